This design comes from an exercise in tuning for small area on the open sky130 flow, not from production work. At most, simulation tests tie the RTL to the original design; equivalence was not proved. Runs are listed by start time; runs that overlapped did not see each other's results, and the first one shown may already differ from the original design. Not every run is shown, and edits may drop behaviour that the tests do not exercise. Function not checked in runs 2 to 5, 7, 8 and 15: the RTL went through the layout flow alone. Power figures rest on the tool's default switching activity, not on a simulated workload. The flow treats the clock pin as an ideal source, which a real chip does not have.

==> design/flow/design.v <==
package noc_sw_pkg;
    localparam logic [2:0] OP_RD = 3'b001;
    localparam logic [2:0] OP_WR = 3'b010;
    localparam logic [7:0] DEF_PERM_BASE = 8'h40;
    typedef enum logic [1:0] {
        IDLE,
        DEST,
        BODY,
        SKIP
    } parser_state_e;
    function automatic logic [7:0] frame_len(input logic [7:0] hdr);
        logic [7:0] a;
        logic [7:0] d;
        a = 8'd1 << hdr[7:6];
        d = 8'd1 << hdr[5:3];
        if (hdr[2:0] == OP_WR) begin
            frame_len = a + d + 8'd3;
        end else begin
            frame_len = a + 8'd3;
        end
    endfunction
endpackage
module rewind_fifo #(
    parameter int DEPTH = 256
) (
    input  logic                    clk,
    input  logic                    reset_n,
    input  logic                    i_push,
    input  logic [8:0]              i_wdata,
    input  logic                    i_commit,
    input  logic                    i_rewind,
    input  logic                    i_pop,
    output logic [8:0]              o_rdata,
    output logic                    o_empty,
    output logic [$clog2(DEPTH):0]  o_free
);
    localparam int AW = $clog2(DEPTH);
    localparam logic [AW:0] ONE = (AW+1)'(1);
    logic [8:0]  r_mem [DEPTH];
    logic [AW:0] r_wr;
    logic [AW:0] r_cm;
    logic [AW:0] r_rd;
    logic [AW:0] w_wbase;
    assign w_wbase = i_rewind ? r_cm : r_wr;
    always_ff @(posedge clk) begin
        if (i_push) begin
            r_mem[w_wbase[AW-1:0]] <= i_wdata;
        end
    end
    always_ff @(posedge clk or negedge reset_n) begin
        if (!reset_n) begin
            r_wr <= '0;
            r_cm <= '0;
            r_rd <= '0;
        end else begin
            if (i_push) begin
                r_wr <= w_wbase + ONE;
            end else if (i_rewind) begin
                r_wr <= r_cm;
            end
            if (i_push && i_commit) begin
                r_cm <= w_wbase + ONE;
            end
            if (i_pop) begin
                r_rd <= r_rd + ONE;
            end
        end
    end
    assign o_rdata = r_mem[r_rd[AW-1:0]];
    assign o_empty = (r_rd == r_cm);
    assign o_free  = (AW+1)'(DEPTH) - (r_cm - r_rd);
endmodule
module noc_cmd_parser #(
    parameter int         DEPTH     = 256,
    parameter int         FRAMES    = 8,
    parameter logic [7:0] PERM_BASE = noc_sw_pkg::DEF_PERM_BASE,
    parameter int         NUM_PORTS = 4
) (
    input  logic        clk,
    input  logic        reset_n,
    input  logic        noc_to_dev_ctl,
    input  logic [7:0]  noc_to_dev_data,
    output logic        out_valid,
    input  logic        out_ready,
    output logic [8:0]  out_word,
    output logic [1:0]  out_port,
    output logic        out_sop,
    output logic        out_eop,
    output logic        drop_pulse
);
    localparam int AW = $clog2(DEPTH);
    localparam int FW = $clog2(FRAMES);
    noc_sw_pkg::parser_state_e r_state;
    noc_sw_pkg::parser_state_e w_state_nxt;
    logic [7:0]    r_cnt;
    logic [7:0]    w_cnt_nxt;
    logic [1:0]    r_port;
    logic [1:0]    w_port_nxt;
    logic          r_drop;
    logic          w_push;
    logic          w_commit;
    logic          w_rewind;
    logic          w_drop;
    logic          w_hdr;
    logic          w_in_frame;
    logic          w_op_ok;
    logic          w_room;
    logic          w_dest_ok;
    logic [1:0]    w_dest_idx;
    logic [7:0]    w_len;
    logic [AW:0]   w_free;
    logic [8:0]    w_rdata;
    logic          w_empty;
    logic          w_load;
    logic [1:0]    r_desc [FRAMES];
    logic [FW:0]   r_dwr;
    logic [FW:0]   r_drd;
    logic [FW:0]   w_drd_nx;
    logic          w_dfull;
    logic          w_dpop;
    logic [1:0]    w_head_port;
    logic [7:0]    r_orem;
    logic [7:0]    w_olen;
    assign w_hdr      = noc_to_dev_ctl && (noc_to_dev_data != 8'h00);
    assign w_in_frame = (r_state == noc_sw_pkg::DEST) || (r_state == noc_sw_pkg::BODY);
    assign w_op_ok    = (noc_to_dev_data[2:0] == noc_sw_pkg::OP_RD) ||
                        (noc_to_dev_data[2:0] == noc_sw_pkg::OP_WR);
    assign w_len      = noc_sw_pkg::frame_len(noc_to_dev_data);
    assign w_room     = (w_free >= (AW+1)'(w_len)) && !w_dfull;
    assign w_dest_ok  = ({1'b0, noc_to_dev_data} >= {1'b0, PERM_BASE}) &&
                        ({1'b0, noc_to_dev_data} <
                         {1'b0, PERM_BASE} + 9'(NUM_PORTS));
    assign w_dest_idx = noc_to_dev_data[1:0] - PERM_BASE[1:0];
    always_ff @(posedge clk or negedge reset_n) begin
        if (!reset_n) begin
            r_state <= noc_sw_pkg::IDLE;
            r_cnt   <= '0;
            r_port  <= '0;
            r_drop  <= 1'b0;
        end else begin
            r_state <= w_state_nxt;
            r_cnt   <= w_cnt_nxt;
            r_port  <= w_port_nxt;
            r_drop  <= w_drop;
        end
    end
    always_comb begin
        w_state_nxt = r_state;
        w_cnt_nxt   = r_cnt;
        w_port_nxt  = r_port;
        w_push      = 1'b0;
        w_commit    = 1'b0;
        w_rewind    = 1'b0;
        w_drop      = 1'b0;
        if (w_in_frame && noc_to_dev_ctl) begin
            w_rewind    = 1'b1;
            w_drop      = 1'b1;
            w_state_nxt = noc_sw_pkg::IDLE;
            w_cnt_nxt   = '0;
        end
        if (w_hdr) begin
            if (!w_op_ok) begin
                w_drop      = 1'b1;
                w_state_nxt = noc_sw_pkg::SKIP;
            end else if (!w_room) begin
                w_drop      = 1'b1;
                w_state_nxt = noc_sw_pkg::IDLE;
            end else begin
                w_push      = 1'b1;
                w_cnt_nxt   = w_len - 8'd1;
                w_state_nxt = noc_sw_pkg::DEST;
            end
        end else if (!noc_to_dev_ctl) begin
            case (r_state)
                noc_sw_pkg::DEST: begin
                    if (w_dest_ok) begin
                        w_push      = 1'b1;
                        w_cnt_nxt   = r_cnt - 8'd1;
                        w_port_nxt  = w_dest_idx;
                        w_state_nxt = noc_sw_pkg::BODY;
                    end else begin
                        w_rewind    = 1'b1;
                        w_drop      = 1'b1;
                        w_state_nxt = noc_sw_pkg::SKIP;
                    end
                end
                noc_sw_pkg::BODY: begin
                    w_push = 1'b1;
                    if (r_cnt == 8'd1) begin
                        w_commit    = 1'b1;
                        w_cnt_nxt   = '0;
                        w_state_nxt = noc_sw_pkg::IDLE;
                    end else begin
                        w_cnt_nxt = r_cnt - 8'd1;
                    end
                end
                default: ;
            endcase
        end
    end
    rewind_fifo #(
        .DEPTH (DEPTH)
    ) u_buf (
        .clk      (clk),
        .reset_n  (reset_n),
        .i_push   (w_push),
        .i_wdata  ({noc_to_dev_ctl, noc_to_dev_data}),
        .i_commit (w_commit),
        .i_rewind (w_rewind),
        .i_pop    (w_load),
        .o_rdata  (w_rdata),
        .o_empty  (w_empty),
        .o_free   (w_free)
    );
    assign w_dfull  = (r_dwr[FW] != r_drd[FW]) &&
                      (r_dwr[FW-1:0] == r_drd[FW-1:0]);
    assign w_dpop   = out_valid && out_ready && out_eop;
    assign w_drd_nx = r_drd + (FW+1)'(1);
    assign w_head_port = w_dpop ? r_desc[w_drd_nx[FW-1:0]] :
                                  r_desc[r_drd[FW-1:0]];
    always_ff @(posedge clk) begin
        if (w_commit) begin
            r_desc[r_dwr[FW-1:0]] <= r_port;
        end
    end
    always_ff @(posedge clk or negedge reset_n) begin
        if (!reset_n) begin
            r_dwr <= '0;
            r_drd <= '0;
        end else begin
            if (w_commit) begin
                r_dwr <= r_dwr + (FW+1)'(1);
            end
            if (w_dpop) begin
                r_drd <= w_drd_nx;
            end
        end
    end
    assign w_load = (!out_valid || out_ready) && !w_empty;
    assign w_olen = noc_sw_pkg::frame_len(w_rdata[7:0]);
    always_ff @(posedge clk or negedge reset_n) begin
        if (!reset_n) begin
            out_valid <= 1'b0;
            out_word  <= 9'h100;
            out_port  <= '0;
            out_sop   <= 1'b0;
            out_eop   <= 1'b0;
            r_orem    <= '0;
        end else if (w_load) begin
            out_valid <= 1'b1;
            out_word  <= w_rdata;
            out_sop   <= w_rdata[8];
            if (w_rdata[8]) begin
                out_port <= w_head_port;
                out_eop  <= 1'b0;
                r_orem   <= w_olen - 8'd1;
            end else begin
                out_eop <= (r_orem == 8'd1);
                r_orem  <= r_orem - 8'd1;
            end
        end else if (out_ready) begin
            out_valid <= 1'b0;
            out_sop   <= 1'b0;
            out_eop   <= 1'b0;
        end
    end
    assign drop_pulse = r_drop;
endmodule
==> design/flow/run.sh <==
#!/bin/bash
# synth_recipe.tcl (not shown) runs the flow's synth.tcl, then flattens the netlist and writes it again
# the make line also repeats each setting of config.mk as NAME=value (left out here)
make -C /OpenROAD-flow-scripts/flow DESIGN_CONFIG=/design/flow/config.mk WORK_HOME=/design/flow/orfs CLKGATE_MAP_FILE= SYNTH_SCRIPT=/design/flow/synth_recipe.tcl finish
==> design/flow/config.mk <==
export PLATFORM = sky130hd
export DESIGN_NAME = noc_cmd_parser
export DESIGN_NICKNAME = noc_cmd_parser
export VERILOG_FILES = /design/flow/design.v
export SDC_FILE = /design/flow/constraint.sdc
export NUM_CORES = 4
export LEC_CHECK = 0
export CAP_MARGIN = 20
export CORE_MARGIN = 2
export CORE_UTILIZATION = 40
export SLEW_MARGIN = 20
==> design/flow/constraint.sdc <==
create_clock -name core_clock -period 9.0 [get_ports {clk}]
set_input_delay 1.8000 -clock core_clock [delete_from_list [all_inputs] [get_ports {clk}]]
set_output_delay 1.8000 -clock core_clock [all_outputs]
set_load 0.01 [all_outputs]
==> out/metrics.csv, run 1 <==
stage,metric,value,unit
run_status,status,finished clean,
floorplanning,num ports,27,
yosys,Ys Warns,2,
routing,"wirelength, routed",263.8,mm
critical_path,crit path capture type,flop,
yosys,Post-Syn Instances,4715,
critical_path,Worst R2R Setup Slack,1.47,ns
cts,H-Tree Depth,4,
critical_path,R2R depth,19,
yosys,Yosys reg bits,2390,
timing,final worst path period share,83.67,%
critical_path,crit path buf inv count,4,
yosys,synth unique cells,81,
global_routing,largest net degree at the start of global routing,151,
power_and_ir_drop,Total Power,33.56,mW
critical_path,CP Max Fanout,27,
timing,Worst-Margin Slew,1.224,ns
critical_path,"Largest stage delay, worst path",1.01,ns
timing,hold slack,0.4816,ns
routing,drt via density,5.917,
final_layout,Layout fillers,19911,
timing,Slew HR,17.25,%
global_routing,total track usage,21.54,%
timing,Fmax,132.8,MHz
power_and_ir_drop,worst vdd ir,0.0002315,V
power_and_ir_drop,combinational share of power,32.8,%
place,Placed Cells incl. Taps,7807,
yosys,area of the mapped netlist,95750,sq um
critical_path,Setup CP Type,flop to flop,
global_routing,initial antenna violation count,10,
floorplanning,Initial Utilization,40.26,%
global_routing,vias in the first global route,48405,
power_and_ir_drop,Seq pwr share,37.8,%
routing,DR WL/cell,31.99,um
routing,Residual DRC,0,
timing,Final Skew,0.05827,ns
final_layout,Area growth syn-to-layout,12.57,%
critical_path,FF-to-FF Start,u_buf.r_rd[0]$_DFFE_PN0P_,
yosys,leading area contributor after synthesis,edfxtp_1,
final_layout,Final #Nets,4944,
critical_path,Worst setup startpoint,u_buf.r_rd[0]$_DFFE_PN0P_,
cts,clk buf depth,3,
power_and_ir_drop,Clk pwr share,29.3,%
floorplanning,CORE AREA,237900,sq um
critical_path,Critical Path Slowest Stage Cell,dfrtp_4,
critical_path,CP required,9.77,ns
place,Placed Area,100000,sq um
floorplanning,die area,243300,sq um
routing,Routed Antenna Nets,0,
critical_path,Crit. path cell count,19,
place,Detail Placement HPWL,166.6,mm
final_layout,Final Non-Filler Cells,8247,
cts,Post-CTS Setup Bufs,0,
critical_path,CP startpoint kind,flop,
final_layout,"leading cell type in the layout, fill and taps excluded",edfxtp_1,
yosys,Synth area leaders,"edfxtp_1 (73%), mux4_2 (14%), dfrtp_1 (1.8%)",
timing,setup TNS,0,ns
place,gpl congestion,0.9120,
place,Port Buffers,26,
timing,fin worst setup slack,1.470,ns
global_routing,total grt overflow,0,
power_and_ir_drop,Net Sw Frac,33.60,%
critical_path,data arrival time of the worst path,8.30,ns
routing,vias,48799,
power_and_ir_drop,PD cells,311.4,nW/um^2
cts,CTS Buf Count,231,
global_routing,first-pass GRT wire length,373.7,mm
cts,CTS Hold Bufs,0,
cts,clock sink total,2390,
cts,"Clk Latency, worst-skew pair",0.89,ns
yosys,Post-synth top flop,edfxtp_1,
timing,number of setup violations in the final report,0,
power_and_ir_drop,Lkg Pwr,33.77,nW
final_layout,Final Instance Area,107800,sq um
final_layout,most frequent cells in the layout,"edfxtp_1 (2320), mux4_2 (612), nor2_1 (321)",
yosys,async set or reset register ratio after synthesis,2.929,%
floorplanning,Die W,493.3,um
yosys,post-synth top area share,72.76,%
cts,"Clk pin slew, worst setup/hold paths",0.06,ns
yosys,register area share after synthesis,74.59,%
cts,PostCTS Resize Cnt,0,
timing,Tmin final,7.530,ns
critical_path,"most used cell, CP",inv_1,
power_and_ir_drop,sw power,11.28,mW
yosys,Post-synth EDFFs,2320,
cts,CTS tree,built,
final_layout,share of cells above drive strength 1,23.67,%
timing,Hold Fails Final Rpt,0,
critical_path,crit path cell chain,buf_4 > mux4_2 > mux2i_1 > o311ai_0 > a21oi_1 > a32oi_1 > o211ai_1 > inv_1 > or3_1 > ha_1 > inv_1 > ha_1 > inv_1 > fa_1 > xor2_1 > or3b_2 > nor2_1 > mux2i_1 > o21ai_1,
routing,first-pass detailed-route iteration total,6,
yosys,syn avg cell area,20.31,sq um
place,"worst slack, placed",1.022,ns
routing,Starting DRT DRC Count,6556,
power_and_ir_drop,internal power,22.28,mW
timing,Final Max Tran Viols,0,
critical_path,cell family with most CP delay,compound AO/OA/AOI/OAI gates,
timing,RSZ-0062 raised after global routing,no,
job,max-cap violations,0,
critical_path,Worst Setup EP,r_orem[7]$_DFFE_PN0P_,
floorplanning,Die Y,493.3,um
floorplanning,cell row count,179,
critical_path,FF-to-FF End,r_orem[7]$_DFFE_PN0P_,
cts,clk root buf,clkbuf_16,
final_layout,utilization after layout,45.32,%
hold_path,worst min path class,flop to flop,
-- synthesized netlist by cell type (50+ instances only) --
| library cell | count |
|---|---|
| clkbuf_1 | 80 |
| edfxtp_1 | 2320 |
| o21ai_0 | 51 |
| mux4_2 | 612 |
| dfrtp_1 | 69 |
| nor2_1 | 329 |
| ha_1 | 56 |
| inv_1 | 50 |
| mux2i_1 | 111 |
| nand2_1 | 200 |
| a21oi_1 | 86 |
| nand3_1 | 53 |
| buf_2 | 67 |
-- per-layer routing --
layer	track usage (%)	share of wire (%)	routed length (um)	vias up
li1	-	-	-	19801
met1	30.56	41	108200	26088
met5	0	0.016	41	-
met4	7.502	3.7	9726	6
met2	32.96	46	122100	2455
met3	4.759	9.0	23770	449
-- how the worst min path moves through the flow --
stage / from / to / slack [ns] / depth (start not counted)
global placement: out_word[6]$_DFFE_PN0P_ / out_word[6]$_DFFE_PN0P_ / 0.46 / 2
detailed placement: out_word[6]$_DFFE_PN0P_ / out_word[6]$_DFFE_PN0P_ / 0.47 / 2
CTS: out_word[6]$_DFFE_PN0P_ / out_word[6]$_DFFE_PN0P_ / 0.48 / 2
global route: out_word[6]$_DFFE_PN0P_ / out_word[6]$_DFFE_PN0P_ / 0.51 / 2
floorplan: r_dwr[3]$_DFFE_PN0P_ / r_dwr[3]$_DFFE_PN0P_ / 0.46 / 1
finish: out_word[6]$_DFFE_PN0P_ / out_word[6]$_DFFE_PN0P_ / 0.48 / 2
-- logic make-up (layout without fill, tap and decap cells) --
family	after synthesis	after routing	share of synthesized area, %
flip-flops	2390	2390	74.59
AO/OA/AOI/OAI	402	402	2.906
AND/OR/NAND/NOR	752	752	3.502
multiplexers	752	752	15.96
XOR/XNOR	53	53	0.4848
other	0	5	0
buffers and inverters	307	667	1.764
adder cells (fa/ha/maj)	59	59	0.7945
-- final cells by class --
cell class	instances	area [sq um]	share of cell area [%]
clock inverters	153	1687	1.565
well taps	3167	3963	3.676
repair buffers	179	1685	1.564
diodes	5	12.51	0.01161
flip-flops and latches	2390	71440	66.28
clock buffers	282	6033	5.598
inverters	53	203.9	0.1892
multi-input cells	2018	22760	21.12
-- worst register-to-register path: stages, from the launching register on --
cell and delay (ns):
dfrtp_4 1.01, buf_4 0.58, mux4_2 0.59, mux2i_1 0.19, o311ai_0 0.31, a21oi_1 0.52
a32oi_1 0.34, o211ai_1 0.94, inv_1 0.25, or3_1 0.44, ha_1 0.30, inv_1 0.06
ha_1 0.17, inv_1 0.07, fa_1 0.45, xor2_1 0.25, or3b_2 0.49, nor2_1 0.18
mux2i_1 0.21, o21ai_1 0.07
-- flip-flops by register name (all words and copies together) (netlist names), 8 cells and up --
register     flops
u_buf.r_mem   2304
r_orem           8
r_desc          16
u_buf.r_rd       9
r_cnt            8
out_word         9
u_buf.r_cm       9
u_buf.r_wr       9
-- power groups by stage --
stage / Clock [mW] / Combinational (mW) / Sequential [mW]
final: 9.84 / 11.0 / 12.7
after CTS: 9.96 / 11.0 / 12.7
after detailed placement: 0 / 10.9 / 12.9
after global placement: 0 / 10.9 / 12.9
after global routing: 10.4 / 11.5 / 12.7
after floorplan: 0 / 6.95 / 12.7
==> run 2, diff against run 1 <==
==> design/flow/design.v (replaced) <==
package noc_sw_pkg;
    localparam logic [2:0] OP_RD = 3'b001;
    localparam logic [2:0] OP_WR = 3'b010;
    localparam logic [7:0] DEF_PERM_BASE = 8'h40;
    typedef enum logic [1:0] {
        IDLE,
        DEST,
        BODY,
        SKIP
    } parser_state_e;
    function automatic logic [7:0] frame_len(input logic [1:0] a_code,
                                             input logic [2:0] d_code,
                                             input logic       wr);
        logic [7:0] a;
        logic [7:0] d;
        a = 8'd1 << a_code;
        d = 8'd1 << d_code;
        if (wr) begin
            frame_len = a + d + 8'd3;
        end else begin
            frame_len = a + 8'd3;
        end
    endfunction
endpackage
module rewind_fifo #(
    parameter int DEPTH = 256,
    parameter int W     = 8
) (
    input  logic                      clk,
    input  logic                      i_we,
    input  logic [$clog2(DEPTH)-1:0]  i_waddr,
    input  logic [W-1:0]              i_wdata,
    input  logic [$clog2(DEPTH)-1:0]  i_raddr,
    output logic [W-1:0]              o_rdata
);
    logic [W-1:0] r_mem [DEPTH];
    always_ff @(posedge clk) begin
        if (i_we) begin
            r_mem[i_waddr] <= i_wdata;
        end
    end
    assign o_rdata = r_mem[i_raddr];
endmodule
module noc_cmd_parser #(
    parameter int         DEPTH     = 256,
    parameter int         FRAMES    = 8,
    parameter logic [7:0] PERM_BASE = noc_sw_pkg::DEF_PERM_BASE,
    parameter int         NUM_PORTS = 4
) (
    input  logic        clk,
    input  logic        reset_n,
    input  logic        noc_to_dev_ctl,
    input  logic [7:0]  noc_to_dev_data,
    output logic        out_valid,
    input  logic        out_ready,
    output logic [8:0]  out_word,
    output logic [1:0]  out_port,
    output logic        out_sop,
    output logic        out_eop,
    output logic        drop_pulse
);
    localparam int AW = $clog2(DEPTH);
    localparam int FW = $clog2(FRAMES);
    noc_sw_pkg::parser_state_e r_state;
    noc_sw_pkg::parser_state_e w_state_nxt;
    logic [7:0]    r_cnt;
    logic [7:0]    w_cnt_nxt;
    logic [5:0]    r_hdr;       
    logic          r_drop;
    logic [AW:0]   r_wr;        
    logic [AW:0]   w_wr_nxt;
    logic [AW:0]   r_cm;        
    logic [AW:0]   r_rd;        
    logic [AW:0]   w_used;
    logic [FW:0]   r_nfr;       
    logic          w_we;
    logic [7:0]    w_wdata;
    logic          w_commit;
    logic          w_drop;
    logic          w_hdr;
    logic          w_in_frame;
    logic          w_op_ok;
    logic          w_room;
    logic          w_dest_ok;
    logic [1:0]    w_dest_idx;
    logic [7:0]    w_len;
    logic [AW+1:0] w_need;
    logic [7:0]    w_rdata;
    logic          w_empty;
    logic          w_load;
    logic          w_dpop;
    logic          w_is_hdr;
    logic [7:0]    r_orem;
    logic [7:0]    w_olen;
    logic          r_sop;
    assign w_hdr      = noc_to_dev_ctl && (noc_to_dev_data != 8'h00);
    assign w_in_frame = (r_state == noc_sw_pkg::DEST) || (r_state == noc_sw_pkg::BODY);
    assign w_op_ok    = (noc_to_dev_data[2:0] == noc_sw_pkg::OP_RD) ||
                        (noc_to_dev_data[2:0] == noc_sw_pkg::OP_WR);
    assign w_len      = noc_sw_pkg::frame_len(noc_to_dev_data[7:6],
                                              noc_to_dev_data[5:3],
                                              noc_to_dev_data[1]);
    assign w_used     = r_cm - r_rd;
    assign w_need     = (AW+2)'(w_used) + (AW+2)'(w_len);
    assign w_room     = (w_need <= (AW+2)'(DEPTH)) && !r_nfr[FW];
    assign w_dest_ok  = ({1'b0, noc_to_dev_data} >= {1'b0, PERM_BASE}) &&
                        ({1'b0, noc_to_dev_data} <
                         {1'b0, PERM_BASE} + 9'(NUM_PORTS));
    assign w_dest_idx = noc_to_dev_data[1:0] - PERM_BASE[1:0];
    always_ff @(posedge clk or negedge reset_n) begin
        if (!reset_n) begin
            r_state <= noc_sw_pkg::IDLE;
            r_drop  <= 1'b0;
        end else begin
            r_state <= w_state_nxt;
            r_drop  <= w_drop;
        end
    end
    always_ff @(posedge clk) begin
        r_cnt <= w_cnt_nxt;
        r_wr  <= w_wr_nxt;
        r_hdr <= {noc_to_dev_data[7:3], noc_to_dev_data[1]};
    end
    always_comb begin
        w_state_nxt = r_state;
        w_cnt_nxt   = r_cnt;
        w_wr_nxt    = r_wr;
        w_we        = 1'b0;
        w_wdata     = noc_to_dev_data;
        w_commit    = 1'b0;
        w_drop      = 1'b0;
        if (w_in_frame && noc_to_dev_ctl) begin
            w_drop      = 1'b1;
            w_state_nxt = noc_sw_pkg::IDLE;
        end
        if (w_hdr) begin
            if (!w_op_ok) begin
                w_drop      = 1'b1;
                w_state_nxt = noc_sw_pkg::SKIP;
            end else if (!w_room) begin
                w_drop      = 1'b1;
                w_state_nxt = noc_sw_pkg::IDLE;
            end else begin
                w_cnt_nxt   = w_len - 8'd1;
                w_wr_nxt    = r_cm;
                w_state_nxt = noc_sw_pkg::DEST;
            end
        end else if (!noc_to_dev_ctl) begin
            case (r_state)
                noc_sw_pkg::DEST: begin
                    if (w_dest_ok) begin
                        w_we        = 1'b1;
                        w_wdata     = {r_hdr, w_dest_idx};
                        w_cnt_nxt   = r_cnt - 8'd1;
                        w_wr_nxt    = r_wr + (AW+1)'(2);
                        w_state_nxt = noc_sw_pkg::BODY;
                    end else begin
                        w_drop      = 1'b1;
                        w_state_nxt = noc_sw_pkg::SKIP;
                    end
                end
                noc_sw_pkg::BODY: begin
                    w_we      = 1'b1;
                    w_cnt_nxt = r_cnt - 8'd1;
                    w_wr_nxt  = r_wr + (AW+1)'(1);
                    if (r_cnt == 8'd1) begin
                        w_commit    = 1'b1;
                        w_state_nxt = noc_sw_pkg::IDLE;
                    end
                end
                default: ;
            endcase
        end
    end
    rewind_fifo #(
        .DEPTH (DEPTH),
        .W     (8)
    ) u_buf (
        .clk      (clk),
        .i_we     (w_we),
        .i_waddr  (r_wr[AW-1:0]),
        .i_wdata  (w_wdata),
        .i_raddr  (r_rd[AW-1:0]),
        .o_rdata  (w_rdata)
    );
    assign w_empty = (r_rd == r_cm);
    assign w_load  = (!out_valid || out_ready) && !w_empty;
    assign w_dpop  = out_valid && out_ready && out_eop;
    always_ff @(posedge clk or negedge reset_n) begin
        if (!reset_n) begin
            r_cm  <= '0;
            r_rd  <= '0;
            r_nfr <= '0;
        end else begin
            if (w_commit) begin
                r_cm <= r_wr + (AW+1)'(1);
            end
            if (w_load) begin
                r_rd <= r_rd + (AW+1)'(1);
            end
            if (w_commit && !w_dpop) begin
                r_nfr <= r_nfr + (FW+1)'(1);
            end else if (!w_commit && w_dpop) begin
                r_nfr <= r_nfr - (FW+1)'(1);
            end
        end
    end
    assign w_is_hdr = (r_orem == 8'd0);
    assign w_olen   = noc_sw_pkg::frame_len(w_rdata[7:6], w_rdata[5:3], w_rdata[2]);
    always_ff @(posedge clk or negedge reset_n) begin
        if (!reset_n) begin
            out_valid <= 1'b0;
            r_sop     <= 1'b0;
            out_eop   <= 1'b0;
            r_orem    <= '0;
        end else if (w_load) begin
            out_valid <= 1'b1;
            r_sop     <= w_is_hdr;
            if (w_is_hdr) begin
                out_eop <= 1'b0;
                r_orem  <= w_olen - 8'd1;
            end else begin
                out_eop <= (r_orem == 8'd1);
                r_orem  <= r_orem - 8'd1;
            end
        end else if (out_ready) begin
            out_valid <= 1'b0;
            r_sop     <= 1'b0;
            out_eop   <= 1'b0;
        end
    end
    always_ff @(posedge clk) begin
        if (w_load) begin
            if (w_is_hdr) begin
                out_word[7:0] <= {w_rdata[7:3], 1'b0, w_rdata[2], !w_rdata[2]};
                out_port      <= w_rdata[1:0];
            end else if (r_sop) begin
                out_word[7:0] <= PERM_BASE + 8'(out_port);
            end else begin
                out_word[7:0] <= w_rdata;
            end
        end
    end
    assign out_sop     = r_sop;
    assign out_word[8] = r_sop;
    assign drop_pulse  = r_drop;
endmodule
==> run 2 against run 1 <==
Against the previous run:
- largest cell class unchanged
- via count is 13% lower
- count of clock-buffer cells in the layout decreased by 38
- die area decreased by 11%
- sequential power is 11% lower
- first-iteration DRC count shrank 16%
- non-clock buffer count fell by 32
- clock power decreased by 12%
- register-to-register slack gained 0.24 ns
- flip-flop and latch count shrank 273
- combinational power is 14% lower
- largest power group unchanged
==> out/metrics.csv, run 2 <==
stage,metric,value,unit,change
floorplanning,die area,215300,sq um,-11%
floorplanning,num ports,27,,unchanged
cts,CTS Hold Bufs,0,,unchanged
critical_path,FF-to-FF End,r_orem[6]$_DFFE_PN0P_,,
timing,RSZ-0062 raised after global routing,no,,
place,gpl congestion,0.8368,,-8.2%
yosys,Post-synth EDFFs,2075,,-11%
yosys,post-synth top area share,73.60,%,+0.84 points
timing,Final Skew,0.03582,ns,-0.02245 ns
timing,setup TNS,0,ns,unchanged
routing,vias,42536,,-13%
yosys,"count leader, synth",edfxtp_1,,
yosys,mux cell area share after synthesis,15.76,%,-0.19 points
cts,"Clk pin slew, worst setup/hold paths",0.06,ns,about the same
critical_path,crit path capture type,flop,,
global_routing,largest net degree at the start of global routing,177,,+17%
timing,hold slack,0.5033,ns,+0.02174 ns
final_layout,max reg flops,2048,,-11%
global_routing,first-pass GRT wire length,319.9,mm,-14%
timing,Final Max Tran Viols,0,,unchanged
timing,Slew HR,16.14,%,-1.1 points
run_status,status,finished clean,,
yosys,largest family of logic cells by synthesized area,multiplexers,,
routing,first-pass detailed-route iteration total,7,,+1
timing,Tmin final,7.292,ns,-0.2388 ns
yosys,area of the mapped netlist,84660,sq um,-12%
routing,drt via density,5.877,,-0.68%
cts,CTS Buf Count,208,,-10%
final_layout,most frequent cells in the layout,"edfxtp_1 (2075), mux4_2 (545), nor2_1 (317)",,
global_routing,total grt overflow,0,,unchanged
yosys,Yosys reg bits,2117,,-11%
place,Port Buffers,26,,unchanged
cts,"Clk Latency, worst-skew pair",0.86,ns,-0.03 ns
global_routing,met2 Use GR,32.04,%,-0.92 points
floorplanning,Die W,464.0,um,-5.9%
cts,PostCTS Resize Cnt,0,,unchanged
hold_path,hold path start,r_orem[3]$_DFFE_PN0P_,,
critical_path,Worst R2R Setup Slack,1.71,ns,+0.24 ns
yosys,Post-Syn Instances,4137,,-12%
global_routing,vias in the first global route,41948,,-13%
cts,clk root buf,clkbuf_16,,
critical_path,FF-to-FF Start,r_rd[0]$_DFFE_PN0P_,,
hold_path,Worst Hold Depth,1,,-1
yosys,async set or reset register ratio after synthesis,1.701,%,-1.2 points
yosys,adder-cell share of the synthesized area,0.8720,%,+0.078 points
yosys,Simple-Gate Fraction of Synth Area,3.269,%,-0.23 points
critical_path,CP Max Fanout,56,,+110%
critical_path,R2R depth,21,,+2
yosys,syn avg cell area,20.46,sq um,+0.77%
hold_path,worst min path class,flop to flop,,
yosys,"top cells by count, synth","edfxtp_1 (2075), mux4_2 (545), nor2_1 (319)",,
global_routing,M3 GR Usage,4.186,%,-0.57 points
routing,Starting DRT DRC Count,5539,,-16%
hold_path,Hold EP,r_orem[3]$_DFFE_PN0P_,,
yosys,Synth area leaders,"edfxtp_1 (74%), mux4_2 (14%), nor2_1 (1.4%)",,
yosys,register area share after synthesis,74.81,%,+0.22 points
yosys,XOR/XNOR Fraction of Synth Area,0.6474,%,+0.16 points
yosys,Ys Warns,3,,+1
yosys,Post-synth top flop,edfxtp_1,,
global_routing,GRT Max-Usage Layer,met2,,
routing,DR WL/cell,31.13,um,-2.7%
final_layout,Final Instance Area,95100,sq um,-12%
timing,Hold Fails Final Rpt,0,,unchanged
timing,Worst-Margin Slew,1.255,ns,+0.03121 ns
power_and_ir_drop,worst vdd ir,0.0002959,V,+28%
final_layout,Area growth syn-to-layout,12.34,%,
cts,clk buf depth,3,,unchanged
timing,Fmax,137.1,MHz,+3.3%
floorplanning,cell row count,168,,-6.1%
cts,CTS tree,built,,
floorplanning,CORE AREA,210000,sq um,-12%
power_and_ir_drop,PD cells,308.8,nW/um^2,-0.83%
timing,number of setup violations in the final report,0,,unchanged
floorplanning,Die Y,464.0,um,-5.9%
routing,Residual DRC,0,,unchanged
critical_path,data arrival time of the worst path,8.02,ns,-0.28 ns
final_layout,"leading cell type in the layout, fill and taps excluded",edfxtp_1,,
cts,clock sink total,2117,,-11%
final_layout,Final #Nets,4326,,-13%
cts,Post-CTS Setup Bufs,0,,unchanged
critical_path,CP required,9.73,ns,-0.04 ns
routing,Routed Antenna Nets,0,,unchanged
critical_path,CP startpoint kind,flop,,
yosys,leading area contributor after synthesis,edfxtp_1,,
power_and_ir_drop,Lkg Pwr,29.58,nW,-12%
yosys,synth unique cells,79,,-2.5%
floorplanning,Initial Utilization,40.31,%,+0.058 points
timing,final worst path period share,81.02,%,-2.7 points
cts,H-Tree Depth,4,,unchanged
yosys,post-synthesis compound-gate area fraction,2.779,%,-0.13 points
final_layout,share of cells above drive strength 1,22.89,%,-0.77 points
place,Detail Placement HPWL,135.9,mm,-18%
global_routing,initial antenna violation count,4,,-6
routing,"wirelength, routed",225.3,mm,-15%
global_routing,global routing usage on met1,29.70,%,-0.86 points
job,max-cap violations,0,,unchanged
global_routing,total track usage,20.75,%,-0.79 points
place,Placed Area,88370,sq um,-12%
critical_path,Setup CP Type,flop to flop,,
## run 2: cell types whose count changed after synthesis, sizes merged, moves of 23 or more
| cell | before | now |
|---|---|---|
| buf | 174 | 137 |
| dfrtp | 69 | 36 |
| edfxtp | 2320 | 2075 |
| mux4 | 616 | 545 |
| nand2 | 200 | 128 |
| nand3 | 53 | 30 |
## run 2: stage by stage
stage	utilization (%)	setup slack, ns	cells	power, mW
2_1_floorplan	-	2.120	4137	17.41
3_3_place_gp	42.08	1.540	6853	20.87
3_5_place_dp	42.08	1.557	6853	20.90
4_1_cts	45.28	1.747	7234	29.47
5_1_grt	45.28	1.373	7234	30.29
6_report	45.29	1.708	7238	29.37
## run 2: cells by family (layout without fill, tap and decap cells)
group | after synthesis | after routing
multiplexers | 651 | 651
AO/OA/AOI/OAI | 343 | 343
adder cells (fa/ha/maj) | 56 | 56
flip-flops | 2117 | 2117
XOR/XNOR | 61 | 61
other | 0 | 4
buffers and inverters | 287 | 579
AND/OR/NAND/NOR | 622 | 622
## run 2: worst max-delay path, cell delays in order, from the launching register on
cell and delay (ns):
dfrtp_4 0.99, buf_12 0.47, mux4_2 0.60, mux4_2 0.56, nand2b_1 0.18, a2111oi_1 0.90, nor3_1 0.09, a21oi_1 0.71
inv_1 0.14, nand2_1 0.13, ha_1 0.13, inv_1 0.04, ha_1 0.20, fa_1 0.45, xor2_1 0.21, nor3b_1 0.30
nor2b_1 0.22, nor2b_1 0.26, nand3b_1 0.15, a21oi_1 0.08, o21ai_1 0.18, a21oi_1 0.08
## run 2: power by group
| part | leakage (nW) | internal [mW] | switching [mW] |
|---|---|---|---|
| clock | 3.28 | 4.87 | 3.76 |
| sequential | 19.1 | 11.0 | 0.297 |
| combinational | 7.17 | 3.85 | 5.62 |
## run 2: area by class of cell
class / count / area [sq um]
timing repair buffer: 147 / 1450
clock inverter: 137 / 1353
inverter: 51 / 196.4
clock buffer: 244 / 5360
multi-input combinational: 1733 / 19880
sequential: 2117 / 63340
antenna: 4 / 10.01
tap: 2805 / 3510
fill: 17514 / 114900
## run 2: how the worst max path moves through the flow
| stage | endpoint | cells past startpoint | slack [ns] | from |
|---|---|---|---|---|
| 2_1_floorplan | r_cnt[0]$_DFFE_PP_ | 19 | 2.12 | noc_to_dev_data[3] |
| 3_3_place_gp | r_orem[6]$_DFFE_PN0P_ | 21 | 1.54 | r_rd[0]$_DFFE_PN0P_ |
| 3_5_place_dp | r_cnt[1]$_DFFE_PP_ | 20 | 1.56 | noc_to_dev_data[3] |
| 4_1_cts | r_orem[6]$_DFFE_PN0P_ | 21 | 1.75 | r_rd[0]$_DFFE_PN0P_ |
| 5_1_grt | r_orem[6]$_DFFE_PN0P_ | 21 | 1.37 | r_rd[0]$_DFFE_PN0P_ |
| 6_report | r_orem[6]$_DFFE_PN0P_ | 21 | 1.71 | r_rd[0]$_DFFE_PN0P_ |
## run 2: routing by layer
metal | vias to the layer above | share of wire [%]
met4 | 2 | 3.0
met2 | 2070 | 47
met3 | 315 | 8.9
li1 | 17320 | -
met1 | 22829 | 41
met5 | - | 0.080
==> run 3, diff against run 2 <==
--- a/design/flow/design.v
+++ b/design/flow/design.v
@@ -33,13 +33,47 @@
     input  logic [$clog2(DEPTH)-1:0]  i_raddr,
     output logic [W-1:0]              o_rdata
 );
-    logic [W-1:0] r_mem [DEPTH];
+    localparam int AW = $clog2(DEPTH);
+    localparam int NG = (DEPTH + 2) / 3;
+    logic [W-1:0]      r_mem [DEPTH];
+    logic [3*NG-1:0]   w_rsel;
+    logic [NG-1:0]     w_grp_n [W];
     always_ff @(posedge clk) begin
         if (i_we) begin
             r_mem[i_waddr] <= i_wdata;
         end
     end
-    assign o_rdata = r_mem[i_raddr];
+    always_comb begin
+        w_rsel = '0;
+        for (int i = 0; i < DEPTH; i++) begin
+            w_rsel[i] = (i_raddr == AW'(i));
+        end
+    end
+    for (genvar b = 0; b < W; b++) begin : g_bit
+        for (genvar g = 0; g < NG; g++) begin : g_grp
+            rewind_fifo_aoi u_aoi (
+                .a0 (r_mem[3*g][b]),
+                .s0 (w_rsel[3*g]),
+                .a1 ((3*g+1 < DEPTH) ? r_mem[(3*g+1) % DEPTH][b] : 1'b0),
+                .s1 (w_rsel[3*g+1]),
+                .a2 ((3*g+2 < DEPTH) ? r_mem[(3*g+2) % DEPTH][b] : 1'b0),
+                .s2 (w_rsel[3*g+2]),
+                .y_n(w_grp_n[b][g])
+            );
+        end
+        assign o_rdata[b] = !(&w_grp_n[b]);
+    end
+endmodule
+module rewind_fifo_aoi (
+    input  logic a0,
+    input  logic s0,
+    input  logic a1,
+    input  logic s1,
+    input  logic a2,
+    input  logic s2,
+    output logic y_n
+);
+    assign y_n = !((a0 && s0) || (a1 && s1) || (a2 && s2));
 endmodule
 module noc_cmd_parser #(
     parameter int         DEPTH     = 256,
--- a/design/flow/config.mk
+++ b/design/flow/config.mk
@@ -9,3 +9,4 @@
 export CORE_MARGIN = 2
 export CORE_UTILIZATION = 40
 export SLEW_MARGIN = 20
+export SYNTH_HIERARCHICAL = 1
==> run 3 against run 2 <==
Against the previous run:
- sequential share of layout area increased by 4.8 points
- critical endpoint is now r_orem[7]$_DFFE_PN0P_
- global-route usage is 1.4 points higher
- first-iteration DRC count up 70%
- still clean on timing, DRC and antenna
==> out/metrics.csv, run 3 <==
stage,metric,value,unit,change
run_status,status,finished clean,,
yosys,adder-cell share of the synthesized area,0.9016,%,+0.030 points
timing,Final Max Tran Viols,0,,unchanged
critical_path,"Largest stage delay, worst path",0.81,ns,-0.18 ns
critical_path,Critical Path Slowest Stage Cell,or4_1,,
cts,PostCTS Resize Cnt,0,,unchanged
power_and_ir_drop,Clk pwr share,38.6,%,+9.2 points
critical_path,Setup CP Type,flop to flop,,
power_and_ir_drop,PD cells,253.8,nW/um^2,-18%
timing,number of setup violations in the final report,0,,unchanged
floorplanning,CORE AREA,192800,sq um,-8.2%
final_layout,utilization after layout,46.01,%,+0.72 points
cts,"Clk pin slew, worst setup/hold paths",0.06,ns,about the same
global_routing,first-pass GRT wire length,317.6,mm,-0.71%
floorplanning,Die Y,444.8,um,-4.2%
final_layout,Final Instance Area,88700,sq um,-6.7%
cts,H-Tree Depth,4,,unchanged
floorplanning,Initial Utilization,40.31,%,about the same
yosys,Post-synth EDFFs,2075,,unchanged
routing,Residual DRC,0,,unchanged
cts,Post-CTS Setup Bufs,0,,unchanged
final_layout,Area growth syn-to-layout,14.14,%,
cts,CTS tree,built,,
cts,"Clk Latency, worst-skew pair",0.85,ns,about the same
yosys,Yosys reg bits,2117,,unchanged
routing,Starting DRT DRC Count,9427,,+70%
power_and_ir_drop,worst vdd ir,0.0002590,V,-12%
yosys,mux cell area share after synthesis,0.2415,%,-16 points
floorplanning,num ports,27,,unchanged
cts,clock sink total,2117,,unchanged
yosys,async set or reset register ratio after synthesis,1.701,%,unchanged
power_and_ir_drop,combinational share of power,12.2,%,-20 points
yosys,synth unique cells,59,,-25%
power_and_ir_drop,Seq pwr share,49.2,%,+11 points
power_and_ir_drop,Lkg Pwr,27.36,nW,-7.5%
floorplanning,cell row count,161,,-4.2%
place,Placed Area,81810,sq um,-7.4%
final_layout,max reg flops,2048,,unchanged
timing,fin worst setup slack,1.327,ns,-0.3815 ns
timing,Tmin final,7.673,ns,+0.3815 ns
routing,first-pass detailed-route iteration total,14,,+7
yosys,post-synth top area share,80.18,%,+6.6 points
power_and_ir_drop,Net Sw Frac,25.65,%,-7.3 points
final_layout,most frequent cells in the layout,"edfxtp_1 (2075), a222oi_1 (688), nor2_1 (561)",,
timing,setup TNS,0,ns,unchanged
timing,Worst-Margin Slew,1.253,ns,-0.002055 ns
critical_path,crit path capture type,flop,,
critical_path,cell family with most CP delay,simple AND/OR/NAND/NOR gates,,
global_routing,initial antenna violation count,11,,+7
critical_path,CP Max Fanout,11,,-80%
yosys,largest family of logic cells by synthesized area,compound AO/OA/AOI/OAI gates,,
routing,DR WL/cell,31.22,um,+0.29%
place,Port Buffers,26,,unchanged
final_layout,Final Non-Filler Cells,7186,,-0.72%
timing,RSZ-0062 raised after global routing,no,,
final_layout,share of cells above drive strength 1,9.437,%,-13 points
yosys,Synth area leaders,"edfxtp_1 (80%), a222oi_1 (8.9%), nor2_1 (2.7%)",,
final_layout,Final #Nets,4546,,+5.1%
cts,clk root buf,clkbuf_16,,
cts,CTS Buf Count,205,,-1.4%
yosys,register area share after synthesis,81.49,%,+6.7 points
power_and_ir_drop,internal power,16.74,mW,-15%
critical_path,CP required,9.73,ns,about the same
global_routing,total grt overflow,0,,unchanged
place,"worst slack, placed",1.629,ns,+0.07163 ns
hold_path,worst min path class,flop to flop,,
yosys,post-synthesis compound-gate area fraction,9.752,%,+7.0 points
routing,Routed Antenna Nets,0,,unchanged
timing,Slew HR,16.22,%,+0.080 points
critical_path,crit path cell chain,nor2b_1 > nand2_1 > buf_4 > nor2_1 > a222oi_1 > nand4_1 > nor4_1 > nand4_1 > or4_1 > or3_1 > ha_1 > inv_1 > ha_1 > fa_1 > a21o_1 > a21oi_1 > xnor2_1 > o21a_1 > nor3_1 > xor2_1 > a21oi_1,,
floorplanning,die area,197800,sq um,-8.1%
cts,clk buf depth,3,,unchanged
critical_path,CP startpoint kind,flop,,
yosys,XOR/XNOR Fraction of Synth Area,0.7181,%,+0.071 points
yosys,syn avg cell area,18.46,sq um,-9.8%
timing,Fmax,130.3,MHz,-5.0%
yosys,leading area contributor after synthesis,edfxtp_1,,
routing,"wirelength, routed",224.3,mm,-0.43%
critical_path,data arrival time of the worst path,8.40,ns,+0.38 ns
yosys,Ys Warns,10,,+7
routing,vias,45814,,+7.7%
routing,drt via density,6.375,,+8.5%
critical_path,crit path buf inv count,2,,-1
timing,final worst path period share,85.26,%,+4.2 points
timing,Final Skew,0.03988,ns,+0.004060 ns
global_routing,vias in the first global route,43925,,+4.7%
yosys,Simple-Gate Fraction of Synth Area,6.221,%,+3.0 points
place,gpl congestion,0.9297,,+11%
place,Detail Placement HPWL,140.5,mm,+3.4%
yosys,area of the mapped netlist,77710,sq um,-8.2%
floorplanning,Die W,444.8,um,-4.2%
cts,CTS Hold Bufs,0,,unchanged
global_routing,largest net degree at the start of global routing,199,,+12%
yosys,Post-Syn Instances,4210,,+1.8%
final_layout,Layout fillers,16140,,-7.8%
timing,Hold Fails Final Rpt,0,,unchanged
global_routing,total track usage,22.12,%,+1.4 points
final_layout,"leading cell type in the layout, fill and taps excluded",edfxtp_1,,
yosys,"top cells by count, synth","edfxtp_1 (2075), a222oi_1 (688), nor2_1 (563)",,
power_and_ir_drop,sw power,5.776,mW,-40%
yosys,"count leader, synth",edfxtp_1,,
yosys,Post-synth top flop,edfxtp_1,,
job,max-cap violations,0,,unchanged
place,Placed Cells incl. Taps,6799,,-0.79%
==> run 3: changes by cell type in the layout (fill, tap and decap cells not counted), moves of 42 or more <==
cell      delta
a222oi_1   +687
nor2_1     +244
nand4_1    +184
a21oi_1     -42
a22oi_1     -49
mux4_2     -545
mux2i_1     -86
==> run 3: final timing paths <==
| check | startpoint | endpoint | slack [ns] | depth (start not counted) |
|---|---|---|---|---|
| setup / recovery | r_rd[1]$_DFFE_PN0P_ | r_orem[7]$_DFFE_PN0P_ | 1.33 | 21 |
| hold / removal | r_nfr[3]$_DFFE_PN0P_ | r_nfr[3]$_DFFE_PN0P_ | 0.50 | 1 |
| setup reg to reg | r_rd[1]$_DFFE_PN0P_ | r_orem[7]$_DFFE_PN0P_ | 1.33 | 21 |
| hold reg to reg | r_nfr[3]$_DFFE_PN0P_ | r_nfr[3]$_DFFE_PN0P_ | 0.50 | 1 |
| max in group asynchronous | reset_n | r_rd[4]$_DFFE_PN0P_ | 7.30 | 1 |
| min in group asynchronous | reset_n | r_orem[7]$_DFFE_PN0P_ | 1.08 | 1 |
==> run 3: power groups by stage <==
stage                     registers (mW)  clock network, mW  logic (mW)
final                               11.1               8.69        2.74
after global routing                11.1               9.15        2.91
after CTS                           11.1               8.77        2.72
after detailed placement            11.3                  0        2.70
after global placement              11.3                  0        2.68
after floorplan                     11.3                  0        1.43
==> run 3: worst register-to-register path, cell delays in order, from the launching register on <==
cell and delay [ns]:
dfrtp_1 0.62, nor2b_1 0.21, nand2_1 0.80, buf_4 0.43, nor2_1 0.23, a222oi_1 0.63
nand4_1 0.40, nor4_1 0.60, nand4_1 0.33, or4_1 0.81, or3_1 0.42, ha_1 0.28
inv_1 0.05, ha_1 0.22, fa_1 0.40, a21o_1 0.17, a21oi_1 0.16, xnor2_1 0.11
o21a_1 0.21, nor3_1 0.23, xor2_1 0.18, a21oi_1 0.09
==> run 3: kinds of logic (layout without fill, tap and decap cells) <==
| logic type | Yosys count | after routing |
|---|---|---|
| flip-flops | 2117 | 2117 |
| AND/OR/NAND/NOR | 1035 | 1035 |
| AO/OA/AOI/OAI | 795 | 795 |
| buffers and inverters | 129 | 540 |
| XOR/XNOR | 62 | 62 |
| adder cells (fa/ha/maj) | 53 | 53 |
| multiplexers | 18 | 18 |
| other | 1 | 40 |
==> run 3: metal layers <==
layer / share of wire [%] / GRT usage, % / wire (um)
met1: 39 / 30.77 / 87230
met2: 45 / 33.41 / 102000
met4: 4.0 / 9.022 / 8939
met3: 12 / 5.396 / 26150
met5: 0.027 / 0 / 60
==> run 3: final cells by class <==
type	instances	area, sq um	share of cell area [%]
repair buffers	119	1066	1.202
flip-flops and latches	2117	63330	71.40
multi-input cells	1995	14130	15.93
clock inverters	141	1519	1.712
clock buffers	237	5314	5.991
well taps	2526	3161	3.563
inverters	43	161.4	0.1820
diodes	8	20.02	0.02257
==> run 3: modules after synthesis, one instance, submodules excluded, excerpt <==
| module | area [sq um] | copies in the design | flip-flops and latches | cells inside |
|---|---|---|---|---|
| rewind_fifo_aoi | 10.01 | 688 | 0 | 1 |
| noc_cmd_parser | 5130 | 1 | 69 | 548 |
==> run 3: through the flow <==
step / power, mW / hold WS (ns)
global route: 23.15 / 0.5247
global placement: 13.95 / 0.4727
detailed placement: 13.99 / 0.4838
CTS: 22.56 / 0.4980
finish: 22.51 / 0.4956
floorplan: 12.70 / 0.4563
==> run 4, diff against run 3 <==
--- a/design/flow/config.mk
+++ b/design/flow/config.mk
@@ -8,5 +8,7 @@
 export CAP_MARGIN = 20
 export CORE_MARGIN = 2
 export CORE_UTILIZATION = 40
+export CTS_BUF_LIST = sky130_fd_sc_hd__clkbuf_8
+export CTS_CLUSTER_SIZE = 30
 export SLEW_MARGIN = 20
 export SYNTH_HIERARCHICAL = 1
==> run 4 against run 3 <==
Against the previous run:
- first-iteration DRC count fell by 1.1%
- clock power fell by 12%
- worst hold slack got worse by 0.0043 ns
- critical path type unchanged
- synthesized cell count did not move
- via count rose by 1.7%
- still clean on timing, DRC and antenna
- register-to-register slack got worse by 0.05 ns
==> out/metrics.csv, run 4 <==
stage,metric,value,unit,change
yosys,area of the mapped netlist,77710,sq um,unchanged
hold_path,worst min path class,flop to flop,,
floorplanning,num ports,27,,unchanged
cts,"Clk Latency, worst-skew pair",1.06,ns,+0.21 ns
timing,Slew HR,15.12,%,-1.1 points
critical_path,FF-to-FF End,r_orem[7]$_DFFE_PN0P_,,
timing,Final Skew,0.09185,ns,+0.05197 ns
critical_path,CP Max Fanout,11,,unchanged
cts,CTS tree,built,,
cts,clk buf depth,4,,+1
floorplanning,Die W,444.8,um,unchanged
yosys,register area share after synthesis,81.49,%,unchanged
final_layout,Area growth syn-to-layout,13.29,%,
final_layout,max reg flops,2048,,unchanged
yosys,syn avg cell area,18.46,sq um,unchanged
yosys,leading area contributor after synthesis,edfxtp_1,,
timing,RSZ-0062 raised after global routing,no,,
global_routing,vias in the first global route,44990,,+2.4%
critical_path,Worst R2R Setup Slack,1.28,ns,-0.05 ns
routing,DR WL/cell,30.57,um,-2.1%
global_routing,initial antenna violation count,15,,+4
routing,Starting DRT DRC Count,9320,,-1.1%
critical_path,data arrival time of the worst path,8.58,ns,+0.18 ns
final_layout,"leading cell type in the layout, fill and taps excluded",edfxtp_1,,
cts,clock sink total,2117,,unchanged
routing,first-pass detailed-route iteration total,12,,-2
routing,Residual DRC,0,,unchanged
global_routing,global routing usage on met1,30.52,%,-0.25 points
final_layout,Final #Nets,4689,,+3.1%
timing,Tmin final,7.719,ns,+0.04573 ns
yosys,async set or reset register ratio after synthesis,1.701,%,unchanged
place,Detail Placement HPWL,140.5,mm,unchanged
cts,CTS Hold Bufs,0,,unchanged
global_routing,largest net degree at the start of global routing,199,,unchanged
timing,Final Max Tran Viols,0,,unchanged
cts,Post-CTS Setup Bufs,0,,unchanged
timing,setup TNS,0,ns,unchanged
timing,Hold Fails Final Rpt,0,,unchanged
yosys,"count leader, synth",edfxtp_1,,
power_and_ir_drop,PD cells,243.8,nW/um^2,-3.9%
routing,Routed Antenna Nets,0,,unchanged
routing,vias,46572,,+1.7%
yosys,synth unique cells,59,,unchanged
final_layout,most frequent cells in the layout,"edfxtp_1 (2075), a222oi_1 (688), nor2_1 (561)",,
global_routing,GRT Max-Usage Layer,met2,,
run_status,status,finished clean,,
critical_path,Worst setup startpoint,r_rd[1]$_DFFE_PN0P_,,
timing,Worst-Margin Slew,1.272,ns,+0.01860 ns
global_routing,first-pass GRT wire length,320.3,mm,+0.85%
global_routing,M3 GR Usage,5.824,%,+0.43 points
power_and_ir_drop,worst vdd ir,0.0001766,V,-32%
place,gpl congestion,0.9297,,unchanged
timing,final worst path period share,85.77,%,+0.51 points
routing,"wirelength, routed",226.5,mm,+0.95%
critical_path,crit path buf inv count,2,,unchanged
yosys,post-synth top area share,80.18,%,unchanged
cts,"Clk pin slew, worst setup/hold paths",0.06,ns,about the same
critical_path,CP required,9.86,ns,+0.13 ns
floorplanning,CORE AREA,192800,sq um,unchanged
floorplanning,Die Y,444.8,um,unchanged
global_routing,total track usage,22.28,%,+0.16 points
cts,clk root buf,clkbuf_8,,
yosys,Post-synth EDFFs,2075,,unchanged
yosys,Yosys reg bits,2117,,unchanged
floorplanning,cell row count,161,,unchanged
critical_path,Crit. path cell count,21,,unchanged
timing,number of setup violations in the final report,0,,unchanged
power_and_ir_drop,Lkg Pwr,27.57,nW,+0.78%
critical_path,crit path cell chain,nor2b_1 > nand2_1 > buf_4 > nor2_1 > a222oi_1 > nand4_1 > nor4_1 > nand4_1 > or4_1 > or3_1 > ha_1 > inv_1 > ha_1 > fa_1 > a21o_1 > a21oi_1 > xnor2_1 > o21a_1 > nor3_1 > xor2_1 > a21oi_1,,
critical_path,R2R depth,21,,unchanged
final_layout,share of cells above drive strength 1,11.37,%,+1.9 points
global_routing,met2 Use GR,33.77,%,+0.37 points
cts,PostCTS Resize Cnt,0,,unchanged
routing,drt via density,6.287,,-1.4%
job,max-cap violations,0,,unchanged
critical_path,crit path capture type,flop,,
critical_path,Critical Path Slowest Stage Cell,or4_1,,
timing,Fmax,129.6,MHz,-0.59%
critical_path,"Largest stage delay, worst path",0.81,ns,about the same
yosys,"top cells by count, synth","edfxtp_1 (2075), a222oi_1 (688), nor2_1 (563)",,
yosys,Synth area leaders,"edfxtp_1 (80%), a222oi_1 (8.9%), nor2_1 (2.7%)",,
critical_path,CP startpoint kind,flop,,
critical_path,Setup CP Type,flop to flop,,
cts,CTS Buf Count,347,,+69%
yosys,Ys Warns,10,,unchanged
cts,H-Tree Depth,5,,+1
global_routing,total grt overflow,0,,unchanged
yosys,Post-synth top flop,edfxtp_1,,
critical_path,FF-to-FF Start,r_rd[1]$_DFFE_PN0P_,,
critical_path,cell family with most CP delay,simple AND/OR/NAND/NOR gates,,
critical_path,Worst Setup EP,r_orem[7]$_DFFE_PN0P_,,
floorplanning,die area,197800,sq um,unchanged
yosys,Post-Syn Instances,4210,,unchanged
place,Port Buffers,26,,unchanged
floorplanning,Initial Utilization,40.31,%,unchanged
power_and_ir_drop,Total Power,21.47,mW,-4.6%
[run 4: routing by layer]
| metal | up-vias | wire, um |
|---|---|---|
| met5 | - | 45 |
| met4 | 8 | 8540 |
| met3 | 477 | 27340 |
| met2 | 3139 | 103400 |
| met1 | 23656 | 87190 |
| li1 | 19292 | - |
[run 4: Yosys stat by module (local to each module, per instance), a selection]
module | cells inside | flops+latches | copies in the design | cell area, sq um
noc_cmd_parser | 548 | 69 | 1 | 5130
rewind_fifo_aoi | 1 | 0 | 688 | 10.01
[run 4: power breakdown]
| part | total (mW) | internal, mW | switching [mW] |
|---|---|---|---|
| Clock | 7.64 | 3.94 | 3.70 |
| Sequential | 11.1 | 11.0 | 0.131 |
| Combinational | 2.75 | 0.829 | 1.92 |
[run 4: final cells by class]
type	instances	area, sq um
Antenna cell	11	27.53
Clock buffer	353	4858
Clock inverter	243	1294
Fill cell	16353	104700
Inverter	43	161.4
Multi-Input combinational cell	1995	14130
Sequential cell	2117	63330
Tap cell	2526	3161
Timing Repair Buffer	120	1081
[run 4: logic make-up after synthesis]
group,share of synthesized area (%)
multiplexers,0.2415
adder cells (fa/ha/maj),0.9016
XOR/XNOR,0.7181
AND/OR/NAND/NOR,6.221
other,0.004825
AO/OA/AOI/OAI,9.752
buffers and inverters,0.6681
flip-flops,81.49
[run 4: how the worst min path moves through the flow]
stage | from | to | slack, ns | cells after the start
after global placement | r_nfr[2]$_DFFE_PN0P_ | r_nfr[2]$_DFFE_PN0P_ | 0.47 | 2
after detailed placement | r_nfr[2]$_DFFE_PN0P_ | r_nfr[2]$_DFFE_PN0P_ | 0.48 | 2
after CTS | r_nfr[2]$_DFFE_PN0P_ | r_nfr[2]$_DFFE_PN0P_ | 0.50 | 2
final | r_nfr[2]$_DFFE_PN0P_ | r_nfr[2]$_DFFE_PN0P_ | 0.49 | 2
after global routing | r_nfr[3]$_DFFE_PN0P_ | r_nfr[3]$_DFFE_PN0P_ | 0.52 | 1
after floorplan | r_nfr[2]$_DFFE_PN0P_ | r_nfr[2]$_DFFE_PN0P_ | 0.46 | 2
[run 4: worst register-to-register path: cells and delay by family, from the launching register on]
kind | cells | cell delay [ns]
flops | 1 | 0.62
compound gates | 5 | 1.25
fa+ha+maj | 3 | 0.90
simple gates | 9 | 4.02
xor+xnor | 2 | 0.29
buf+inv | 2 | 0.48
[run 4: metrics by stage]
step	utilization (%)	setup WS (ns)	cell area, sq um	hold WS (ns)	cells
floorplan	-	2.301	77830	0.4563	4241
global placement	42.41	1.505	81750	0.4727	6797
detailed placement	42.44	1.629	81810	0.4838	6799
CTS	45.63	1.588	87960	0.4970	7395
global route	45.66	1.165	88020	0.5243	7399
finish	45.67	1.281	88040	0.4913	7408
==> run 5, diff against run 4 <==
--- a/design/flow/design.v
+++ b/design/flow/design.v
@@ -21,10 +21,20 @@
             frame_len = a + 8'd3;
         end
     endfunction
+    function automatic logic [7:0] frame_len_m1(input logic [1:0] a_code,
+                                                input logic [2:0] d_code,
+                                                input logic       wr);
+        logic [7:0] a;
+        logic [7:0] d;
+        a = 8'd1 << a_code;
+        d = wr ? (8'd1 << d_code) : 8'd0;
+        frame_len_m1 = a + d + 8'd2;
+    endfunction
 endpackage
 module rewind_fifo #(
     parameter int DEPTH = 256,
-    parameter int W     = 8
+    parameter int W     = 8,
+    parameter int NB    = 4
 ) (
     input  logic                      clk,
     input  logic                      i_we,
@@ -34,34 +44,50 @@
     output logic [W-1:0]              o_rdata
 );
     localparam int AW = $clog2(DEPTH);
-    localparam int NG = (DEPTH + 2) / 3;
+    localparam int BD = DEPTH / NB;           
+    localparam int BW = $clog2(BD);
+    localparam int NG = (BD + 2) / 3;         
     logic [W-1:0]      r_mem [DEPTH];
-    logic [3*NG-1:0]   w_rsel;
-    logic [NG-1:0]     w_grp_n [W];
+    logic [BD-1:0]     w_rsel;
+    logic [NG-1:0]     w_grp_n [NB][W];
+    logic [W-1:0]      w_bank [NB];
     always_ff @(posedge clk) begin
         if (i_we) begin
             r_mem[i_waddr] <= i_wdata;
         end
     end
     always_comb begin
-        w_rsel = '0;
-        for (int i = 0; i < DEPTH; i++) begin
-            w_rsel[i] = (i_raddr == AW'(i));
-        end
-    end
-    for (genvar b = 0; b < W; b++) begin : g_bit
-        for (genvar g = 0; g < NG; g++) begin : g_grp
-            rewind_fifo_aoi u_aoi (
-                .a0 (r_mem[3*g][b]),
-                .s0 (w_rsel[3*g]),
-                .a1 ((3*g+1 < DEPTH) ? r_mem[(3*g+1) % DEPTH][b] : 1'b0),
-                .s1 (w_rsel[3*g+1]),
-                .a2 ((3*g+2 < DEPTH) ? r_mem[(3*g+2) % DEPTH][b] : 1'b0),
-                .s2 (w_rsel[3*g+2]),
-                .y_n(w_grp_n[b][g])
-            );
-        end
-        assign o_rdata[b] = !(&w_grp_n[b]);
+        for (int i = 0; i < BD; i++) begin
+            w_rsel[i] = (i_raddr[BW-1:0] == BW'(i));
+        end
+    end
+    for (genvar k = 0; k < NB; k++) begin : g_bank
+        for (genvar b = 0; b < W; b++) begin : g_bit
+            for (genvar g = 0; g < NG; g++) begin : g_grp
+                if (3*g+2 < BD) begin : g_3
+                    rewind_fifo_aoi u_aoi (
+                        .a0 (r_mem[k*BD+3*g][b]),
+                        .s0 (w_rsel[3*g]),
+                        .a1 (r_mem[k*BD+3*g+1][b]),
+                        .s1 (w_rsel[3*g+1]),
+                        .a2 (r_mem[k*BD+3*g+2][b]),
+                        .s2 (w_rsel[3*g+2]),
+                        .y_n(w_grp_n[k][b][g])
+                    );
+                end else if (3*g+1 < BD) begin : g_2
+                    assign w_grp_n[k][b][g] = !((r_mem[k*BD+3*g][b] && w_rsel[3*g]) ||
+                                                (r_mem[k*BD+3*g+1][b] && w_rsel[3*g+1]));
+                end else begin : g_1
+                    assign w_grp_n[k][b][g] = !(r_mem[k*BD+3*g][b] && w_rsel[3*g]);
+                end
+            end
+            assign w_bank[k][b] = !(&w_grp_n[k][b]);
+        end
+    end
+    if (NB == 1) begin : g_one
+        assign o_rdata = w_bank[0];
+    end else begin : g_sel
+        assign o_rdata = w_bank[i_raddr[AW-1:BW]];
     end
 endmodule
 module rewind_fifo_aoi (
@@ -118,6 +144,7 @@
     logic          w_dest_ok;
     logic [1:0]    w_dest_idx;
     logic [7:0]    w_len;
+    logic [7:0]    w_len_m1;
     logic [AW+1:0] w_need;
     logic [7:0]    w_rdata;
     logic          w_empty;
@@ -125,7 +152,7 @@
     logic          w_dpop;
     logic          w_is_hdr;
     logic [7:0]    r_orem;
-    logic [7:0]    w_olen;
+    logic [7:0]    w_olen_m1;
     logic          r_sop;
     assign w_hdr      = noc_to_dev_ctl && (noc_to_dev_data != 8'h00);
     assign w_in_frame = (r_state == noc_sw_pkg::DEST) || (r_state == noc_sw_pkg::BODY);
@@ -134,6 +161,9 @@
     assign w_len      = noc_sw_pkg::frame_len(noc_to_dev_data[7:6],
                                               noc_to_dev_data[5:3],
                                               noc_to_dev_data[1]);
+    assign w_len_m1   = noc_sw_pkg::frame_len_m1(noc_to_dev_data[7:6],
+                                                 noc_to_dev_data[5:3],
+                                                 noc_to_dev_data[1]);
     assign w_used     = r_cm - r_rd;
     assign w_need     = (AW+2)'(w_used) + (AW+2)'(w_len);
     assign w_room     = (w_need <= (AW+2)'(DEPTH)) && !r_nfr[FW];
@@ -157,8 +187,8 @@
     end
     always_comb begin
         w_state_nxt = r_state;
-        w_cnt_nxt   = r_cnt;
-        w_wr_nxt    = r_wr;
+        w_cnt_nxt   = r_cnt - 8'd1;
+        w_wr_nxt    = r_wr + ((r_state == noc_sw_pkg::DEST) ? (AW+1)'(2) : (AW+1)'(1));
         w_we        = 1'b0;
         w_wdata     = noc_to_dev_data;
         w_commit    = 1'b0;
@@ -175,7 +205,7 @@
                 w_drop      = 1'b1;
                 w_state_nxt = noc_sw_pkg::IDLE;
             end else begin
-                w_cnt_nxt   = w_len - 8'd1;
+                w_cnt_nxt   = w_len_m1;
                 w_wr_nxt    = r_cm;
                 w_state_nxt = noc_sw_pkg::DEST;
             end
@@ -185,8 +215,6 @@
                     if (w_dest_ok) begin
                         w_we        = 1'b1;
                         w_wdata     = {r_hdr, w_dest_idx};
-                        w_cnt_nxt   = r_cnt - 8'd1;
-                        w_wr_nxt    = r_wr + (AW+1)'(2);
                         w_state_nxt = noc_sw_pkg::BODY;
                     end else begin
                         w_drop      = 1'b1;
@@ -195,8 +223,6 @@
                 end
                 noc_sw_pkg::BODY: begin
                     w_we      = 1'b1;
-                    w_cnt_nxt = r_cnt - 8'd1;
-                    w_wr_nxt  = r_wr + (AW+1)'(1);
                     if (r_cnt == 8'd1) begin
                         w_commit    = 1'b1;
                         w_state_nxt = noc_sw_pkg::IDLE;
@@ -227,7 +253,7 @@
             r_nfr <= '0;
         end else begin
             if (w_commit) begin
-                r_cm <= r_wr + (AW+1)'(1);
+                r_cm <= w_wr_nxt;    
             end
             if (w_load) begin
                 r_rd <= r_rd + (AW+1)'(1);
@@ -240,7 +266,7 @@
         end
     end
     assign w_is_hdr = (r_orem == 8'd0);
-    assign w_olen   = noc_sw_pkg::frame_len(w_rdata[7:6], w_rdata[5:3], w_rdata[2]);
+    assign w_olen_m1 = noc_sw_pkg::frame_len_m1(w_rdata[7:6], w_rdata[5:3], w_rdata[2]);
     always_ff @(posedge clk or negedge reset_n) begin
         if (!reset_n) begin
             out_valid <= 1'b0;
@@ -252,7 +278,7 @@
             r_sop     <= w_is_hdr;
             if (w_is_hdr) begin
                 out_eop <= 1'b0;
-                r_orem  <= w_olen - 8'd1;
+                r_orem  <= w_olen_m1;
             end else begin
                 out_eop <= (r_orem == 8'd1);
                 r_orem  <= r_orem - 8'd1;
--- a/design/flow/config.mk
+++ b/design/flow/config.mk
@@ -7,8 +7,8 @@
 export LEC_CHECK = 0
 export CAP_MARGIN = 20
 export CORE_MARGIN = 2
-export CORE_UTILIZATION = 40
-export CTS_BUF_LIST = sky130_fd_sc_hd__clkbuf_8
-export CTS_CLUSTER_SIZE = 30
+export CORE_UTILIZATION = 60
+export CTS_CLUSTER_DIAMETER = 100
+export CTS_CLUSTER_SIZE = 25
 export SLEW_MARGIN = 20
 export SYNTH_HIERARCHICAL = 1
==> run 5 against run 4 <==
Against the previous run:
- via count fell by 5.6%
- flip-flop and latch count did not move
- wire length fell by 1.1%
- sequential share of layout area rose by 4.3 points
- cell count fell by 21%
- cell area fell by 5.9%
- register-to-register slack improved by 0.19 ns
- critical path type unchanged
==> out/metrics.csv, run 5 <==
stage,metric,value,unit,change
global_routing,largest net degree at the start of global routing,200,,+0.50%
floorplanning,num ports,27,,unchanged
critical_path,CP required,9.61,ns,-0.25 ns
cts,clk root buf,clkbuf_16,,
timing,Fmax,132.8,MHz,+2.5%
yosys,Yosys reg bits,2117,,unchanged
cts,Post-CTS Setup Bufs,0,,unchanged
cts,CTS Buf Count,95,,-73%
global_routing,first-pass GRT wire length,311.9,mm,-2.6%
place,Detail Placement HPWL,144.4,mm,+2.8%
critical_path,CP Max Fanout,18,,+7
final_layout,most frequent cells in the layout,"edfxtp_1 (2058), a222oi_1 (672), nor2_1 (296)",,
floorplanning,cell row count,131,,-19%
critical_path,CP startpoint kind,flop,,
hold_path,hold path start,r_nfr[3]$_DFFE_PN0P_,,
yosys,Ys Warns,13,,+3
final_layout,"leading cell type in the layout, fill and taps excluded",edfxtp_1,,
floorplanning,Die Y,361.8,um,-19%
job,max-cap violations,0,,unchanged
yosys,Post-Syn Instances,3979,,-5.5%
final_layout,share of cells above drive strength 1,8.541,%,-2.8 points
yosys,register area share after synthesis,82.21,%,+0.72 points
place,Placed Cells incl. Taps,5727,,-16%
place,Port Buffers,26,,unchanged
final_layout,Layout fillers,8559,,-48%
hold_path,worst min path class,flop to flop,,
final_layout,Final #Nets,4235,,-9.7%
place,gpl congestion,0.9168,,-1.4%
cts,"Clk Latency, worst-skew pair",0.77,ns,-0.29 ns
timing,Final Skew,0.02988,ns,-0.06197 ns
cts,clock sink total,2117,,unchanged
cts,H-Tree Depth,3,,-2
cts,"Clk pin slew, worst setup/hold paths",0.11,ns,+0.05 ns
floorplanning,Die W,361.8,um,-19%
timing,final worst path period share,83.69,%,-2.1 points
critical_path,Worst setup startpoint,r_rd[2]$_DFFE_PN0P_,,
yosys,"top cells by count, synth","edfxtp_1 (2058), a222oi_1 (672), nor2_1 (359)",,
yosys,async set or reset register ratio after synthesis,1.701,%,unchanged
timing,number of setup violations in the final report,0,,unchanged
cts,clk buf depth,3,,-1
power_and_ir_drop,Lkg Pwr,25.52,nW,-7.4%
routing,"wirelength, routed",224.0,mm,-1.1%
floorplanning,Initial Utilization,60.32,%,+20 points
timing,Worst-Margin Slew,1.371,ns,+0.09938 ns
critical_path,crit path capture type,flop,,
yosys,Synth area leaders,"edfxtp_1 (80%), a222oi_1 (8.8%), nor2_1 (1.8%)",,
global_routing,total track usage,33.92,%,+12 points
routing,vias,43949,,-5.6%
floorplanning,CORE AREA,127400,sq um,-34%
final_layout,Area growth syn-to-layout,7.806,%,
yosys,synth unique cells,68,,+15%
yosys,leading area contributor after synthesis,edfxtp_1,,
floorplanning,die area,130900,sq um,-34%
routing,Routed Antenna Nets,0,,unchanged
timing,Hold Fails Final Rpt,0,,unchanged
yosys,syn avg cell area,19.31,sq um,+4.6%
cts,PostCTS Resize Cnt,0,,unchanged
routing,Starting DRT DRC Count,9675,,+3.8%
run_status,status,finished clean,,
yosys,"count leader, synth",edfxtp_1,,
cts,CTS tree,built,,
routing,drt via density,7.515,,+20%
cts,CTS Hold Bufs,0,,unchanged
timing,setup TNS,0,ns,unchanged
power_and_ir_drop,PD cells,249.9,nW/um^2,+2.5%
routing,Residual DRC,0,,unchanged
timing,RSZ-0062 raised after global routing,no,,
global_routing,total grt overflow,0,,unchanged
timing,Slew HR,8.236,%,-6.9 points
critical_path,FF-to-FF Start,r_rd[2]$_DFFE_PN0P_,,
global_routing,vias in the first global route,41780,,-7.1%
timing,hold slack,0.5150,ns,+0.02369 ns
timing,Tmin final,7.532,ns,-0.1870 ns
yosys,post-synth top area share,80.44,%,+0.26 points
critical_path,data arrival time of the worst path,8.14,ns,-0.44 ns
final_layout,Final Non-Filler Cells,5848,,-21%
yosys,area of the mapped netlist,76830,sq um,-1.1%
critical_path,Setup CP Type,flop to flop,,
routing,first-pass detailed-route iteration total,15,,+3
power_and_ir_drop,worst vdd ir,0.0002263,V,+28%
yosys,Post-synth EDFFs,2058,,-0.82%
final_layout,max reg flops,2048,,unchanged
global_routing,initial antenna violation count,23,,+8
routing,DR WL/cell,38.30,um,+25%
timing,Final Max Tran Viols,0,,unchanged
yosys,Post-synth top flop,edfxtp_1,,
run 5: critical path, stage by stage (launching register included):
cell	delay [ns]
dfrtp_1	0.61
nor2b_1	0.33
nand3_1	0.76
nor2_2	1.12
a222oi_1	0.23
nand4_1	0.51
nor4_1	0.22
buf_4	0.20
a31oi_1	0.17
a2bb2oi_1	1.10
nor2b_1	0.35
nor3b_1	0.26
ha_1	0.20
ha_1	0.18
inv_1	0.06
fa_1	0.41
inv_1	0.07
a21o_1	0.11
a21oi_1	0.07
xor2_1	0.16
o21ai_0	0.14
a21oi_1	0.09
run 5: report_power, final:
| group | switching, mW | internal (mW) | leakage, nW | total [mW] |
|---|---|---|---|---|
| clock | 2.89 | 1.97 | 1.26 | 4.86 |
| sequential | 0.179 | 10.9 | 19.1 | 11.1 |
| combinational | 3.31 | 1.39 | 5.12 | 4.71 |
run 5: final timing paths:
path | endpoint | slack (ns) | depth (start not counted)
worst max-delay path | r_orem[5]$_DFFE_PN0P_ | 1.47 | 21
worst min register to register | r_nfr[3]$_DFFE_PN0P_ | 0.51 | 1
worst min-delay path | r_nfr[3]$_DFFE_PN0P_ | 0.51 | 1
min in group asynchronous | r_cm[0]$_DFFE_PN0P_ | 1.17 | 1
max in group asynchronous | r_cm[3]$_DFFE_PN0P_ | 7.27 | 1
worst max register to register | r_orem[5]$_DFFE_PN0P_ | 1.47 | 21
run 5: cell type report:
| cell class | instances | area, sq um | area share [%] |
|---|---|---|---|
| clock buffer | 106 | 2461 | 2.971 |
| sequential | 2117 | 63160 | 76.26 |
| multi-input combinational | 1743 | 13480 | 16.28 |
| antenna | 6 | 15.01 | 0.01813 |
| clock inverter | 8 | 122.6 | 0.1480 |
| timing repair buffer | 153 | 1304 | 1.574 |
| inverter | 53 | 198.9 | 0.2402 |
| tap | 1662 | 2079 | 2.511 |
run 5: metal layers:
metal | wire length [um] | part of all wire (%) | GRT usage, % | up-vias
met2 | 102900 | 46 | 51.89 | 3078
li1 | - | - | - | 17873
met3 | 28640 | 13 | 8.514 | 423
met4 | 9200 | 4.1 | 12.78 | 20
met1 | 83100 | 37 | 47.83 | 22555
met5 | 138 | 0.062 | 0 | -
run 5: cell families after synthesis:
| logic type | share of synthesized area [%] |
|---|---|
| buf+inv | 0.6400 |
| xor+xnor | 0.5423 |
| compound gates | 10.09 |
| simple gates | 5.016 |
| flops | 82.21 |
| fa+ha+maj | 1.046 |
| mux | 0.4527 |
run 5: modules after synthesis (local to each module, per instance), a selection:
module           copies in the design  cells
noc_cmd_parser                      1    501
rewind_fifo_aoi                   672      1
run 5: stage by stage:
stage	cell area (sq um)	worst slack, ns	util, %	power (mW)
2_1_floorplan	76830	2.120	-	13.64
3_3_place_gp	80170	1.986	62.95	15.79
3_5_place_dp	80200	1.956	62.97	15.87
4_1_cts	82780	1.911	65.00	20.56
5_1_grt	82810	1.364	65.02	21.18
6_report	82820	1.468	65.03	20.69
==> run 6, diff against run 5 <==
--- a/design/flow/design.v
+++ b/design/flow/design.v
@@ -21,20 +21,10 @@
             frame_len = a + 8'd3;
         end
     endfunction
-    function automatic logic [7:0] frame_len_m1(input logic [1:0] a_code,
-                                                input logic [2:0] d_code,
-                                                input logic       wr);
-        logic [7:0] a;
-        logic [7:0] d;
-        a = 8'd1 << a_code;
-        d = wr ? (8'd1 << d_code) : 8'd0;
-        frame_len_m1 = a + d + 8'd2;
-    endfunction
 endpackage
 module rewind_fifo #(
     parameter int DEPTH = 256,
-    parameter int W     = 8,
-    parameter int NB    = 4
+    parameter int W     = 8
 ) (
     input  logic                      clk,
     input  logic                      i_we,
@@ -44,50 +34,40 @@
     output logic [W-1:0]              o_rdata
 );
     localparam int AW = $clog2(DEPTH);
-    localparam int BD = DEPTH / NB;           
-    localparam int BW = $clog2(BD);
-    localparam int NG = (BD + 2) / 3;         
+    localparam int NG = (DEPTH + 2) / 3;
     logic [W-1:0]      r_mem [DEPTH];
-    logic [BD-1:0]     w_rsel;
-    logic [NG-1:0]     w_grp_n [NB][W];
-    logic [W-1:0]      w_bank [NB];
+    logic [DEPTH-1:0]  w_rsel;
+    logic [NG-1:0]     w_grp_n [W];
     always_ff @(posedge clk) begin
         if (i_we) begin
             r_mem[i_waddr] <= i_wdata;
         end
     end
     always_comb begin
-        for (int i = 0; i < BD; i++) begin
-            w_rsel[i] = (i_raddr[BW-1:0] == BW'(i));
-        end
-    end
-    for (genvar k = 0; k < NB; k++) begin : g_bank
-        for (genvar b = 0; b < W; b++) begin : g_bit
-            for (genvar g = 0; g < NG; g++) begin : g_grp
-                if (3*g+2 < BD) begin : g_3
-                    rewind_fifo_aoi u_aoi (
-                        .a0 (r_mem[k*BD+3*g][b]),
-                        .s0 (w_rsel[3*g]),
-                        .a1 (r_mem[k*BD+3*g+1][b]),
-                        .s1 (w_rsel[3*g+1]),
-                        .a2 (r_mem[k*BD+3*g+2][b]),
-                        .s2 (w_rsel[3*g+2]),
-                        .y_n(w_grp_n[k][b][g])
-                    );
-                end else if (3*g+1 < BD) begin : g_2
-                    assign w_grp_n[k][b][g] = !((r_mem[k*BD+3*g][b] && w_rsel[3*g]) ||
-                                                (r_mem[k*BD+3*g+1][b] && w_rsel[3*g+1]));
-                end else begin : g_1
-                    assign w_grp_n[k][b][g] = !(r_mem[k*BD+3*g][b] && w_rsel[3*g]);
-                end
-            end
-            assign w_bank[k][b] = !(&w_grp_n[k][b]);
-        end
-    end
-    if (NB == 1) begin : g_one
-        assign o_rdata = w_bank[0];
-    end else begin : g_sel
-        assign o_rdata = w_bank[i_raddr[AW-1:BW]];
+        for (int i = 0; i < DEPTH; i++) begin
+            w_rsel[i] = (i_raddr == AW'(i));
+        end
+    end
+    for (genvar b = 0; b < W; b++) begin : g_bit
+        for (genvar g = 0; g < NG; g++) begin : g_grp
+            if (3*g+2 < DEPTH) begin : g_3
+                rewind_fifo_aoi u_aoi (
+                    .a0 (r_mem[3*g][b]),
+                    .s0 (w_rsel[3*g]),
+                    .a1 (r_mem[3*g+1][b]),
+                    .s1 (w_rsel[3*g+1]),
+                    .a2 (r_mem[3*g+2][b]),
+                    .s2 (w_rsel[3*g+2]),
+                    .y_n(w_grp_n[b][g])
+                );
+            end else if (3*g+1 < DEPTH) begin : g_2
+                assign w_grp_n[b][g] = !((r_mem[3*g][b] && w_rsel[3*g]) ||
+                                         (r_mem[3*g+1][b] && w_rsel[3*g+1]));
+            end else begin : g_1
+                assign w_grp_n[b][g] = !(r_mem[3*g][b] && w_rsel[3*g]);
+            end
+        end
+        assign o_rdata[b] = !(&w_grp_n[b]);
     end
 endmodule
 module rewind_fifo_aoi (
@@ -144,7 +124,6 @@
     logic          w_dest_ok;
     logic [1:0]    w_dest_idx;
     logic [7:0]    w_len;
-    logic [7:0]    w_len_m1;
     logic [AW+1:0] w_need;
     logic [7:0]    w_rdata;
     logic          w_empty;
@@ -152,7 +131,7 @@
     logic          w_dpop;
     logic          w_is_hdr;
     logic [7:0]    r_orem;
-    logic [7:0]    w_olen_m1;
+    logic [7:0]    w_olen;
     logic          r_sop;
     assign w_hdr      = noc_to_dev_ctl && (noc_to_dev_data != 8'h00);
     assign w_in_frame = (r_state == noc_sw_pkg::DEST) || (r_state == noc_sw_pkg::BODY);
@@ -161,9 +140,6 @@
     assign w_len      = noc_sw_pkg::frame_len(noc_to_dev_data[7:6],
                                               noc_to_dev_data[5:3],
                                               noc_to_dev_data[1]);
-    assign w_len_m1   = noc_sw_pkg::frame_len_m1(noc_to_dev_data[7:6],
-                                                 noc_to_dev_data[5:3],
-                                                 noc_to_dev_data[1]);
     assign w_used     = r_cm - r_rd;
     assign w_need     = (AW+2)'(w_used) + (AW+2)'(w_len);
     assign w_room     = (w_need <= (AW+2)'(DEPTH)) && !r_nfr[FW];
@@ -205,7 +181,7 @@
                 w_drop      = 1'b1;
                 w_state_nxt = noc_sw_pkg::IDLE;
             end else begin
-                w_cnt_nxt   = w_len_m1;
+                w_cnt_nxt   = w_len - 8'd1;
                 w_wr_nxt    = r_cm;
                 w_state_nxt = noc_sw_pkg::DEST;
             end
@@ -253,7 +229,7 @@
             r_nfr <= '0;
         end else begin
             if (w_commit) begin
-                r_cm <= w_wr_nxt;    
+                r_cm <= r_wr + (AW+1)'(1);
             end
             if (w_load) begin
                 r_rd <= r_rd + (AW+1)'(1);
@@ -266,7 +242,7 @@
         end
     end
     assign w_is_hdr = (r_orem == 8'd0);
-    assign w_olen_m1 = noc_sw_pkg::frame_len_m1(w_rdata[7:6], w_rdata[5:3], w_rdata[2]);
+    assign w_olen   = noc_sw_pkg::frame_len(w_rdata[7:6], w_rdata[5:3], w_rdata[2]);
     always_ff @(posedge clk or negedge reset_n) begin
         if (!reset_n) begin
             out_valid <= 1'b0;
@@ -278,7 +254,7 @@
             r_sop     <= w_is_hdr;
             if (w_is_hdr) begin
                 out_eop <= 1'b0;
-                r_orem  <= w_olen_m1;
+                r_orem  <= w_olen - 8'd1;
             end else begin
                 out_eop <= (r_orem == 8'd1);
                 r_orem  <= r_orem - 8'd1;
==> run 6 against run 5 <==
Against the previous run:
- critical path type unchanged
- still clean
- synthesized cell count rose by 5.2%
- area after synthesis grew 0.94%
- total power shrank 4.3%
- combinational power shrank 18%
- cell area is essentially flat
- non-clock buffer count is 54 lower
- setup slack improved by 0.62 ns
- clock skew is 0.0011 ns lower
- global-route usage shrank 2.0 points
- maximum frequency is 9.0% higher
==> out/metrics.csv, run 6 <==
stage,metric,value,unit,change
critical_path,Worst R2R Setup Slack,2.09,ns,+0.62 ns
final_layout,Area growth syn-to-layout,6.765,%,
place,Detail Placement HPWL,133.0,mm,-7.9%
final_layout,"leading cell type in the layout, fill and taps excluded",edfxtp_1,,
cts,Post-CTS Setup Bufs,0,,unchanged
global_routing,total track usage,31.89,%,-2.0 points
critical_path,Worst setup startpoint,r_rd[2]$_DFFE_PN0P_,,
yosys,synth unique cells,63,,-7.4%
critical_path,FF-to-FF Start,r_rd[2]$_DFFE_PN0P_,,
routing,Residual DRC,0,,unchanged
final_layout,share of cells above drive strength 1,5.342,%,-3.2 points
cts,CTS Hold Bufs,0,,unchanged
floorplanning,Die Y,363.5,um,+0.46%
timing,Hold Fails Final Rpt,0,,unchanged
power_and_ir_drop,worst vdd ir,0.0002426,V,+7.2%
critical_path,Setup CP Type,flop to flop,,
floorplanning,cell row count,131,,unchanged
final_layout,max reg flops,2048,,unchanged
yosys,leading area contributor after synthesis,edfxtp_1,,
final_layout,most frequent cells in the layout,"edfxtp_1 (2058), a222oi_1 (680), nor2_1 (542)",,
critical_path,R2R depth,21,,unchanged
critical_path,CP startpoint kind,flop,,
final_layout,Final #Nets,4367,,+3.1%
global_routing,initial antenna violation count,4,,-83%
cts,CTS Buf Count,94,,-1.1%
critical_path,crit path capture type,flop,,
routing,Routed Antenna Nets,0,,unchanged
yosys,"count leader, synth",edfxtp_1,,
yosys,"top cells by count, synth","edfxtp_1 (2058), a222oi_1 (680), nor2_1 (543)",,
yosys,async set or reset register ratio after synthesis,1.701,%,unchanged
yosys,post-synth top area share,79.69,%,-0.75 points
floorplanning,die area,132100,sq um,+0.93%
timing,setup TNS,0,ns,unchanged
yosys,Synth area leaders,"edfxtp_1 (80%), a222oi_1 (8.8%), nor2_1 (2.6%)",,
floorplanning,Die W,363.5,um,+0.46%
yosys,Yosys reg bits,2117,,unchanged
global_routing,largest net degree at the start of global routing,192,,-4.0%
yosys,Post-synth top flop,edfxtp_1,,
timing,RSZ-0062 raised after global routing,no,,
place,gpl congestion,0.9044,,-1.4%
routing,"wirelength, routed",212.1,mm,-5.3%
critical_path,Worst Setup EP,r_orem[5]$_DFFE_PN0P_,,
timing,Final Max Tran Viols,0,,unchanged
place,Placed Cells incl. Taps,5865,,+2.4%
yosys,Post-synth EDFFs,2058,,unchanged
final_layout,Final Non-Filler Cells,5987,,+2.4%
timing,Slew HR,18.74,%,+11 points
cts,H-Tree Depth,3,,unchanged
global_routing,vias in the first global route,41329,,-1.1%
cts,clk buf depth,3,,unchanged
timing,Fmax,144.7,MHz,+9.0%
critical_path,CP Max Fanout,11,,-7
job,max-cap violations,0,,unchanged
cts,"Clk pin slew, worst setup/hold paths",0.10,ns,about the same
floorplanning,Initial Utilization,60.66,%,+0.33 points
yosys,area of the mapped netlist,77550,sq um,+0.94%
power_and_ir_drop,PD cells,239.3,nW/um^2,-4.2%
timing,final worst path period share,76.80,%,-6.9 points
run_status,status,finished clean,,
critical_path,data arrival time of the worst path,7.55,ns,-0.59 ns
power_and_ir_drop,Lkg Pwr,25.09,nW,-1.7%
yosys,register area share after synthesis,81.44,%,-0.77 points
routing,DR WL/cell,35.43,um,-7.5%
yosys,syn avg cell area,18.53,sq um,-4.1%
cts,CTS tree,built,,
routing,Starting DRT DRC Count,9291,,-4.0%
critical_path,CP required,9.64,ns,+0.03 ns
place,Port Buffers,26,,unchanged
critical_path,FF-to-FF End,r_orem[5]$_DFFE_PN0P_,,
routing,first-pass detailed-route iteration total,14,,-1
place,Placed Area,80210,sq um,about the same
routing,vias,44089,,+0.32%
floorplanning,num ports,27,,unchanged
floorplanning,CORE AREA,127800,sq um,+0.39%
cts,clock sink total,2117,,unchanged
final_layout,Final Instance Area,82800,sq um,about the same
timing,Tmin final,6.912,ns,-0.6202 ns
global_routing,total grt overflow,0,,unchanged
timing,Worst-Margin Slew,1.208,ns,-0.1634 ns
global_routing,first-pass GRT wire length,298.5,mm,-4.3%
yosys,Ys Warns,11,,-2
timing,number of setup violations in the final report,0,,unchanged
timing,Final Skew,0.02879,ns,-0.001091 ns
yosys,Post-Syn Instances,4186,,+5.2%
cts,"Clk Latency, worst-skew pair",0.75,ns,-0.02 ns
routing,drt via density,7.364,,-2.0%
cts,PostCTS Resize Cnt,0,,unchanged
hold_path,worst min path class,flop to flop,,
cts,clk root buf,clkbuf_16,,
run 6: worst min-delay path by stage:
stage / slack (ns) / depth (start not counted) / from / end
global placement: 0.48 / 1 / r_cnt[0]$_DFF_P_ / r_cnt[0]$_DFF_P_
CTS: 0.52 / 1 / r_cnt[0]$_DFF_P_ / r_cnt[0]$_DFF_P_
detailed placement: 0.48 / 1 / r_cnt[0]$_DFF_P_ / r_cnt[0]$_DFF_P_
global route: 0.53 / 1 / r_cnt[0]$_DFF_P_ / r_cnt[0]$_DFF_P_
floorplan: 0.44 / 1 / r_nfr[3]$_DFFE_PN0P_ / r_nfr[3]$_DFFE_PN0P_
finish: 0.51 / 1 / r_cnt[0]$_DFF_P_ / r_cnt[0]$_DFF_P_
run 6: cells by family (layout without fill, tap and decap cells):
logic type / count (synthesis) / in the layout / synth area share, %
and+or+nand+nor: 1015 / 1015 / 6.116
buffers and inverters: 127 / 265 / 0.7631
DFF: 2117 / 2117 / 81.44
xor gates and xnor gates: 60 / 60 / 0.6970
adders and majority gates: 55 / 55 / 0.9455
AOI/OAI and AO/OA: 787 / 787 / 9.695
muxes: 25 / 25 / 0.3388
other: 0 / 1 / 0
run 6: Yosys stat by module (local to each module, per instance), a selection:
module,cell area [sq um],cells
rewind_fifo_aoi,10.01,1
noc_cmd_parser,4955,533
run 6: power by group:
part | switching [mW] | total [mW] | leakage, nW | internal (mW)
Clock | 2.86 | 4.82 | 1.24 | 1.97
Combinational | 2.57 | 3.84 | 4.72 | 1.26
Sequential | 0.199 | 11.2 | 19.1 | 11.0
Total | 5.63 | 19.8 | 25.1 | 14.2
run 6: layout make-up:
class / instances / area (sq um)
timing repair buffer: 99 / 920.9
antenna: 1 / 2.502
clock buffer: 115 / 2495
multi-input combinational: 1942 / 13910
sequential: 2117 / 63160
fill: 8812 / 45050
inverter: 46 / 172.7
clock inverter: 5 / 53.80
tap: 1662 / 2079
run 6: layer usage:
metal	track usage (%)	vias up	wire length, um
met5	0	-	0
met4	12.51	0	9616
met3	4.944	366	21490
met2	48.07	2759	96860
met1	47.56	22592	84150
li1	-	18372	-
run 6: critical path, stage by stage, from the launching register on:
cell	delay [ns]
dfrtp_1	0.61
nor2_1	0.17
nand3_2	0.65
buf_4	0.36
nor2_1	0.21
a222oi_1	0.59
nand4_1	0.33
nor4_1	0.86
and3_1	0.44
nand4_1	0.27
nand2b_1	0.28
ha_1	0.29
inv_1	0.04
ha_1	0.21
fa_1	0.41
a21o_1	0.18
a21oi_1	0.16
xor2_1	0.15
nand2_1	0.12
xor2_1	0.18
a22oi_1	0.08
o22a_1	0.21
run 6: stage by stage:
stage	hold WS (ns)	util, %	worst slack (ns)	power, mW
after floorplan	0.4424	-	2.283	13.61
after global placement	0.4825	62.73	1.823	15.06
after detailed placement	0.4848	62.74	1.825	15.10
after CTS	0.5172	64.73	2.281	19.75
after global routing	0.5289	64.76	1.874	20.44
final	0.5140	64.76	2.088	19.81
==> run 7, diff against run 6 <==
--- a/design/flow/design.v
+++ b/design/flow/design.v
@@ -21,10 +21,20 @@
             frame_len = a + 8'd3;
         end
     endfunction
+    function automatic logic [7:0] frame_len_m1(input logic [1:0] a_code,
+                                                input logic [2:0] d_code,
+                                                input logic       wr);
+        logic [7:0] a;
+        logic [7:0] d;
+        a = 8'd1 << a_code;
+        d = wr ? (8'd1 << d_code) : 8'd0;
+        frame_len_m1 = a + d + 8'd2;
+    endfunction
 endpackage
 module rewind_fifo #(
     parameter int DEPTH = 256,
-    parameter int W     = 8
+    parameter int W     = 8,
+    parameter int NB    = 2
 ) (
     input  logic                      clk,
     input  logic                      i_we,
@@ -34,40 +44,50 @@
     output logic [W-1:0]              o_rdata
 );
     localparam int AW = $clog2(DEPTH);
-    localparam int NG = (DEPTH + 2) / 3;
+    localparam int BD = DEPTH / NB;           
+    localparam int BW = $clog2(BD);
+    localparam int NG = (BD + 2) / 3;         
     logic [W-1:0]      r_mem [DEPTH];
-    logic [DEPTH-1:0]  w_rsel;
-    logic [NG-1:0]     w_grp_n [W];
+    logic [BD-1:0]     w_rsel;
+    logic [NG-1:0]     w_grp_n [NB][W];
+    logic [W-1:0]      w_bank [NB];
     always_ff @(posedge clk) begin
         if (i_we) begin
             r_mem[i_waddr] <= i_wdata;
         end
     end
     always_comb begin
-        for (int i = 0; i < DEPTH; i++) begin
-            w_rsel[i] = (i_raddr == AW'(i));
-        end
-    end
-    for (genvar b = 0; b < W; b++) begin : g_bit
-        for (genvar g = 0; g < NG; g++) begin : g_grp
-            if (3*g+2 < DEPTH) begin : g_3
-                rewind_fifo_aoi u_aoi (
-                    .a0 (r_mem[3*g][b]),
-                    .s0 (w_rsel[3*g]),
-                    .a1 (r_mem[3*g+1][b]),
-                    .s1 (w_rsel[3*g+1]),
-                    .a2 (r_mem[3*g+2][b]),
-                    .s2 (w_rsel[3*g+2]),
-                    .y_n(w_grp_n[b][g])
-                );
-            end else if (3*g+1 < DEPTH) begin : g_2
-                assign w_grp_n[b][g] = !((r_mem[3*g][b] && w_rsel[3*g]) ||
-                                         (r_mem[3*g+1][b] && w_rsel[3*g+1]));
-            end else begin : g_1
-                assign w_grp_n[b][g] = !(r_mem[3*g][b] && w_rsel[3*g]);
+        for (int i = 0; i < BD; i++) begin
+            w_rsel[i] = (i_raddr[BW-1:0] == BW'(i));
+        end
+    end
+    for (genvar k = 0; k < NB; k++) begin : g_bank
+        for (genvar b = 0; b < W; b++) begin : g_bit
+            for (genvar g = 0; g < NG; g++) begin : g_grp
+                if (3*g+2 < BD) begin : g_3
+                    rewind_fifo_aoi u_aoi (
+                        .a0 (r_mem[k*BD+3*g][b]),
+                        .s0 (w_rsel[3*g]),
+                        .a1 (r_mem[k*BD+3*g+1][b]),
+                        .s1 (w_rsel[3*g+1]),
+                        .a2 (r_mem[k*BD+3*g+2][b]),
+                        .s2 (w_rsel[3*g+2]),
+                        .y_n(w_grp_n[k][b][g])
+                    );
+                end else if (3*g+1 < BD) begin : g_2
+                    assign w_grp_n[k][b][g] = !((r_mem[k*BD+3*g][b] && w_rsel[3*g]) ||
+                                                (r_mem[k*BD+3*g+1][b] && w_rsel[3*g+1]));
+                end else begin : g_1
+                    assign w_grp_n[k][b][g] = !(r_mem[k*BD+3*g][b] && w_rsel[3*g]);
+                end
             end
-        end
-        assign o_rdata[b] = !(&w_grp_n[b]);
+            assign w_bank[k][b] = !(&w_grp_n[k][b]);
+        end
+    end
+    if (NB == 1) begin : g_one
+        assign o_rdata = w_bank[0];
+    end else begin : g_sel
+        assign o_rdata = w_bank[i_raddr[AW-1:BW]];
     end
 endmodule
 module rewind_fifo_aoi (
@@ -124,6 +144,7 @@
     logic          w_dest_ok;
     logic [1:0]    w_dest_idx;
     logic [7:0]    w_len;
+    logic [7:0]    w_len_m1;
     logic [AW+1:0] w_need;
     logic [7:0]    w_rdata;
     logic          w_empty;
@@ -131,7 +152,7 @@
     logic          w_dpop;
     logic          w_is_hdr;
     logic [7:0]    r_orem;
-    logic [7:0]    w_olen;
+    logic [7:0]    w_olen_m1;
     logic          r_sop;
     assign w_hdr      = noc_to_dev_ctl && (noc_to_dev_data != 8'h00);
     assign w_in_frame = (r_state == noc_sw_pkg::DEST) || (r_state == noc_sw_pkg::BODY);
@@ -140,6 +161,9 @@
     assign w_len      = noc_sw_pkg::frame_len(noc_to_dev_data[7:6],
                                               noc_to_dev_data[5:3],
                                               noc_to_dev_data[1]);
+    assign w_len_m1   = noc_sw_pkg::frame_len_m1(noc_to_dev_data[7:6],
+                                                 noc_to_dev_data[5:3],
+                                                 noc_to_dev_data[1]);
     assign w_used     = r_cm - r_rd;
     assign w_need     = (AW+2)'(w_used) + (AW+2)'(w_len);
     assign w_room     = (w_need <= (AW+2)'(DEPTH)) && !r_nfr[FW];
@@ -181,7 +205,7 @@
                 w_drop      = 1'b1;
                 w_state_nxt = noc_sw_pkg::IDLE;
             end else begin
-                w_cnt_nxt   = w_len - 8'd1;
+                w_cnt_nxt   = w_len_m1;
                 w_wr_nxt    = r_cm;
                 w_state_nxt = noc_sw_pkg::DEST;
             end
@@ -229,40 +253,36 @@
             r_nfr <= '0;
         end else begin
             if (w_commit) begin
-                r_cm <= r_wr + (AW+1)'(1);
+                r_cm <= w_wr_nxt;    
             end
-            if (w_load) begin
-                r_rd <= r_rd + (AW+1)'(1);
-            end
-            if (w_commit && !w_dpop) begin
-                r_nfr <= r_nfr + (FW+1)'(1);
-            end else if (!w_commit && w_dpop) begin
-                r_nfr <= r_nfr - (FW+1)'(1);
-            end
+            r_rd  <= r_rd + (AW+1)'(w_load);
+            r_nfr <= r_nfr + (FW+1)'(w_commit) - (FW+1)'(w_dpop);
         end
     end
     assign w_is_hdr = (r_orem == 8'd0);
-    assign w_olen   = noc_sw_pkg::frame_len(w_rdata[7:6], w_rdata[5:3], w_rdata[2]);
+    assign w_olen_m1 = noc_sw_pkg::frame_len_m1(w_rdata[7:6], w_rdata[5:3], w_rdata[2]);
     always_ff @(posedge clk or negedge reset_n) begin
         if (!reset_n) begin
             out_valid <= 1'b0;
             r_sop     <= 1'b0;
             out_eop   <= 1'b0;
-            r_orem    <= '0;
         end else if (w_load) begin
             out_valid <= 1'b1;
             r_sop     <= w_is_hdr;
-            if (w_is_hdr) begin
-                out_eop <= 1'b0;
-                r_orem  <= w_olen - 8'd1;
-            end else begin
-                out_eop <= (r_orem == 8'd1);
-                r_orem  <= r_orem - 8'd1;
-            end
+            out_eop   <= (r_orem == 8'd1);
         end else if (out_ready) begin
             out_valid <= 1'b0;
             r_sop     <= 1'b0;
             out_eop   <= 1'b0;
+        end
+    end
+    always_ff @(posedge clk or negedge reset_n) begin
+        if (!reset_n) begin
+            r_orem <= '0;
+        end else if (w_load && w_is_hdr) begin
+            r_orem <= w_olen_m1;
+        end else begin
+            r_orem <= r_orem - 8'(w_load);
         end
     end
     always_ff @(posedge clk) begin
==> run 7 against run 6 <==
Against the previous run:
- still clean
- clock skew increased by 0.016 ns
- register-to-register slack improved by 0.02 ns
- cell count decreased by 0.95%
- largest power group unchanged
==> out/metrics.csv, run 7 <==
stage,metric,value,unit,change
yosys,async set or reset register ratio after synthesis,1.701,%,unchanged
final_layout,Layout fillers,8646,,-1.9%
floorplanning,Die Y,362.3,um,-0.34%
yosys,area of the mapped netlist,77020,sq um,-0.68%
timing,Worst-Margin Slew,1.306,ns,+0.09873 ns
yosys,"top cells by count, synth","edfxtp_1 (2058), a222oi_1 (672), nor2_1 (419)",,
critical_path,"Largest stage delay, worst path",0.82,ns,-0.04 ns
timing,Slew HR,12.90,%,-5.8 points
critical_path,crit path buf inv count,4,,+2
final_layout,area of the multi-input gates,13470,sq um,-3.2%
cts,CTS tree,built,,
final_layout,max reg flops,2048,,unchanged
cts,CTS Buf Count,94,,unchanged
critical_path,CP required,9.60,ns,-0.04 ns
critical_path,data arrival time of the worst path,7.50,ns,-0.05 ns
global_routing,vias in the first global route,41916,,+1.4%
cts,PostCTS Resize Cnt,0,,unchanged
timing,Fmax,145.1,MHz,+0.26%
routing,highest routed layer,met5,,
final_layout,most frequent cells in the layout,"edfxtp_1 (2058), a222oi_1 (672), nor2_1 (376)",,
critical_path,cell family with most CP delay,simple AND/OR/NAND/NOR gates,,
routing,drt via density,7.459,,+1.3%
cts,"Clk Latency, worst-skew pair",0.76,ns,about the same
final_layout,"leading cell type in the layout, fill and taps excluded",edfxtp_1,,
routing,metal2 WL,97.25,mm,+0.41%
timing,hold slack,0.4968,ns,-0.01728 ns
yosys,synth unique cells,62,,-1.6%
routing,DRT met1 WL,83.51,mm,-0.76%
yosys,syn avg cell area,18.93,sq um,+2.2%
run_status,status,finished clean,,
cts,clk root buf,clkbuf_16,,
place,Placed Area,80100,sq um,-0.14%
yosys,Yosys reg bits,2117,,unchanged
final_layout,Area growth syn-to-layout,7.474,%,
cts,clk buf depth,3,,unchanged
place,Detail Placement HPWL,137.6,mm,+3.5%
floorplanning,Initial Utilization,60.40,%,-0.26 points
floorplanning,CORE AREA,127500,sq um,-0.26%
routing,Routed Antenna Nets,0,,unchanged
global_routing,initial antenna violation count,9,,+5
yosys,Ys Warns,13,,+2
critical_path,crit path capture type,flop,,
routing,Starting DRT DRC Count,10207,,+9.9%
timing,fin worst setup slack,2.106,ns,+0.01801 ns
yosys,Post-synth top flop,edfxtp_1,,
routing,first-pass detailed-route iteration total,15,,+1
final_layout,Final #Nets,4321,,-1.1%
power_and_ir_drop,worst vdd ir,0.0001989,V,-18%
critical_path,"most used cell, CP",inv_1,,
timing,Hold Fails Final Rpt,0,,unchanged
global_routing,first-pass GRT wire length,303.7,mm,+1.7%
routing,met3 wire length,26.16,mm,+22%
timing,final worst path period share,76.60,%,-0.20 points
routing,Residual DRC,0,,unchanged
floorplanning,Die W,362.3,um,-0.34%
critical_path,Critical Path Slowest Stage Cell,nor3_1,,
cts,"Clk pin slew, worst setup/hold paths",0.11,ns,about the same
critical_path,CP startpoint kind,flop,,
cts,CTS Hold Bufs,0,,unchanged
routing,vias,44231,,+0.32%
timing,Final Max Tran Viols,0,,unchanged
place,Port Buffers,26,,unchanged
floorplanning,num ports,27,,unchanged
global_routing,total track usage,32.51,%,+0.62 points
floorplanning,cell row count,131,,unchanged
timing,number of setup violations in the final report,0,,unchanged
final_layout,utilization after layout,64.91,%,+0.15 points
final_layout,Final Non-Filler Cells,5930,,-0.95%
cts,H-Tree Depth,3,,unchanged
final_layout,share of cells above drive strength 1,7.406,%,+2.1 points
place,gpl congestion,0.9100,,+0.62%
yosys,Post-Syn Instances,4068,,-2.8%
yosys,Synth area leaders,"edfxtp_1 (80%), a222oi_1 (8.7%), nor2_1 (2.0%)",,
final_layout,Seq. cell area,63160,sq um,unchanged
routing,DR WL/cell,36.33,um,+2.5%
timing,Final Skew,0.04459,ns,+0.01580 ns
yosys,leading area contributor after synthesis,edfxtp_1,,
global_routing,largest net degree at the start of global routing,141,,-27%
routing,"wirelength, routed",215.4,mm,+1.6%
global_routing,total grt overflow,0,,unchanged
yosys,"count leader, synth",edfxtp_1,,
timing,Tmin final,6.894,ns,-0.01801 ns
critical_path,crit path cell chain,and2_1 > nand2b_1 > nor2_1 > buf_4 > a222oi_1 > nand4_1 > nor3_1 > nand3_1 > o22a_1 > nor2b_1 > nand2_1 > ha_1 > inv_1 > ha_1 > inv_1 > fa_1 > inv_1 > a21o_1 > a21oi_1 > xor2_1 > nor2_1 > a21oi_1,,
yosys,Post-synth EDFFs,2058,,unchanged
power_and_ir_drop,PD cells,235.5,nW/um^2,-1.6%
place,"worst slack, placed",2.251,ns,+0.4255 ns
job,max-cap violations,0,,unchanged
place,Placed Cells incl. Taps,5808,,-0.97%
critical_path,CP Max Fanout,25,,+14
cts,clock sink total,2117,,unchanged
yosys,post-synth top area share,80.24,%,+0.55 points
floorplanning,die area,131300,sq um,-0.67%
timing,RSZ-0062 raised after global routing,no,,
yosys,register area share after synthesis,82.00,%,+0.56 points
final_layout,Final Instance Area,82780,sq um,about the same
critical_path,Setup CP Type,flop to flop,,
power_and_ir_drop,Lkg Pwr,25.44,nW,+1.4%
cts,Post-CTS Setup Bufs,0,,unchanged
hold_path,worst min path class,flop to flop,,
timing,setup TNS,0,ns,unchanged
power_and_ir_drop,Total Power,19.50,mW,-1.6%
## run 7: metal layers
metal | up-vias | global-route usage, %
li1 | 18097 | -
met1 | 22681 | 48.76
met2 | 3093 | 48.39
met3 | 352 | 5.871
met4 | 8 | 12.29
met5 | - | 0
## run 7: logic make-up after synthesis
logic type                 after synthesis  share of synthesized area [%]
DFF                                   2117                          82.00
and+or+nand+nor                        923                          5.716
adders and majority gates               62                          1.075
muxes                                   19                         0.2810
buffers and inverters                  126                         0.7651
xor gates and xnor gates                51                         0.5799
AOI/OAI and AO/OA                      770                          9.579
## run 7: final timing paths
path | from | end | slack, ns | depth (start not counted)
min in group asynchronous | reset_n | r_cm[1]$_DFFE_PN0P_ | 1.19 | 1
max | r_rd[6]$_DFF_PN0_ | r_orem[5]$_DFF_PN0_ | 2.11 | 22
max reg2reg | r_rd[6]$_DFF_PN0_ | r_orem[5]$_DFF_PN0_ | 2.11 | 22
min reg2reg | r_nfr[0]$_DFF_PN0_ | r_nfr[0]$_DFF_PN0_ | 0.50 | 1
min | r_nfr[0]$_DFF_PN0_ | r_nfr[0]$_DFF_PN0_ | 0.50 | 1
max in group asynchronous | reset_n | r_rd[4]$_DFF_PN0_ | 7.24 | 1
## run 7: layout make-up
type | count | share of cell area [%]
sequential | 2117 | 76.30
multi-input combinational | 1825 | 16.27
clock buffer | 112 | 3.000
tap | 1662 | 2.512
timing repair buffer | 153 | 1.604
inverter | 56 | 0.2539
clock inverter | 4 | 0.06046
antenna | 1 | 0.003023
## run 7: power breakdown
part / internal [mW] / total, mW / leakage [nW] / switching, mW
Clock: 1.96 / 4.81 / 1.24 / 2.85
Sequential: 11.0 / 11.1 / 19.1 / 0.163
Combinational: 1.03 / 3.57 / 5.06 / 2.54
## run 7: per-module statistics from Yosys, one instance, submodules excluded, excerpt
module	copies in the design	flip-flops and latches
rewind_fifo_aoi	672	0
noc_cmd_parser	1	69
==> run 8, diff against run 7 <==
==> design/flow/flow/run.sh (new file) <==
#!/bin/bash
# The standard layout (standard.sh: ORFS synthesis through finish),
# with one change: clock tree synthesis runs without dummy loads, using the
# same sink clustering as config.mk's CTS_CLUSTER_SIZE / CTS_CLUSTER_DIAMETER.
# make's full output goes to flow_make.log here; each ORFS step keeps its own
# log under orfs/logs/.
set -euo pipefail
export CTS_ARGS="-sink_clustering_enable -repair_clock_nets -dont_use_dummy_load -sink_clustering_size 25 -sink_clustering_max_diameter 100"
bash standard.sh finish > flow_make.log 2>&1
==> design/flow/standard.sh (new file) <==
#!/bin/bash
# synth_recipe.tcl (not shown) runs the flow's synth.tcl, then flattens the netlist and writes it again
# the make line also repeats each setting of config.mk as NAME=value (left out here)
make -C /OpenROAD-flow-scripts/flow DESIGN_CONFIG=/design/flow/config.mk WORK_HOME=/design/flow/orfs CLKGATE_MAP_FILE= SYNTH_SCRIPT=/design/flow/synth_recipe.tcl "${@:-finish}"
removed: design/flow/run.sh
==> run 8 against run 7 <==
Against the previous run:
- largest cell class unchanged
- register-to-register slack got worse by 0.02 ns
- critical endpoint unchanged
- first-iteration DRC count rose by 2.0%
- cell area fell by 0.21%
- sequential share of layout area rose by 0.16 points
- wire length barely moved
- synthesized cell count did not move
==> out/metrics.csv, run 8 <==
stage,metric,value,unit,change
run_status,status,finished clean,,
timing,Fmax,144.6,MHz,-0.33%
final_layout,most frequent cells in the layout,"edfxtp_1 (2058), a222oi_1 (672), nor2_1 (376)",,
global_routing,largest net degree at the start of global routing,141,,unchanged
cts,CTS Buf Count,94,,unchanged
hold_path,worst min path class,flop to flop,,
place,Detail Placement HPWL,137.6,mm,unchanged
cts,clk buf depth,3,,unchanged
power_and_ir_drop,PD cells,234.4,nW/um^2,-0.49%
global_routing,total grt overflow,0,,unchanged
power_and_ir_drop,internal power,13.86,mW,-0.65%
yosys,Post-synth top flop,edfxtp_1,,
global_routing,vias in the first global route,41846,,-0.17%
final_layout,"leading cell type in the layout, fill and taps excluded",edfxtp_1,,
final_layout,Layout fillers,8655,,+0.10%
floorplanning,num ports,27,,unchanged
power_and_ir_drop,combinational share of power,18.5,%,+0.2 points
timing,number of setup violations in the final report,0,,unchanged
cts,CTS Hold Bufs,0,,unchanged
critical_path,FF-to-FF End,r_orem[5]$_DFF_PN0_,,
final_layout,share of cells above drive strength 1,7.279,%,-0.13 points
routing,Starting DRT DRC Count,10416,,+2.0%
critical_path,CP startpoint kind,flop,,
timing,setup TNS,0,ns,unchanged
global_routing,first-pass GRT wire length,303.3,mm,-0.13%
routing,drt via density,7.501,,+0.56%
yosys,synth unique cells,62,,unchanged
routing,"wirelength, routed",215.4,mm,about the same
floorplanning,die area,131300,sq um,unchanged
cts,CTS tree,built,,
cts,Post-CTS Setup Bufs,0,,unchanged
power_and_ir_drop,sw power,5.505,mW,-0.82%
final_layout,Seq. cell area,63160,sq um,unchanged
power_and_ir_drop,Clk pwr share,24.1,%,-0.6 points
cts,H-Tree Depth,3,,unchanged
critical_path,Setup CP Type,flop to flop,,
critical_path,FF-to-FF Start,r_rd[6]$_DFF_PN0_,,
timing,Final Max Tran Viols,0,,unchanged
timing,Slew HR,19.15,%,+6.3 points
floorplanning,CORE AREA,127500,sq um,unchanged
critical_path,R2R depth,22,,unchanged
job,max-cap violations,0,,unchanged
power_and_ir_drop,worst vdd ir,0.0001995,V,+0.31%
yosys,register area share after synthesis,82.00,%,unchanged
floorplanning,Die W,362.3,um,unchanged
critical_path,crit path cell chain,and2_1 > nand2b_1 > nor2_1 > buf_4 > a222oi_1 > nand4_1 > nor3_1 > nand3_1 > o22a_1 > nor2b_1 > nand2_1 > ha_1 > inv_1 > ha_1 > inv_1 > fa_1 > inv_1 > a21o_1 > a21oi_1 > xor2_1 > nor2_1 > a21oi_1,,
critical_path,crit path buf inv count,4,,unchanged
timing,RSZ-0062 raised after global routing,no,,
routing,Residual DRC,0,,unchanged
timing,Final Skew,0.06543,ns,+0.02084 ns
yosys,area of the mapped netlist,77020,sq um,unchanged
routing,Routed Antenna Nets,0,,unchanged
place,gpl congestion,0.9100,,unchanged
critical_path,Critical Path Slowest Stage Cell,nor3_1,,
yosys,Post-synth EDFFs,2058,,unchanged
timing,Hold Fails Final Rpt,0,,unchanged
global_routing,initial antenna violation count,8,,-1
routing,first-pass detailed-route iteration total,15,,unchanged
yosys,syn avg cell area,18.93,sq um,unchanged
place,Placed Cells incl. Taps,5808,,unchanged
cts,"Clk Latency, worst-skew pair",0.75,ns,about the same
yosys,"top cells by count, synth","edfxtp_1 (2058), a222oi_1 (672), nor2_1 (419)",,
final_layout,Final #Nets,4321,,unchanged
critical_path,"Largest stage delay, worst path",0.89,ns,+0.07 ns
critical_path,cell family with most CP delay,simple AND/OR/NAND/NOR gates,,
critical_path,CP required,9.58,ns,-0.02 ns
yosys,Yosys reg bits,2117,,unchanged
yosys,Ys Warns,13,,unchanged
final_layout,utilization after layout,64.78,%,-0.14 points
timing,Worst-Margin Slew,1.209,ns,-0.09718 ns
power_and_ir_drop,Net Sw Frac,28.43,%,-0.035 points
yosys,async set or reset register ratio after synthesis,1.701,%,unchanged
floorplanning,Initial Utilization,60.40,%,unchanged
cts,"Clk pin slew, worst setup/hold paths",0.10,ns,about the same
floorplanning,cell row count,131,,unchanged
final_layout,Area growth syn-to-layout,7.245,%,
yosys,post-synth top area share,80.24,%,unchanged
critical_path,crit path capture type,flop,,
final_layout,area of the multi-input gates,13470,sq um,unchanged
yosys,Synth area leaders,"edfxtp_1 (80%), a222oi_1 (8.7%), nor2_1 (2.0%)",,
hold_path,hold path start,r_nfr[0]$_DFF_PN0_,,
yosys,leading area contributor after synthesis,edfxtp_1,,
critical_path,CP Max Fanout,25,,unchanged
critical_path,Worst R2R Setup Slack,2.08,ns,-0.02 ns
timing,Tmin final,6.917,ns,+0.02313 ns
yosys,Post-Syn Instances,4068,,unchanged
final_layout,Final Non-Filler Cells,5910,,-0.34%
critical_path,data arrival time of the worst path,7.50,ns,about the same
cts,PostCTS Resize Cnt,0,,unchanged
hold_path,Worst Hold Depth,1,,unchanged
cts,clk root buf,clkbuf_16,,
power_and_ir_drop,Lkg Pwr,25.36,nW,-0.30%
global_routing,total track usage,32.49,%,about the same
routing,DR WL/cell,36.44,um,+0.31%
timing,hold slack,0.4954,ns,-0.001332 ns
yosys,"count leader, synth",edfxtp_1,,
hold_path,Hold EP,r_nfr[0]$_DFF_PN0_,,
final_layout,max reg flops,2048,,unchanged
place,Port Buffers,26,,unchanged
floorplanning,Die Y,362.3,um,unchanged
cts,clock sink total,2117,,unchanged
power_and_ir_drop,Seq pwr share,57.4,%,+0.4 points
routing,vias,44328,,+0.22%
critical_path,"most used cell, CP",inv_1,,
timing,final worst path period share,76.85,%,+0.26 points
==> run 8: changes by cell type in the layout (fill, tap and decap cells not counted), sizes merged <==
cell    previous run  this run
clkbuf           114        96
inv               57        55
clkinv             3         1
diode              1         3
==> run 8: cell type report <==
type	count	area share [%]
Clock buffer	94	2.848
Inverter	56	0.2545
Multi-Input combinational cell	1825	16.30
Antenna cell	3	0.009088
Tap cell	1662	2.517
Sequential cell	2117	76.46
Timing Repair Buffer	153	1.607
==> run 8: how the worst max path moves through the flow <==
stage | startpoint | to | slack (ns) | cells past startpoint
after floorplan | noc_to_dev_data[5] | u_buf.r_mem[0][3]$_DFFE_PP_ | 2.14 | 6
after global placement | noc_to_dev_data[3] | r_wr[6]$_DFF_P_ | 2.19 | 21
after detailed placement | noc_to_dev_data[3] | r_wr[3]$_DFF_P_ | 2.25 | 21
after CTS | r_rd[6]$_DFF_PN0_ | r_orem[5]$_DFF_PN0_ | 2.38 | 22
after global routing | r_rd[6]$_DFF_PN0_ | r_orem[5]$_DFF_PN0_ | 1.91 | 22
final | r_rd[6]$_DFF_PN0_ | r_orem[5]$_DFF_PN0_ | 2.08 | 22
==> run 8: per-layer routing <==
| layer | track usage, % | routed length, um | vias to the layer above |
|---|---|---|---|
| met3 | 5.595 | 25780 | 342 |
| met4 | 12.08 | 8366 | 6 |
| met5 | 0 | 34 | - |
| li1 | - | - | 18065 |
| met2 | 48.38 | 97130 | 3109 |
| met1 | 49.01 | 84060 | 22806 |
==> run 8: cells by family after synthesis <==
group | after synthesis | synth area share (%)
simple gates | 923 | 5.716
fa+ha+maj | 62 | 1.075
compound gates | 770 | 9.579
flops | 2117 | 82.00
xor+xnor | 51 | 0.5799
mux | 19 | 0.2810
buf+inv | 126 | 0.7651
==> run 8: Yosys stat by module, one instance, submodules excluded, excerpt <==
module           flops+latches  cells inside
noc_cmd_parser              69           510
rewind_fifo_aoi              0             1
==> run 8: power groups by stage <==
| stage | clock network (mW) | logic [mW] | registers, mW |
|---|---|---|---|
| after floorplan | 0 | 1.87 | 11.3 |
| after global placement | 0 | 3.38 | 11.3 |
| after detailed placement | 0 | 3.45 | 11.3 |
| after CTS | 4.70 | 3.47 | 11.1 |
| after global routing | 5.01 | 3.73 | 11.1 |
| final | 4.66 | 3.58 | 11.1 |
==> run 8: worst register-to-register path: stages, from the launching register on <==
cell      delay [ns]
dfrtp_1         0.58
and2_1          0.51
nand2b_1        0.77
nor2_1          0.35
buf_4           0.29
a222oi_1        0.44
nand4_1         0.37
nor3_1          0.89
nand3_1         0.22
o22a_1          0.41
nor2b_1         0.30
nand2_1         0.11
ha_1            0.29
inv_1           0.07
ha_1            0.17
inv_1           0.06
fa_1            0.41
inv_1           0.08
a21o_1          0.11
a21oi_1         0.07
xor2_1          0.16
nor2_1          0.08
a21oi_1         0.05
==> run 8: metrics by stage <==
| stage | area [sq um] | power [mW] | worst slack, ns |
|---|---|---|---|
| detailed placement | 80100 | 14.79 | 2.251 |
| global route | 82600 | 19.88 | 1.913 |
| global placement | 80080 | 14.70 | 2.191 |
| finish | 82600 | 19.36 | 2.083 |
| floorplan | 77020 | 13.18 | 2.143 |
| CTS | 82450 | 19.29 | 2.380 |
==> run 9, diff against run 8 <==
--- a/design/flow/design.v
+++ b/design/flow/design.v
@@ -34,7 +34,7 @@
 module rewind_fifo #(
     parameter int DEPTH = 256,
     parameter int W     = 8,
-    parameter int NB    = 2
+    parameter int NB    = 1
 ) (
     input  logic                      clk,
     input  logic                      i_we,
@@ -143,9 +143,7 @@
     logic          w_room;
     logic          w_dest_ok;
     logic [1:0]    w_dest_idx;
-    logic [7:0]    w_len;
     logic [7:0]    w_len_m1;
-    logic [AW+1:0] w_need;
     logic [7:0]    w_rdata;
     logic          w_empty;
     logic          w_load;
@@ -158,15 +156,11 @@
     assign w_in_frame = (r_state == noc_sw_pkg::DEST) || (r_state == noc_sw_pkg::BODY);
     assign w_op_ok    = (noc_to_dev_data[2:0] == noc_sw_pkg::OP_RD) ||
                         (noc_to_dev_data[2:0] == noc_sw_pkg::OP_WR);
-    assign w_len      = noc_sw_pkg::frame_len(noc_to_dev_data[7:6],
-                                              noc_to_dev_data[5:3],
-                                              noc_to_dev_data[1]);
     assign w_len_m1   = noc_sw_pkg::frame_len_m1(noc_to_dev_data[7:6],
                                                  noc_to_dev_data[5:3],
                                                  noc_to_dev_data[1]);
     assign w_used     = r_cm - r_rd;
-    assign w_need     = (AW+2)'(w_used) + (AW+2)'(w_len);
-    assign w_room     = (w_need <= (AW+2)'(DEPTH)) && !r_nfr[FW];
+    assign w_room     = (w_used <= (AW+1)'((AW+1)'(DEPTH - 1) - (AW+1)'(w_len_m1))) && !r_nfr[FW];
     assign w_dest_ok  = ({1'b0, noc_to_dev_data} >= {1'b0, PERM_BASE}) &&
                         ({1'b0, noc_to_dev_data} <
                          {1'b0, PERM_BASE} + 9'(NUM_PORTS));
==> design/flow/run.sh (new file) <==
#!/bin/bash
# synth_recipe.tcl (not shown) runs the flow's synth.tcl, then flattens the netlist and writes it again
# the make line also repeats each setting of config.mk as NAME=value (left out here)
make -C /OpenROAD-flow-scripts/flow DESIGN_CONFIG=/design/flow/config.mk WORK_HOME=/design/flow/orfs CLKGATE_MAP_FILE= SYNTH_SCRIPT=/design/flow/synth_recipe.tcl finish
removed: design/flow/flow/run.sh
removed: design/flow/standard.sh
==> run 9 against run 8 <==
Against the previous run:
- still clean on timing, DRC and antenna
- die area hardly changed
- total power is 2.0% lower
- worst hold slack worse by 0.0062 ns
- first-iteration DRC count is 9.3% lower
- non-clock buffer count is 53 lower
- clock skew is 0.031 ns lower
- sequential share of layout area is 0.26 points higher
- via count is 0.98% lower
- global-route usage is 0.73 points higher
- critical path type unchanged
- largest cell class unchanged
- largest power group unchanged
==> out/metrics.csv, run 9 <==
stage,metric,value,unit,change
final_layout,share of cells above drive strength 1,5.603,%,-1.7 points
cts,"Clk pin slew, worst setup/hold paths",0.10,ns,about the same
timing,setup TNS,0,ns,unchanged
final_layout,Area growth syn-to-layout,6.932,%,
critical_path,FF-to-FF Start,r_rd[7]$_DFF_PN0_,,
global_routing,largest net degree at the start of global routing,156,,+11%
global_routing,total track usage,33.23,%,+0.73 points
yosys,"count leader, synth",edfxtp_1,,
floorplanning,Die W,362.2,um,about the same
critical_path,Worst R2R Setup Slack,2.34,ns,+0.25 ns
routing,DRT met1 WL,84.55,mm,+0.58%
yosys,post-synth top area share,80.27,%,about the same
timing,Slew HR,17.37,%,-1.8 points
yosys,Post-synth EDFFs,2058,,unchanged
critical_path,CP startpoint kind,flop,,
timing,RSZ-0062 raised after global routing,no,,
power_and_ir_drop,PD cells,230.4,nW/um^2,-1.7%
routing,met3 wire length,22.75,mm,-12%
yosys,Post-synth top flop,edfxtp_1,,
yosys,synth unique cells,61,,-1.6%
routing,Starting DRT DRC Count,9444,,-9.3%
critical_path,data arrival time of the worst path,7.27,ns,-0.23 ns
floorplanning,CORE AREA,127500,sq um,unchanged
timing,Final Skew,0.03436,ns,-0.03107 ns
cts,clk buf depth,3,,unchanged
timing,Tmin final,6.662,ns,-0.2543 ns
hold_path,Worst Hold Depth,1,,unchanged
routing,vias,43892,,-0.98%
routing,Residual DRC,0,,unchanged
hold_path,worst min path class,flop to flop,,
power_and_ir_drop,Total Power,18.97,mW,-2.0%
cts,Post-CTS Setup Bufs,0,,unchanged
cts,clock sink total,2117,,unchanged
routing,DR WL/cell,37.10,um,+1.8%
cts,PostCTS Resize Cnt,0,,unchanged
cts,H-Tree Depth,3,,unchanged
power_and_ir_drop,worst vdd ir,0.0001741,V,-13%
floorplanning,die area,131200,sq um,about the same
critical_path,FF-to-FF End,r_orem[6]$_DFF_PN0_,,
final_layout,"leading cell type in the layout, fill and taps excluded",edfxtp_1,,
yosys,"top cells by count, synth","edfxtp_1 (2058), a222oi_1 (680), nor2_1 (536)",,
routing,Routed Antenna Nets,0,,unchanged
global_routing,initial antenna violation count,2,,-6
critical_path,crit path capture type,flop,,
timing,Fmax,150.1,MHz,+3.8%
floorplanning,num ports,27,,unchanged
yosys,area of the mapped netlist,76990,sq um,about the same
job,max-cap violations,0,,unchanged
yosys,Ys Warns,13,,unchanged
final_layout,most frequent cells in the layout,"edfxtp_1 (2058), a222oi_1 (680), nor2_1 (528)",,
cts,"Clk Latency, worst-skew pair",0.75,ns,about the same
yosys,register area share after synthesis,82.04,%,about the same
timing,Hold Fails Final Rpt,0,,unchanged
cts,CTS Buf Count,94,,unchanged
routing,highest routed layer,met4,,
yosys,leading area contributor after synthesis,edfxtp_1,,
routing,first-pass detailed-route iteration total,12,,-3
final_layout,Layout fillers,8787,,+1.5%
critical_path,CP Max Fanout,16,,-36%
critical_path,Setup CP Type,flop to flop,,
routing,metal2 WL,102.6,mm,+5.7%
critical_path,R2R depth,18,,-18%
floorplanning,Die Y,362.2,um,about the same
cts,clk root buf,clkbuf_16,,
yosys,async set or reset register ratio after synthesis,1.701,%,unchanged
yosys,Synth area leaders,"edfxtp_1 (80%), a222oi_1 (8.8%), nor2_1 (2.6%)",,
power_and_ir_drop,Lkg Pwr,24.97,nW,-1.5%
timing,number of setup violations in the final report,0,,unchanged
routing,"wirelength, routed",219.5,mm,+1.9%
floorplanning,Initial Utilization,60.37,%,about the same
final_layout,Final #Nets,4281,,-0.93%
yosys,syn avg cell area,18.80,sq um,-0.68%
yosys,Yosys reg bits,2117,,unchanged
global_routing,total grt overflow,0,,unchanged
critical_path,CP required,9.61,ns,+0.03 ns
final_layout,Seq. cell area,63160,sq um,unchanged
cts,CTS Hold Bufs,0,,unchanged
global_routing,first-pass GRT wire length,307.6,mm,+1.4%
floorplanning,cell row count,131,,unchanged
hold_path,Hold EP,r_nfr[0]$_DFF_PN0_,,
yosys,Post-Syn Instances,4094,,+0.64%
cts,CTS tree,built,,
hold_path,hold path start,r_nfr[0]$_DFF_PN0_,,
timing,hold slack,0.4892,ns,-0.006221 ns
run_status,status,finished clean,,
final_layout,max reg flops,2048,,unchanged
timing,Final Max Tran Viols,0,,unchanged
routing,drt via density,7.419,,-1.1%
timing,final worst path period share,74.03,%,-2.8 points
place,gpl congestion,0.9209,,+1.2%
timing,Worst-Margin Slew,1.228,ns,+0.01881 ns
global_routing,vias in the first global route,41902,,+0.13%
final_layout,area of the multi-input gates,13390,sq um,-0.54%
place,Port Buffers,26,,unchanged
place,Detail Placement HPWL,140.1,mm,+1.8%
==> run 9: logic make-up after synthesis <==
kind of cell / Yosys count / share of synthesized area [%]
DFF: 2117 / 82.04
muxes: 22 / 0.3413
adders and majority gates: 51 / 0.8776
xor gates and xnor gates: 44 / 0.5006
buffers and inverters: 117 / 0.7086
AOI/OAI and AO/OA: 748 / 9.452
and+or+nand+nor: 995 / 6.078
==> run 9: worst max path at each step <==
| stage | from | to | slack, ns |
|---|---|---|---|
| after detailed placement | r_rd[7]$_DFF_PN0_ | r_orem[5]$_DFF_PN0_ | 2.62 |
| after CTS | r_rd[7]$_DFF_PN0_ | r_orem[5]$_DFF_PN0_ | 2.60 |
| final | r_rd[7]$_DFF_PN0_ | r_orem[6]$_DFF_PN0_ | 2.34 |
| after global placement | r_rd[7]$_DFF_PN0_ | r_orem[5]$_DFF_PN0_ | 2.58 |
| after global routing | r_rd[7]$_DFF_PN0_ | r_orem[5]$_DFF_PN0_ | 2.28 |
| after floorplan | noc_to_dev_data[4] | u_buf.r_mem[0][6]$_DFFE_PP_ | 2.60 |
==> run 9: cell type report <==
| type | instances | area share [%] |
|---|---|---|
| diodes | 6 | 0.01824 |
| clock buffers | 123 | 3.093 |
| clock inverters | 3 | 0.05472 |
| inverters | 45 | 0.2052 |
| multi-input cells | 1860 | 16.27 |
| flip-flops and latches | 2117 | 76.72 |
| well taps | 1662 | 2.526 |
| repair buffers | 100 | 1.111 |
==> run 9: stage by stage <==
stage	util (%)	cells	setup WS, ns	instance area, sq um
finish	64.56	5916	2.338	82320
global route	64.55	5910	2.283	82310
CTS	64.54	5910	2.596	82300
detailed placement	62.51	5784	2.618	79710
global placement	62.46	5782	2.580	79650
floorplan	-	4094	2.599	76990
==> run 9: where the power goes <==
part	internal [mW]	leakage, nW	switching, mW	total (mW)
sequential	11.0	19.1	0.203	11.2
combinational	0.817	4.57	2.10	2.92
clock	2.00	1.26	2.89	4.89
==> run 9: critical path, cell delays in order (launching register included) <==
cell	delay, ns
dfrtp_1	0.53
and2b_1	0.27
nand2_1	0.89
nor2_1	0.43
a222oi_1	0.72
nand4_1	0.40
nor4_1	0.63
and3_1	0.47
nand4_1	0.34
nor2b_1	0.31
nand2_1	0.08
nor2_1	0.06
ha_1	0.30
ha_1	0.29
a21o_1	0.17
a21oi_1	0.22
o21bai_1	0.13
a21oi_1	0.18
o31ai_1	0.09
==> run 9: Yosys stat by module, one instance, submodules excluded, excerpt <==
module | cells inside | cell area, sq um
rewind_fifo_aoi | 1 | 10.01
noc_cmd_parser | 441 | 4390
==> run 9: per-layer routing <==
metal	vias to the layer above	GRT usage [%]
met5	-	0
met4	0	12.46
met3	399	5.647
met2	2851	52.10
met1	22574	47.59
li1	18068	-
==> run 10, diff against run 9 <==
==> design/flow/flow/run.sh (new file) <==
#!/bin/bash
# The standard layout (standard.sh: ORFS synthesis through finish),
# with one change: clock tree synthesis runs without dummy loads, using the
# same sink clustering as config.mk's CTS_CLUSTER_SIZE / CTS_CLUSTER_DIAMETER.
# make's full output goes to flow_make.log here; each ORFS step keeps its own
# log under orfs/logs/.
set -euo pipefail
export CTS_ARGS="-sink_clustering_enable -repair_clock_nets -dont_use_dummy_load -sink_clustering_size 25 -sink_clustering_max_diameter 100"
bash standard.sh finish > flow_make.log 2>&1
==> design/flow/standard.sh (new file) <==
#!/bin/bash
# synth_recipe.tcl (not shown) runs the flow's synth.tcl, then flattens the netlist and writes it again
# the make line also repeats each setting of config.mk as NAME=value (left out here)
make -C /OpenROAD-flow-scripts/flow DESIGN_CONFIG=/design/flow/config.mk WORK_HOME=/design/flow/orfs CLKGATE_MAP_FILE= SYNTH_SCRIPT=/design/flow/synth_recipe.tcl "${@:-finish}"
removed: design/flow/run.sh
==> run 10 against run 9 <==
Against the previous run:
- wire length shrank 0.16%
- clock skew rose by 0.021 ns
- sequential share of layout area is 0.23 points higher
- combinational power about the same
- utilization fell by 0.19 points
- critical path type unchanged
- critical endpoint unchanged
- largest power group unchanged
- highest routed layer unchanged
==> out/metrics.csv, run 10 <==
stage,metric,value,unit,change
final_layout,max reg flops,2048,,unchanged
routing,Starting DRT DRC Count,9474,,+0.32%
yosys,Post-Syn Instances,4094,,unchanged
power_and_ir_drop,Lkg Pwr,24.87,nW,-0.40%
timing,Tmin final,6.694,ns,+0.03158 ns
hold_path,worst min path class,flop to flop,,
power_and_ir_drop,worst vdd ir,0.0001739,V,about the same
cts,"Clk Latency, worst-skew pair",0.75,ns,about the same
timing,Final Max Tran Viols,0,,unchanged
yosys,register area share after synthesis,82.04,%,unchanged
routing,first-pass detailed-route iteration total,11,,-1
cts,clk root buf,clkbuf_16,,
critical_path,CP startpoint kind,flop,,
yosys,leading area contributor after synthesis,edfxtp_1,,
yosys,"count leader, synth",edfxtp_1,,
final_layout,Final #Nets,4281,,unchanged
cts,clk buf depth,3,,unchanged
yosys,Post-synth top flop,edfxtp_1,,
yosys,"top cells by count, synth","edfxtp_1 (2058), a222oi_1 (680), nor2_1 (536)",,
power_and_ir_drop,PD cells,228.8,nW/um^2,-0.72%
final_layout,"leading cell type in the layout, fill and taps excluded",edfxtp_1,,
cts,CTS tree,built,,
routing,"wirelength, routed",219.1,mm,-0.16%
place,Detail Placement HPWL,140.1,mm,unchanged
critical_path,CP required,9.59,ns,-0.02 ns
run_status,status,finished clean,,
final_layout,Layout fillers,8799,,+0.14%
critical_path,CP Max Fanout,16,,unchanged
final_layout,Area growth syn-to-layout,6.615,%,
cts,Post-CTS Setup Bufs,0,,unchanged
critical_path,Worst R2R Setup Slack,2.31,ns,-0.03 ns
global_routing,vias in the first global route,41888,,-0.033%
global_routing,initial antenna violation count,3,,+1
yosys,Yosys reg bits,2117,,unchanged
final_layout,most frequent cells in the layout,"edfxtp_1 (2058), a222oi_1 (680), nor2_1 (528)",,
final_layout,Final Non-Filler Cells,5882,,-0.57%
yosys,Ys Warns,13,,unchanged
place,Placed Cells incl. Taps,5784,,unchanged
global_routing,largest net degree at the start of global routing,156,,unchanged
timing,final worst path period share,74.38,%,+0.35 points
final_layout,Seq. cell area,63160,sq um,unchanged
routing,vias,43740,,-0.35%
yosys,post-synth top area share,80.27,%,unchanged
floorplanning,cell row count,131,,unchanged
floorplanning,num ports,27,,unchanged
timing,Worst-Margin Slew,1.221,ns,-0.007126 ns
timing,Slew HR,18.40,%,+1.0 points
place,gpl congestion,0.9209,,unchanged
critical_path,data arrival time of the worst path,7.29,ns,+0.02 ns
routing,drt via density,7.436,,+0.23%
yosys,synth unique cells,61,,unchanged
global_routing,total track usage,33.21,%,about the same
timing,number of setup violations in the final report,0,,unchanged
yosys,Synth area leaders,"edfxtp_1 (80%), a222oi_1 (8.8%), nor2_1 (2.6%)",,
critical_path,R2R depth,18,,unchanged
floorplanning,CORE AREA,127500,sq um,unchanged
timing,setup TNS,0,ns,unchanged
floorplanning,Die W,362.2,um,unchanged
critical_path,FF-to-FF End,r_orem[6]$_DFF_PN0_,,
job,max-cap violations,0,,unchanged
cts,CTS Hold Bufs,0,,unchanged
routing,DR WL/cell,37.26,um,+0.42%
critical_path,Worst Setup EP,r_orem[6]$_DFF_PN0_,,
critical_path,Worst setup startpoint,r_rd[7]$_DFF_PN0_,,
routing,Residual DRC,0,,unchanged
cts,"Clk pin slew, worst setup/hold paths",0.10,ns,about the same
place,Port Buffers,26,,unchanged
final_layout,area of the multi-input gates,13390,sq um,unchanged
yosys,Post-synth EDFFs,2058,,unchanged
critical_path,Setup CP Type,flop to flop,,
floorplanning,Initial Utilization,60.37,%,unchanged
final_layout,share of cells above drive strength 1,5.479,%,-0.12 points
timing,Fmax,149.4,MHz,-0.47%
global_routing,total grt overflow,0,,unchanged
floorplanning,Die Y,362.2,um,unchanged
yosys,syn avg cell area,18.80,sq um,unchanged
yosys,async set or reset register ratio after synthesis,1.701,%,unchanged
cts,clock sink total,2117,,unchanged
yosys,area of the mapped netlist,76990,sq um,unchanged
timing,Final Skew,0.05513,ns,+0.02078 ns
critical_path,crit path capture type,flop,,
floorplanning,die area,131200,sq um,unchanged
cts,PostCTS Resize Cnt,0,,unchanged
routing,Routed Antenna Nets,0,,unchanged
cts,CTS Buf Count,94,,unchanged
timing,Hold Fails Final Rpt,0,,unchanged
global_routing,first-pass GRT wire length,307.4,mm,about the same
cts,H-Tree Depth,3,,unchanged
hold_path,Worst Hold Depth,1,,unchanged
critical_path,FF-to-FF Start,r_rd[7]$_DFF_PN0_,,
timing,RSZ-0062 raised after global routing,no,,
-- run 10: cell counts after synthesis --
No cell type changed its count.
-- run 10: kinds of logic (layout without fill, tap and decap cells) --
kind of cell | after synthesis | count (layout) | synth area share, %
AO/OA/AOI/OAI | 748 | 748 | 9.452
XOR/XNOR | 44 | 44 | 0.5006
adder cells (fa/ha/maj) | 51 | 51 | 0.8776
buffers and inverters | 117 | 239 | 0.7086
flip-flops | 2117 | 2117 | 82.04
multiplexers | 22 | 22 | 0.3413
other | 0 | 4 | 0
AND/OR/NAND/NOR | 995 | 995 | 6.078
-- run 10: per-layer routing --
metal  track usage (%)  up-vias  share of wire (%)
met2             52.03     2742                 47
met3             5.676      407                 10
met1             47.51    22555                 38
met4             12.62        0                4.5
met5                 0        -                  0
li1                  -    18036                  -
-- run 10: worst min path at each step --
stage                            start            endpoint
floorplan           r_nfr[0]$_DFF_PN0_  r_nfr[0]$_DFF_PN0_
global placement    r_nfr[0]$_DFF_PN0_  r_nfr[0]$_DFF_PN0_
detailed placement  r_nfr[0]$_DFF_PN0_  r_nfr[0]$_DFF_PN0_
CTS                 r_nfr[0]$_DFF_PN0_  r_nfr[0]$_DFF_PN0_
global route        r_nfr[0]$_DFF_PN0_  r_nfr[0]$_DFF_PN0_
finish              r_nfr[0]$_DFF_PN0_  r_nfr[0]$_DFF_PN0_
-- run 10: report_power, final --
group	total, mW	leakage [nW]	switching, mW	internal (mW)
Clock	4.70	1.16	2.83	1.87
Combinational	2.92	4.57	2.10	0.817
Sequential	11.2	19.1	0.206	11.0
-- run 10: critical path: stages, from the launching register on --
cell and delay (ns):
dfrtp_1 0.53, and2b_1 0.27, nand2_1 0.89, nor2_1 0.43
a222oi_1 0.71, nand4_1 0.39, nor4_1 0.63, and3_1 0.50
nand4_1 0.34, nor2b_1 0.31, nand2_1 0.08, nor2_1 0.06
ha_1 0.30, ha_1 0.29, a21o_1 0.17, a21oi_1 0.22
o21bai_1 0.12, a21oi_1 0.18, o31ai_1 0.09
-- run 10: final cells by class --
type	count	share of cell area, %
diodes	4	0.01220
multi-input cells	1860	16.32
inverters	45	0.2058
repair buffers	100	1.114
well taps	1662	2.534
flip-flops and latches	2117	76.95
clock buffers	94	2.866
-- run 10: through the flow --
stage                     instance area [sq um]  power, mW  hold WS, ns  worst slack [ns]  utilization (%)
after global placement                    79650      14.19       0.4659             2.580            62.46
after global routing                      82070      19.25       0.5117             2.253            64.36
after detailed placement                  79710      14.21       0.4753             2.618            62.51
final                                     82080      18.78       0.4860             2.306            64.37
after floorplan                           76990      12.83       0.4557             2.599                -
after CTS                                 82060      18.72       0.4944             2.566            64.35
-- run 10: Yosys stat by module, one instance, submodules excluded, a selection --
module | flip-flops and latches | cells
rewind_fifo_aoi | 0 | 1
noc_cmd_parser | 69 | 441
==> run 11, diff against run 10 <==
--- a/design/flow/config.mk
+++ b/design/flow/config.mk
@@ -10,5 +10,6 @@
 export CORE_UTILIZATION = 60
 export CTS_CLUSTER_DIAMETER = 100
 export CTS_CLUSTER_SIZE = 25
+export PLACE_DENSITY = 0.8
 export SLEW_MARGIN = 20
 export SYNTH_HIERARCHICAL = 1
==> run 11 against run 10 <==
Against the previous run:
- maximum frequency rose by 4.3%
- flip-flop and latch count is the same
- largest power group unchanged
- critical path depth grew 1
- worst hold slack gained 0.0018 ns
- cell count shrank 0.29%
- largest cell class unchanged
- sequential share of layout area is 0.12 points higher
- first-iteration DRC count rose by 24%
- non-clock buffer count down 15
- total power is 0.90% lower
==> out/metrics.csv, run 11 <==
stage,metric,value,unit,change
run_status,status,finished clean,,
global_routing,initial antenna violation count,5,,+2
critical_path,R2R depth,19,,+1
cts,CTS tree,built,,
routing,DRT met1 WL,68.68,mm,-18%
place,Port Buffers,26,,unchanged
timing,Final Skew,0.07003,ns,+0.01490 ns
timing,Tmin final,6.416,ns,-0.2779 ns
critical_path,Critical Path Slowest Stage Cell,nand2_1,,
cts,CTS Hold Bufs,0,,unchanged
yosys,area of the mapped netlist,76990,sq um,unchanged
power_and_ir_drop,combinational share of power,15.3,%,-0.2 points
routing,first-pass detailed-route iteration total,13,,+2
yosys,"top cells by count, synth","edfxtp_1 (2058), a222oi_1 (680), nor2_1 (536)",,
routing,Residual DRC,0,,unchanged
final_layout,Area growth syn-to-layout,6.444,%,
yosys,async set or reset register ratio after synthesis,1.701,%,unchanged
timing,fin worst setup slack,2.584,ns,+0.2779 ns
timing,number of setup violations in the final report,0,,unchanged
power_and_ir_drop,Seq pwr share,59.9,%,+0.4 points
routing,highest routed layer,met5,,
power_and_ir_drop,internal power,13.65,mW,about the same
critical_path,CP startpoint kind,flop,,
timing,setup TNS,0,ns,unchanged
routing,"wirelength, routed",204.4,mm,-6.7%
power_and_ir_drop,Lkg Pwr,24.80,nW,-0.27%
cts,CTS Buf Count,94,,unchanged
routing,drt via density,7.694,,+3.5%
critical_path,crit path capture type,flop,,
yosys,leading area contributor after synthesis,edfxtp_1,,
critical_path,FF-to-FF End,r_orem[5]$_DFF_PN0_,,
final_layout,Final #Nets,4266,,-0.35%
critical_path,Worst R2R Setup Slack,2.58,ns,+0.28 ns
hold_path,worst min path class,flop to flop,,
power_and_ir_drop,Clk pwr share,24.8,%,-0.2 points
floorplanning,num ports,27,,unchanged
final_layout,"leading cell type in the layout, fill and taps excluded",edfxtp_1,,
cts,"Clk pin slew, worst setup/hold paths",0.10,ns,about the same
global_routing,vias in the first global route,42250,,+0.86%
floorplanning,die area,131200,sq um,unchanged
power_and_ir_drop,Total Power,18.61,mW,-0.90%
yosys,register area share after synthesis,82.04,%,unchanged
global_routing,first-pass GRT wire length,290.9,mm,-5.4%
yosys,synth unique cells,61,,unchanged
cts,clk buf depth,3,,unchanged
routing,DR WL/cell,34.85,um,-6.5%
yosys,Post-synth top flop,edfxtp_1,,
global_routing,total grt overflow,0,,unchanged
global_routing,largest net degree at the start of global routing,215,,+38%
timing,RSZ-0062 raised after global routing,no,,
timing,final worst path period share,71.29,%,-3.1 points
cts,H-Tree Depth,3,,unchanged
critical_path,crit path buf inv count,2,,+2
floorplanning,CORE AREA,127500,sq um,unchanged
power_and_ir_drop,Net Sw Frac,26.65,%,-0.68 points
critical_path,FF-to-FF Start,r_rd[7]$_DFF_PN0_,,
cts,clk root buf,clkbuf_16,,
job,max-cap violations,0,,unchanged
place,"worst slack, placed",2.858,ns,+0.2400 ns
floorplanning,Initial Utilization,60.37,%,unchanged
yosys,Ys Warns,13,,unchanged
yosys,Post-synth EDFFs,2058,,unchanged
routing,met3 wire length,32.53,mm,+43%
yosys,Synth area leaders,"edfxtp_1 (80%), a222oi_1 (8.8%), nor2_1 (2.6%)",,
timing,Slew HR,15.66,%,-2.7 points
critical_path,crit path cell chain,and2b_1 > nand2_1 > nor2_1 > a222oi_1 > nand4_1 > nor4_1 > and3_1 > nand4_1 > nor2b_1 > nand2_1 > nor2_1 > ha_1 > inv_1 > fa_1 > inv_1 > a21o_1 > a21oi_1 > xnor2_1 > mux2i_1,,
power_and_ir_drop,sw power,4.959,mW,-3.4%
timing,Fmax,155.9,MHz,+4.3%
cts,clock sink total,2117,,unchanged
cts,PostCTS Resize Cnt,0,,unchanged
critical_path,CP Max Fanout,16,,unchanged
hold_path,Hold EP,r_nfr[0]$_DFF_PN0_,,
timing,Worst-Margin Slew,1.260,ns,+0.03942 ns
timing,Hold Fails Final Rpt,0,,unchanged
yosys,post-synth top area share,80.27,%,unchanged
yosys,syn avg cell area,18.80,sq um,unchanged
hold_path,Worst Hold Depth,1,,unchanged
critical_path,cell family with most CP delay,simple AND/OR/NAND/NOR gates,,
final_layout,share of cells above drive strength 1,5.094,%,-0.39 points
routing,Routed Antenna Nets,0,,unchanged
global_routing,total track usage,30.62,%,-2.6 points
floorplanning,Die Y,362.2,um,unchanged
place,Detail Placement HPWL,129.1,mm,-7.8%
routing,metal2 WL,91.81,mm,-10%
routing,vias,45128,,+3.2%
place,gpl congestion,0.9603,,+4.3%
cts,Post-CTS Setup Bufs,0,,unchanged
critical_path,data arrival time of the worst path,7.01,ns,-0.28 ns
critical_path,"Largest stage delay, worst path",0.88,ns,about the same
timing,Final Max Tran Viols,0,,unchanged
final_layout,max reg flops,2048,,unchanged
power_and_ir_drop,PD cells,227.1,nW/um^2,-0.74%
cts,"Clk Latency, worst-skew pair",0.72,ns,-0.03 ns
yosys,Post-Syn Instances,4094,,unchanged
yosys,Yosys reg bits,2117,,unchanged
final_layout,most frequent cells in the layout,"edfxtp_1 (2058), a222oi_1 (680), nor2_1 (535)",,
routing,Starting DRT DRC Count,11780,,+24%
critical_path,CP required,9.59,ns,about the same
yosys,"count leader, synth",edfxtp_1,,
floorplanning,cell row count,131,,unchanged
critical_path,Setup CP Type,flop to flop,,
hold_path,hold path start,r_nfr[0]$_DFF_PN0_,,
power_and_ir_drop,worst vdd ir,0.0001902,V,+9.3%
floorplanning,Die W,362.2,um,unchanged
## run 11: kinds of logic after synthesis
kind of cell | after synthesis | synth area share [%]
flip-flops | 2117 | 82.04
AND/OR/NAND/NOR | 995 | 6.078
adder cells (fa/ha/maj) | 51 | 0.8776
XOR/XNOR | 44 | 0.5006
buffers and inverters | 117 | 0.7086
multiplexers | 22 | 0.3413
AO/OA/AOI/OAI | 748 | 9.452
## run 11: worst max-delay path by stage
stage | start | endpoint | cells past startpoint
4_1_cts | r_rd[7]$_DFF_PN0_ | r_orem[5]$_DFF_PN0_ | 19
3_3_place_gp | r_rd[2]$_DFF_PN0_ | r_orem[5]$_DFF_PN0_ | 19
5_1_grt | r_rd[4]$_DFF_PN0_ | r_orem[5]$_DFF_PN0_ | 19
3_5_place_dp | noc_to_dev_data[5] | u_buf.r_mem[120][7]$_DFFE_PP_ | 9
6_report | r_rd[7]$_DFF_PN0_ | r_orem[5]$_DFF_PN0_ | 19
2_1_floorplan | noc_to_dev_data[4] | u_buf.r_mem[0][6]$_DFFE_PP_ | 5
## run 11: metal layers
metal	GRT usage (%)	up-vias
li1	-	17989
met1	41.89	22129
met4	13.38	2
met5	0	-
met3	8.465	630
met2	46.72	4378
## run 11: power groups by stage
stage / sequential (mW) / clock (mW) / combinational, mW
global route: 11.2 / 4.89 / 2.94
floorplan: 11.3 / 0 / 1.51
finish: 11.2 / 4.61 / 2.85
detailed placement: 11.4 / 0 / 2.70
global placement: 11.4 / 0 / 2.65
CTS: 11.1 / 4.60 / 2.71
## run 11: modules after synthesis (local to each module, per instance), excerpt
module | flops+latches | area, sq um | cells
rewind_fifo_aoi | 0 | 10.01 | 1
noc_cmd_parser | 69 | 4390 | 441
## run 11: area by class of cell
type                       instances  area [sq um]
timing repair buffer              85         785.8
multi-input combinational       1860         13400
inverter                          45         168.9
clock buffer                      94          2352
tap                             1662          2079
sequential                      2117         63160
antenna                            2         5.005
fill                            8189         45570
## run 11: metrics by stage
| step | instances | instance area [sq um] | hold slack [ns] | utilization, % |
|---|---|---|---|---|
| global route | 5863 | 81940 | 0.5109 | 64.26 |
| floorplan | 4094 | 76990 | 0.4557 | - |
| global placement | 5764 | 79480 | 0.4642 | 62.33 |
| CTS | 5862 | 81880 | 0.4934 | 64.21 |
| detailed placement | 5768 | 79530 | 0.4712 | 62.36 |
| finish | 5865 | 81950 | 0.4878 | 64.26 |
==> run 12, diff against run 11 <==
--- a/design/flow/config.mk
+++ b/design/flow/config.mk
@@ -7,7 +7,7 @@
 export LEC_CHECK = 0
 export CAP_MARGIN = 20
 export CORE_MARGIN = 2
-export CORE_UTILIZATION = 60
+export CORE_UTILIZATION = 70
 export CTS_CLUSTER_DIAMETER = 100
 export CTS_CLUSTER_SIZE = 25
 export PLACE_DENSITY = 0.8
==> run 12 against run 11 <==
Against the previous run:
- flip-flop and latch count is the same
- total power shrank 0.27%
- synthesized cell count is the same
- count of clock-buffer cells in the layout is the same
- first-iteration DRC count shrank 12%
- non-clock buffer count grew 1
- clock power is essentially flat
- sequential share of layout area grew 0.29 points
- die area shrank 14%
- clock skew shrank 0.0088 ns
- sequential power is essentially flat
==> out/metrics.csv, run 12 <==
stage,metric,value,unit,change
yosys,register area share after synthesis,82.04,%,unchanged
routing,"wirelength, routed",201.3,mm,-1.5%
cts,clk root buf,clkbuf_16,,
final_layout,max reg flops,2048,,unchanged
final_layout,share of cells above drive strength 1,4.974,%,-0.12 points
timing,setup TNS,0,ns,unchanged
power_and_ir_drop,internal power,13.63,mW,-0.14%
hold_path,Hold EP,r_nfr[0]$_DFF_PN0_,,
timing,Tmin final,6.618,ns,+0.2023 ns
global_routing,initial antenna violation count,5,,unchanged
global_routing,first-pass GRT wire length,287.2,mm,-1.3%
yosys,Ys Warns,13,,unchanged
job,max-cap violations,0,,unchanged
run_status,status,finished clean,,
critical_path,Setup CP Type,flop to flop,,
routing,first-pass detailed-route iteration total,12,,-1
yosys,Post-synth EDFFs,2058,,unchanged
yosys,syn avg cell area,18.80,sq um,unchanged
floorplanning,cell row count,121,,-7.6%
final_layout,Final #Nets,4267,,+0.023%
yosys,"count leader, synth",edfxtp_1,,
critical_path,Worst R2R Setup Slack,2.38,ns,-0.20 ns
routing,Starting DRT DRC Count,10335,,-12%
floorplanning,Die Y,335.6,um,-7.3%
power_and_ir_drop,Seq pwr share,60.1,%,+0.2 points
cts,clk buf depth,3,,unchanged
place,Placed Cells incl. Taps,5522,,-4.3%
cts,clock sink total,2117,,unchanged
floorplanning,num ports,27,,unchanged
cts,CTS tree,built,,
power_and_ir_drop,Total Power,18.56,mW,-0.27%
floorplanning,Initial Utilization,70.63,%,+10 points
yosys,Synth area leaders,"edfxtp_1 (80%), a222oi_1 (8.8%), nor2_1 (2.6%)",,
critical_path,FF-to-FF End,r_orem[5]$_DFF_PN0_,,
place,Port Buffers,26,,unchanged
routing,DR WL/cell,35.79,um,+2.7%
power_and_ir_drop,worst vdd ir,0.0001716,V,-9.8%
routing,vias,44832,,-0.66%
yosys,Post-Syn Instances,4094,,unchanged
cts,CTS Hold Bufs,0,,unchanged
routing,Routed Antenna Nets,0,,unchanged
yosys,post-synth top area share,80.27,%,unchanged
cts,Post-CTS Setup Bufs,0,,unchanged
cts,"Clk Latency, worst-skew pair",0.74,ns,+0.02 ns
hold_path,hold path start,r_nfr[0]$_DFF_PN0_,,
floorplanning,Die W,335.6,um,-7.3%
critical_path,FF-to-FF Start,r_rd[1]$_DFF_PN0_,,
timing,Final Skew,0.06118,ns,-0.008845 ns
yosys,async set or reset register ratio after synthesis,1.701,%,unchanged
yosys,leading area contributor after synthesis,edfxtp_1,,
critical_path,crit path capture type,flop,,
place,gpl congestion,0.9460,,-1.5%
timing,number of setup violations in the final report,0,,unchanged
final_layout,most frequent cells in the layout,"edfxtp_1 (2058), a222oi_1 (680), nor2_1 (536)",,
cts,"Clk pin slew, worst setup/hold paths",0.09,ns,about the same
yosys,Post-synth top flop,edfxtp_1,,
hold_path,worst min path class,flop to flop,,
timing,Worst-Margin Slew,1.251,ns,-0.009101 ns
power_and_ir_drop,PD cells,227.3,nW/um^2,+0.11%
floorplanning,die area,112700,sq um,-14%
global_routing,largest net degree at the start of global routing,209,,-2.8%
cts,PostCTS Resize Cnt,0,,unchanged
critical_path,CP required,9.57,ns,-0.02 ns
critical_path,CP startpoint kind,flop,,
routing,Residual DRC,0,,unchanged
power_and_ir_drop,Lkg Pwr,24.80,nW,about the same
power_and_ir_drop,Clk pwr share,24.9,%,about the same
global_routing,vias in the first global route,42312,,+0.15%
cts,CTS Buf Count,94,,unchanged
timing,Hold Fails Final Rpt,0,,unchanged
timing,Fmax,151.1,MHz,-3.1%
power_and_ir_drop,Net Sw Frac,26.55,%,-0.095 points
yosys,"top cells by count, synth","edfxtp_1 (2058), a222oi_1 (680), nor2_1 (536)",,
timing,Slew HR,16.34,%,+0.68 points
yosys,synth unique cells,61,,unchanged
place,Detail Placement HPWL,124.4,mm,-3.6%
yosys,Yosys reg bits,2117,,unchanged
critical_path,R2R depth,21,,+2
timing,final worst path period share,73.54,%,+2.2 points
timing,Final Max Tran Viols,0,,unchanged
global_routing,total track usage,35.70,%,+5.1 points
yosys,area of the mapped netlist,76990,sq um,unchanged
critical_path,CP Max Fanout,12,,-4
global_routing,total grt overflow,0,,unchanged
floorplanning,CORE AREA,109000,sq um,-15%
final_layout,Layout fillers,5947,,-27%
power_and_ir_drop,combinational share of power,15.0,%,-0.3 points
power_and_ir_drop,sw power,4.928,mW,-0.63%
routing,drt via density,7.973,,+3.6%
final_layout,Final Non-Filler Cells,5623,,-4.1%
final_layout,"leading cell type in the layout, fill and taps excluded",edfxtp_1,,
hold_path,Worst Hold Depth,1,,unchanged
critical_path,data arrival time of the worst path,7.18,ns,+0.17 ns
cts,H-Tree Depth,3,,unchanged
timing,RSZ-0062 raised after global routing,no,,
final_layout,Area growth syn-to-layout,6.041,%,
-- run 12: power by group through the flow --
| stage | Clock [mW] | Combinational (mW) | Sequential [mW] |
|---|---|---|---|
| 6_report | 4.62 | 2.79 | 11.2 |
| 5_1_grt | 4.89 | 2.93 | 11.2 |
| 4_1_cts | 4.59 | 2.67 | 11.1 |
| 3_5_place_dp | 0 | 2.65 | 11.4 |
| 3_3_place_gp | 0 | 2.60 | 11.4 |
| 2_1_floorplan | 0 | 1.51 | 11.3 |
-- run 12: how the worst max path moves through the flow --
stage                  startpoint                           to  cells past startpoint
6_report        r_rd[1]$_DFF_PN0_          r_orem[5]$_DFF_PN0_                     21
5_1_grt         r_rd[4]$_DFF_PN0_          r_orem[5]$_DFF_PN0_                     20
4_1_cts         r_rd[1]$_DFF_PN0_          r_orem[5]$_DFF_PN0_                     21
3_5_place_dp    r_rd[4]$_DFF_PN0_          r_orem[5]$_DFF_PN0_                     20
3_3_place_gp   noc_to_dev_data[3]             r_cnt[5]$_DFF_P_                     18
2_1_floorplan  noc_to_dev_data[4]  u_buf.r_mem[0][6]$_DFFE_PP_                      5
-- run 12: cells by family after synthesis --
| group | Yosys count | synth area share [%] |
|---|---|---|
| flops | 2117 | 82.04 |
| compound gates | 748 | 9.452 |
| xor+xnor | 44 | 0.5006 |
| simple gates | 995 | 6.078 |
| buf+inv | 117 | 0.7086 |
| fa+ha+maj | 51 | 0.8776 |
| mux | 22 | 0.3413 |
-- run 12: per-module statistics from Yosys (local to each module, per instance), excerpt --
module,flops+latches,area [sq um],copies in the design
rewind_fifo_aoi,0,10.01,680
noc_cmd_parser,69,4390,1
-- run 12: layer usage --
metal  wire [um]  vias up  global-route usage [%]
li1            -    18013                       -
met2       90940     4019                   53.48
met3       29670      574                   8.299
met4       11770        4                   17.50
met5          27        -                       0
met1       68870    22222                   50.52
-- run 12: final cells by class --
type	instances	area (sq um)	share of cell area [%]
Sequential cell	2117	63160	77.37
Multi-Input combinational cell	1860	13380	16.39
Clock buffer	94	2352	2.881
Tap cell	1414	1769	2.167
Timing Repair Buffer	86	792.0	0.9702
Inverter	45	168.9	0.2069
Antenna cell	7	17.52	0.02146
-- run 12: worst max-delay path: stages, from the launching register on --
cell and delay (ns):
dfrtp_1 0.55, and2b_1 0.29, nand2_1 0.86, buf_4 0.35, nor2_1 0.17, a222oi_1 0.43
nand4_1 0.29, nor4_1 0.76, and3_1 0.50, nand4_1 0.37, nor2b_1 0.36, nand2_1 0.09
ha_1 0.28, inv_1 0.06, ha_1 0.17, inv_1 0.06, fa_1 0.40, inv_1 0.08
a21o_1 0.11, a21oi_1 0.07, xnor2_1 0.14, mux2i_1 0.08
-- run 12: metrics by stage --
step | cell area, sq um | worst slack [ns] | util (%) | hold slack (ns)
3_5_place_dp | 79230 | 2.856 | 72.69 | 0.4712
5_1_grt | 81620 | 2.373 | 74.88 | 0.5351
2_1_floorplan | 76990 | 2.599 | - | 0.4557
3_3_place_gp | 79230 | 2.938 | 72.68 | 0.4647
6_report | 81640 | 2.382 | 74.89 | 0.4882
4_1_cts | 81590 | 2.839 | 74.85 | 0.4922
==> run 13, diff against run 12 <==
==> design/flow/config.mk (replaced) <==
export PLATFORM = sky130hd
export DESIGN_NAME = noc_cmd_parser
export DESIGN_NICKNAME = noc_cmd_parser
export VERILOG_FILES = /design/flow/design.v
export SDC_FILE = /design/flow/constraint.sdc
export NUM_CORES = 4
export LEC_CHECK = 0
export CAP_MARGIN = 10
export CORE_MARGIN = 2
export CORE_UTILIZATION = 60
export CTS_CLUSTER_DIAMETER = 100
export CTS_CLUSTER_SIZE = 25
export PLACE_DENSITY = 0.8
export SLEW_MARGIN = 10
export SYNTH_HIERARCHICAL = 1
==> run 13 against run 12 <==
Against the previous run:
- still clean
- utilization is 11 points lower
- clock power hardly changed
- wire length is 0.82% higher
- largest power group unchanged
==> out/metrics.csv, run 13 <==
stage,metric,value,unit,change
routing,first-pass detailed-route iteration total,22,,+10
place,Detail Placement HPWL,129.0,mm,+3.7%
timing,fin worst setup slack,2.688,ns,+0.3066 ns
cts,clock sink total,2117,,unchanged
final_layout,Final #Nets,4262,,-0.12%
floorplanning,num ports,27,,unchanged
timing,Hold Fails Final Rpt,0,,unchanged
cts,PostCTS Resize Cnt,0,,unchanged
yosys,post-synth top area share,80.27,%,unchanged
yosys,Post-Syn Instances,4094,,unchanged
hold_path,worst min path class,flop to flop,,
critical_path,Setup CP Type,flop to flop,,
critical_path,"most used cell, CP",inv_1,,
yosys,"top cells by count, synth","edfxtp_1 (2058), a222oi_1 (680), nor2_1 (536)",,
global_routing,largest net degree at the start of global routing,215,,+2.9%
global_routing,vias in the first global route,42258,,-0.13%
timing,Fmax,158.4,MHz,+4.9%
cts,Post-CTS Setup Bufs,0,,unchanged
routing,Residual DRC,0,,unchanged
yosys,syn avg cell area,18.80,sq um,unchanged
yosys,post-synthesis compound-gate area fraction,9.452,%,unchanged
timing,RSZ-0062 raised after global routing,no,,
place,"worst slack, placed",2.889,ns,+0.03286 ns
cts,CTS Hold Bufs,0,,unchanged
yosys,synth unique cells,61,,unchanged
timing,Final Skew,0.06611,ns,+0.004924 ns
place,gpl congestion,0.9603,,+1.5%
power_and_ir_drop,Lkg Pwr,24.77,nW,-0.13%
yosys,Post-synth top flop,edfxtp_1,,
yosys,mux cell area share after synthesis,0.3413,%,unchanged
timing,Final Max Tran Viols,0,,unchanged
global_routing,first-pass GRT wire length,289.5,mm,+0.79%
yosys,Ys Warns,13,,unchanged
floorplanning,Die Y,362.2,um,+7.9%
critical_path,crit path buf inv count,3,,-1
place,Port Buffers,26,,unchanged
job,max-cap violations,0,,unchanged
cts,H-Tree Depth,3,,unchanged
critical_path,CP Max Fanout,16,,+4
timing,Slew HR,7.948,%,-8.4 points
final_layout,share of cells above drive strength 1,4.837,%,-0.14 points
routing,"wirelength, routed",202.9,mm,+0.82%
power_and_ir_drop,worst vdd ir,0.0001490,V,-13%
critical_path,CP startpoint kind,flop,,
critical_path,"Largest stage delay, worst path",0.88,ns,+0.02 ns
routing,met3 wire length,32.51,mm,+9.6%
cts,"Clk pin slew, worst setup/hold paths",0.10,ns,about the same
floorplanning,cell row count,131,,+8.3%
floorplanning,Die W,362.2,um,+7.9%
floorplanning,die area,131200,sq um,+16%
routing,metal2 WL,91.30,mm,+0.40%
yosys,Synth area leaders,"edfxtp_1 (80%), a222oi_1 (8.8%), nor2_1 (2.6%)",,
routing,Starting DRT DRC Count,11667,,+13%
run_status,status,finished clean,,
cts,clk root buf,clkbuf_16,,
final_layout,"leading cell type in the layout, fill and taps excluded",edfxtp_1,,
critical_path,crit path cell chain,and2b_1 > nand2_1 > nor2_1 > a222oi_1 > nand4_1 > nor4_1 > and3_1 > nand4_1 > nor2b_1 > nand2_1 > ha_1 > inv_1 > ha_1 > inv_1 > fa_1 > inv_1 > a21o_1 > a21oi_1 > xnor2_1 > mux2i_1,,
global_routing,total track usage,30.44,%,-5.3 points
final_layout,max reg flops,2048,,unchanged
final_layout,Area growth syn-to-layout,6.343,%,
yosys,area of the mapped netlist,76990,sq um,unchanged
cts,CTS Buf Count,94,,unchanged
global_routing,initial antenna violation count,3,,-2
final_layout,most frequent cells in the layout,"edfxtp_1 (2058), a222oi_1 (680), nor2_1 (536)",,
yosys,leading area contributor after synthesis,edfxtp_1,,
critical_path,crit path capture type,flop,,
critical_path,Critical Path Slowest Stage Cell,nand2_1,,
floorplanning,Initial Utilization,60.37,%,-10 points
critical_path,data arrival time of the worst path,6.92,ns,-0.26 ns
timing,setup TNS,0,ns,unchanged
floorplanning,CORE AREA,127500,sq um,+17%
yosys,register area share after synthesis,82.04,%,unchanged
routing,drt via density,7.655,,-4.0%
timing,final worst path period share,70.13,%,-3.4 points
routing,DR WL/cell,34.61,um,-3.3%
yosys,Simple-Gate Fraction of Synth Area,6.078,%,unchanged
cts,clk buf depth,3,,unchanged
yosys,adder-cell share of the synthesized area,0.8776,%,unchanged
routing,vias,44884,,+0.12%
yosys,"count leader, synth",edfxtp_1,,
critical_path,CP required,9.61,ns,+0.04 ns
timing,Tmin final,6.312,ns,-0.3067 ns
yosys,Post-synth EDFFs,2058,,unchanged
global_routing,total grt overflow,0,,unchanged
final_layout,Layout fillers,8262,,+39%
yosys,largest family of logic cells by synthesized area,compound AO/OA/AOI/OAI gates,,
routing,DRT met1 WL,67.83,mm,-1.5%
cts,"Clk Latency, worst-skew pair",0.74,ns,about the same
routing,Routed Antenna Nets,0,,unchanged
yosys,XOR/XNOR Fraction of Synth Area,0.5006,%,unchanged
final_layout,utilization after layout,64.20,%,-11 points
timing,Worst-Margin Slew,1.377,ns,+0.1261 ns
timing,hold slack,0.4899,ns,+0.001746 ns
timing,number of setup violations in the final report,0,,unchanged
power_and_ir_drop,PD cells,227.1,nW/um^2,-0.12%
critical_path,cell family with most CP delay,simple AND/OR/NAND/NOR gates,,
routing,highest routed layer,met5,,
yosys,Yosys reg bits,2117,,unchanged
cts,CTS tree,built,,
yosys,async set or reset register ratio after synthesis,1.701,%,unchanged
==> run 13: cell counts after synthesis <==
Identical to the previous run, type by type.
==> run 13: layout make-up <==
cell class	instances	area, sq um	area share [%]
antenna	4	10.01	0.01223
clock buffer	94	2352	2.873
inverter	45	168.9	0.2063
multi-input combinational	1860	13360	16.32
sequential	2117	63160	77.15
tap	1662	2079	2.540
timing repair buffer	81	735.7	0.8986
==> run 13: path summary, 6_finish.rpt <==
kind | start | end | slack [ns] | depth (start not counted)
setup / recovery | r_rd[7]$_DFF_PN0_ | r_orem[5]$_DFF_PN0_ | 2.69 | 20
hold / removal | r_nfr[0]$_DFF_PN0_ | r_nfr[0]$_DFF_PN0_ | 0.49 | 1
setup reg to reg | r_rd[7]$_DFF_PN0_ | r_orem[5]$_DFF_PN0_ | 2.69 | 20
hold reg to reg | r_nfr[0]$_DFF_PN0_ | r_nfr[0]$_DFF_PN0_ | 0.49 | 1
max in group asynchronous | reset_n | r_cm[4]$_DFFE_PN0P_ | 7.00 | 1
min in group asynchronous | reset_n | r_orem[6]$_DFF_PN0_ | 1.28 | 1
==> run 13: per-layer routing <==
| layer | track usage [%] | vias up |
|---|---|---|
| li1 | - | 17977 |
| met1 | 41.45 | 22054 |
| met2 | 46.06 | 4241 |
| met3 | 8.731 | 610 |
| met4 | 14.06 | 2 |
| met5 | 0 | - |
==> run 13: power breakdown <==
group          switching [mW]  internal [mW]  leakage (nW)
logic                    2.02          0.821          4.47
registers               0.187           11.0          19.1
clock network            2.73           1.87          1.16
total                    4.94           13.6          24.8
==> run 13: Yosys stat by module, one instance, submodules excluded, a selection <==
module / cells / flops+latches / cell area (sq um)
rewind_fifo_aoi: 1 / 0 / 10.01
noc_cmd_parser: 441 / 69 / 4390
==> run 13: worst reg2reg max path, stage by stage, from the launching register on <==
cell	delay [ns]
dfrtp_1	0.52
and2b_1	0.27
nand2_1	0.88
nor2_1	0.60
a222oi_1	0.44
nand4_1	0.28
nor4_1	0.52
and3_1	0.46
nand4_1	0.36
nor2b_1	0.33
nand2_1	0.10
ha_1	0.28
inv_1	0.06
ha_1	0.16
inv_1	0.05
fa_1	0.40
inv_1	0.08
a21o_1	0.11
a21oi_1	0.07
xnor2_1	0.16
mux2i_1	0.08
==> run 13: cell families (layout without fill, tap and decap cells) <==
group | Yosys count | in the layout
compound gates | 748 | 748
xor+xnor | 44 | 44
fa+ha+maj | 51 | 51
buf+inv | 117 | 220
flops | 2117 | 2117
mux | 22 | 22
other cells | 0 | 4
simple gates | 995 | 995
==> run 13: per-stage QoR <==
step / cells / instance area [sq um] / total power, mW
floorplan: 4094 / 76990 / 12.83
global placement: 5764 / 79480 / 14.01
global route: 5859 / 81860 / 18.99
detailed placement: 5765 / 79500 / 14.05
finish: 5863 / 81870 / 18.59
CTS: 5859 / 81850 / 18.44
==> run 14, diff against run 13 <==
==> design/flow/flow/run.sh (replaced) <==
#!/bin/bash
# The standard layout (standard.sh: ORFS synthesis through finish),
# with one change: clock tree synthesis runs without dummy loads, using the
# same sink clustering as config.mk's CTS_CLUSTER_SIZE / CTS_CLUSTER_DIAMETER, and
# clkbuf_4 for the root and trunk buffers (the leaf buffers stay clkbuf_16).
# make's full output goes to flow_make.log here; each ORFS step keeps its own
# log under orfs/logs/.
set -euo pipefail
export CTS_ARGS="-sink_clustering_enable -repair_clock_nets -dont_use_dummy_load -sink_clustering_size 25 -sink_clustering_max_diameter 100 -root_buf sky130_fd_sc_hd__clkbuf_4 -tree_buf sky130_fd_sc_hd__clkbuf_4"
bash standard.sh finish > flow_make.log 2>&1
--- a/design/flow/config.mk
+++ b/design/flow/config.mk
@@ -5,11 +5,11 @@
 export SDC_FILE = /design/flow/constraint.sdc
 export NUM_CORES = 4
 export LEC_CHECK = 0
-export CAP_MARGIN = 10
+export CAP_MARGIN = 20
 export CORE_MARGIN = 2
 export CORE_UTILIZATION = 60
 export CTS_CLUSTER_DIAMETER = 100
 export CTS_CLUSTER_SIZE = 25
 export PLACE_DENSITY = 0.8
-export SLEW_MARGIN = 10
+export SLEW_MARGIN = 20
 export SYNTH_HIERARCHICAL = 1
==> run 14 against run 13 <==
Against the previous run:
- still clean on timing, DRC and antenna
- synthesized cell count stayed put
- global-route usage is 0.091 points higher
- worst hold slack worse by 0.0016 ns
- cell count up 0.17%
- die area stayed put
- area after synthesis did not move
==> out/metrics.csv, run 14 <==
stage,metric,value,unit,change
final_layout,"leading cell type in the layout, fill and taps excluded",edfxtp_1,,
routing,"wirelength, routed",203.9,mm,+0.47%
global_routing,vias in the first global route,42148,,-0.26%
routing,DR WL/cell,34.71,um,+0.30%
power_and_ir_drop,Seq pwr share,60.6,%,+0.6 points
yosys,"count leader, synth",edfxtp_1,,
power_and_ir_drop,sw power,4.929,mW,-0.20%
global_routing,total grt overflow,0,,unchanged
global_routing,largest net degree at the start of global routing,215,,unchanged
hold_path,Worst Hold Depth,1,,unchanged
yosys,async set or reset register ratio after synthesis,1.701,%,unchanged
yosys,post-synth top area share,80.27,%,unchanged
cts,clock sink total,2117,,unchanged
final_layout,Final #Nets,4267,,+0.12%
timing,Fmax,154.7,MHz,-2.3%
final_layout,Seq. cell area,63160,sq um,unchanged
global_routing,total track usage,30.53,%,+0.091 points
routing,first-pass detailed-route iteration total,15,,-32%
critical_path,"Largest stage delay, worst path",0.83,ns,-0.05 ns
place,gpl congestion,0.9603,,unchanged
yosys,Post-synth EDFFs,2058,,unchanged
yosys,Post-Syn Instances,4094,,unchanged
routing,Routed Antenna Nets,0,,unchanged
floorplanning,Initial Utilization,60.37,%,unchanged
timing,Worst-Margin Slew,1.308,ns,-0.06897 ns
floorplanning,die area,131200,sq um,unchanged
power_and_ir_drop,Clk pwr share,24.0,%,-0.8 points
critical_path,R2R depth,19,,-5.0%
critical_path,crit path capture type,flop,,
power_and_ir_drop,worst vdd ir,0.0001885,V,+26%
critical_path,data arrival time of the worst path,7.51,ns,+0.59 ns
place,Port Buffers,26,,unchanged
timing,number of setup violations in the final report,0,,unchanged
timing,RSZ-0062 raised after global routing,no,,
critical_path,Setup CP Type,flop to flop,,
power_and_ir_drop,PD cells,225.0,nW/um^2,-0.89%
yosys,synth unique cells,61,,unchanged
critical_path,Worst R2R Setup Slack,2.54,ns,-0.15 ns
routing,drt via density,7.679,,+0.31%
timing,Hold Fails Final Rpt,0,,unchanged
cts,PostCTS Resize Cnt,0,,unchanged
final_layout,Area growth syn-to-layout,6.278,%,about the same
final_layout,max reg flops,2048,,unchanged
critical_path,"most used cell, CP",nor2_1,,
timing,Final Skew,0.1740,ns,+0.1079 ns
cts,clk root buf,clkbuf_4,,
cts,CTS tree,built,,
critical_path,crit path cell chain,nor2_1 > nand2_1 > nor2_1 > a222oi_1 > nand4_1 > nor4_1 > and3_1 > nand4_1 > nor2b_1 > nand2_1 > nor2_1 > ha_1 > inv_1 > fa_1 > inv_1 > a21o_1 > a21oi_1 > xnor2_1 > mux2i_1,,
global_routing,initial antenna violation count,6,,+3
timing,final worst path period share,71.81,%,+1.7 points
yosys,"top cells by count, synth","edfxtp_1 (2058), a222oi_1 (680), nor2_1 (536)",,
job,max-cap violations,0,,unchanged
final_layout,utilization after layout,64.16,%,about the same
global_routing,first-pass GRT wire length,290.4,mm,+0.32%
floorplanning,Die Y,362.2,um,unchanged
timing,Slew HR,11.96,%,+4.0 points
place,Detail Placement HPWL,129.1,mm,+0.10%
final_layout,most frequent cells in the layout,"edfxtp_1 (2058), a222oi_1 (680), nor2_1 (535)",,
routing,Starting DRT DRC Count,11771,,+0.89%
yosys,Ys Warns,13,,unchanged
cts,Post-CTS Setup Bufs,0,,unchanged
final_layout,area of the multi-input gates,13390,sq um,+0.19%
cts,"Clk pin slew, worst setup/hold paths",0.10,ns,about the same
floorplanning,num ports,27,,unchanged
floorplanning,Die W,362.2,um,unchanged
critical_path,CP required,10.04,ns,+0.43 ns
yosys,Post-synth top flop,edfxtp_1,,
cts,"Clk Latency, worst-skew pair",1.22,ns,+0.48 ns
final_layout,share of cells above drive strength 1,5.117,%,+0.28 points
critical_path,Critical Path Slowest Stage Cell,nand2_1,,
yosys,Synth area leaders,"edfxtp_1 (80%), a222oi_1 (8.8%), nor2_1 (2.6%)",,
yosys,leading area contributor after synthesis,edfxtp_1,,
timing,hold slack,0.4884,ns,-0.001579 ns
routing,vias,45099,,+0.48%
critical_path,CP Max Fanout,16,,unchanged
timing,Tmin final,6.463,ns,+0.1509 ns
cts,CTS Hold Bufs,0,,unchanged
cts,CTS Buf Count,94,,unchanged
cts,H-Tree Depth,3,,unchanged
timing,setup TNS,0,ns,unchanged
power_and_ir_drop,Net Sw Frac,26.77,%,+0.20 points
final_layout,Layout fillers,8207,,-0.67%
run_status,status,finished clean,,
yosys,Yosys reg bits,2117,,unchanged
power_and_ir_drop,combinational share of power,15.5,%,+0.2 points
cts,clk buf depth,3,,unchanged
floorplanning,cell row count,131,,unchanged
timing,Final Max Tran Viols,0,,unchanged
floorplanning,CORE AREA,127500,sq um,unchanged
yosys,area of the mapped netlist,76990,sq um,unchanged
routing,Residual DRC,0,,unchanged
yosys,syn avg cell area,18.80,sq um,unchanged
power_and_ir_drop,internal power,13.48,mW,-1.2%
yosys,register area share after synthesis,82.04,%,unchanged
critical_path,CP startpoint kind,flop,,
power_and_ir_drop,Lkg Pwr,24.74,nW,-0.10%
hold_path,worst min path class,flop to flop,,
## run 14: path summary, 6_finish.rpt
| check | startpoint | endpoint |
|---|---|---|
| setup / recovery | r_rd[6]$_DFF_PN0_ | r_orem[5]$_DFF_PN0_ |
| hold / removal | r_nfr[0]$_DFF_PN0_ | r_nfr[0]$_DFF_PN0_ |
| setup reg to reg | r_rd[6]$_DFF_PN0_ | r_orem[5]$_DFF_PN0_ |
| hold reg to reg | r_nfr[0]$_DFF_PN0_ | r_nfr[0]$_DFF_PN0_ |
| max in group asynchronous | reset_n | r_cm[3]$_DFFE_PN0P_ |
| min in group asynchronous | reset_n | r_cm[7]$_DFFE_PN0P_ |
## run 14: worst max-delay path, delay by kind of cell, from the launching register on
family                     cells  cell delay [ns]
AOI/OAI and AO/OA              3             1.01
xor gates and xnor gates       1             0.16
adders and majority gates      2             0.77
buffers and inverters          2             0.14
DFF                            1             0.57
muxes                          1             0.08
and+or+nand+nor               10             3.52
## run 14: cells by family after synthesis
logic type	after synthesis	share of synthesized area [%]
buffers and inverters	117	0.7086
multiplexers	22	0.3413
AND/OR/NAND/NOR	995	6.078
adder cells (fa/ha/maj)	51	0.8776
AO/OA/AOI/OAI	748	9.452
XOR/XNOR	44	0.5006
flip-flops	2117	82.04
## run 14: cell type report
cell class                 instances  area share (%)
multi-input combinational       1860           16.36
clock buffer                      94           2.682
tap                             1662           2.542
antenna                            9         0.02753
timing repair buffer              86          0.9848
sequential                      2117           77.19
inverter                          45          0.2064
## run 14: power groups by stage
| stage | logic, mW | clock network [mW] | registers (mW) |
|---|---|---|---|
| floorplan | 1.51 | 0 | 11.3 |
| global placement | 2.65 | 0 | 11.4 |
| detailed placement | 2.70 | 0 | 11.4 |
| CTS | 2.71 | 4.41 | 11.1 |
| global route | 2.94 | 4.70 | 11.2 |
| finish | 2.85 | 4.41 | 11.2 |
## run 14: per-stage QoR
step | setup slack (ns) | total power [mW] | instances | instance area [sq um]
2_1_floorplan | 2.599 | 12.83 | 4094 | 76990
3_3_place_gp | 2.743 | 14.01 | 5764 | 79480
3_5_place_dp | 2.858 | 14.06 | 5768 | 79530
4_1_cts | 2.944 | 18.26 | 5862 | 81720
5_1_grt | 2.592 | 18.81 | 5870 | 81810
6_report | 2.537 | 18.41 | 5873 | 81820
## run 14: per-module statistics from Yosys, one instance, submodules excluded, a selection
module / times used / flops+latches / area (sq um)
noc_cmd_parser: 1 / 69 / 4390
rewind_fifo_aoi: 680 / 0 / 10.01
## run 14: metal layers
layer	share of wire [%]	up-vias	global-route usage, %
li1	-	18003	-
met1	34	22127	42.07
met2	45	4361	46.90
met3	16	600	7.884
met4	5.2	8	12.90
met5	0.048	-	0
==> run 15, diff against run 14 <==
--- a/design/flow/design.v
+++ b/design/flow/design.v
@@ -125,16 +125,16 @@
     noc_sw_pkg::parser_state_e w_state_nxt;
     logic [7:0]    r_cnt;
     logic [7:0]    w_cnt_nxt;
-    logic [5:0]    r_hdr;       
     logic          r_drop;
     logic [AW:0]   r_wr;        
-    logic [AW:0]   w_wr_nxt;
+    logic [AW:0]   w_waddr;
+    logic [AW:0]   w_wr_inc;
+    logic          w_accept;
     logic [AW:0]   r_cm;        
     logic [AW:0]   r_rd;        
     logic [AW:0]   w_used;
     logic [FW:0]   r_nfr;       
     logic          w_we;
-    logic [7:0]    w_wdata;
     logic          w_commit;
     logic          w_drop;
     logic          w_hdr;
@@ -142,7 +142,6 @@
     logic          w_op_ok;
     logic          w_room;
     logic          w_dest_ok;
-    logic [1:0]    w_dest_idx;
     logic [7:0]    w_len_m1;
     logic [7:0]    w_rdata;
     logic          w_empty;
@@ -152,6 +151,7 @@
     logic [7:0]    r_orem;
     logic [7:0]    w_olen_m1;
     logic          r_sop;
+    logic [1:0]    r_port;
     assign w_hdr      = noc_to_dev_ctl && (noc_to_dev_data != 8'h00);
     assign w_in_frame = (r_state == noc_sw_pkg::DEST) || (r_state == noc_sw_pkg::BODY);
     assign w_op_ok    = (noc_to_dev_data[2:0] == noc_sw_pkg::OP_RD) ||
@@ -164,7 +164,6 @@
     assign w_dest_ok  = ({1'b0, noc_to_dev_data} >= {1'b0, PERM_BASE}) &&
                         ({1'b0, noc_to_dev_data} <
                          {1'b0, PERM_BASE} + 9'(NUM_PORTS));
-    assign w_dest_idx = noc_to_dev_data[1:0] - PERM_BASE[1:0];
     always_ff @(posedge clk or negedge reset_n) begin
         if (!reset_n) begin
             r_state <= noc_sw_pkg::IDLE;
@@ -176,15 +175,15 @@
     end
     always_ff @(posedge clk) begin
         r_cnt <= w_cnt_nxt;
-        r_wr  <= w_wr_nxt;
-        r_hdr <= {noc_to_dev_data[7:3], noc_to_dev_data[1]};
-    end
+        r_wr  <= w_wr_inc;
+    end
+    assign w_waddr  = w_accept ? r_cm : r_wr;
+    assign w_wr_inc = w_waddr + (AW+1)'(1);
     always_comb begin
         w_state_nxt = r_state;
         w_cnt_nxt   = r_cnt - 8'd1;
-        w_wr_nxt    = r_wr + ((r_state == noc_sw_pkg::DEST) ? (AW+1)'(2) : (AW+1)'(1));
         w_we        = 1'b0;
-        w_wdata     = noc_to_dev_data;
+        w_accept    = 1'b0;
         w_commit    = 1'b0;
         w_drop      = 1'b0;
         if (w_in_frame && noc_to_dev_ctl) begin
@@ -199,8 +198,9 @@
                 w_drop      = 1'b1;
                 w_state_nxt = noc_sw_pkg::IDLE;
             end else begin
+                w_we        = 1'b1;
+                w_accept    = 1'b1;
                 w_cnt_nxt   = w_len_m1;
-                w_wr_nxt    = r_cm;
                 w_state_nxt = noc_sw_pkg::DEST;
             end
         end else if (!noc_to_dev_ctl) begin
@@ -208,7 +208,6 @@
                 noc_sw_pkg::DEST: begin
                     if (w_dest_ok) begin
                         w_we        = 1'b1;
-                        w_wdata     = {r_hdr, w_dest_idx};
                         w_state_nxt = noc_sw_pkg::BODY;
                     end else begin
                         w_drop      = 1'b1;
@@ -232,8 +231,8 @@
     ) u_buf (
         .clk      (clk),
         .i_we     (w_we),
-        .i_waddr  (r_wr[AW-1:0]),
-        .i_wdata  (w_wdata),
+        .i_waddr  (w_waddr[AW-1:0]),
+        .i_wdata  (noc_to_dev_data),
         .i_raddr  (r_rd[AW-1:0]),
         .o_rdata  (w_rdata)
     );
@@ -247,14 +246,14 @@
             r_nfr <= '0;
         end else begin
             if (w_commit) begin
-                r_cm <= w_wr_nxt;    
+                r_cm <= w_wr_inc;
             end
             r_rd  <= r_rd + (AW+1)'(w_load);
             r_nfr <= r_nfr + (FW+1)'(w_commit) - (FW+1)'(w_dpop);
         end
     end
     assign w_is_hdr = (r_orem == 8'd0);
-    assign w_olen_m1 = noc_sw_pkg::frame_len_m1(w_rdata[7:6], w_rdata[5:3], w_rdata[2]);
+    assign w_olen_m1 = noc_sw_pkg::frame_len_m1(w_rdata[7:6], w_rdata[5:3], w_rdata[1]);
     always_ff @(posedge clk or negedge reset_n) begin
         if (!reset_n) begin
             out_valid <= 1'b0;
@@ -281,16 +280,13 @@
     end
     always_ff @(posedge clk) begin
         if (w_load) begin
-            if (w_is_hdr) begin
-                out_word[7:0] <= {w_rdata[7:3], 1'b0, w_rdata[2], !w_rdata[2]};
-                out_port      <= w_rdata[1:0];
-            end else if (r_sop) begin
-                out_word[7:0] <= PERM_BASE + 8'(out_port);
-            end else begin
-                out_word[7:0] <= w_rdata;
-            end
-        end
-    end
+            out_word[7:0] <= w_rdata;
+        end
+        if (w_load && r_sop) begin
+            r_port <= w_rdata[1:0] - PERM_BASE[1:0];
+        end
+    end
+    assign out_port    = r_sop ? (w_rdata[1:0] - PERM_BASE[1:0]) : r_port;
     assign out_sop     = r_sop;
     assign out_word[8] = r_sop;
     assign drop_pulse  = r_drop;
==> run 15 against run 14 <==
Against the previous run:
- now fails the layout checks on setup timing
- setup slack got worse by 2.5 ns
- combinational power rose by 6%
- synthesized cell count barely moved
- sequential share of layout area fell by 0.38 points
- critical path type is now flop to output pin
- highest routed layer unchanged
==> out/metrics.csv, run 15 <==
stage,metric,value,unit,change
run_status,status,"complete, but fails checks",,
run_status,SO Faults,setup timing,,
place,Port Buffers,26,,unchanged
timing,RSZ-0062 raised after global routing,no,,
timing,setup TNS,-0.005602,ns,-0.005602 ns
hold_path,Worst Hold Depth,1,,unchanged
timing,number of setup violations in the final report,1,,+1
yosys,Synth area leaders,"edfxtp_1 (80%), a222oi_1 (8.9%), nor2_1 (2.6%)",,
timing,Final Skew,0.2235,ns,+0.04949 ns
cts,H-Tree Depth,3,,unchanged
routing,first-pass detailed-route iteration total,17,,+2
yosys,Post-Syn Instances,4093,,-0.024%
final_layout,Seq. cell area,63040,sq um,-0.19%
final_layout,Final Instance Area,82070,sq um,+0.31%
critical_path,cell family with most CP delay,simple AND/OR/NAND/NOR gates,,
cts,CTS Buf Count,95,,+1.1%
critical_path,"most used cell, CP",nand4_1,,
timing,Slew HR,11.07,%,-0.89 points
yosys,"top cells by count, synth","edfxtp_1 (2058), a222oi_1 (680), nor2_1 (541)",,
critical_path,crit path buf inv count,2,,unchanged
timing,Final Max Tran Viols,0,,unchanged
cts,CTS Hold Bufs,0,,unchanged
final_layout,most frequent cells in the layout,"edfxtp_1 (2058), a222oi_1 (680), nor2_1 (541)",,
yosys,leading area contributor after synthesis,edfxtp_1,,
yosys,post-synth top area share,80.47,%,+0.19 points
yosys,syn avg cell area,18.76,sq um,-0.22%
timing,Tmin final,9.006,ns,+2.543 ns
final_layout,max reg flops,2048,,unchanged
critical_path,data arrival time of the worst path,7.21,ns,-0.30 ns
critical_path,Worst R2R Setup Slack,1.45,ns,-1.09 ns
floorplanning,die area,130900,sq um,-0.24%
place,Placed Area,79780,sq um,+0.32%
global_routing,first-pass GRT wire length,291.5,mm,+0.36%
floorplanning,Initial Utilization,60.30,%,-0.069 points
hold_path,worst min path class,flop to flop,,
yosys,Yosys reg bits,2111,,-0.28%
routing,Residual DRC,0,,unchanged
yosys,register area share after synthesis,82.08,%,about the same
yosys,"count leader, synth",edfxtp_1,,
yosys,async set or reset register ratio after synthesis,1.705,%,+0.0048 points
final_layout,"leading cell type in the layout, fill and taps excluded",edfxtp_1,,
yosys,Ys Warns,13,,unchanged
routing,drt via density,7.648,,-0.40%
yosys,Post-synth top flop,edfxtp_1,,
global_routing,initial antenna violation count,11,,+5
routing,vias,45377,,+0.62%
final_layout,share of cells above drive strength 1,6.036,%,+0.92 points
hold_path,Hold EP,r_nfr[0]$_DFF_PN0_,,
place,"worst slack, placed",0.7280,ns,-2.130 ns
cts,"Clk pin slew, worst setup/hold paths",0.11,ns,about the same
cts,clk buf depth,3,,unchanged
critical_path,Setup CP Type,flop to output pin,,
floorplanning,cell row count,131,,unchanged
floorplanning,Die Y,361.8,um,-0.12%
power_and_ir_drop,Lkg Pwr,24.84,nW,+0.41%
routing,DR WL/cell,34.73,um,about the same
timing,hold slack,0.4928,ns,+0.004442 ns
critical_path,Critical Path Slowest Stage Cell,nor4_1,,
floorplanning,CORE AREA,127400,sq um,-0.13%
job,max-cap violations,0,,unchanged
cts,clock sink total,2111,,-0.28%
critical_path,FF-to-FF Start,r_rd[7]$_DFF_PN0_,,
final_layout,Final #Nets,4321,,+1.3%
final_layout,Final Non-Filler Cells,5933,,+1.0%
critical_path,FF-to-FF End,r_orem[5]$_DFF_PN0_,,
global_routing,largest net degree at the start of global routing,189,,-12%
final_layout,Area growth syn-to-layout,6.864,%,
yosys,synth unique cells,62,,+1.6%
power_and_ir_drop,PD cells,226.0,nW/um^2,+0.45%
timing,Worst-Margin Slew,1.322,ns,+0.01329 ns
critical_path,CP startpoint kind,flop,,
cts,CTS tree,built,,
timing,Fmax,111.0,MHz,-28%
floorplanning,Die W,361.8,um,-0.12%
final_layout,Layout fillers,8148,,-0.72%
floorplanning,num ports,27,,unchanged
critical_path,crit path cell chain,and2b_1 > nand2_1 > buf_4 > nor2_1 > a222oi_1 > nand4_1 > nor4_1 > and3_1 > nand4_1 > mux2_2 > clkdlybuf4s50_1,,
hold_path,hold path start,r_nfr[0]$_DFF_PN0_,,
critical_path,crit path capture type,output pin,,
timing,fin worst setup slack,-0.005602,ns,-2.543 ns
power_and_ir_drop,worst vdd ir,0.0002030,V,+7.7%
global_routing,total grt overflow,0,,unchanged
yosys,area of the mapped netlist,76800,sq um,-0.24%
timing,Hold Fails Final Rpt,0,,unchanged
final_layout,area of the multi-input gates,13260,sq um,-0.97%
critical_path,Crit. path cell count,11,,-8
global_routing,vias in the first global route,42553,,+0.96%
timing,final worst path period share,100.1,%,+28 points
cts,clk root buf,clkbuf_4,,
critical_path,CP Max Fanout,11,,-5
routing,Routed Antenna Nets,0,,unchanged
cts,PostCTS Resize Cnt,0,,unchanged
place,gpl congestion,0.9953,,+3.6%
place,Placed Cells incl. Taps,5824,,+0.97%
place,Detail Placement HPWL,131.0,mm,+1.4%
critical_path,"Largest stage delay, worst path",1.03,ns,+0.20 ns
cts,"Clk Latency, worst-skew pair",1.29,ns,+0.07 ns
routing,Starting DRT DRC Count,11838,,+0.57%
yosys,Post-synth EDFFs,2058,,unchanged
cts,Post-CTS Setup Bufs,0,,unchanged
global_routing,total track usage,30.85,%,+0.32 points
critical_path,CP required,7.20,ns,-2.84 ns
routing,"wirelength, routed",206.0,mm,+1.1%
critical_path,R2R depth,21,,+2
==> run 15: per-stage QoR <==
stage / total power [mW] / util (%)
final: 18.55 / 64.44
after CTS: 18.39 / 64.39
after global placement: 14.13 / 62.64
after floorplan: 12.68 / -
after global routing: 18.93 / 64.43
after detailed placement: 14.18 / 62.64
==> run 15: worst reg2reg max path, stage by stage, from the launching register on <==
cell      delay (ns)
dfrtp_1         0.64
and2b_1         0.28
nand2_1         0.81
nor2_1          0.41
a222oi_1        0.63
nand4_1         0.34
nor4_1          1.06
and3_1          0.62
nand4_1         0.52
nor2b_1         0.39
nand2_1         0.09
ha_1            0.28
inv_1           0.06
ha_1            0.19
inv_1           0.07
fa_1            0.40
inv_1           0.07
a21o_1          0.10
a21oi_1         0.07
xor2_1          0.16
nor2_1          0.10
a21oi_1         0.05
==> run 15: final cells by class <==
cell class                      instances  share of cell area, %
Inverter                               40                 0.1829
Multi-Input combinational cell       1866                  16.15
Tap cell                             1662                  2.534
Clock buffer                           95                  2.705
Timing Repair Buffer                  146                  1.573
Antenna cell                           13                0.03964
Sequential cell                      2111                  76.81
==> run 15: metal layers <==
layer / share of wire, % / routed length (um) / track usage (%)
met4: 6.2 / 12720 / 15.78
met2: 45 / 92880 / 46.80
met3: 16 / 32010 / 8.312
met1: 33 / 68360 / 41.64
met5: 0.033 / 69 / 0
==> run 15: cells by family (layout without fill, tap and decap cells) <==
kind of cell    Yosys count  after routing  synth area share [%]
compound gates          765            765                 9.558
xor+xnor                 49             49                0.5588
fa+ha+maj                49             49                0.8374
buf+inv                 116            281                0.7054
flops                  2111           2111                 82.08
mux                      11             11                0.1874
other cells               0             13                     0
simple gates            992            992                 6.069
==> run 15: where the power goes <==
part	internal, mW	total (mW)	leakage (nW)	switching [mW]
combinational	0.789	3.02	4.65	2.24
sequential	10.9	11.1	19.1	0.156
clock	1.71	4.43	1.10	2.71
total	13.4	18.6	24.8	5.11
==> run 15: worst max-delay path by stage <==
stage / from / endpoint / slack (ns)
finish: r_rd[3]$_DFF_PN0_ / out_port[1] / -0.006
global route: r_rd[3]$_DFF_PN0_ / out_port[1] / 0.12
CTS: r_rd[3]$_DFF_PN0_ / out_port[1] / 0.29
detailed placement: noc_to_dev_data[1] / u_buf.r_mem[10][5]$_DFFE_PP_ / 0.73
global placement: noc_to_dev_data[1] / u_buf.r_mem[90][0]$_DFFE_PP_ / 0.84
floorplan: noc_to_dev_data[4] / u_buf.r_mem[124][0]$_DFFE_PP_ / 2.31
==> run 15: Yosys stat by module (local to each module, per instance), excerpt <==
module	times used	flops+latches	area (sq um)
rewind_fifo_aoi	680	0	10.01
noc_cmd_parser	1	63	4204
==> run 16, diff against run 15 <==
==> design/flow/design.v: back to that of run 9 <==
--- a/design/flow/flow/run.sh
+++ b/design/flow/flow/run.sh
@@ -6,5 +6,5 @@
 # make's full output goes to flow_make.log here; each ORFS step keeps its own
 # log under orfs/logs/.
 set -euo pipefail
-export CTS_ARGS="-sink_clustering_enable -repair_clock_nets -dont_use_dummy_load -sink_clustering_size 25 -sink_clustering_max_diameter 100 -root_buf sky130_fd_sc_hd__clkbuf_4 -tree_buf sky130_fd_sc_hd__clkbuf_4"
+export CTS_ARGS="-sink_clustering_enable -repair_clock_nets -dont_use_dummy_load -sink_clustering_size 30 -sink_clustering_max_diameter 100 -root_buf sky130_fd_sc_hd__clkbuf_4 -tree_buf sky130_fd_sc_hd__clkbuf_4"
 bash standard.sh finish > flow_make.log 2>&1
--- a/design/flow/config.mk
+++ b/design/flow/config.mk
@@ -9,7 +9,7 @@
 export CORE_MARGIN = 2
 export CORE_UTILIZATION = 60
 export CTS_CLUSTER_DIAMETER = 100
-export CTS_CLUSTER_SIZE = 25
+export CTS_CLUSTER_SIZE = 30
 export PLACE_DENSITY = 0.8
 export SLEW_MARGIN = 20
 export SYNTH_HIERARCHICAL = 1
==> run 16 against run 15 <==
Against the previous run:
- the run now finishes clean
- cell count is 1.2% lower
- critical path depth is 8 higher
- wire length is 1.3% lower
- largest cell class unchanged
- largest power group unchanged
==> out/metrics.csv, run 16 <==
stage,metric,value,unit,change
critical_path,Worst setup startpoint,r_rd[7]$_DFF_PN0_,,
global_routing,largest net degree at the start of global routing,215,,+14%
final_layout,Layout fillers,8258,,+1.4%
timing,Fmax,155.1,MHz,+40%
critical_path,"Largest stage delay, worst path",0.88,ns,-0.15 ns
floorplanning,Die W,362.2,um,+0.12%
yosys,Synth area leaders,"edfxtp_1 (80%), a222oi_1 (8.8%), nor2_1 (2.6%)",,
cts,CTS Hold Bufs,0,,unchanged
cts,PostCTS Resize Cnt,0,,unchanged
cts,H-Tree Depth,3,,unchanged
place,Detail Placement HPWL,129.1,mm,-1.4%
final_layout,share of cells above drive strength 1,4.776,%,-1.3 points
critical_path,data arrival time of the worst path,7.49,ns,+0.28 ns
global_routing,total grt overflow,0,,unchanged
floorplanning,num ports,27,,unchanged
yosys,post-synth top area share,80.27,%,-0.19 points
yosys,leading area contributor after synthesis,edfxtp_1,,
yosys,area of the mapped netlist,76990,sq um,+0.24%
cts,clock sink total,2117,,+0.28%
yosys,"top cells by count, synth","edfxtp_1 (2058), a222oi_1 (680), nor2_1 (536)",,
final_layout,most frequent cells in the layout,"edfxtp_1 (2058), a222oi_1 (680), nor2_1 (536)",,
timing,hold slack,0.4909,ns,-0.001849 ns
timing,setup TNS,0,ns,+0.005602 ns
routing,vias,45079,,-0.66%
yosys,synth unique cells,61,,-1.6%
critical_path,CP startpoint kind,flop,,
final_layout,max reg flops,2048,,unchanged
global_routing,first-pass GRT wire length,289.0,mm,-0.85%
timing,final worst path period share,71.62,%,-28 points
global_routing,vias in the first global route,41797,,-1.8%
run_status,status,finished clean,,
timing,Slew HR,18.58,%,+7.5 points
timing,Final Skew,0.1251,ns,-0.09835 ns
critical_path,Setup CP Type,flop to flop,,
final_layout,Area growth syn-to-layout,5.830,%,
cts,clk root buf,clkbuf_4,,
routing,first-pass detailed-route iteration total,15,,-2
critical_path,Critical Path Slowest Stage Cell,nand2_1,,
routing,drt via density,7.690,,+0.55%
floorplanning,Initial Utilization,60.37,%,+0.069 points
timing,number of setup violations in the final report,0,,-1
yosys,Yosys reg bits,2117,,+0.28%
hold_path,worst min path class,flop to flop,,
critical_path,CP Max Fanout,16,,+5
timing,Hold Fails Final Rpt,0,,unchanged
yosys,async set or reset register ratio after synthesis,1.701,%,-0.0048 points
cts,Post-CTS Setup Bufs,0,,unchanged
critical_path,CP required,10.05,ns,+2.85 ns
power_and_ir_drop,PD cells,222.2,nW/um^2,-1.7%
routing,Starting DRT DRC Count,11894,,+0.47%
critical_path,crit path cell chain,and2b_1 > nand2_1 > nor2_1 > a222oi_1 > nand4_1 > nor4_1 > and3_1 > nand4_1 > nand2b_1 > ha_1 > inv_1 > ha_1 > inv_1 > fa_1 > inv_1 > a21o_1 > a21oi_1 > xnor2_1 > mux2i_1,,
routing,"wirelength, routed",203.4,mm,-1.3%
global_routing,initial antenna violation count,7,,-4
yosys,Post-synth EDFFs,2058,,unchanged
final_layout,Final #Nets,4253,,-1.6%
yosys,Post-Syn Instances,4094,,+0.024%
floorplanning,Die Y,362.2,um,+0.12%
floorplanning,die area,131200,sq um,+0.24%
routing,Residual DRC,0,,unchanged
place,Port Buffers,26,,unchanged
job,max-cap violations,0,,unchanged
place,gpl congestion,0.9603,,-3.5%
power_and_ir_drop,worst vdd ir,0.0001567,V,-23%
cts,CTS tree,built,,
timing,Worst-Margin Slew,1.217,ns,-0.1049 ns
global_routing,total track usage,30.43,%,-0.42 points
floorplanning,cell row count,131,,unchanged
yosys,Ys Warns,13,,unchanged
final_layout,"leading cell type in the layout, fill and taps excluded",edfxtp_1,,
cts,CTS Buf Count,80,,-16%
timing,RSZ-0062 raised after global routing,no,,
critical_path,"most used cell, CP",inv_1,,
yosys,Post-synth top flop,edfxtp_1,,
timing,Final Max Tran Viols,0,,unchanged
cts,"Clk pin slew, worst setup/hold paths",0.12,ns,about the same
yosys,syn avg cell area,18.80,sq um,+0.22%
cts,clk buf depth,3,,unchanged
power_and_ir_drop,Lkg Pwr,24.57,nW,-1.1%
floorplanning,CORE AREA,127500,sq um,+0.13%
critical_path,crit path capture type,flop,,
routing,DR WL/cell,34.70,um,about the same
critical_path,FF-to-FF Start,r_rd[7]$_DFF_PN0_,,
yosys,register area share after synthesis,82.04,%,about the same
timing,Tmin final,6.446,ns,-2.560 ns
yosys,"count leader, synth",edfxtp_1,,
hold_path,hold path start,r_nfr[0]$_DFF_PN0_,,
cts,"Clk Latency, worst-skew pair",1.22,ns,-0.07 ns
routing,Routed Antenna Nets,0,,unchanged
## run 16: cell type report
cell class	instances	area [sq um]	area share (%)
antenna	12	30.03	0.03686
clock buffer	80	1844	2.264
inverter	45	168.9	0.2073
multi-input combinational	1860	13390	16.43
sequential	2117	63160	77.52
tap	1662	2079	2.552
timing repair buffer	86	805.8	0.9890
## run 16: cell families after synthesis
family                     Yosys count  synth area share (%)
AOI/OAI and AO/OA                  748                 9.452
adders and majority gates           51                0.8776
xor gates and xnor gates            44                0.5006
and+or+nand+nor                    995                 6.078
muxes                               22                0.3413
buffers and inverters              117                0.7086
DFF                               2117                 82.04
## run 16: worst paths after layout
check	end	slack (ns)	cells after the start
min	r_nfr[0]$_DFF_PN0_	0.49	1
max in group asynchronous	r_rd[0]$_DFF_PN0_	7.86	1
min in group asynchronous	r_cm[6]$_DFFE_PN0P_	0.62	1
max reg2reg	r_orem[5]$_DFF_PN0_	2.55	19
min reg2reg	r_nfr[0]$_DFF_PN0_	0.49	1
max	r_orem[5]$_DFF_PN0_	2.55	19
## run 16: power breakdown
part / leakage (nW) / internal, mW / switching [mW] / total, mW
clock network: 0.916 / 1.44 / 2.67 / 4.11
logic: 4.51 / 0.827 / 2.02 / 2.85
registers: 19.1 / 11.0 / 0.192 / 11.2
## run 16: per-module statistics from Yosys, one instance, submodules excluded, excerpt
module,area [sq um],flip-flops and latches,cells inside
rewind_fifo_aoi,10.01,0,1
noc_cmd_parser,4390,69,441
## run 16: layer usage
layer / share of wire, % / up-vias / GRT usage [%] / wire [um]
li1: - / 17965 / - / -
met1: 34 / 22191 / 42.21 / 69140
met2: 45 / 4374 / 46.74 / 92450
met3: 16 / 547 / 7.800 / 31870
met4: 4.9 / 2 / 12.28 / 9927
met5: 0.0064 / - / 0 / 13
## run 16: worst max-delay path, delay by kind of cell (launching register included)
family / cells / cell delay (ns)
compound gates: 3 / 0.86
xor+xnor: 1 / 0.16
fa+ha+maj: 3 / 0.79
buf+inv: 3 / 0.20
flops: 1 / 0.55
mux: 1 / 0.08
simple gates: 8 / 3.62
## run 16: per-stage QoR
step / cells / area, sq um / setup slack (ns) / total power, mW / utilization, %
detailed placement: 5768 / 79530 / 2.858 / 14.06 / 62.36
finish: 5862 / 81470 / 2.554 / 18.11 / 63.89
global route: 5856 / 81460 / 2.599 / 18.48 / 63.88
floorplan: 4094 / 76990 / 2.599 / 12.83 / -
global placement: 5764 / 79480 / 2.743 / 14.01 / 62.33
CTS: 5848 / 81370 / 2.942 / 17.94 / 63.81
==> run 17, diff against run 16 <==
--- a/design/flow/config.mk
+++ b/design/flow/config.mk
@@ -5,11 +5,11 @@
 export SDC_FILE = /design/flow/constraint.sdc
 export NUM_CORES = 4
 export LEC_CHECK = 0
-export CAP_MARGIN = 20
+export CAP_MARGIN = 10
 export CORE_MARGIN = 2
 export CORE_UTILIZATION = 60
 export CTS_CLUSTER_DIAMETER = 100
 export CTS_CLUSTER_SIZE = 30
 export PLACE_DENSITY = 0.8
-export SLEW_MARGIN = 20
+export SLEW_MARGIN = 10
 export SYNTH_HIERARCHICAL = 1
==> run 17 against run 16 <==
Against the previous run:
- still clean
- via count down 0.77%
- worst hold slack better by 0.0030 ns
- first-iteration DRC count down 5.2%
- utilization down 0.083 points
- cell area down 0.13%
- clock skew down 0.0025 ns
- cell count down 0.14%
- sequential power about the same
- total power about the same
- flip-flop and latch count unchanged
- die area unchanged
- critical path type unchanged
==> out/metrics.csv, run 17 <==
stage,metric,value,unit,change
run_status,status,finished clean,,
cts,clock sink total,2117,,unchanged
timing,Fmax,155.5,MHz,+0.23%
final_layout,Area growth syn-to-layout,5.693,%,
job,max-cap violations,0,,unchanged
critical_path,CP Max Fanout,16,,unchanged
global_routing,M3 GR Usage,8.327,%,+0.53 points
cts,clk root buf,clkbuf_4,,
yosys,Post-synth EDFFs,2058,,unchanged
floorplanning,num ports,27,,unchanged
power_and_ir_drop,worst vdd ir,0.0001751,V,+12%
critical_path,FF-to-FF End,r_orem[5]$_DFF_PN0_,,
timing,Hold Fails Final Rpt,0,,unchanged
cts,CTS tree,built,,
global_routing,met2 Use GR,46.75,%,about the same
final_layout,most frequent cells in the layout,"edfxtp_1 (2058), a222oi_1 (680), nor2_1 (536)",,
timing,fin worst setup slack,2.569,ns,+0.01467 ns
routing,first-pass detailed-route iteration total,15,,unchanged
floorplanning,CORE AREA,127500,sq um,unchanged
cts,"Clk Latency, worst-skew pair",1.19,ns,-0.03 ns
global_routing,initial antenna violation count,4,,-3
floorplanning,die area,131200,sq um,unchanged
global_routing,GRT Max-Usage Layer,met2,,
timing,Tmin final,6.431,ns,-0.01467 ns
global_routing,total track usage,30.36,%,-0.068 points
routing,Routed Antenna Nets,0,,unchanged
yosys,Synth area leaders,"edfxtp_1 (80%), a222oi_1 (8.8%), nor2_1 (2.6%)",,
yosys,Yosys reg bits,2117,,unchanged
cts,PostCTS Resize Cnt,0,,unchanged
routing,Starting DRT DRC Count,11278,,-5.2%
critical_path,CP required,10.08,ns,+0.03 ns
timing,Worst-Margin Slew,1.335,ns,+0.1178 ns
yosys,leading area contributor after synthesis,edfxtp_1,,
timing,Final Max Tran Viols,0,,unchanged
final_layout,Layout fillers,8314,,+0.68%
hold_path,worst min path class,flop to flop,,
global_routing,largest net degree at the start of global routing,215,,unchanged
cts,CTS Hold Bufs,0,,unchanged
yosys,Post-Syn Instances,4094,,unchanged
cts,H-Tree Depth,3,,unchanged
global_routing,global routing usage on met1,41.49,%,-0.73 points
timing,Slew HR,10.81,%,-7.8 points
timing,Final Skew,0.1226,ns,-0.002496 ns
yosys,largest family of logic cells by synthesized area,compound AO/OA/AOI/OAI gates,,
yosys,mux cell area share after synthesis,0.3413,%,unchanged
yosys,syn avg cell area,18.80,sq um,unchanged
yosys,"count leader, synth",edfxtp_1,,
critical_path,R2R depth,20,,+1
final_layout,"leading cell type in the layout, fill and taps excluded",edfxtp_1,,
yosys,post-synthesis compound-gate area fraction,9.452,%,unchanged
timing,setup TNS,0,ns,unchanged
power_and_ir_drop,internal power,13.22,mW,about the same
critical_path,Worst R2R Setup Slack,2.57,ns,about the same
power_and_ir_drop,Total Power,18.10,mW,about the same
routing,DR WL/cell,34.63,um,-0.19%
yosys,adder-cell share of the synthesized area,0.8776,%,unchanged
yosys,XOR/XNOR Fraction of Synth Area,0.5006,%,unchanged
final_layout,share of cells above drive strength 1,4.494,%,-0.28 points
power_and_ir_drop,combinational share of power,15.7,%,about the same
yosys,async set or reset register ratio after synthesis,1.701,%,unchanged
critical_path,CP startpoint kind,flop,,
timing,number of setup violations in the final report,0,,unchanged
critical_path,data arrival time of the worst path,7.51,ns,+0.02 ns
place,"worst slack, placed",2.889,ns,+0.03142 ns
global_routing,vias in the first global route,42086,,+0.69%
yosys,post-synth top area share,80.27,%,unchanged
routing,Residual DRC,0,,unchanged
routing,drt via density,7.641,,-0.63%
floorplanning,Initial Utilization,60.37,%,unchanged
yosys,Simple-Gate Fraction of Synth Area,6.078,%,unchanged
cts,clk buf depth,3,,unchanged
yosys,Post-synth top flop,edfxtp_1,,
hold_path,Hold EP,r_nfr[0]$_DFF_PN0_,,
power_and_ir_drop,Seq pwr share,61.6,%,about the same
power_and_ir_drop,Clk pwr share,22.7,%,about the same
routing,vias,44732,,-0.77%
yosys,Ys Warns,13,,unchanged
critical_path,crit path capture type,flop,,
place,Port Buffers,26,,unchanged
hold_path,hold path start,r_nfr[0]$_DFF_PN0_,,
place,Detail Placement HPWL,129.0,mm,-0.10%
place,Placed Cells incl. Taps,5765,,-0.052%
yosys,area of the mapped netlist,76990,sq um,unchanged
power_and_ir_drop,PD cells,222.5,nW/um^2,+0.12%
global_routing,total grt overflow,0,,unchanged
floorplanning,Die W,362.2,um,unchanged
critical_path,Setup CP Type,flop to flop,,
power_and_ir_drop,sw power,4.883,mW,about the same
final_layout,Final Non-Filler Cells,5854,,-0.14%
final_layout,max reg flops,2048,,unchanged
floorplanning,cell row count,131,,unchanged
critical_path,FF-to-FF Start,r_rd[7]$_DFF_PN0_,,
routing,"wirelength, routed",202.7,mm,-0.33%
yosys,synth unique cells,61,,unchanged
hold_path,Worst Hold Depth,1,,unchanged
timing,final worst path period share,71.46,%,-0.16 points
place,gpl congestion,0.9603,,unchanged
cts,CTS Buf Count,80,,unchanged
power_and_ir_drop,Net Sw Frac,26.97,%,about the same
cts,"Clk pin slew, worst setup/hold paths",0.12,ns,about the same
power_and_ir_drop,Lkg Pwr,24.52,nW,-0.18%
floorplanning,Die Y,362.2,um,unchanged
yosys,register area share after synthesis,82.04,%,unchanged
timing,RSZ-0062 raised after global routing,no,,
cts,Post-CTS Setup Bufs,0,,unchanged
yosys,"top cells by count, synth","edfxtp_1 (2058), a222oi_1 (680), nor2_1 (536)",,
final_layout,Final #Nets,4248,,-0.12%
global_routing,first-pass GRT wire length,288.7,mm,-0.11%
[run 17: cell counts after synthesis]
Identical to the previous run, type by type.
[run 17: metrics by stage]
step	instance area (sq um)	utilization, %	hold WS (ns)
6_report	81370	63.81	0.4939
3_3_place_gp	79480	62.33	0.4642
2_1_floorplan	76990	-	0.4557
3_5_place_dp	79500	62.34	0.4712
5_1_grt	81360	63.80	0.5157
4_1_cts	81340	63.79	0.4970
[run 17: per-module statistics from Yosys, one instance, submodules excluded, excerpt]
module / copies in the design / cells inside / cell area (sq um)
rewind_fifo_aoi: 680 / 1 / 10.01
noc_cmd_parser: 1 / 441 / 4390
[run 17: critical path, stage by stage (launching register included)]
cell	delay, ns
dfrtp_1	0.54
and2b_1	0.27
nand2_1	0.90
nor2_1	0.60
a222oi_1	0.45
nand4_1	0.29
nor4_1	0.60
and3_1	0.45
nand4_1	0.35
nor2b_1	0.32
nand2_1	0.10
ha_1	0.28
inv_1	0.06
ha_1	0.16
inv_1	0.05
fa_1	0.40
inv_1	0.07
a21o_1	0.12
a21oi_1	0.07
xnor2_1	0.16
mux2i_1	0.08
[run 17: final cells by class]
cell class                 count  area (sq um)  area share (%)
tap                         1662          2079           2.556
multi-input combinational   1860         13360           16.42
inverter                      45         168.9          0.2076
timing repair buffer          81         735.7          0.9042
sequential                  2117         63160           77.62
antenna                        9         22.52         0.02768
clock buffer                  80          1844           2.267
[run 17: cell families (layout without fill, tap and decap cells)]
kind of cell | Yosys count | after routing
and+or+nand+nor | 995 | 995
muxes | 22 | 22
DFF | 2117 | 2117
AOI/OAI and AO/OA | 748 | 748
adders and majority gates | 51 | 51
xor gates and xnor gates | 44 | 44
other | 0 | 9
buffers and inverters | 117 | 206
[run 17: worst max path at each step]
stage	cells past startpoint	slack, ns	end	start
after floorplan	5	2.60	u_buf.r_mem[0][6]$_DFFE_PP_	noc_to_dev_data[4]
after global placement	19	2.74	r_orem[5]$_DFF_PN0_	r_rd[2]$_DFF_PN0_
after detailed placement	10	2.89	u_buf.r_mem[85][5]$_DFFE_PP_	noc_to_dev_data[5]
after CTS	19	3.04	r_orem[5]$_DFF_PN0_	r_rd[7]$_DFF_PN0_
after global routing	19	2.64	r_orem[5]$_DFF_PN0_	r_rd[7]$_DFF_PN0_
final	20	2.57	r_orem[5]$_DFF_PN0_	r_rd[7]$_DFF_PN0_
[run 17: power by group through the flow]
stage	sequential [mW]	combinational [mW]	clock, mW
global placement	11.4	2.65	0
finish	11.1	2.85	4.11
CTS	11.1	2.71	4.09
floorplan	11.3	1.51	0
detailed placement	11.4	2.69	0
global route	11.2	2.94	4.37
[run 17: per-layer routing]
| layer | share of wire (%) | up-vias |
|---|---|---|
| met5 | 0.029 | - |
| met4 | 5.0 | 4 |
| met3 | 16 | 550 |
| met2 | 45 | 4169 |
| met1 | 34 | 22056 |
| li1 | - | 17953 |

==> afterwards: timing with drivers on the ports <==
The flow's constraints put no driver on any port. The routed layouts listed below were extracted and timed again, unchanged, in two steps. Step 1 assumes that a clkbuf_16 drives the clock port and a buf_2 every other input. Step 2, shift: input delay + t, output delay - t, t = (earliest + latest rising clock arrival at the registers) / 2. This alone moves slack from input paths to output paths. a / b / c = no drivers / after step 1 / after step 2; a / b = the first two.
| run | t, ns | slack for setup (ns) | hold WS [ns] | cell pins on the clock port's net |
|---|---|---|---|---|
| run 1 | 0.955 | 1.470 / 1.470 / 0.800 | 0.482 / 0.482 / 0.482 | 1 |
| run 2 | 0.952 | 1.708 / 1.708 / 1.466 | 0.503 / 0.503 / 0.503 | 1 |
| run 3 | 0.918 | 1.327 / 1.327 / 1.327 | 0.496 / 0.496 / 0.496 | 1 |
| run 4 | 1.079 | 1.281 / 1.281 / 1.281 | 0.491 / 0.491 / 0.491 | 1 |
| run 5 | 0.825 | 1.468 / 1.468 / 1.468 | 0.515 / 0.515 / 0.515 | 1 |
| run 6 | 0.816 | 2.088 / 2.088 / 1.777 | 0.514 / 0.514 / 0.514 | 1 |
| run 7 | 0.815 | 2.106 / 2.106 / 2.106 | 0.497 / 0.497 / 0.497 | 1 |
| run 8 | 0.792 | 2.083 / 2.083 / 2.083 | 0.495 / 0.495 / 0.495 | 1 |
| run 9 | 0.813 | 2.338 / 2.338 / 2.338 | 0.489 / 0.489 / 0.489 | 1 |
| run 10 | 0.799 | 2.306 / 2.306 / 2.306 | 0.486 / 0.486 / 0.486 | 1 |
| run 11 | 0.776 | 2.584 / 2.584 / 2.584 | 0.488 / 0.488 / 0.488 | 1 |
| run 12 | 0.775 | 2.382 / 2.382 / 2.382 | 0.488 / 0.488 / 0.488 | 1 |
| run 13 | 0.775 | 2.688 / 2.688 / 2.688 | 0.490 / 0.490 / 0.490 | 1 |
| run 14 | 1.220 | 2.537 / 2.537 / 2.537 | 0.488 / 0.488 / 0.488 | 1 |
| run 15 | 1.252 | -0.006 / -0.077 / 0.591 | 0.493 / 0.493 / 0.493 | 1 |
| run 16 | 1.228 | 2.554 / 2.554 / 2.554 | 0.491 / 0.491 / 0.491 | 1 |
| run 17 | 1.232 | 2.569 / 2.569 / 2.569 | 0.494 / 0.494 / 0.494 | 1 |
For run 1, which loses most, drivers alone change the setup slack by 0.000 ns; drivers and shift together by -0.670 ns.
